Context: an optimization exercise on an open-source flow, tuned for small area, a short achievable clock period and few clock cycles per item. The choices shown serve that exercise and are no tape-out recipe.
At most, simulation tests tie the RTL to the original design; equivalence was not proved.
The runs stand in the order in which they began. Some may have run side by side, so a run need not build on the results above it, and the first need not be the original design.
Not every run is shown, and edits may drop behaviour that the tests do not exercise.
Function not checked in runs 2 to 5, 7, 11, 14, 16, 19 and 21 to 26: the RTL went through the layout flow alone.
Power and IR drop assume default switching activity.

File: flow/run.sh
#!/bin/bash
# synth_recipe.tcl (not shown) runs the flow's synth.tcl, then flattens the netlist and writes it again
# the make line also repeats each setting of config.mk as NAME=value (left out here)
make -C /OpenROAD-flow-scripts/flow DESIGN_CONFIG=/design/flow/config.mk WORK_HOME=/design/flow/orfs CLKGATE_MAP_FILE= SYNTH_SCRIPT=/design/flow/synth_recipe.tcl finish
File: flow/config.mk
export PLATFORM = sky130hd
export DESIGN_NAME = bicubic_resizer
export DESIGN_NICKNAME = bicubic_resizer
export VERILOG_FILES = /design/flow/design.v
export SDC_FILE = /design/flow/constraint.sdc
export NUM_CORES = 4
export LEC_CHECK = 0
export CAP_MARGIN = 20
export CORE_MARGIN = 2
export CORE_UTILIZATION = 40
export SLEW_MARGIN = 20
File: flow/constraint.sdc
create_clock -name core_clock -period 8.0 [get_ports {i_clk}]
set_input_delay 1.6000 -clock core_clock [delete_from_list [all_inputs] [get_ports {i_clk}]]
set_output_delay 1.6000 -clock core_clock [all_outputs]
set_load 0.01 [all_outputs]
File: flow/design.v
package resizer_pkg;
   localparam int FRAME_W = 8;              
   localparam int FRAME_H = 6;              
   localparam int COL_W   = 4;              
   localparam int ROW_W   = 3;              
   localparam int ADDR_W  = 6;              
   localparam int TAP_OUTER  = -1;          
   localparam int TAP_INNER  = 9;           
   localparam int ROUND_ADD  = 128;         
   localparam int NORM_SHIFT = 8;           
   typedef struct packed {
      logic [7:0] b;
      logic [7:0] g;
      logic [7:0] r;
   } pixel_t;
   typedef struct packed {
      pixel_t row0;                         
      pixel_t row1;                         
      pixel_t row2;                         
      pixel_t row3;                         
   } column_t;
   localparam int COLUMN_BITS = 4 * 24;     
   typedef struct packed {
      logic col_valid;                      
      logic eol;                            
      logic eof;                            
   } beat_tag_t;
endpackage
`timescale 1ns/10ps
module bicubic_resizer (
   input  logic        i_clk,
   input  logic        i_rstn,
   input  logic [31:0] i_s_data,               
   input  logic        i_s_valid,
   output logic        o_s_ready,
   output resizer_pkg::pixel_t      o_m_data,
   output logic        o_m_valid,
   output logic        o_m_eol,
   output logic        o_m_eof,
   input  logic        i_m_ready
);
   logic [23:0] in_pix;
   logic        in_v;
   logic [23:0] r0 [8];
   logic [23:0] r1 [8];
   logic [23:0] r2 [8];
   logic [2:0] x;           
   logic [2:0] r;           
   logic [2:0] vc;          
   logic       fl;          
   logic       prev;        
   logic       prow5;       
   logic       tpend;       
   logic       tis5;        
   logic       sk_v;        
   logic       adv;         
   assign adv = ~sk_v;
   logic       pending;
   logic       st_norm, st_fl, st_any;
   logic [2:0] c;           
   logic       vstep;       
   logic       tonly;       
   logic       vrow5;
   logic       first;
   assign pending = prev | tpend;
   assign st_norm = adv & ~fl & in_v;
   assign st_fl   = adv & (fl | (~in_v & pending));
   assign st_any  = st_norm | st_fl;
   assign first   = ~fl;
   assign c       = fl ? vc : x;
   assign vstep   = st_norm ? ((r >= 3'd2) | prev) : prev;
   assign tonly   = st_fl & ~prev & tpend & (c < 3'd2);
   assign vrow5   = prev & prow5;
   logic is_t, is_b4, is_b5a, is_b5b;
   assign is_t   = ~prev & (r == 3'd2);
   assign is_b4  = prev & ~prow5;
   assign is_b5a = prev & prow5 & (r[0] | (c < x));
   assign is_b5b = prev & prow5 & ~(r[0] | (c < x));
   logic [23:0] h0, h1, h2;
   logic [23:0] ta, tb, tc, td;
   assign h0 = r0[0];
   assign h1 = r1[0];
   assign h2 = r2[0];
   assign ta = (is_t | is_b5b) ? h1 : h2;
   assign tb = is_b5b ? h0 : h1;
   assign tc = is_b5a ? h1 : h0;
   assign td = is_b5a ? h1 : ((is_b4 | is_b5b) ? h0 : in_pix);
   logic       e_em, e_sh, e_eol, e_eof;
   logic       e_a1, e_b2, e_c1, e_d2, e_d1;    
   always_comb begin
      e_em  = 1'b0;
      e_sh  = 1'b0;
      e_eol = 1'b0;
      e_eof = 1'b0;
      e_a1  = 1'b0;
      e_b2  = 1'b0;
      e_c1  = 1'b0;
      e_d2  = 1'b0;
      e_d1  = 1'b0;
      if (st_any && (vstep || tonly)) begin
         e_sh = 1'b1;
         if (c >= 3'd2) begin
            e_em = vstep;
            e_a1 = (c == 3'd2);                           
         end else if (tpend) begin
            e_em  = 1'b1;
            e_eol = (c == 3'd1);
            e_eof = (c == 3'd1) & tis5;
            if (c == 3'd0) begin
               e_d2 = 1'b1;                              
            end else if (tonly && first) begin
               e_sh = 1'b0;                              
               e_a1 = 1'b1;
               e_b2 = 1'b1;
               e_d2 = 1'b1;
            end else begin
               e_c1 = 1'b1;                              
               e_d1 = 1'b1;
            end
         end
      end
   end
   always_ff @(posedge i_clk) begin
      if (st_any) begin
         for (int j = 0; j < 7; j++) begin
            r0[j] <= r0[j+1];
            r1[j] <= r1[j+1];
            r2[j] <= r2[j+1];
         end
         r0[7] <= st_fl ? r0[0] : in_pix;
         r1[7] <= st_fl ? r1[0] : r0[0];
         r2[7] <= st_fl ? r2[0] : r1[0];
      end
   end
   logic prev_n, tpend_n, fl_n;
   always_comb begin
      prev_n  = prev;
      tpend_n = tpend;
      if (st_any) begin
         if (vstep && c == 3'd7 && vrow5) prev_n = 1'b0;
         if (st_norm && x == 3'd7 && r == 3'd5) prev_n = 1'b1;
         if (vstep && c == 3'd7) tpend_n = 1'b1;
         else if ((vstep || tonly) && c == 3'd1) tpend_n = 1'b0;
      end
      fl_n = fl;
      if (st_fl) fl_n = !(!prev_n && !tpend_n && (c + 3'd1 == x));
   end
   always_ff @(posedge i_clk) begin
      if (!i_rstn) begin
         x     <= '0;
         r     <= '0;
         vc    <= '0;
         fl    <= 1'b0;
         prev  <= 1'b0;
         prow5 <= 1'b0;
         tpend <= 1'b0;
         tis5  <= 1'b0;
      end else begin
         prev  <= prev_n;
         tpend <= tpend_n;
         fl    <= fl_n;
         if (st_any && vstep && c == 3'd7) tis5 <= vrow5;
         if (st_norm && x == 3'd7 && r == 3'd5) prow5 <= 1'b0;
         else if (st_any && vstep && c == 3'd7 && prev) prow5 <= 1'b1;
         if (st_norm) begin
            x <= x + 3'd1;
            if (x == 3'd7) r <= (r == 3'd5) ? 3'd0 : r + 3'd1;
         end
         if (st_fl) vc <= c + 3'd1;
      end
   end
   logic take, in_v_n, sk_v_n, hd_free;
   assign take    = o_s_ready & i_s_valid;
   assign in_v_n  = take | (in_v & ~st_norm);
   always_ff @(posedge i_clk) begin
      if (o_s_ready) in_pix <= i_s_data[23:0];     
   end
   always_ff @(posedge i_clk) begin
      if (!i_rstn) begin
         in_v      <= 1'b0;
         o_s_ready <= 1'b1;
      end else begin
         in_v      <= in_v_n;
         o_s_ready <= ~in_v_n | (~sk_v_n & ~fl_n);
      end
   end
   logic [2:0][8:0] p1_bc, p1_ad;
   logic p1_em, p1_sh, p1_eol, p1_eof, p1_a1, p1_b2, p1_c1, p1_d2, p1_d1;
   always_ff @(posedge i_clk) begin
      if (adv) begin
         for (int ch = 0; ch < 3; ch++) begin
            p1_bc[ch] <= {1'b0, tb[ch*8 +: 8]} + {1'b0, tc[ch*8 +: 8]};
            p1_ad[ch] <= {1'b0, ta[ch*8 +: 8]} + {1'b0, td[ch*8 +: 8]};
         end
         p1_eol <= e_eol;
         p1_eof <= e_eof;
         p1_a1  <= e_a1;
         p1_b2  <= e_b2;
         p1_c1  <= e_c1;
         p1_d2  <= e_d2;
         p1_d1  <= e_d1;
      end
   end
   logic signed [13:0] xw [4][3];      
   logic p2_em, p2_eol, p2_eof, p2_a1, p2_b2, p2_c1, p2_d2, p2_d1;
   always_ff @(posedge i_clk) begin
      if (adv && p1_sh) begin
         for (int ch = 0; ch < 3; ch++) begin
            xw[0][ch] <= xw[1][ch];
            xw[1][ch] <= xw[2][ch];
            xw[2][ch] <= xw[3][ch];
            xw[3][ch] <= $signed({1'b0, p1_bc[ch], 3'b000}) + $signed({4'b0, p1_bc[ch]})
                         - $signed({4'b0, p1_ad[ch]});
         end
      end
   end
   always_ff @(posedge i_clk) begin
      if (adv) begin
         p2_eol <= p1_eol;
         p2_eof <= p1_eof;
         p2_a1  <= p1_a1;
         p2_b2  <= p1_b2;
         p2_c1  <= p1_c1;
         p2_d2  <= p1_d2;
         p2_d1  <= p1_d1;
      end
   end
   logic signed [14:0] p3_u [3];
   logic signed [14:0] p3_w [3];
   logic p3_em, p3_eol, p3_eof;
   logic signed [13:0] ha [3], hb [3], hc [3], hd [3];
   always_comb begin
      for (int ch = 0; ch < 3; ch++) begin
         ha[ch] = p2_a1 ? xw[1][ch] : xw[0][ch];
         hb[ch] = p2_b2 ? xw[2][ch] : xw[1][ch];
         hc[ch] = p2_c1 ? xw[1][ch] : xw[2][ch];
         hd[ch] = p2_d1 ? xw[1][ch] : (p2_d2 ? xw[2][ch] : xw[3][ch]);
      end
   end
   always_ff @(posedge i_clk) begin
      if (adv) begin
         for (int ch = 0; ch < 3; ch++) begin
            p3_u[ch] <= 15'(hb[ch]) + 15'(hc[ch]);
            p3_w[ch] <= 15'(ha[ch]) + 15'(hd[ch]) - 15'sd128;
         end
         p3_eol <= p2_eol;
         p3_eof <= p2_eof;
      end
   end
   logic signed [17:0] p4_acc [3];
   logic p4_em, p4_eol, p4_eof;
   always_ff @(posedge i_clk) begin
      if (adv) begin
         for (int ch = 0; ch < 3; ch++)
            p4_acc[ch] <= (18'(p3_u[ch]) <<< 3) + 18'(p3_u[ch]) - 18'(p3_w[ch]);
         p4_eol <= p3_eol;
         p4_eof <= p3_eof;
      end
   end
   always_ff @(posedge i_clk) begin
      if (!i_rstn) begin
         p1_em <= 1'b0;
         p1_sh <= 1'b0;
         p2_em <= 1'b0;
         p3_em <= 1'b0;
         p4_em <= 1'b0;
      end else if (adv) begin
         p1_em <= e_em;
         p1_sh <= e_sh;
         p2_em <= p1_em;
         p3_em <= p2_em;
         p4_em <= p3_em;
      end
   end
   function automatic logic [7:0] clip(input logic signed [17:0] acc);
      if (acc[17])      clip = 8'd0;
      else if (acc[16]) clip = 8'd255;
      else              clip = acc[15:8];
   endfunction
   logic [25:0] pushd;
   logic [25:0] sk;
   logic        push;
   assign pushd   = {p4_eol, p4_eof, clip(p4_acc[2]), clip(p4_acc[1]), clip(p4_acc[0])};
   assign push    = adv & p4_em;
   assign hd_free = ~o_m_valid | i_m_ready;
   assign sk_v_n  = ~hd_free & (sk_v | push);
   always_ff @(posedge i_clk) begin
      if (!i_rstn) begin
         o_m_valid <= 1'b0;
         sk_v      <= 1'b0;
      end else begin
         sk_v <= sk_v_n;
         if (hd_free) o_m_valid <= sk_v | push;
      end
   end
   always_ff @(posedge i_clk) begin
      if (hd_free) begin
         if (sk_v)      {o_m_eol, o_m_eof, o_m_data} <= sk;
         else if (push) {o_m_eol, o_m_eof, o_m_data} <= pushd;
      end
      if (!hd_free && push) sk <= pushd;
   end
endmodule
==> flow_summary_export.csv, run 1 <==
group,metric,value,unit
synthesis,ys_seq_area_frac,0.652,
global_routing,grt.total_usage,0.122,
detailed_routing,via_count,23400,
sta,hold_ws,0.403,ns
placed_design,hpwl,48.6,mm
sta,finalSetupViolCount,0,
sta,period_share,0.607,
global_routing,overflow,0,
synthesis,yosysWarnings,12,
pwr,p_leak,20.0,nW
floorplan,pin_count,64,
detailed_routing,route.detailed.drc,0,
pwr,power_density,283,nW/um2
clocking,clk_path_buf_depth,3,
sta,max_freq,0.206,GHz
clocking,clk_pin_slew,0.07,ns
global_routing,grt_max_degree,199,
floorplan,dieWidth,348,um
synthesis,ys_ff_latch,1033,
sta,tightestPinTransition,1.08,ns
floorplan,dieArea,121000,um2
detailed_routing,ant_nets,0,
synthesis,avgSynthCellArea,14.7,um2
finish,area_growth,12.8,%
global_routing,grt_pass1_wl,120,mm
detailed_routing,drt-vias-per-instance,4.75,
floorplan,die_h,348,um
detailed_routing,wire_per_inst,14.8,um
synthesis,yosys.area.top_type,"edfxtp_1",
floorplan,initial_core_util,0.402,
sta,finalSetupTns,0,ns
synthesis,synth_area_leaders,"edfxtp_1 (64%), ha_1 (7.4%), mux2_2 (5.4%), fa_1 (3.2%), inv_1 (2.8%)",
sta,max-slew-margin-rel,0.278,
detailed_routing,first_pass_iters,5,
min_path,hold_path_class,"reg -> reg",
sta,fin_crit,4.85,ns
worst_setup_path,cp_max_fo,25,
clocking,cts.root.buffer_cell,"clkbuf_16",
floorplan,rows,126,
finish,fill_cells,10300,
finish,layout-drive-gt1-share,0.127,
clocking,ctsHtreeMaxLevel,3,
run_status,outcome,"finished clean",
synthesis,synthCells,3207,
floorplan,core,118000,um2
finish,seq_area,30800,um2
worst_setup_path,setup.worst_path.start_class,"register",
finish,fin_util,0.453,
finish,multi_input_area,14900,um2
clocking,cts_resized,0,
clocking,clock-sinks,1033,
clocking,post_cts_buffers,0,
clocking,cts_tree,"done",
clocking,cts_made_buffers,103,
synthesis,synth.cell_area,47300,um2
detailed_routing,drtIter0Drc,1383,
worst_setup_path,path_class,"reg -> reg",
run,drv_cap,0,
sta,hold_violations,0,
synthesis,synth_edf_count,1010,
placed_design,gp_congestion,0.778,
sta,slew_viol_final,0,
clocking,clock_latency,0.67,ns
synthesis,synth_top_cell_area_share,0.642,
clocking,ctsHoldBuffers,0,
synthesis,ys_types,67,
pwr,ir_drop,192,uV
worst_setup_path,crit_path_end_kind,"register",
global_routing,first_global_vias,23200,
placed_design,port_buffers,55,
synthesis,synthArstFlopShare,0,
sta,fin_worst_skew,0.0232,ns
finish,antenna_cells,0,
global_routing,antenna_found_initial,2,
worst_setup_path,cp.required,8.42,ns
synthesis,yosys_most_used_dff,"edfxtp_1",
synthesis,syn_nets,3596,
finish,final_nets,3706,
worst_setup_path,cp_data_arrival_time,5.27,ns
detailed_routing,wl,73.2,mm
sta,rsz0062_at_grt,"false",
## logic make-up (layout without fill, tap and decap cells)
family / count (synthesis) / in the layout / synth area share
xor+xnor: 158 / 158 / 0.0293
flops: 1033 / 1033 / 0.652
fa+ha+maj: 353 / 353 / 0.105
simple gates: 435 / 435 / 0.0417
compound gates: 486 / 486 / 0.0639
buf+inv: 420 / 612 / 0.0339
mux: 322 / 322 / 0.0742
## cells in the mapped netlist (11+ instances only)
master       n
edfxtp_1  1010
inv_1      347
ha_1       278
mux2_2     227
nor2_1     179
a21oi_1    158
o21ai_0    111
xnor2_1    108
nand2_1    105
mux2i_1     95
fa_1        75
xor2_1      50
clkbuf_1    43
nor2b_1     40
a21o_1      38
o21a_1      34
nor3_1      29
o31ai_1     25
nand2b_1    24
dfxtp_1     23
o21bai_1    18
o211ai_1    17
a31oi_1     15
buf_2       15
nand3_1     15
buf_1       13
a211oi_1    11
## area by class of cell
cell class	count	area share
inverters	347	0.0245
well taps	1536	0.0361
flip-flops and latches	1033	0.578
multi-input cells	1754	0.279
clock buffers	120	0.0508
repair buffers	78	0.0143
clock inverters	67	0.0172
## layer usage
metal,up-vias,part of all wire,track usage
li1,11900,-,-
met1,11200,0.52,0.183
met2,270,0.42,0.181
met3,98,0.035,0.0212
met4,4,0.017,0.0356
met5,-,0.00036,0
## final timing paths
| path | from | endpoint | slack, ns | depth (start not counted) |
|---|---|---|---|---|
| max | fl | p1_ad[26] | 3.15 | 20 |
| min | r2[1][21] | r2[0][21] | 0.40 | 0 |
| max reg2reg | fl | p1_ad[26] | 3.15 | 20 |
| min reg2reg | r2[1][21] | r2[0][21] | 0.40 | 0 |
## report_power, final
part	leakage (nW)	internal [W]	switching, W
registers	9.89	0.00700	0.000224
logic	8.38	0.00125	0.00156
clock network	1.75	0.00307	0.00200
## critical path, cell delays in order, from the launching register on
cell and delay, ns:
dfxtp_1 0.46, o21ai_0 0.55, ha_1 0.34, nor2b_1 0.13, o21ai_0 0.13, a21oi_1 0.13
and3_1 0.20, buf_4 0.25, nor2_2 0.14, buf_4 0.36, mux2_2 0.39, ha_1 0.20
inv_1 0.07, fa_1 0.19, nor2b_1 0.05, o21ai_0 0.23, a21boi_0 0.16, o21a_1 0.20
o21ai_0 0.15, nand2b_1 0.07, a21o_1 0.18
## state kept, by name (all words and copies together), names as in the netlist, 24 cells and up
register	flops
p1_ad	27
xw	168
p3_u	45
o_m_data	24
p1_bc	27
r1	192
p3_w	45
r2	192
p4_acc	30
in_pix	24
sk	26
r0	192
## per-stage QoR
step,setup slack (ns),cells,power (W),area (um2)
after global placement,3.11,4748,0.0101,49700
after detailed placement,3.11,4748,0.0102,49700
after CTS,3.10,4935,0.0154,53300
after floorplan,0.343,3207,0.00962,47300
final,3.15,4935,0.0151,53300
after global routing,2.63,4935,0.0160,53300
## cell usage in the layout, fill, tap and decap left out, drive strengths merged, types with 18 or more instances in the layout
cell	n
a21o	38
a21oi	162
buf	23
bufinv	20
clkbuf	120
clkdlybuf4s50	55
clkinv	39
dfxtp	23
edfxtp	1010
fa	75
ha	278
inv	349
mux2	227
mux2i	95
nand2	105
nand2b	24
nor2	180
nor2b	40
nor3	29
o21a	34
o21ai	115
o21bai	18
o31ai	26
xnor2	108
xor2	50
Testbench counts, summed over its fixed seeds: cycles 3,264, pixels 3,072.
==> run 2: changes to the inputs <==
--- a/flow/design.v
+++ b/flow/design.v
@@ -73,7 +73,12 @@
    assign vrow5   = prev & prow5;
-   logic is_t, is_b4, is_b5a, is_b5b;
-   assign is_t   = ~prev & (r == 3'd2);
-   assign is_b4  = prev & ~prow5;
-   assign is_b5a = prev & prow5 & (r[0] | (c < x));
-   assign is_b5b = prev & prow5 & ~(r[0] | (c < x));
+   function automatic logic [4:0] tap_sel(input logic pv, input logic p5, input logic [2:0] rr,
+                                          input logic lt);
+      logic t, b4, b5a, b5b;
+      t   = ~pv & (rr == 3'd2);
+      b4  = pv & ~p5;
+      b5a = pv & p5 & (rr[0] | lt);
+      b5b = pv & p5 & ~(rr[0] | lt);
+      tap_sel = {t | b5b, b5b, b5a, b5a, b4 | b5b};    
+   endfunction
+   logic sel_a1, sel_b0, sel_c1, sel_d1, sel_d0;
    logic [23:0] h0, h1, h2;
@@ -83,6 +88,6 @@
    assign h2 = r2[0];
-   assign ta = (is_t | is_b5b) ? h1 : h2;
-   assign tb = is_b5b ? h0 : h1;
-   assign tc = is_b5a ? h1 : h0;
-   assign td = is_b5a ? h1 : ((is_b4 | is_b5b) ? h0 : in_pix);
+   assign ta = sel_a1 ? h1 : h2;
+   assign tb = sel_b0 ? h0 : h1;
+   assign tc = sel_c1 ? h1 : h0;
+   assign td = sel_d1 ? h1 : (sel_d0 ? h0 : in_pix);
    logic       e_em, e_sh, e_eol, e_eof;
@@ -134,12 +139,31 @@
    end
-   logic prev_n, tpend_n, fl_n;
+   logic       prev_n, prow5_n, tpend_n, tis5_n, fl_n;
+   logic [2:0] x_n, r_n, vc_n;
    always_comb begin
       prev_n  = prev;
+      prow5_n = prow5;
       tpend_n = tpend;
+      tis5_n  = tis5;
+      x_n     = x;
+      r_n     = r;
+      vc_n    = vc;
       if (st_any) begin
-         if (vstep && c == 3'd7 && vrow5) prev_n = 1'b0;
-         if (st_norm && x == 3'd7 && r == 3'd5) prev_n = 1'b1;
-         if (vstep && c == 3'd7) tpend_n = 1'b1;
-         else if ((vstep || tonly) && c == 3'd1) tpend_n = 1'b0;
+         if (vstep && c == 3'd7) begin
+            tpend_n = 1'b1;
+            tis5_n  = vrow5;
+            if (vrow5) prev_n = 1'b0;
+            if (prev) prow5_n = 1'b1;
+         end else if ((vstep || tonly) && c == 3'd1) begin
+            tpend_n = 1'b0;
+         end
+         if (st_norm && x == 3'd7 && r == 3'd5) begin
+            prev_n  = 1'b1;
+            prow5_n = 1'b0;
+         end
+      end
+      if (st_norm) begin
+         x_n = x + 3'd1;
+         if (x == 3'd7) r_n = (r == 3'd5) ? 3'd0 : r + 3'd1;
       end
+      if (st_fl) vc_n = c + 3'd1;
       fl_n = fl;
@@ -157,14 +181,13 @@
          tis5  <= 1'b0;
+         {sel_a1, sel_b0, sel_c1, sel_d1, sel_d0} <= '0;
       end else begin
+         x     <= x_n;
+         r     <= r_n;
+         vc    <= vc_n;
+         fl    <= fl_n;
          prev  <= prev_n;
+         prow5 <= prow5_n;
          tpend <= tpend_n;
-         fl    <= fl_n;
-         if (st_any && vstep && c == 3'd7) tis5 <= vrow5;
-         if (st_norm && x == 3'd7 && r == 3'd5) prow5 <= 1'b0;
-         else if (st_any && vstep && c == 3'd7 && prev) prow5 <= 1'b1;
-         if (st_norm) begin
-            x <= x + 3'd1;
-            if (x == 3'd7) r <= (r == 3'd5) ? 3'd0 : r + 3'd1;
-         end
-         if (st_fl) vc <= c + 3'd1;
+         tis5  <= tis5_n;
+         {sel_a1, sel_b0, sel_c1, sel_d1, sel_d0} <= tap_sel(prev_n, prow5_n, r_n, fl_n & (vc_n < x_n));
       end
@@ -296,7 +319,4 @@
    always_ff @(posedge i_clk) begin
-      if (hd_free) begin
-         if (sk_v)      {o_m_eol, o_m_eof, o_m_data} <= sk;
-         else if (push) {o_m_eol, o_m_eof, o_m_data} <= pushd;
-      end
-      if (!hd_free && push) sk <= pushd;
+      if (hd_free) {o_m_eol, o_m_eof, o_m_data} <= sk_v ? sk : pushd;
+      if (push) sk <= pushd;
    end
--- a/flow/config.mk
+++ b/flow/config.mk
@@ -10,2 +10,3 @@
 export CORE_UTILIZATION = 40
+export SETUP_SLACK_MARGIN = 5
 export SLEW_MARGIN = 20
==> run 2 against run 1 <==
  * Still clean
  * Combinational power increased by 2%
  * Maximum frequency grew 49%
  * Critical path depth fell by 7
  * Critical endpoint is now p3_w[0][11]
  * Highest routed layer is now met4
  * Clock power is 4.5% lower
  * Worst setup slack gained 1.6 ns
==> flow_summary_export.csv, run 2 <==
group,metric,value,unit
detailed_routing,wire_per_inst,16.1,um
sta,max_freq,0.307,GHz
sta,slew_viol_final,0,
detailed_routing,wl,83.5,mm
synthesis,synth.cell_area,47400,um2
global_routing,grt.total_usage,0.136,
detailed_routing,via_count,24900,
global_routing,grt_max_degree,198,
pwr,pwr-share-comb,0.192,
pwr,p_sw,0.00389,W
synthesis,synth_top_cell_area_share,0.640,
placed_design,gp_congestion,0.779,
sta,tightestPinTransition,1.10,ns
sta,period_share,0.407,
clocking,clk_pin_slew,0.06,ns
detailed_routing,drtIter0Drc,1797,
floorplan,dieWidth,348,um
finish,reg.largest.list,"r0: 192 flops, r1: 192 flops, r2: 192 flops",
finish,layout-drive-gt1-share,0.159,
sta,rsz0062_at_grt,"true",
placed_design,postPlaceCellArea,49800,um2
pwr,p_sw_frac,0.261,
synthesis,ys_types,70,
synthesis,netlist_top_cells_count,"edfxtp_1 (1010), inv_1 (394), ha_1 (277), nand2_1 (269), o21ai_0 (205)",
clocking,clk_path_buf_depth,3,
placed_design,place_ws,3.74,ns
placed_design,port_buffers,55,
synthesis,ys_seq_area_frac,0.652,
worst_setup_path,setup.worst_path.start_class,"register",
synthesis,yosysWarnings,12,
sta,finalSetupViolCount,0,
sta,fin_crit,3.25,ns
floorplan,pin_count,64,
detailed_routing,route.detailed.drc,0,
min_path,hold_path_class,"reg -> reg",
placed_design,hpwl,50.5,mm
clocking,cts_made_buffers,104,
synthesis,syn_nets,3778,
sta,worst_slack,4.75,ns
floorplan,rows,126,
worst_setup_path,crit_path_end_kind,"register",
pwr,ir_drop,204,uV
finish,final_nets,3959,
synthesis,avgSynthCellArea,14.0,um2
clocking,clock-sinks,1037,
run_status,outcome,"finished clean",
worst_setup_path,cp_data_arrival_time,3.68,ns
clocking,clock_latency,0.68,ns
synthesis,yosysMostFrequentCell,"edfxtp_1",
min_path,worstHoldPathCells,0,
run,drv_cap,0,
detailed_routing,drt-vias-per-instance,4.79,
sta,hold_violations,0,
worst_setup_path,cp.required,8.42,ns
synthesis,ys_ff_latch,1037,
floorplan,initial_core_util,0.402,
clocking,ctsHoldBuffers,0,
min_path,hold_end,"r1[0][0]",
synthesis,yosys.area.top_type,"edfxtp_1",
finish,layout_commonest_cell,"edfxtp_1",
finish,finalInstanceArea,55400,um2
min_path,min-delay-start,"r1[1][0]",
sta,fin_worst_skew,0.0222,ns
clocking,ctsHtreeMaxLevel,3,
sta,max-slew-margin-rel,0.268,
pwr,p_seq_frac,0.483,
clocking,cts.root.buffer_cell,"clkbuf_16",
global_routing,antenna_found_initial,0,
synthesis,synthArstFlopShare,0,
floorplan,dieArea,121000,um2
synthesis,synthCells,3390,
floorplan,core,118000,um2
worst_setup_path,regToRegStartpoint,"p2_c1",
floorplan,die_h,348,um
global_routing,first_global_vias,24400,
synthesis,yosys_most_used_dff,"edfxtp_1",
finish,antenna_cells,0,
global_routing,overflow,0,
clocking,cts_tree,"done",
worst_setup_path,path_class,"reg -> reg",
sta,finalSetupTns,0,ns
worst_setup_path,timing.rr.end,"p3_w[0][11]",
pwr,clkPwrFrac,0.325,
synthesis,synth_edf_count,1010,
worst_setup_path,rr_worst_depth,13,
finish,area_growth,16.9,%
global_routing,grt_pass1_wl,131,mm
detailed_routing,first_pass_iters,6,
synthesis,synth_area_leaders,"edfxtp_1 (64%), ha_1 (7.3%), fa_1 (3.2%), inv_1 (3.1%), mux2_2 (3.0%)",
pwr,intPower,0.0110,W
detailed_routing,ant_nets,0,
pwr,p_leak,20.9,nW
finish,final_cell_mix,"edfxtp_1 (1010), inv_1 (383), nand2_1 (266)",
finish,fill_cells,10200,
worst_setup_path,cp_max_fo,7,
pwr,power_density,270,nW/um2
worst_setup_path,worst-r2r-setup-slack,4.75,ns
-- run 2: cell count changes after synthesis, sizes merged, moves of 9 or more --
cell	previous run	this run
inv	347	394
a21oi	162	124
nand2	105	269
o21a	34	43
xor2	50	36
a21boi	9	19
buf	30	16
mux2	227	125
xnor2	108	120
clkbuf	43	67
o21ai	115	205
nand2b	24	11
-- run 2: critical path: stages (launching register included) --
cell and delay [ns]:
edfxtp_1 0.43, buf_12 0.18, buf_12 0.13, o21ai_1 0.24
ha_4 0.25, ha_4 0.16, fa_2 0.34, a21o_1 0.20
a21oi_2 0.24, o21bai_4 0.11, a2111oi_4 0.38, o41ai_2 0.09
a21oi_1 0.17, xnor2_1 0.09
-- run 2: timing repair --
| item | 4_1_cts | 5_1_grt |
|---|---|---|
| endpoints found under the setup margin | 577 | 223 |
| setup buffers | 42 | 24 |
| pin swaps | 60 | 70 |
| resized for setup | 198 | 137 |
| gates cloned | 14 | 2 |
-- run 2: worst max-delay path by stage --
stage	end	from
5_1_grt	p3_w[0][11]	p2_c1
3_5_place_dp	p3_w[0][11]	p2_a1
6_report	p3_w[0][11]	p2_c1
2_1_floorplan	r0[0][0]	sk_v
4_1_cts	p3_u[1][14]	p2_c1
3_3_place_gp	p3_w[1][13]	p2_c1
-- run 2: power by group through the flow --
stage	Sequential (W)	Combinational, W	Clock (W)
floorplan	0.00728	0.00224	0
global route	0.00727	0.00331	0.00521
global placement	0.00729	0.00276	0
detailed placement	0.00733	0.00279	0
CTS	0.00721	0.00284	0.00502
finish	0.00721	0.00287	0.00485
-- run 2: final cells by class --
cell class / instances / area, um2 / share of cell area
Sequential cell: 1037 / 30900 / 0.558
Clock inverter: 75 / 749 / 0.0135
Inverter: 394 / 1480 / 0.0268
Clock buffer: 118 / 2690 / 0.0485
Tap cell: 1536 / 1920 / 0.0347
Multi-Input combinational cell: 1877 / 15800 / 0.284
Timing Repair Buffer: 157 / 1910 / 0.0344
-- run 2: metal layers --
layer	GRT usage	vias to the layer above	wire (um)
met5	0	-	0
met4	0.0394	0	1820
met3	0.0215	130	2780
met2	0.215	318	38100
met1	0.193	11800	40800
li1	-	12600	-
-- run 2: cells by family (layout without fill, tap and decap cells) --
| kind of cell | count (synthesis) | after routing | synth area share |
|---|---|---|---|
| DFF | 1037 | 1037 | 0.652 |
| and+or+nand+nor | 587 | 588 | 0.0539 |
| AOI/OAI and AO/OA | 554 | 554 | 0.0717 |
| buffers and inverters | 477 | 744 | 0.0378 |
| adders and majority gates | 352 | 352 | 0.105 |
| muxes | 227 | 227 | 0.0513 |
| xor gates and xnor gates | 156 | 156 | 0.0288 |
-- run 2: stage by stage --
stage / instances / total power [W] / hold slack [ns] / utilization
5_1_grt: 5194 / 0.0158 / 0.410 / 0.470
6_report: 5194 / 0.0149 / 0.403 / 0.470
2_1_floorplan: 3390 / 0.00952 / 0.400 / -
3_3_place_gp: 4919 / 0.0100 / 0.400 / 0.423
3_5_place_dp: 4919 / 0.0101 / 0.405 / 0.423
4_1_cts: 5168 / 0.0151 / 0.406 / 0.463
==> run 3: changes to the inputs <==
--- a/flow/config.mk
+++ b/flow/config.mk
@@ -10,3 +10,3 @@
 export CORE_UTILIZATION = 40
-export SETUP_SLACK_MARGIN = 5
+export SETUP_SLACK_MARGIN = 4
 export SLEW_MARGIN = 20
==> run 3 against run 2 <==
  * First-iteration DRC count up 0.28%
  * Synthesized cell count unchanged
  * Sequential power about the same
  * Power down 0.31%
  * Still clean on timing, DRC and antenna
  * Wire length down 7.4%
  * Worst hold slack better by 0.0069 ns
  * Core utilization down 1.7 points
  * Combinational power down 3%
  * Non-clock buffer count down 80
  * Die area unchanged
  * Maximum frequency down 13%
  * Largest cell class unchanged
  * Global-route usage down 0.80 points
==> flow_summary_export.csv, run 3 <==
group,metric,value,unit
run_status,outcome,"finished clean",
floorplan,pin_count,64,
detailed_routing,wl,77.3,mm
synthesis,synth_edf_count,1010,
synthesis,netlist_top_cells_count,"edfxtp_1 (1010), inv_1 (394), ha_1 (277), nand2_1 (269), o21ai_0 (205)",
synthesis,synthArstFlopShare,0,
finish,area_growth,12.7,%
synthesis,ys_ff_latch,1037,
synthesis,yosysWarnings,12,
global_routing,first_global_vias,24100,
worst_setup_path,crit_slowest_cell,"fa_1",
clocking,clk_path_buf_depth,3,
clocking,clk_pin_slew,0.06,ns
finish,antenna_cells,0,
global_routing,grt_pass1_wl,125,mm
detailed_routing,route.detailed.drc,0,
detailed_routing,first_pass_iters,5,
placed_design,hpwl,50.9,mm
worst_setup_path,cp.depth,12,
detailed_routing,via_count,24100,
sta,tightestPinTransition,1.04,ns
worst_setup_path,crit_path_end_kind,"register",
worst_setup_path,path_class,"reg -> reg",
sta,period_share,0.467,
synthesis,yosys_most_used_dff,"edfxtp_1",
min_path,hold_path_class,"reg -> reg",
worst_setup_path,timing.rr.end,"p3_w[0][11]",
clocking,clock-sinks,1037,
worst_setup_path,cp_max_fo,42,
global_routing,antenna_found_initial,0,
worst_setup_path,crit_family,"compound AO/OA/AOI/OAI gates",
synthesis,syn_nets,3778,
worst_setup_path,worst-r2r-setup-slack,4.26,ns
worst_setup_path,regToRegStartpoint,"p2_a1",
worst_setup_path,crit_end,"p3_w[0][11]",
pwr,ir_drop,185,uV
clocking,post_cts_buffers,0,
synthesis,synth.cell_area,47400,um2
floorplan,rows,126,
worst_setup_path,crit_start,"p2_a1",
sta,fin_crit,3.74,ns
floorplan,core,118000,um2
synthesis,avgSynthCellArea,14.0,um2
synthesis,yosys.area.top_type,"edfxtp_1",
synthesis,yosysMostFrequentCell,"edfxtp_1",
pwr,fin_total_pwr,0.0149,W
placed_design,port_buffers,55,
worst_setup_path,max_stage_delay,0.46,ns
clocking,clock_latency,0.68,ns
sta,max_freq,0.267,GHz
detailed_routing,wire_per_inst,15.1,um
finish,reg.largest.list,"r0: 192 flops, r1: 192 flops, r2: 192 flops",
worst_setup_path,rr_worst_depth,12,
global_routing,grt.total_usage,0.128,
clocking,ctsHtreeMaxLevel,3,
detailed_routing,drtIter0Drc,1802,
sta,rsz0062_at_grt,"false",
global_routing,grt_max_degree,190,
finish,instances_no_fill,5115,
worst_setup_path,cp.required,8.42,ns
floorplan,initial_core_util,0.402,
finish,layout-drive-gt1-share,0.0964,
clocking,cts_tree,"done",
clocking,cts.root.buffer_cell,"clkbuf_16",
synthesis,synth_area_leaders,"edfxtp_1 (64%), ha_1 (7.3%), fa_1 (3.2%), inv_1 (3.1%), mux2_2 (3.0%)",
sta,hold_violations,0,
sta,fin_worst_skew,0.0163,ns
run,drv_cap,0,
sta,finalSetupTns,0,ns
clocking,cts_made_buffers,105,
worst_setup_path,crit_chain,"buf_8 > mux2_2 > ha_1 > ha_1 > fa_1 > a21o_1 > a21oi_1 > o21bai_1 > a2111oi_2 > o41ai_1 > a21oi_1 > xnor2_1",
sta,finalSetupViolCount,0,
sta,worst_slack,4.26,ns
pwr,p_leak,20.2,nW
finish,final_cell_mix,"edfxtp_1 (1010), inv_1 (393), ha_1 (277)",
worst_setup_path,critPathBufInv,1,
placed_design,place_ws,3.61,ns
synthesis,synthCells,3390,
floorplan,dieArea,121000,um2
pwr,power_density,279,nW/um2
detailed_routing,drt-vias-per-instance,4.71,
sta,max-slew-margin-rel,0.304,
finish,layout_commonest_cell,"edfxtp_1",
floorplan,die_h,348,um
global_routing,overflow,0,
worst_setup_path,cp_data_arrival_time,4.16,ns
synthesis,ys_seq_area_frac,0.652,
worst_setup_path,setup.worst_path.start_class,"register",
synthesis,synth_top_cell_area_share,0.640,
detailed_routing,ant_nets,0,
floorplan,dieWidth,348,um
synthesis,ys_types,70,
finish,final_nets,3880,
placed_design,dp_cells,4920,
placed_design,gp_congestion,0.786,
sta,slew_viol_final,0,
[run 3: cell counts after synthesis]
No cell type changed its count.
[run 3: metal layers]
layer / global-route usage / vias to the layer above / part of all wire
met5: 0 / - / 0
met4: 0.0378 / 0 / 0.019
met3: 0.0206 / 106 / 0.034
met2: 0.195 / 273 / 0.43
met1: 0.187 / 11300 / 0.51
li1: - / 12400 / -
[run 3: cell type report]
type,count,area [um2]
fillers,10300,64400
flip-flops and latches,1037,30900
clock inverters,80,830
inverters,394,1480
well taps,1536,1920
clock buffers,114,2680
repair buffers,77,813
multi-input cells,1877,14800
[run 3: repair_timing]
item                       in CTS  in global routing
hold buffers                    0                  0
setup endpoints to repair      66                 67
pin swaps                       0                  1
gates cloned                    0                  1
gates resized for setup         6                 17
[run 3: cell families after synthesis]
group	share of synthesized area
flip-flops	0.652
adder cells (fa/ha/maj)	0.105
AND/OR/NAND/NOR	0.0539
AO/OA/AOI/OAI	0.0717
buffers and inverters	0.0378
XOR/XNOR	0.0288
multiplexers	0.0513
[run 3: worst min-delay path by stage]
stage / startpoint / end / slack (ns) / depth (start not counted)
floorplan: p1_a1 / p2_a1 / 0.40 / 0
global placement: r0[6][17] / r0[5][17] / 0.40 / 0
detailed placement: p3_eol / p4_eol / 0.40 / 0
CTS: r1[3][5] / r1[2][5] / 0.41 / 0
global route: r2[7][21] / r2[6][21] / 0.42 / 0
finish: r1[6][0] / r1[5][0] / 0.41 / 0
[run 3: through the flow]
step                      hold slack, ns  utilization  cell area (um2)
after global placement             0.400        0.423            49800
after floorplan                    0.400            -            47400
after CTS                          0.408        0.453            53300
after global routing               0.415        0.453            53400
final                              0.410        0.453            53400
after detailed placement           0.405        0.423            49800
[run 3: where the power goes]
| part | internal (W) | switching [W] | total (W) |
|---|---|---|---|
| sequential | 0.00699 | 0.000215 | 0.00721 |
| combinational | 0.00119 | 0.00160 | 0.00279 |
| clock | 0.00283 | 0.00206 | 0.00489 |
==> run 4: changes to the inputs <==
--- a/flow/design.v
+++ b/flow/design.v
@@ -58,3 +58,3 @@
    logic       pending;
-   logic       st_norm, st_fl, st_any;
+   logic       st_norm, st_fl, st_any;    
    logic [2:0] c;           
@@ -65,5 +65,2 @@
    assign pending = prev | tpend;
-   assign st_norm = adv & ~fl & in_v;
-   assign st_fl   = adv & (fl | (~in_v & pending));
-   assign st_any  = st_norm | st_fl;
    assign first   = ~fl;
@@ -198,3 +195,3 @@
    always_ff @(posedge i_clk) begin
-      if (o_s_ready) in_pix <= i_s_data[23:0];     
+      if (~in_v | st_norm) in_pix <= i_s_data[23:0];     
    end
@@ -204,2 +201,5 @@
          o_s_ready <= 1'b1;
+         st_norm   <= 1'b0;
+         st_fl     <= 1'b0;
+         st_any    <= 1'b0;
       end else begin
@@ -207,2 +207,5 @@
          o_s_ready <= ~in_v_n | (~sk_v_n & ~fl_n);
+         st_norm   <= ~sk_v_n & ~fl_n & in_v_n;
+         st_fl     <= ~sk_v_n & (fl_n | (~in_v_n & (prev_n | tpend_n)));
+         st_any    <= ~sk_v_n & (fl_n | in_v_n | prev_n | tpend_n);
       end
--- a/flow/config.mk
+++ b/flow/config.mk
@@ -10,3 +10,3 @@
 export CORE_UTILIZATION = 40
-export SETUP_SLACK_MARGIN = 4
+export SETUP_SLACK_MARGIN = 5
 export SLEW_MARGIN = 20
==> run 4 against run 3 <==
  * Synthesized cell count fell by 2.3%
  * Die area grew 0.57%
  * Power decreased by 5.3%
  * Final cell count about the same
  * Global-route usage grew 0.47 points
  * Flip-flop and latch count increased by 3
  * Combinational power is 21% lower
  * Largest power group unchanged
  * Critical endpoint is now p3_w[2][13]
  * Worst hold slack lost 0.0086 ns
  * Still clean
==> flow_summary_export.csv, run 4 <==
group,metric,value,unit
clocking,cts_made_buffers,107,
detailed_routing,drt-vias-per-instance,4.83,
synthesis,yosysWarnings,12,
synthesis,synth_area_leaders,"edfxtp_1 (64%), ha_1 (7.2%), mux2_2 (4.1%), fa_1 (3.2%), inv_1 (2.8%)",
worst_setup_path,crit_chain,"buf_6 > buf_12 > buf_12 > mux2_2 > ha_1 > ha_2 > fa_2 > a21o_1 > a21oi_2 > nand2b_4 > a21oi_1 > o31a_1 > o21ai_2 > xnor2_1",
global_routing,grt_max_degree,209,
synthesis,yosys.area_share.adder,0.104,
floorplan,dieArea,122000,um2
worst_setup_path,cp.required,8.44,ns
finish,finalInstanceArea,55600,um2
detailed_routing,ant_nets,0,
worst_setup_path,cp_data_arrival_time,3.65,ns
placed_design,dp_cells,4847,
clocking,clk_pin_slew,0.06,ns
pwr,power_density,253,nW/um2
pwr,ir_drop,183,uV
worst_setup_path,setup.worst_path.start_class,"register",
sta,hold_ws,0.401,ns
synthesis,synth-simple-area-share,0.0506,
synthesis,synth_top_cell_area_share,0.637,
sta,fin_crit,3.21,ns
pwr,p_leak,20.7,nW
synthesis,synth.cell_area,47600,um2
placed_design,postPlaceCellArea,50100,um2
sta,hold_violations,0,
finish,area_growth,16.7,%
worst_setup_path,max_stage_delay,0.36,ns
floorplan,rows,126,
detailed_routing,wl_met1,40.6,mm
synthesis,yosys.area.top_type,"edfxtp_1",
floorplan,pin_count,64,
pwr,clkPwrFrac,0.362,
finish,reg.largest.list,"r0: 192 flops, r1: 192 flops, r2: 192 flops",
synthesis,ys_ff_latch,1040,
worst_setup_path,crit_slowest_cell,"edfxtp_1",
global_routing,grt.total_usage,0.132,
synthesis,synthMuxAreaShare,0.0636,
finish,layout_commonest_cell,"edfxtp_1",
sta,worst_slack,4.79,ns
pwr,intPower,0.0106,W
placed_design,place_ws,3.85,ns
synthesis,synthArstFlopShare,0,
pwr,pwr-share-comb,0.156,
sta,max-slew-margin-rel,0.357,
finish,antenna_cells,0,
global_routing,antenna_found_initial,0,
sta,finalSetupViolCount,0,
min_path,hold_path_class,"reg -> reg",
worst_setup_path,path_class,"reg -> reg",
placed_design,gp_congestion,0.770,
pwr,p_sw,0.00353,W
synthesis,avgSynthCellArea,14.4,um2
global_routing,first_global_vias,24300,
floorplan,core,118000,um2
floorplan,initial_core_util,0.404,
worst_setup_path,crit_family,"compound AO/OA/AOI/OAI gates",
synthesis,synthCells,3313,
synthesis,syn_nets,3700,
worst_setup_path,crit_path_end_kind,"register",
synthesis,synthXorXnorAreaFrac,0.0257,
synthesis,ys_types,65,
sta,fin_worst_skew,0.0251,ns
placed_design,hpwl,51.9,mm
run_status,outcome,"finished clean",
synthesis,yosys_most_used_dff,"edfxtp_1",
synthesis,synth_edf_count,1010,
run,drv_cap,0,
floorplan,die_h,349,um
global_routing,overflow,0,
clocking,ctsHtreeMaxLevel,3,
finish,final_cell_mix,"edfxtp_1 (1010), inv_1 (350), ha_1 (238)",
detailed_routing,drtIter0Drc,1405,
detailed_routing,first_pass_iters,4,
sta,finalSetupTns,0,ns
clocking,clk_path_buf_depth,3,
synthesis,synth_comb_area_leader,"adder cells",
finish,instances_no_fill,5116,
worst_setup_path,critPathBufInv,3,
worst_setup_path,cp_max_fo,7,
clocking,ctsHoldBuffers,0,
global_routing,grt_pass1_wl,129,mm
synthesis,ys_seq_area_frac,0.649,
finish,layout-drive-gt1-share,0.172,
detailed_routing,wl_met3,2.51,mm
pwr,p_seq_frac,0.482,
sta,max_freq,0.311,GHz
sta,period_share,0.402,
floorplan,dieWidth,349,um
detailed_routing,via_count,24700,
sta,slew_viol_final,0,
pwr,p_sw_frac,0.251,
synthesis,netlist_top_cells_count,"edfxtp_1 (1010), inv_1 (357), ha_1 (276), nor2_1 (194), o21ai_0 (193)",
clocking,clock_latency,0.69,ns
clocking,cts_tree,"done",
detailed_routing,routed.top_layer,"met4",
synthesis,synth-compound-area-share,0.0725,
worst_setup_path,cpMostUsedCell,"buf_12",
detailed_routing,dr_wl_met2,38.1,mm
finish,final_nets,3874,
detailed_routing,wl,83.3,mm
detailed_routing,route.detailed.drc,0,
placed_design,port_buffers,55,
synthesis,yosysMostFrequentCell,"edfxtp_1",
clocking,cts.root.buffer_cell,"clkbuf_16",
sta,tightestPinTransition,0.964,ns
detailed_routing,wire_per_inst,16.3,um
clocking,clock-sinks,1040,
sta,rsz0062_at_grt,"true",
==> run 4: cell count changes in the layout (fill, tap and decap cells not counted), moves of 19 or more <==
| cell | before | now |
|---|---|---|
| dlygate4sd2_1 | 0 | 25 |
| buf_4 | 12 | 52 |
| ha_4 | 0 | 30 |
| o21ai_0 | 205 | 156 |
| a21oi_1 | 122 | 89 |
| clkdlybuf4s50_1 | 55 | 27 |
| nand2_1 | 268 | 149 |
| a21oi_2 | 1 | 32 |
| o21ai_2 | 0 | 19 |
| inv_1 | 393 | 350 |
| ha_1 | 277 | 238 |
| xnor2_1 | 120 | 100 |
| mux2_2 | 125 | 171 |
==> run 4: timing repair <==
| item | in CTS | in global routing |
|---|---|---|
| setup buffers | 29 | 25 |
| endpoints found under the hold margin | 0 | 0 |
| pin swaps | 31 | 71 |
| gates cloned | 6 | 5 |
| gates resized for setup | 128 | 165 |
| endpoints found under the setup margin | 95 | 78 |
==> run 4: final timing paths <==
kind                            slack, ns           to  cells after the start      start
worst min-delay path                 0.40    r2[0][17]                      0  r2[1][17]
worst max register to register       4.79  p3_w[2][13]                     14      p2_a1
worst min register to register       0.40    r2[0][17]                      0  r2[1][17]
worst max-delay path                 4.79  p3_w[2][13]                     14      p2_a1
==> run 4: final cells by class <==
type / count / area (um2)
clock buffers: 119 / 2740
clock inverters: 83 / 918
fillers: 10100 / 62500
inverters: 357 / 1340
multi-input cells: 1837 / 16100
flip-flops and latches: 1040 / 30900
well taps: 1536 / 1920
repair buffers: 144 / 1650
==> run 4: stage by stage <==
stage                      util  power [W]
final                     0.471     0.0141
after global routing      0.471     0.0148
after CTS                 0.462     0.0143
after detailed placement  0.424    0.00907
after global placement    0.424    0.00903
after floorplan               -    0.00856
==> run 4: routing by layer <==
metal | vias to the layer above | track usage
met3 | 124 | 0.0216
met2 | 270 | 0.209
met5 | - | 0
met1 | 11900 | 0.187
met4 | 0 | 0.0420
li1 | 12400 | -
==> run 4: kinds of logic after synthesis <==
group | Yosys count
xor+xnor | 140
simple gates | 524
flops | 1040
mux | 281
buf+inv | 436
fa+ha+maj | 351
compound gates | 541
==> run 4: power groups by stage <==
stage | combinational (W) | sequential [W] | clock [W]
after floorplan | 0.00159 | 0.00696 | 0
after global placement | 0.00213 | 0.00690 | 0
final | 0.00220 | 0.00679 | 0.00511
after detailed placement | 0.00215 | 0.00692 | 0
after global routing | 0.00249 | 0.00683 | 0.00547
after CTS | 0.00218 | 0.00681 | 0.00528
==> run 5: changes to the inputs <==
--- a/flow/config.mk
+++ b/flow/config.mk
@@ -9,3 +9,4 @@
 export CORE_MARGIN = 2
-export CORE_UTILIZATION = 40
+export CORE_UTILIZATION = 65
+export PLACE_DENSITY = 0.75
 export SETUP_SLACK_MARGIN = 5
==> run 5 against run 4 <==
  * Still clean
  * Final cell count decreased by 11%
  * Worst setup slack lost 0.091 ns
  * Via count increased by 5.2%
  * Register-to-register slack got worse by 0.09 ns
  * Non-clock buffer count is 16 higher
  * Critical path type unchanged
  * Critical endpoint is now p3_w[0][10]
  * Largest cell class unchanged
==> flow_summary_export.csv, run 5 <==
group,metric,value,unit
worst_setup_path,rr_worst_depth,12,
synthesis,synthArstFlopShare,0,
detailed_routing,drt-vias-per-instance,5.73,
clocking,clk_path_buf_depth,3,
finish,final_nets,3883,
synthesis,synth_edf_count,1010,
synthesis,syn_nets,3700,
clocking,cts.root.buffer_cell,"clkbuf_16",
sta,max_freq,0.302,GHz
synthesis,yosys_most_used_dff,"edfxtp_1",
worst_setup_path,cp_data_arrival_time,3.70,ns
finish,antenna_cells,0,
synthesis,synth_area_leaders,"edfxtp_1 (64%), ha_1 (7.2%), mux2_2 (4.1%), fa_1 (3.2%), inv_1 (2.8%)",
worst_setup_path,worst-r2r-setup-slack,4.69,ns
synthesis,ys_ff_latch,1040,
global_routing,grt.total_usage,0.220,
floorplan,dieArea,75500,um2
worst_setup_path,crit_path_end_kind,"register",
global_routing,first_global_vias,25500,
floorplan,initial_core_util,0.655,
sta,slew_viol_final,0,
synthesis,synth.cell_area,47600,um2
worst_setup_path,crit_slowest_cell,"edfxtp_1",
worst_setup_path,cp.required,8.39,ns
detailed_routing,wire_per_inst,19.4,um
synthesis,synth_top_cell_area_share,0.637,
placed_design,hpwl,51.8,mm
worst_setup_path,setup.worst_path.start_class,"register",
sta,finalSetupTns,0,ns
global_routing,grt_pass1_wl,132,mm
sta,hold_violations,0,
floorplan,dieWidth,275,um
detailed_routing,first_pass_iters,5,
run,drv_cap,0,
synthesis,yosysMostFrequentCell,"edfxtp_1",
worst_setup_path,regToRegStartpoint,"p2_a1",
sta,fin_crit,3.31,ns
detailed_routing,ant_nets,0,
finish,layout_commonest_cell,"edfxtp_1",
sta,rsz0062_at_grt,"true",
placed_design,postPlaceCellArea,49400,um2
worst_setup_path,crit_chain,"buf_4 > clkbuf_16 > mux2_2 > ha_4 > ha_4 > a21o_1 > a21o_1 > a211oi_2 > o21bai_1 > a21oi_2 > nor4bb_1 > or3_1",
sta,finalSetupViolCount,0,
finish,finalInstanceArea,54700,um2
floorplan,core,72700,um2
pwr,ir_drop,234,uV
min_path,min-delay-start,"r0[1][16]",
detailed_routing,wl,88.2,mm
clocking,clock-sinks,1040,
pwr,p_leak,20.7,nW
worst_setup_path,path_class,"reg -> reg",
detailed_routing,route.detailed.drc,0,
run_status,outcome,"finished clean",
detailed_routing,drtIter0Drc,1951,
synthesis,netlist_top_cells_count,"edfxtp_1 (1010), inv_1 (357), ha_1 (276), nor2_1 (194), o21ai_0 (193)",
global_routing,grt_max_degree,219,
finish,final_cell_mix,"edfxtp_1 (1010), inv_1 (350), ha_1 (246)",
floorplan,rows,99,
min_path,hold_path_class,"reg -> reg",
sta,period_share,0.413,
global_routing,grt_util_met2,0.353,
clocking,cts_made_buffers,100,
synthesis,ys_seq_area_frac,0.649,
clocking,ctsHtreeMaxLevel,3,
global_routing,grtUsageMet1,0.317,
finish,fin_util,0.752,
min_path,hold_end,"r0[0][16]",
placed_design,port_buffers,55,
worst_setup_path,max_stage_delay,0.42,ns
min_path,worstHoldPathCells,0,
synthesis,yosys.area.top_type,"edfxtp_1",
pwr,power_density,252,nW/um2
detailed_routing,via_count,26000,
finish,area_growth,14.8,%
clocking,cts_tree,"done",
sta,max-slew-margin-rel,0.307,
worst_setup_path,timing.rr.end,"p3_w[0][10]",
global_routing,top_usage_layer,"met2",
floorplan,die_h,275,um
synthesis,synthCells,3313,
sta,tightestPinTransition,1.04,ns
synthesis,avgSynthCellArea,14.4,um2
synthesis,ys_types,65,
finish,reg.largest.list,"r0: 192 flops, r1: 192 flops, r2: 192 flops",
placed_design,gp_congestion,0.891,
global_routing,overflow,0,
worst_setup_path,cp_max_fo,5,
clocking,clk_pin_slew,0.06,ns
global_routing,antenna_found_initial,0,
sta,fin_worst_skew,0.0231,ns
floorplan,pin_count,64,
clocking,clock_latency,0.65,ns
global_routing,grtUsageMet3,0.0273,
synthesis,yosysWarnings,12,
finish,layout-drive-gt1-share,0.173,
[run 5: final cells by class]
type / instances / area (um2)
Sequential cell: 1040 / 30900
Fill cell: 4287 / 18000
Clock buffer: 121 / 2670
Tap cell: 959 / 1200
Multi-Input combinational cell: 1837 / 16000
Inverter: 357 / 1340
Timing Repair Buffer: 160 / 1830
Clock inverter: 60 / 712
[run 5: repair_timing]
action / 4_1_cts / 5_1_grt
setup endpoints to repair: 258 / 380
gates cloned: 6 / 11
gates resized for setup: 95 / 181
setup buffers: 27 / 39
hold buffers: 0 / 0
pin swaps: 25 / 79
[run 5: how the worst max path moves through the flow]
| stage | start | endpoint | slack, ns | cells past startpoint |
|---|---|---|---|---|
| after global routing | p2_a1 | p3_w[0][10] | 4.62 | 12 |
| final | p2_a1 | p3_w[0][10] | 4.69 | 12 |
| after floorplan | st_any | sel_a1 | 2.49 | 7 |
| after detailed placement | p2_b2 | p3_u[2][14] | 4.03 | 12 |
| after global placement | p2_b2 | p3_u[2][14] | 4.07 | 12 |
| after CTS | p2_a1 | p3_w[2][14] | 4.85 | 11 |
[run 5: kinds of logic (layout without fill, tap and decap cells)]
logic type | Yosys count | after routing | synth area share
muxes | 281 | 281 | 0.0636
DFF | 1040 | 1040 | 0.649
buffers and inverters | 436 | 698 | 0.0345
AOI/OAI and AO/OA | 541 | 541 | 0.0725
and+or+nand+nor | 524 | 524 | 0.0506
xor gates and xnor gates | 140 | 140 | 0.0257
adders and majority gates | 351 | 351 | 0.104
[run 5: layer usage]
metal  routed length (um)  vias up
li1                     -    12400
met1                39600    12800
met2                41400      602
met3                 3430      190
met4                 3690        0
met5                    0        -
[run 5: worst max-delay path, delay by kind of cell (launching register included)]
| family | cells | cell delay [ns] |
|---|---|---|
| AO/OA/AOI/OAI | 5 | 0.95 |
| multiplexers | 1 | 0.36 |
| AND/OR/NAND/NOR | 2 | 0.44 |
| adder cells (fa/ha/maj) | 2 | 0.49 |
| flip-flops | 1 | 0.42 |
| buffers and inverters | 2 | 0.39 |
[run 5: metrics by stage]
stage               power, W  setup WS [ns]  hold WS (ns)  instances
global placement     0.00892           4.07         0.400       4270
CTS                   0.0138           4.85         0.408       4484
detailed placement   0.00903           4.03         0.405       4270
floorplan            0.00856           2.49         0.400       3313
finish                0.0138           4.69         0.403       4534
global route          0.0144           4.62         0.413       4534
[run 5: where the power goes]
group / leakage [nW] / switching (W) / total (W) / internal, W
registers: 10.1 / 0.000190 / 0.00682 / 0.00663
clock network: 1.63 / 0.00200 / 0.00478 / 0.00278
logic: 8.99 / 0.00126 / 0.00219 / 0.000939
==> run 6: changes to the inputs <==
--- a/flow/design.v
+++ b/flow/design.v
@@ -89,35 +89,22 @@
    assign td = sel_d1 ? h1 : (sel_d0 ? h0 : in_pix);
-   logic       e_em, e_sh, e_eol, e_eof;
-   logic       e_a1, e_b2, e_c1, e_d2, e_d1;    
+   logic       e_em, e_hv, e_t0, e_c0, e_c7, e_sub, e_eol, e_eof;
    always_comb begin
       e_em  = 1'b0;
-      e_sh  = 1'b0;
+      e_hv  = 1'b0;
+      e_t0  = 1'b0;
       e_eol = 1'b0;
       e_eof = 1'b0;
-      e_a1  = 1'b0;
-      e_b2  = 1'b0;
-      e_c1  = 1'b0;
-      e_d2  = 1'b0;
-      e_d1  = 1'b0;
-      if (st_any && (vstep || tonly)) begin
-         e_sh = 1'b1;
-         if (c >= 3'd2) begin
-            e_em = vstep;
-            e_a1 = (c == 3'd2);                           
-         end else if (tpend) begin
-            e_em  = 1'b1;
-            e_eol = (c == 3'd1);
-            e_eof = (c == 3'd1) & tis5;
-            if (c == 3'd0) begin
-               e_d2 = 1'b1;                              
-            end else if (tonly && first) begin
-               e_sh = 1'b0;                              
-               e_a1 = 1'b1;
-               e_b2 = 1'b1;
-               e_d2 = 1'b1;
-            end else begin
-               e_c1 = 1'b1;                              
-               e_d1 = 1'b1;
-            end
-         end
+      e_c0  = (c == 3'd0);
+      e_c7  = (c == 3'd7);
+      e_sub = (c >= 3'd2);
+      if (st_any && vstep) begin
+         e_hv = 1'b1;
+         e_em = (c >= 3'd2) | tpend;
+      end else if (st_any && tonly) begin
+         e_t0 = (c == 3'd0);
+         e_em = 1'b1;
+      end
+      if (c == 3'd1 && tpend) begin
+         e_eol = 1'b1;
+         e_eof = tis5;
       end
@@ -213,3 +200,3 @@
    logic [2:0][8:0] p1_bc, p1_ad;
-   logic p1_em, p1_sh, p1_eol, p1_eof, p1_a1, p1_b2, p1_c1, p1_d2, p1_d1;
+   logic p1_em, p1_hv, p1_t0, p1_c0, p1_c7, p1_sub, p1_eol, p1_eof;
    always_ff @(posedge i_clk) begin
@@ -220,22 +207,16 @@
          end
+         p1_c0  <= e_c0;
+         p1_c7  <= e_c7;
+         p1_sub <= e_sub;
          p1_eol <= e_eol;
          p1_eof <= e_eof;
-         p1_a1  <= e_a1;
-         p1_b2  <= e_b2;
-         p1_c1  <= e_c1;
-         p1_d2  <= e_d2;
-         p1_d1  <= e_d1;
       end
    end
-   logic signed [13:0] xw [4][3];      
-   logic p2_em, p2_eol, p2_eof, p2_a1, p2_b2, p2_c1, p2_d2, p2_d1;
+   logic signed [13:0] vs [3];
+   logic p2_em, p2_hv, p2_t0, p2_c0, p2_c7, p2_sub, p2_eol, p2_eof;
    always_ff @(posedge i_clk) begin
-      if (adv && p1_sh) begin
-         for (int ch = 0; ch < 3; ch++) begin
-            xw[0][ch] <= xw[1][ch];
-            xw[1][ch] <= xw[2][ch];
-            xw[2][ch] <= xw[3][ch];
-            xw[3][ch] <= $signed({1'b0, p1_bc[ch], 3'b000}) + $signed({4'b0, p1_bc[ch]})
-                         - $signed({4'b0, p1_ad[ch]});
-         end
+      if (adv && p1_hv) begin
+         for (int ch = 0; ch < 3; ch++)
+            vs[ch] <= $signed({1'b0, p1_bc[ch], 3'b000}) + $signed({4'b0, p1_bc[ch]})
+                      - $signed({4'b0, p1_ad[ch]}) + 14'sd8;
       end
@@ -244,21 +225,25 @@
       if (adv) begin
+         p2_c0  <= p1_c0;
+         p2_c7  <= p1_c7;
+         p2_sub <= p1_sub;
          p2_eol <= p1_eol;
          p2_eof <= p1_eof;
-         p2_a1  <= p1_a1;
-         p2_b2  <= p1_b2;
-         p2_c1  <= p1_c1;
-         p2_d2  <= p1_d2;
-         p2_d1  <= p1_d1;
       end
    end
-   logic signed [14:0] p3_u [3];
-   logic signed [14:0] p3_w [3];
+   logic signed [17:0] q1 [3];
+   logic signed [16:0] q2 [3];
+   logic signed [13:0] q3 [3];
+   logic [2:0][9:0]    p3_acc;                  
    logic p3_em, p3_eol, p3_eof;
-   logic signed [13:0] ha [3], hb [3], hc [3], hd [3];
+   logic signed [17:0] q1_a [3], q1_b [3], q1_n [3], bt [3];
+   logic signed [16:0] q2_b [3], q2_c [3], q2_n [3];
    always_comb begin
       for (int ch = 0; ch < 3; ch++) begin
-         ha[ch] = p2_a1 ? xw[1][ch] : xw[0][ch];
-         hb[ch] = p2_b2 ? xw[2][ch] : xw[1][ch];
-         hc[ch] = p2_c1 ? xw[1][ch] : xw[2][ch];
-         hd[ch] = p2_d1 ? xw[1][ch] : (p2_d2 ? xw[2][ch] : xw[3][ch]);
+         q1_a[ch] = p2_c0 ? (18'(q3[ch]) <<< 3) : (18'(vs[ch]) <<< 3);
+         q1_b[ch] = (p2_c0 | p2_c7) ? 18'sd0 : 18'(vs[ch]);
+         q1_n[ch] = 18'(q2[ch]) + q1_a[ch] + q1_b[ch];
+         q2_b[ch] = p2_c0 ? 17'sd0 : 17'(vs[ch]);
+         q2_c[ch] = p2_c0 ? 17'sd0 : 17'(q3[ch]);
+         q2_n[ch] = (17'(vs[ch]) <<< 3) + q2_b[ch] - q2_c[ch];
+         bt[ch]   = q1[ch] - (p2_sub ? 18'(vs[ch]) : 18'sd0);
       end
@@ -268,4 +253,8 @@
          for (int ch = 0; ch < 3; ch++) begin
-            p3_u[ch] <= 15'(hb[ch]) + 15'(hc[ch]);
-            p3_w[ch] <= 15'(ha[ch]) + 15'(hd[ch]) - 15'sd128;
+            if (p2_hv || p2_t0) q1[ch] <= q1_n[ch];
+            if (p2_hv) begin
+               q2[ch] <= q2_n[ch];
+               q3[ch] <= vs[ch];
+            end
+            p3_acc[ch] <= bt[ch][17:8];
          end
@@ -275,12 +264,2 @@
    end
-   logic signed [17:0] p4_acc [3];
-   logic p4_em, p4_eol, p4_eof;
-   always_ff @(posedge i_clk) begin
-      if (adv) begin
-         for (int ch = 0; ch < 3; ch++)
-            p4_acc[ch] <= (18'(p3_u[ch]) <<< 3) + 18'(p3_u[ch]) - 18'(p3_w[ch]);
-         p4_eol <= p3_eol;
-         p4_eof <= p3_eof;
-      end
-   end
    always_ff @(posedge i_clk) begin
@@ -288,18 +267,22 @@
          p1_em <= 1'b0;
-         p1_sh <= 1'b0;
+         p1_hv <= 1'b0;
+         p1_t0 <= 1'b0;
          p2_em <= 1'b0;
+         p2_hv <= 1'b0;
+         p2_t0 <= 1'b0;
          p3_em <= 1'b0;
-         p4_em <= 1'b0;
       end else if (adv) begin
          p1_em <= e_em;
-         p1_sh <= e_sh;
+         p1_hv <= e_hv;
+         p1_t0 <= e_t0;
          p2_em <= p1_em;
+         p2_hv <= p1_hv;
+         p2_t0 <= p1_t0;
          p3_em <= p2_em;
-         p4_em <= p3_em;
       end
    end
-   function automatic logic [7:0] clip(input logic signed [17:0] acc);
-      if (acc[17])      clip = 8'd0;
-      else if (acc[16]) clip = 8'd255;
-      else              clip = acc[15:8];
+   function automatic logic [7:0] clip(input logic [9:0] acc);    
+      if (acc[9])      clip = 8'd0;
+      else if (acc[8]) clip = 8'd255;
+      else             clip = acc[7:0];
    endfunction
@@ -308,4 +291,4 @@
    logic        push;
-   assign pushd   = {p4_eol, p4_eof, clip(p4_acc[2]), clip(p4_acc[1]), clip(p4_acc[0])};
-   assign push    = adv & p4_em;
+   assign pushd   = {p3_eol, p3_eof, clip(p3_acc[2]), clip(p3_acc[1]), clip(p3_acc[0])};
+   assign push    = adv & p3_em;
    assign hd_free = ~o_m_valid | i_m_ready;
--- a/flow/config.mk
+++ b/flow/config.mk
@@ -9,4 +9,3 @@
 export CORE_MARGIN = 2
-export CORE_UTILIZATION = 65
-export PLACE_DENSITY = 0.75
+export CORE_UTILIZATION = 40
 export SETUP_SLACK_MARGIN = 5
==> run 6 against run 5 <==
  * Maximum frequency decreased by 4.2%
  * Largest power group unchanged
  * Critical path type unchanged
  * Sequential power decreased by 1%
  * Final cell count increased by 14%
==> flow_summary_export.csv, run 6 <==
group,metric,value,unit
sta,finalSetupTns,0,ns
sta,finalSetupViolCount,0,
synthesis,netlist_top_cells_count,"edfxtp_1 (937), inv_1 (422), ha_1 (291), nand2_1 (185), nor2_1 (169)",
min_path,hold_path_class,"reg -> reg",
floorplan,pin_count,64,
finish,reg.largest.list,"r0: 192 flops, r1: 192 flops, r2: 192 flops",
detailed_routing,drtIter0Drc,1518,
global_routing,grt.total_usage,0.143,
finish,area_growth,19.0,%
placed_design,postPlaceCellArea,49100,um2
worst_setup_path,cp_max_fo,9,
worst_setup_path,crit_family,"compound AO/OA/AOI/OAI gates",
sta,max-slew-margin-rel,0.295,
clocking,ctsHtreeMaxLevel,3,
finish,final_nets,4005,
detailed_routing,route.detailed.drc,0,
worst_setup_path,cp_data_arrival_time,3.87,ns
detailed_routing,first_pass_iters,5,
finish,finalInstanceArea,54900,um2
detailed_routing,drt-vias-per-instance,4.81,
sta,tightestPinTransition,1.06,ns
placed_design,port_buffers,55,
floorplan,core,114000,um2
clocking,clk_path_buf_depth,3,
clocking,cts_made_buffers,103,
synthesis,ys_seq_area_frac,0.624,
detailed_routing,wire_per_inst,16.3,um
placed_design,hpwl,53.6,mm
worst_setup_path,worst-r2r-setup-slack,4.55,ns
global_routing,overflow,0,
finish,layout_commonest_cell,"edfxtp_1",
clocking,cts.root.buffer_cell,"clkbuf_16",
finish,multi_input_area,17400,um2
synthesis,synthArstFlopShare,0,
pwr,p_leak,21.0,nW
floorplan,die_h,343,um
detailed_routing,via_count,24800,
finish,antenna_cells,0,
worst_setup_path,setup.worst_path.start_class,"register",
clocking,clk_pin_slew,0.06,ns
clocking,ctsHoldBuffers,0,
floorplan,rows,124,
worst_setup_path,path_class,"reg -> reg",
synthesis,synthCells,3342,
sta,hold_violations,0,
run,drv_cap,0,
synthesis,ys_ff_latch,969,
global_routing,grt_pass1_wl,134,mm
sta,rsz0062_at_grt,"true",
clocking,cts_tree,"done",
synthesis,synth_top_cell_area_share,0.610,
worst_setup_path,crit_slowest_cell,"fa_1",
synthesis,ys_types,71,
global_routing,grt_max_degree,202,
pwr,ir_drop,189,uV
synthesis,avgSynthCellArea,13.8,um2
sta,slew_viol_final,0,
placed_design,gp_congestion,0.768,
global_routing,antenna_found_initial,0,
synthesis,synth.cell_area,46100,um2
synthesis,synth_area_leaders,"edfxtp_1 (61%), ha_1 (7.9%), fa_1 (5.0%), inv_1 (3.4%), mux2_2 (2.3%)",
clocking,clock-sinks,969,
worst_setup_path,critPathBufInv,4,
worst_setup_path,cp.required,8.42,ns
floorplan,dieArea,118000,um2
finish,layout-drive-gt1-share,0.193,
detailed_routing,ant_nets,0,
pwr,power_density,316,nW/um2
global_routing,first_global_vias,25100,
synthesis,syn_nets,3783,
sta,hold_ws,0.409,ns
finish,seq_area,28800,um2
sta,period_share,0.431,
worst_setup_path,crit_chain,"buf_12 > buf_16 > nand2b_4 > or2_4 > fa_1 > inv_2 > ha_4 > a21oi_4 > o21ai_2 > a31o_4 > a221oi_4 > buf_4 > o21ai_1 > a21oi_1 > xnor2_1",
synthesis,yosysMostFrequentCell,"edfxtp_1",
sta,max_freq,0.290,GHz
worst_setup_path,max_stage_delay,0.55,ns
floorplan,initial_core_util,0.403,
synthesis,yosys.area.top_type,"edfxtp_1",
worst_setup_path,crit_path_end_kind,"register",
finish,fill_cells,9844,
detailed_routing,wl,84.3,mm
synthesis,synth_edf_count,937,
floorplan,dieWidth,343,um
run_status,outcome,"finished clean",
clocking,clock_latency,0.68,ns
sta,fin_worst_skew,0.0250,ns
synthesis,yosys_most_used_dff,"edfxtp_1",
synthesis,yosysWarnings,15,
finish,final_cell_mix,"edfxtp_1 (937), inv_1 (402), ha_1 (229)",
sta,fin_crit,3.45,ns
run 6: changes by cell type after synthesis, moves of 16 or more:
cell,change
mux2_2,-81
edfxtp_1,-73
mux2i_1,-66
inv_1,+65
o21ai_0,-40
fa_1,+39
nand2b_1,+35
nand2_1,+34
or2_2,+31
a21boi_0,+29
nor2_1,-25
a21oi_1,+21
xor2_1,+17
nor2b_1,+16
run 6: power breakdown:
part           internal [W]  leakage [nW]  switching, W
Combinational       0.00286          10.2       0.00311
Clock               0.00275          1.61       0.00193
Sequential          0.00651          9.26      0.000212
run 6: final timing paths:
check,start,endpoint,cells past startpoint
hold / removal,r1[1][15],r1[0][15],0
hold reg to reg,r1[1][15],r1[0][15],0
setup reg to reg,p2_c0,q1[0][17],15
setup / recovery,p2_c0,q1[0][17],15
run 6: logic make-up after synthesis:
family	count (synthesis)	share of synthesized area
buf+inv	494	0.0406
mux	134	0.0316
fa+ha+maj	405	0.128
simple gates	627	0.0657
compound gates	541	0.0767
flops	969	0.624
xor+xnor	172	0.0327
run 6: final cells by class:
cell class              count  share of cell area
flip-flops and latches    969               0.525
well taps                1512              0.0345
repair buffers            189              0.0348
clock buffers             138              0.0505
multi-input cells        1879               0.317
clock inverters            50             0.00989
inverters                 422              0.0290
run 6: per-layer routing:
| layer | global-route usage | wire, um | up-vias | share of wire |
|---|---|---|---|---|
| met5 | 0 | 0 | - | 0 |
| met2 | 0.225 | 38300 | 309 | 0.45 |
| met1 | 0.205 | 41100 | 12000 | 0.49 |
| met3 | 0.0233 | 2980 | 110 | 0.035 |
| li1 | - | - | 12300 | - |
| met4 | 0.0438 | 1870 | 0 | 0.022 |
run 6: repair_timing:
| item | 4_1_cts | 5_1_grt |
|---|---|---|
| setup buffers | 76 | 29 |
| cloned | 7 | 1 |
| resized for setup | 213 | 122 |
| endpoints found under the setup margin | 337 | 94 |
| pin swaps | 79 | 73 |
run 6: stage by stage:
stage / util / setup slack (ns) / std cells / power, W
after detailed placement: 0.429 / 3.50 / 4858 / 0.0114
after global routing: 0.480 / 4.43 / 5159 / 0.0184
final: 0.480 / 4.55 / 5159 / 0.0174
after CTS: 0.473 / 4.51 / 5129 / 0.0170
after floorplan: - / 2.14 / 3342 / 0.0104
after global placement: 0.429 / 3.55 / 4858 / 0.0113
Testbench counts for the RTL of run 6, summed over its fixed seeds: cycles 3,256, pixels 3,072.
==> run 7: changes to the inputs <==
--- a/flow/design.v
+++ b/flow/design.v
@@ -42,3 +42,3 @@
    logic [23:0] in_pix;
-   logic        in_v;
+   assign in_pix = i_s_data[23:0];                
    logic [23:0] r0 [8];
@@ -58,3 +58,4 @@
    logic       pending;
-   logic       st_norm, st_fl, st_any;    
+   logic       st_norm, st_fl, st_any;
+   logic       fl_go, fl_may;                 
    logic [2:0] c;           
@@ -67,2 +68,5 @@
    assign c       = fl ? vc : x;
+   assign st_norm = o_s_ready & i_s_valid;
+   assign st_fl   = fl_go | (fl_may & ~i_s_valid);
+   assign st_any  = st_norm | st_fl;
    assign vstep   = st_norm ? ((r >= 3'd2) | prev) : prev;
@@ -178,21 +182,12 @@
    end
-   logic take, in_v_n, sk_v_n, hd_free;
-   assign take    = o_s_ready & i_s_valid;
-   assign in_v_n  = take | (in_v & ~st_norm);
-   always_ff @(posedge i_clk) begin
-      if (~in_v | st_norm) in_pix <= i_s_data[23:0];     
-   end
+   logic sk_v_n, hd_free;
    always_ff @(posedge i_clk) begin
       if (!i_rstn) begin
-         in_v      <= 1'b0;
          o_s_ready <= 1'b1;
-         st_norm   <= 1'b0;
-         st_fl     <= 1'b0;
-         st_any    <= 1'b0;
+         fl_go     <= 1'b0;
+         fl_may    <= 1'b0;
       end else begin
-         in_v      <= in_v_n;
-         o_s_ready <= ~in_v_n | (~sk_v_n & ~fl_n);
-         st_norm   <= ~sk_v_n & ~fl_n & in_v_n;
-         st_fl     <= ~sk_v_n & (fl_n | (~in_v_n & (prev_n | tpend_n)));
-         st_any    <= ~sk_v_n & (fl_n | in_v_n | prev_n | tpend_n);
+         o_s_ready <= ~sk_v_n & ~fl_n;
+         fl_go     <= ~sk_v_n & fl_n;
+         fl_may    <= ~sk_v_n & ~fl_n & (prev_n | tpend_n);
       end
@@ -235,4 +230,2 @@
    logic signed [13:0] q3 [3];
-   logic [2:0][9:0]    p3_acc;                  
-   logic p3_em, p3_eol, p3_eof;
    logic signed [17:0] q1_a [3], q1_b [3], q1_n [3], bt [3];
@@ -258,6 +251,3 @@
             end
-            p3_acc[ch] <= bt[ch][17:8];
          end
-         p3_eol <= p2_eol;
-         p3_eof <= p2_eof;
       end
@@ -272,3 +262,2 @@
          p2_t0 <= 1'b0;
-         p3_em <= 1'b0;
       end else if (adv) begin
@@ -280,3 +269,2 @@
          p2_t0 <= p1_t0;
-         p3_em <= p2_em;
       end
@@ -291,4 +279,4 @@
    logic        push;
-   assign pushd   = {p3_eol, p3_eof, clip(p3_acc[2]), clip(p3_acc[1]), clip(p3_acc[0])};
-   assign push    = adv & p3_em;
+   assign pushd   = {p2_eol, p2_eof, clip(bt[2][17:8]), clip(bt[1][17:8]), clip(bt[0][17:8])};
+   assign push    = adv & p2_em;
    assign hd_free = ~o_m_valid | i_m_ready;
--- a/flow/config.mk
+++ b/flow/config.mk
@@ -7,2 +7,3 @@
 export LEC_CHECK = 0
+export ABC_AREA = 1
 export CAP_MARGIN = 20
==> run 7 against run 6 <==
  * Critical path depth rose by 1
  * Power down 20%
  * Clock skew grew 0.0095 ns
  * Combinational power is 36% lower
  * Wire length rose by 13%
  * Die area hardly changed
  * Global-route usage up 1.4 points
  * Sequential share of layout area fell by 3.7 points
  * Critical endpoint is now q2[1][14]
  * Highest routed layer unchanged
==> flow_summary_export.csv, run 7 <==
group,metric,value,unit
run_status,outcome,"finished clean",
global_routing,first_global_vias,28100,
global_routing,grt_max_degree,191,
finish,area_growth,20.5,%
global_routing,overflow,0,
worst_setup_path,crit_path_end_kind,"register",
sta,period_share,0.395,
worst_setup_path,crit_chain,"buf_6 > buf_12 > buf_16 > buf_6 > buf_6 > nor2_4 > inv_2 > fa_1 > inv_2 > ha_4 > a21o_1 > a21oi_2 > nand3_2 > nand3_2 > nand2_2 > xor2_2",
pwr,ir_drop,177,uV
placed_design,hpwl,60.3,mm
detailed_routing,wire_per_inst,16.1,um
clocking,clock_latency,0.68,ns
detailed_routing,drt-vias-per-instance,4.81,
finish,final_cell_mix,"edfxtp_1 (881), inv_1 (655), nand2_1 (632)",
synthesis,synth_top_cell_area_share,0.574,
finish,antenna_cells,0,
global_routing,antenna_found_initial,1,
sta,finalSetupTns,0,ns
sta,max-slew-margin-rel,0.336,
worst_setup_path,crit_family,"buffers and inverters",
floorplan,dieArea,118000,um2
floorplan,initial_core_util,0.403,
synthesis,yosys.area.top_type,"edfxtp_1",
synthesis,avgSynthCellArea,11.3,um2
detailed_routing,first_pass_iters,7,
placed_design,dp_cells,5598,
pwr,p_sw,0.00415,W
synthesis,synth_area_leaders,"edfxtp_1 (57%), ha_1 (7.9%), inv_1 (5.7%), nand2_1 (5.6%), fa_1 (5.0%)",
placed_design,gp_congestion,0.861,
worst_setup_path,critPathBufInv,7,
worst_setup_path,cp_max_fo,7,
sta,tightestPinTransition,0.996,ns
clocking,clock-sinks,910,
detailed_routing,route.detailed.drc,0,
pwr,power_density,251,nW/um2
finish,reg.largest.list,"r0: 192 flops, r1: 192 flops, r2: 192 flops",
synthesis,synthCells,4077,
finish,fill_cells,9791,
synthesis,yosysMostFrequentCell,"edfxtp_1",
sta,hold_violations,0,
clocking,clk_pin_slew,0.06,ns
floorplan,core,114000,um2
synthesis,synth_edf_count,881,
global_routing,grt.total_usage,0.157,
detailed_routing,drtIter0Drc,1826,
clocking,cts.root.buffer_cell,"clkbuf_16",
synthesis,ys_types,51,
floorplan,die_h,343,um
global_routing,grt_pass1_wl,148,mm
worst_setup_path,crit_slowest_cell,"fa_1",
pwr,p_sw_frac,0.297,
sta,max_freq,0.316,GHz
detailed_routing,wl,94.9,mm
floorplan,pin_count,64,
clocking,clk_path_buf_depth,3,
finish,layout-drive-gt1-share,0.192,
finish,multi_input_area,18600,um2
pwr,p_leak,23.0,nW
detailed_routing,ant_nets,0,
synthesis,synth.cell_area,46100,um2
sta,fin_worst_skew,0.0345,ns
floorplan,dieWidth,343,um
worst_setup_path,cp.required,8.41,ns
finish,instances_no_fill,5909,
clocking,cts_tree,"done",
finish,layout_commonest_cell,"edfxtp_1",
synthesis,synthArstFlopShare,0,
pwr,pwr-share-comb,0.273,
synthesis,syn_nets,4518,
sta,finalSetupViolCount,0,
synthesis,ys_seq_area_frac,0.587,
clocking,ctsHtreeMaxLevel,3,
pwr,intPower,0.00981,W
placed_design,port_buffers,55,
pwr,clkPwrFrac,0.313,
pwr,p_seq_frac,0.414,
clocking,ctsHoldBuffers,0,
synthesis,yosys_most_used_dff,"edfxtp_1",
detailed_routing,via_count,28400,
sta,rsz0062_at_grt,"true",
synthesis,yosysWarnings,15,
run,drv_cap,0,
clocking,cts_made_buffers,94,
worst_setup_path,cpMostUsedCell,"buf_6",
worst_setup_path,setup.worst_path.start_class,"register",
floorplan,rows,124,
sta,fin_crit,3.16,ns
worst_setup_path,max_stage_delay,0.50,ns
finish,final_nets,4757,
synthesis,ys_ff_latch,910,
sta,slew_viol_final,0,
finish,seq_area,27000,um2
worst_setup_path,cp_data_arrival_time,3.57,ns
synthesis,netlist_top_cells_count,"edfxtp_1 (881), inv_1 (694), nand2_1 (684), ha_1 (291), a21oi_1 (259)",
min_path,hold_path_class,"reg -> reg",
worst_setup_path,path_class,"reg -> reg",
run 7: worst register-to-register path: stages, from the launching register on:
cell	delay (ns)
edfxtp_1	0.46
buf_6	0.17
buf_12	0.14
buf_16	0.18
buf_6	0.13
buf_6	0.10
nor2_4	0.08
inv_2	0.04
fa_1	0.50
inv_2	0.05
ha_4	0.26
a21o_1	0.19
a21oi_2	0.16
nand3_2	0.13
nand3_2	0.09
nand2_2	0.06
xor2_2	0.16
run 7: power groups by stage:
stage | registers, W | clock network, W | logic [W]
after floorplan | 0.00587 | 0 | 0.00224
after global placement | 0.00587 | 0 | 0.00285
after detailed placement | 0.00588 | 0 | 0.00289
after CTS | 0.00578 | 0.00449 | 0.00336
after global routing | 0.00580 | 0.00466 | 0.00427
final | 0.00578 | 0.00437 | 0.00381
run 7: cell type report:
cell class                 instances  share of cell area
sequential                       910               0.487
multi-input combinational       2399               0.336
inverter                         702              0.0482
clock buffer                     108              0.0439
timing repair buffer             208              0.0385
tap                             1512              0.0341
clock inverter                    69              0.0124
timing repair inverter             1            0.000203
run 7: cell families after synthesis:
logic type	Yosys count	share of synthesized area
adder cells (fa/ha/maj)	405	0.129
flip-flops	910	0.587
AO/OA/AOI/OAI	608	0.0709
buffers and inverters	769	0.0640
AND/OR/NAND/NOR	1223	0.119
XOR/XNOR	162	0.0310
run 7: final timing paths:
check                           startpoint         to  slack (ns)  cells after the start
worst max-delay path                 p2_c0  q2[1][14]        4.84                     16
worst max register to register       p2_c0  q2[1][14]        4.84                     16
worst min-delay path              r2[1][7]   r2[0][7]        0.41                      0
worst min register to register    r2[1][7]   r2[0][7]        0.41                      0
run 7: routing by layer:
metal,wire length [um],track usage,vias to the layer above
li1,-,-,14200
met1,44300,0.218,13400
met2,43600,0.254,608
met3,4170,0.0204,172
met4,2910,0.0596,0
met5,0,0,-
run 7: timing repair:
action	4_1_cts	5_1_grt
pin swaps	76	166
cloned	13	2
endpoints found under the setup margin	782	248
resized for setup	380	316
setup buffers	53	66
run 7: through the flow:
step	hold slack [ns]	power [W]	setup WS (ns)	util	area (um2)
final	0.406	0.0140	4.84	0.486	55500
after global routing	0.413	0.0147	4.73	0.486	55500
after CTS	0.410	0.0136	4.86	0.471	53800
after detailed placement	0.405	0.00877	3.05	0.424	48500
after global placement	0.400	0.00872	3.04	0.424	48500
after floorplan	0.400	0.00811	3.09	-	46100
==> run 8: changes to the inputs <==
==> flow/design.v: back to that of run 6 <==
==> run 8 against run 7 <==
  * Register-to-register slack improved by 0.16 ns
  * Critical path depth decreased by 1
  * Die area increased by 1.6%
  * Count of clock-buffer cells in the layout increased by 3
  * First-iteration DRC count decreased by 2.0%
  * Non-clock buffer count decreased by 87
  * Still clean on timing, DRC and antenna
  * Clock power increased by 4%
  * Flip-flop and latch count increased by 59
  * Maximum frequency increased by 5.2%
==> flow_summary_export.csv, run 8 <==
group,metric,value,unit
finish,fin_util,0.470,
synthesis,synth_area_leaders,"edfxtp_1 (60%), ha_1 (7.8%), nand2_1 (5.3%), inv_1 (5.1%), fa_1 (4.9%)",
finish,layout-drive-gt1-share,0.119,
pwr,intPower,0.0124,W
detailed_routing,ant_nets,0,
clocking,clock_latency,0.67,ns
placed_design,gp_congestion,0.839,
global_routing,antenna_found_initial,0,
synthesis,netlist_top_cells_count,"edfxtp_1 (937), nand2_1 (662), inv_1 (631), ha_1 (291), nor2_1 (290)",
worst_setup_path,worst-r2r-setup-slack,4.99,ns
synthesis,avgSynthCellArea,11.7,um2
sta,rsz0062_at_grt,"true",
pwr,p_seq_frac,0.368,
synthesis,yosys.area.top_type,"edfxtp_1",
detailed_routing,wl,87.0,mm
synthesis,yosysWarnings,15,
sta,hold_violations,0,
global_routing,overflow,0,
clocking,clock-sinks,969,
placed_design,dp_cells,5540,
synthesis,synthCells,4010,
sta,slew_viol_final,0,
clocking,clk_path_buf_depth,3,
finish,multi_input_area,16900,um2
sta,fin_crit,3.01,ns
finish,reg.largest.list,"r0: 192 flops, r1: 192 flops, r2: 192 flops",
placed_design,port_buffers,55,
clocking,cts_tree,"done",
worst_setup_path,timing.rr.end,"q1[2][14]",
worst_setup_path,critPathBufInv,3,
detailed_routing,first_pass_iters,5,
worst_setup_path,crit_family,"adder cells",
finish,final_nets,4600,
clocking,cts_made_buffers,97,
sta,tightestPinTransition,0.961,ns
finish,final_cell_mix,"edfxtp_1 (937), nand2_1 (638), inv_1 (629)",
finish,seq_area,28800,um2
min_path,hold_path_class,"reg -> reg",
floorplan,rows,125,
detailed_routing,route.detailed.drc,0,
floorplan,core,116000,um2
worst_setup_path,crit_path_end_kind,"register",
pwr,p_sw_frac,0.342,
detailed_routing,wire_per_inst,15.1,um
synthesis,ys_seq_area_frac,0.615,
clocking,cts.root.buffer_cell,"clkbuf_16",
worst_setup_path,cp_data_arrival_time,3.43,ns
pwr,ir_drop,178,uV
worst_setup_path,regToRegStartpoint,"p2_c0",
floorplan,die_h,346,um
worst_setup_path,crit_slowest_cell,"fa_1",
placed_design,place_ws,3.98,ns
run,drv_cap,0,
worst_setup_path,cpMostUsedCell,"nand2_1",
detailed_routing,drt-vias-per-instance,4.75,
finish,area_growth,16.6,%
synthesis,yosysMostFrequentCell,"edfxtp_1",
worst_setup_path,cp.depth,15,
synthesis,synth.cell_area,46800,um2
synthesis,ys_types,38,
clocking,clk_pin_slew,0.06,ns
detailed_routing,drtIter0Drc,1789,
worst_setup_path,max_stage_delay,0.47,ns
synthesis,syn_nets,4451,
min_path,worstHoldPathCells,0,
pwr,pwr-share-comb,0.392,
sta,worst_slack,4.99,ns
worst_setup_path,path_class,"reg -> reg",
synthesis,ys_ff_latch,969,
worst_setup_path,cp_max_fo,11,
pwr,clkPwrFrac,0.240,
detailed_routing,via_count,27400,
run_status,outcome,"finished clean",
global_routing,first_global_vias,26500,
worst_setup_path,cp.required,8.42,ns
floorplan,initial_core_util,0.403,
floorplan,dieWidth,346,um
worst_setup_path,crit_chain,"buf_6 > bufbuf_16 > nor2_2 > a21oi_1 > fa_1 > inv_1 > ha_4 > a21o_1 > nand3_1 > nand2_1 > nand2_1 > nand3_2 > nand2_1 > nand2_1 > xor2_2",
sta,fin_worst_skew,0.0207,ns
pwr,power_density,347,nW/um2
placed_design,hpwl,59.2,mm
clocking,ctsHoldBuffers,0,
sta,period_share,0.376,
pwr,p_sw,0.00648,W
pwr,p_leak,22.3,nW
sta,finalSetupViolCount,0,
floorplan,dieArea,120000,um2
worst_setup_path,rr_worst_depth,15,
global_routing,grt.total_usage,0.143,
synthesis,synth_edf_count,937,
finish,instances_no_fill,5766,
finish,layout_commonest_cell,"edfxtp_1",
finish,fill_cells,10300,
synthesis,yosys_most_used_dff,"edfxtp_1",
global_routing,grt_pass1_wl,138,mm
floorplan,pin_count,64,
synthesis,synth_top_cell_area_share,0.601,
worst_setup_path,setup.worst_path.start_class,"register",
sta,max-slew-margin-rel,0.359,
global_routing,grt_max_degree,202,
sta,max_freq,0.333,GHz
synthesis,synthArstFlopShare,0,
min_path,hold_end,"r1[1][8]",
sta,hold_ws,0.402,ns
min_path,min-delay-start,"r1[2][8]",
sta,finalSetupTns,0,ns
clocking,ctsHtreeMaxLevel,3,
finish,antenna_cells,0,
==> run 8: worst max-delay path by stage <==
stage	endpoint	startpoint
after floorplan	st_any	st_any
after global placement	q1[0][17]	p2_c0
after detailed placement	q1[1][11]	p2_c0
after CTS	q2[1][11]	p2_c0
after global routing	q1[2][14]	p2_c0
final	q1[2][14]	p2_c0
==> run 8: power groups by stage <==
stage               Combinational (W)  Sequential (W)  Clock (W)
finish                        0.00741         0.00697    0.00455
global placement              0.00616         0.00706          0
global route                  0.00842         0.00703    0.00489
detailed placement            0.00623         0.00709          0
floorplan                     0.00473         0.00716          0
CTS                           0.00680         0.00698    0.00470
==> run 8: area by class of cell <==
class / instances / share of cell area
repair buffers: 121 / 0.0239
clock buffers: 111 / 0.0466
clock inverters: 71 / 0.0126
repair inverters: 1 / 0.000138
flip-flops and latches: 969 / 0.528
multi-input cells: 2327 / 0.310
inverters: 642 / 0.0446
well taps: 1524 / 0.0349
==> run 8: worst register-to-register path, cell delays in order, from the launching register on <==
cell and delay, ns:
edfxtp_1 0.34, buf_6 0.18, bufbuf_16 0.33, nor2_2 0.06, a21oi_1 0.24, fa_1 0.47
inv_1 0.10, ha_4 0.21, a21o_1 0.19, nand3_1 0.09, nand2_1 0.06, nand2_1 0.07
nand3_2 0.10, nand2_1 0.08, nand2_1 0.08, xor2_2 0.16
==> run 8: routing by layer <==
layer  global-route usage  vias up  wire length (um)  share of wire
met5                    0        -                 0              0
met4               0.0454        0              2060          0.024
met3               0.0212      126              3310          0.038
met2                0.223      398             39000           0.45
met1                0.205    13000             42600           0.49
li1                     -    13900                 -              -
==> run 8: metrics by stage <==
step                      cell area [um2]  total power, W
after floorplan                     46900          0.0119
after global placement              49200          0.0132
after detailed placement            49200          0.0133
after CTS                           53500          0.0185
after global routing                54600          0.0203
final                               54600          0.0189
==> run 8: kinds of logic after synthesis <==
family	count (synthesis)	share of synthesized area
and+or+nand+nor	1105	0.0938
DFF	969	0.615
buffers and inverters	714	0.0575
AOI/OAI and AO/OA	635	0.0735
adders and majority gates	405	0.127
xor gates and xnor gates	182	0.0340
==> run 8: what timing repair did <==
item / 4_1_cts / 5_1_grt
endpoints found under the setup margin: 130 / 426
gates cloned: 7 / 2
setup buffers: 21 / 14
resized for setup: 179 / 192
pin swaps: 24 / 38
Testbench counts for the RTL of run 8, summed over its fixed seeds: cycles 3,256, pixels 3,072.
==> run 9: changes to the inputs <==
--- a/flow/config.mk
+++ b/flow/config.mk
@@ -11,2 +11,4 @@
 export CORE_UTILIZATION = 40
+export CTS_CLUSTER_DIAMETER = 80
+export CTS_CLUSTER_SIZE = 24
 export SETUP_SLACK_MARGIN = 5
==> run 9 against run 8 <==
  * Largest power group unchanged
  * Via count decreased by 0.62%
  * Maximum frequency down 0.25%
  * Cell area is 1.4% lower
  * First-iteration DRC count rose by 5.6%
  * Still clean
==> flow_summary_export.csv, run 9 <==
group,metric,value,unit
pwr,power_density,332,nW/um2
synthesis,synth.cell_area,46800,um2
sta,period_share,0.377,
synthesis,synth_top_cell_area_share,0.601,
synthesis,yosys_most_used_dff,"edfxtp_1",
sta,max-slew-margin-rel,0.278,
clocking,clock-sinks,969,
clocking,ctsHoldBuffers,0,
detailed_routing,wl,86.8,mm
sta,fin_crit,3.01,ns
detailed_routing,wl_met1,42.1,mm
finish,antenna_cells,0,
detailed_routing,ant_nets,0,
placed_design,place_ws,3.98,ns
pwr,ir_drop,202,uV
clocking,cts.root.buffer_cell,"clkbuf_16",
synthesis,synth_edf_count,937,
clocking,clk_pin_slew,0.09,ns
detailed_routing,first_pass_iters,5,
synthesis,yosysMostFrequentCell,"edfxtp_1",
floorplan,dieWidth,346,um
pwr,p_leak,21.7,nW
clocking,clock_latency,0.68,ns
synthesis,netlist_top_cells_count,"edfxtp_1 (937), nand2_1 (662), inv_1 (631), ha_1 (291), nor2_1 (290)",
detailed_routing,drt-vias-per-instance,4.79,
finish,finalInstanceArea,53800,um2
sta,finalSetupViolCount,0,
worst_setup_path,setup.worst_path.start_class,"register",
detailed_routing,wire_per_inst,15.3,um
synthesis,ys_seq_area_frac,0.615,
floorplan,dieArea,120000,um2
global_routing,grt.total_usage,0.141,
synthesis,ys_ff_latch,969,
detailed_routing,via_count,27200,
global_routing,first_global_vias,26000,
synthesis,synth_area_leaders,"edfxtp_1 (60%), ha_1 (7.8%), nand2_1 (5.3%), inv_1 (5.1%), fa_1 (4.9%)",
global_routing,antenna_found_initial,0,
placed_design,hpwl,59.2,mm
floorplan,rows,125,
finish,final_nets,4574,
sta,worst_slack,4.99,ns
sta,fin_worst_skew,0.0211,ns
finish,layout_commonest_cell,"edfxtp_1",
global_routing,grt_pass1_wl,136,mm
synthesis,yosys.area.top_type,"edfxtp_1",
sta,rsz0062_at_grt,"true",
floorplan,initial_core_util,0.403,
clocking,cts_tree,"done",
worst_setup_path,cp_data_arrival_time,3.43,ns
clocking,ctsHtreeMaxLevel,2,
placed_design,port_buffers,55,
sta,slew_viol_final,0,
global_routing,grt_max_degree,202,
sta,finalSetupTns,0,ns
sta,tightestPinTransition,1.08,ns
finish,area_growth,14.9,%
global_routing,overflow,0,
synthesis,yosysWarnings,15,
finish,final_cell_mix,"edfxtp_1 (937), nand2_1 (620), inv_1 (617)",
synthesis,synthArstFlopShare,0,
worst_setup_path,crit_path_end_kind,"register",
worst_setup_path,path_class,"reg -> reg",
detailed_routing,dr_wl_met2,39.1,mm
worst_setup_path,cp.required,8.42,ns
detailed_routing,route.detailed.drc,0,
detailed_routing,wl_met3,3.40,mm
sta,hold_violations,0,
run,drv_cap,0,
synthesis,syn_nets,4451,
synthesis,ys_types,38,
finish,fill_cells,10300,
min_path,hold_path_class,"reg -> reg",
worst_setup_path,cp_max_fo,7,
floorplan,die_h,346,um
finish,layout-drive-gt1-share,0.122,
placed_design,postPlaceCellArea,49200,um2
floorplan,core,116000,um2
synthesis,synthCells,4010,
clocking,cts_made_buffers,54,
detailed_routing,drtIter0Drc,1890,
placed_design,gp_congestion,0.839,
finish,reg.largest.list,"r0: 192 flops, r1: 192 flops, r2: 192 flops",
clocking,clk_path_buf_depth,3,
synthesis,avgSynthCellArea,11.7,um2
detailed_routing,routed.top_layer,"met4",
sta,max_freq,0.332,GHz
floorplan,pin_count,64,
run_status,outcome,"finished clean",
run 9: layer usage:
metal	vias up	global-route usage
li1	13800	-
met1	12900	0.206
met2	451	0.221
met3	105	0.0167
met4	0	0.0414
met5	-	0
run 9: worst paths after layout:
path | start | endpoint | slack (ns) | cells after the start
worst min-delay path | r2[7][2] | r2[6][2] | 0.41 | 0
worst min register to register | r2[7][2] | r2[6][2] | 0.41 | 0
worst max-delay path | p2_c0 | q1[0][15] | 4.99 | 15
worst max register to register | p2_c0 | q1[0][15] | 4.99 | 15
run 9: kinds of logic after synthesis:
kind of cell | synth area share
fa+ha+maj | 0.127
simple gates | 0.0938
xor+xnor | 0.0340
buf+inv | 0.0575
compound gates | 0.0735
flops | 0.615
run 9: area by class of cell:
class | instances | area (um2) | area share
well taps | 1524 | 1910 | 0.0354
clock buffers | 61 | 1430 | 0.0266
repair inverters | 1 | 7.51 | 0.000140
flip-flops and latches | 969 | 28800 | 0.535
repair buffers | 138 | 1540 | 0.0285
inverters | 642 | 2440 | 0.0453
multi-input cells | 2327 | 17400 | 0.323
clock inverters | 22 | 309 | 0.00574
run 9: power breakdown:
group	switching, W	total [W]	internal [W]
combinational	0.00455	0.00786	0.00332
sequential	0.000212	0.00696	0.00674
clock	0.00168	0.00305	0.00137
total	0.00644	0.0179	0.0114
run 9: what timing repair did:
item | in CTS | in global routing
setup buffers | 19 | 29
pin swaps | 25 | 87
endpoints found under the hold margin | 0 | 0
endpoints found under the setup margin | 132 | 432
gates cloned | 7 | 6
gates resized for setup | 200 | 287
run 9: worst max-delay path, stage by stage (launching register included):
cell	delay (ns)
edfxtp_1	0.40
buf_8	0.17
buf_12	0.16
buf_16	0.14
nor2_4	0.12
a21oi_4	0.05
fa_1	0.55
inv_2	0.05
ha_4	0.23
a21oi_2	0.15
nand2_2	0.10
a21oi_4	0.18
buf_6	0.12
nand3b_1	0.09
nand2_1	0.06
xor2_1	0.15
run 9: per-stage QoR:
stage | utilization | cells | hold WS [ns] | total power, W
6_report | 0.463 | 5684 | 0.406 | 0.0179
5_1_grt | 0.463 | 5684 | 0.421 | 0.0192
3_5_place_dp | 0.424 | 5540 | 0.405 | 0.0133
2_1_floorplan | - | 4010 | 0.400 | 0.0119
3_3_place_gp | 0.424 | 5540 | 0.400 | 0.0132
4_1_cts | 0.448 | 5649 | 0.412 | 0.0170
==> run 10: changes to the inputs <==
--- a/flow/config.mk
+++ b/flow/config.mk
@@ -11,4 +11,4 @@
 export CORE_UTILIZATION = 40
-export CTS_CLUSTER_DIAMETER = 80
-export CTS_CLUSTER_SIZE = 24
+export CTS_CLUSTER_DIAMETER = 100
+export CTS_CLUSTER_SIZE = 32
 export SETUP_SLACK_MARGIN = 5
==> run 10 against run 9 <==
  * Global-route usage is 0.11 points lower
  * Critical path type unchanged
  * Combinational power shrank 3.2%
  * Area after synthesis did not move
  * Maximum frequency rose by 0.49%
  * Still clean on timing, DRC and antenna
  * Worst hold slack better by 0.0082 ns
  * Worst setup slack gained 0.015 ns
  * Critical endpoint unchanged
==> flow_summary_export.csv, run 10 <==
group,metric,value,unit
global_routing,overflow,0,
min_path,min-delay-start,"r1[1][15]",
pwr,pwr-share-comb,0.443,
floorplan,initial_core_util,0.403,
sta,finalSetupTns,0,ns
worst_setup_path,crit_path_end_kind,"register",
clocking,clk_path_buf_depth,3,
floorplan,pin_count,64,
detailed_routing,drtIter0Drc,1899,
synthesis,avgSynthCellArea,11.7,um2
min_path,hold_path_class,"reg -> reg",
detailed_routing,route.detailed.drc,0,
pwr,power_density,324,nW/um2
placed_design,hpwl,59.2,mm
sta,finalSetupViolCount,0,
clocking,cts_made_buffers,41,
detailed_routing,first_pass_iters,5,
detailed_routing,drt-vias-per-instance,4.77,
run,drv_cap,0,
clocking,clk_pin_slew,0.12,ns
detailed_routing,ant_nets,0,
synthesis,yosys_most_used_dff,"edfxtp_1",
pwr,ir_drop,205,uV
synthesis,synth_edf_count,937,
synthesis,synthCells,4010,
synthesis,synth.cell_area,46800,um2
worst_setup_path,path_class,"reg -> reg",
worst_setup_path,cp.required,8.39,ns
finish,final_cell_mix,"edfxtp_1 (937), nand2_1 (624), inv_1 (622)",
detailed_routing,wl,85.9,mm
detailed_routing,via_count,27000,
global_routing,antenna_found_initial,0,
global_routing,grt_max_degree,202,
sta,hold_ws,0.415,ns
finish,final_nets,4554,
worst_setup_path,worst-r2r-setup-slack,5.00,ns
synthesis,synth_area_leaders,"edfxtp_1 (60%), ha_1 (7.8%), nand2_1 (5.3%), inv_1 (5.1%), fa_1 (4.9%)",
sta,slew_viol_final,0,
clocking,clock_latency,0.65,ns
pwr,p_leak,21.4,nW
placed_design,port_buffers,55,
pwr,p_seq_frac,0.405,
synthesis,synthArstFlopShare,0,
synthesis,yosys.area.top_type,"edfxtp_1",
global_routing,grt_pass1_wl,135,mm
pwr,p_sw,0.00624,W
worst_setup_path,crit_family,"adder cells",
floorplan,die_h,346,um
detailed_routing,wire_per_inst,15.2,um
sta,max_freq,0.333,GHz
synthesis,syn_nets,4451,
worst_setup_path,crit_chain,"buf_6 > nor2_4 > buf_12 > buf_12 > nand2_4 > fa_1 > inv_2 > ha_4 > a21oi_2 > nand2_2 > a21oi_4 > buf_6 > nand3b_1 > nand2_1 > xor2_1",
synthesis,netlist_top_cells_count,"edfxtp_1 (937), nand2_1 (662), inv_1 (631), ha_1 (291), nor2_1 (290)",
sta,period_share,0.375,
clocking,clock-sinks,969,
clocking,cts_tree,"done",
synthesis,yosysWarnings,15,
finish,reg.largest.list,"r0: 192 flops, r1: 192 flops, r2: 192 flops",
sta,max-slew-margin-rel,0.355,
finish,layout_commonest_cell,"edfxtp_1",
worst_setup_path,cp_max_fo,8,
pwr,clkPwrFrac,0.151,
finish,area_growth,13.2,%
worst_setup_path,regToRegStartpoint,"p2_c0",
floorplan,core,116000,um2
synthesis,yosysMostFrequentCell,"edfxtp_1",
clocking,ctsHtreeMaxLevel,2,
global_routing,first_global_vias,25800,
worst_setup_path,crit_slowest_cell,"fa_1",
clocking,cts.root.buffer_cell,"clkbuf_16",
pwr,p_sw_frac,0.364,
floorplan,dieArea,120000,um2
sta,fin_crit,3.00,ns
sta,rsz0062_at_grt,"true",
global_routing,grt.total_usage,0.139,
finish,layout-drive-gt1-share,0.110,
finish,antenna_cells,0,
placed_design,dp_cells,5540,
synthesis,synth_top_cell_area_share,0.601,
synthesis,ys_types,38,
worst_setup_path,max_stage_delay,0.55,ns
worst_setup_path,critPathBufInv,5,
worst_setup_path,cp_data_arrival_time,3.39,ns
worst_setup_path,setup.worst_path.start_class,"register",
placed_design,gp_congestion,0.839,
floorplan,dieWidth,346,um
run_status,outcome,"finished clean",
worst_setup_path,crit_start,"p2_c0",
sta,fin_worst_skew,0.0263,ns
finish,fin_util,0.456,
sta,hold_violations,0,
synthesis,ys_seq_area_frac,0.615,
synthesis,ys_ff_latch,969,
finish,instances_no_fill,5654,
sta,tightestPinTransition,0.967,ns
pwr,intPower,0.0109,W
floorplan,rows,125,
run 10: cell counts after synthesis:
Identical to the previous run, type by type.
run 10: kinds of logic after synthesis:
family,share of synthesized area
fa+ha+maj,0.127
simple gates,0.0938
flops,0.615
xor+xnor,0.0340
buf+inv,0.0575
compound gates,0.0735
run 10: worst reg2reg max path, cell delays in order, from the launching register on:
cell and delay (ns):
edfxtp_1 0.39, buf_6 0.16, nor2_4 0.12, buf_12 0.15, buf_12 0.14, nand2_4 0.06, fa_1 0.55, inv_2 0.05
ha_4 0.25, a21oi_2 0.14, nand2_2 0.09, a21oi_4 0.19, buf_6 0.12, nand3b_1 0.09, nand2_1 0.06, xor2_1 0.17
run 10: cell type report:
type	instances	area (um2)
clock inverter	18	255
timing repair inverter	1	7.51
fill	10500	63200
clock buffer	42	1030
sequential	969	28800
tap	1524	1910
inverter	642	2440
multi-input combinational	2327	17200
timing repair buffer	131	1350
run 10: worst paths after layout:
check         endpoint  depth (start not counted)
min          r1[0][15]                          0
min reg2reg  r1[0][15]                          0
max reg2reg  q1[0][15]                         15
max          q1[0][15]                         15
run 10: layer usage:
metal | up-vias | track usage | share of wire | wire, um
li1 | 13700 | - | - | -
met1 | 12800 | 0.204 | 0.49 | 42500
met2 | 341 | 0.220 | 0.45 | 39000
met3 | 73 | 0.0167 | 0.032 | 2710
met4 | 0 | 0.0370 | 0.020 | 1720
met5 | - | 0 | 0 | 0
run 10: repair_timing:
action                                  4_1_cts  5_1_grt
setup buffers                                27       19
pin swaps                                    26       73
gates cloned                                  6        2
endpoints found under the setup margin      133      436
hold buffers                                  0        0
gates resized for setup                     176      269
run 10: power by group through the flow:
stage / Clock, W / Combinational (W) / Sequential (W)
after floorplan: 0 / 0.00473 / 0.00716
after detailed placement: 0 / 0.00623 / 0.00709
final: 0.00259 / 0.00761 / 0.00695
after CTS: 0.00272 / 0.00677 / 0.00696
after global placement: 0 / 0.00616 / 0.00706
after global routing: 0.00286 / 0.00862 / 0.00702
run 10: metrics by stage:
stage / instance area, um2 / setup slack [ns] / total power, W
after floorplan: 46900 / 2.70 / 0.0119
after global placement: 49200 / 4.00 / 0.0132
after detailed placement: 49200 / 3.98 / 0.0133
after CTS: 51500 / 4.89 / 0.0165
after global routing: 53000 / 4.86 / 0.0185
final: 53000 / 5.00 / 0.0172
==> run 11: changes to the inputs <==
--- a/flow/design.v
+++ b/flow/design.v
@@ -235,4 +235,2 @@
    logic signed [13:0] q3 [3];
-   logic [2:0][9:0]    p3_acc;                  
-   logic p3_em, p3_eol, p3_eof;
    logic signed [17:0] q1_a [3], q1_b [3], q1_n [3], bt [3];
@@ -258,6 +256,3 @@
             end
-            p3_acc[ch] <= bt[ch][17:8];
          end
-         p3_eol <= p2_eol;
-         p3_eof <= p2_eof;
       end
@@ -272,3 +267,2 @@
          p2_t0 <= 1'b0;
-         p3_em <= 1'b0;
       end else if (adv) begin
@@ -280,3 +274,2 @@
          p2_t0 <= p1_t0;
-         p3_em <= p2_em;
       end
@@ -291,4 +284,4 @@
    logic        push;
-   assign pushd   = {p3_eol, p3_eof, clip(p3_acc[2]), clip(p3_acc[1]), clip(p3_acc[0])};
-   assign push    = adv & p3_em;
+   assign pushd   = {p2_eol, p2_eof, clip(bt[2][17:8]), clip(bt[1][17:8]), clip(bt[0][17:8])};
+   assign push    = adv & p2_em;
    assign hd_free = ~o_m_valid | i_m_ready;
--- a/flow/config.mk
+++ b/flow/config.mk
@@ -11,4 +11,4 @@
 export CORE_UTILIZATION = 40
-export CTS_CLUSTER_DIAMETER = 100
-export CTS_CLUSTER_SIZE = 32
+export CTS_CLUSTER_DIAMETER = 80
+export CTS_CLUSTER_SIZE = 24
 export SETUP_SLACK_MARGIN = 5
==> run 11 against run 10 <==
  * Still clean
  * Sequential share of layout area is 2.5 points lower
  * Flip-flop and latch count is 33 lower
  * Combinational power is 4.1% higher
  * Maximum frequency is 3.2% lower
  * Critical path depth is 2 higher
  * Final cell count is 3.1% higher
  * Die area is 0.44% lower
  * Clock power is about 10% higher
  * Register-to-register slack worse by 0.098 ns
  * First-iteration DRC count is 0.74% lower
  * Worst setup slack worse by 0.098 ns
==> flow_summary_export.csv, run 11 <==
group,metric,value,unit
run_status,outcome,"finished clean",
global_routing,first_global_vias,26800,
floorplan,pin_count,64,
clocking,clock-sinks,936,
synthesis,netlist_top_cells_count,"edfxtp_1 (905), nand2_1 (722), inv_1 (705), ha_1 (291), a21oi_1 (270)",
clocking,clock_latency,0.64,ns
floorplan,dieArea,119000,um2
finish,finalInstanceArea,53600,um2
sta,tightestPinTransition,1.17,ns
sta,hold_violations,0,
synthesis,synthCells,4129,
min_path,worstHoldPathCells,0,
worst_setup_path,crit_path_end_kind,"register",
synthesis,synth.cell_area,46600,um2
floorplan,initial_core_util,0.402,
pwr,fin_total_pwr,0.0174,W
clocking,cts_tree,"done",
worst_setup_path,setup.worst_path.start_class,"register",
worst_setup_path,path_class,"reg -> reg",
sta,finalSetupViolCount,0,
pwr,p_seq_frac,0.380,
detailed_routing,route.detailed.drc,0,
synthesis,yosysMostFrequentCell,"edfxtp_1",
placed_design,postPlaceCellArea,49000,um2
pwr,pwr-share-comb,0.456,
detailed_routing,drt-vias-per-instance,4.80,
sta,rsz0062_at_grt,"true",
finish,layout_commonest_cell,"edfxtp_1",
min_path,min-delay-start,"r1[6][13]",
synthesis,ys_seq_area_frac,0.596,
clocking,clk_path_buf_depth,3,
pwr,intPower,0.0110,W
pwr,p_sw_frac,0.365,
synthesis,avgSynthCellArea,11.3,um2
pwr,clkPwrFrac,0.164,
global_routing,grt.total_usage,0.139,
sta,fin_crit,3.10,ns
finish,final_nets,4716,
placed_design,hpwl,59.0,mm
detailed_routing,wire_per_inst,15.2,um
detailed_routing,via_count,28000,
finish,area_growth,15.1,%
sta,max_freq,0.323,GHz
synthesis,yosysWarnings,15,
worst_setup_path,timing.rr.end,"q1[1][17]",
synthesis,synthArstFlopShare,0,
sta,finalSetupTns,0,ns
synthesis,syn_nets,4570,
synthesis,yosys.area.top_type,"edfxtp_1",
clocking,ctsHtreeMaxLevel,2,
global_routing,overflow,0,
global_routing,grt_max_degree,162,
min_path,hold_end,"r1[5][13]",
clocking,cts.root.buffer_cell,"clkbuf_16",
min_path,hold_path_class,"reg -> reg",
finish,fill_cells,10400,
sta,fin_worst_skew,0.0193,ns
synthesis,synth_top_cell_area_share,0.583,
run,drv_cap,0,
pwr,power_density,324,nW/um2
floorplan,die_h,345,um
floorplan,core,116000,um2
synthesis,ys_ff_latch,936,
detailed_routing,wl,88.4,mm
worst_setup_path,cp.required,8.39,ns
worst_setup_path,cp_data_arrival_time,3.49,ns
synthesis,ys_types,42,
pwr,p_leak,22.0,nW
finish,final_cell_mix,"edfxtp_1 (905), inv_1 (687), nand2_1 (670)",
detailed_routing,first_pass_iters,5,
placed_design,gp_congestion,0.868,
clocking,cts_made_buffers,51,
pwr,ir_drop,190,uV
placed_design,port_buffers,55,
global_routing,antenna_found_initial,0,
detailed_routing,ant_nets,0,
sta,hold_ws,0.409,ns
sta,slew_viol_final,0,
global_routing,grt_pass1_wl,136,mm
worst_setup_path,regToRegStartpoint,"p2_c0",
floorplan,rows,125,
worst_setup_path,worst-r2r-setup-slack,4.90,ns
clocking,ctsHoldBuffers,0,
clocking,clk_pin_slew,0.09,ns
finish,reg.largest.list,"r0: 192 flops, r1: 192 flops, r2: 192 flops",
detailed_routing,drtIter0Drc,1885,
finish,layout-drive-gt1-share,0.140,
sta,max-slew-margin-rel,0.213,
pwr,p_sw,0.00634,W
worst_setup_path,cp_max_fo,11,
synthesis,synth_edf_count,905,
synthesis,synth_area_leaders,"edfxtp_1 (58%), ha_1 (7.8%), nand2_1 (5.8%), inv_1 (5.7%), fa_1 (4.9%)",
finish,antenna_cells,0,
sta,period_share,0.387,
floorplan,dieWidth,345,um
synthesis,yosys_most_used_dff,"edfxtp_1",
finish,fin_util,0.463,
worst_setup_path,rr_worst_depth,17,
-- run 11: changes by cell type after synthesis, sizes merged, moves of 10 or more --
cell | before | now
nand2 | 662 | 745
nand3 | 102 | 176
inv | 639 | 709
nor2 | 291 | 251
edfxtp | 937 | 905
xor2 | 139 | 127
a21o | 31 | 21
-- run 11: critical path, cell delays in order, from the launching register on --
cell and delay (ns):
edfxtp_1 0.41, buf_4 0.16, buf_12 0.15, buf_16 0.16, nor2_1 0.17, a21oi_1 0.10
fa_1 0.51, inv_2 0.05, ha_4 0.25, a21oi_2 0.15, nand2_2 0.08, nand3_1 0.10
nand2_2 0.09, nand3_1 0.10, nand2_2 0.10, nand3_1 0.09, nand2_1 0.06, xor2_1 0.13
-- run 11: how the worst max path moves through the flow --
stage,startpoint,to,slack (ns),cells after the start
floorplan,st_any,st_norm,2.70,8
CTS,p2_c0,q2[0][11],4.88,16
finish,p2_c0,q1[1][17],4.90,17
global placement,p2_c0,q1[0][17],4.14,13
detailed placement,p2_c0,q1[0][17],4.15,13
global route,p2_c0,q1[1][17],4.77,17
-- run 11: cell families (layout without fill, tap and decap cells) --
kind of cell / after synthesis / after routing / share of synthesized area
buffers and inverters: 781 / 958 / 0.0634
and+or+nand+nor: 1231 / 1231 / 0.113
DFF: 936 / 936 / 0.596
adders and majority gates: 405 / 405 / 0.127
xor gates and xnor gates: 164 / 164 / 0.0308
AOI/OAI and AO/OA: 612 / 612 / 0.0698
-- run 11: area by class of cell --
cell class              count  area (um2)  area share
clock buffers              61        1310      0.0245
clock inverters            23         277     0.00515
inverters                 713        2690      0.0502
multi-input cells        2412       17900       0.334
flip-flops and latches    936       27800       0.518
well taps                1524        1910      0.0355
repair buffers            161        1720      0.0320
-- run 11: metrics by stage --
| step | setup WS (ns) | std cells |
|---|---|---|
| global placement | 4.14 | 5666 |
| floorplan | 2.70 | 4129 |
| CTS | 4.88 | 5772 |
| finish | 4.90 | 5830 |
| detailed placement | 4.15 | 5666 |
| global route | 4.77 | 5830 |
-- run 11: timing repair --
item                                    CTS  global route
setup buffers                            17            50
pin swaps                                13            83
gates cloned                              5             8
resized for setup                       185           337
endpoints found under the setup margin  162           117
-- run 11: power by group through the flow --
| stage | clock network [W] | registers, W | logic [W] |
|---|---|---|---|
| CTS | 0.00297 | 0.00662 | 0.00674 |
| detailed placement | 0 | 0.00673 | 0.00612 |
| global placement | 0 | 0.00670 | 0.00607 |
| floorplan | 0 | 0.00684 | 0.00468 |
| global route | 0.00313 | 0.00667 | 0.00892 |
| finish | 0.00285 | 0.00661 | 0.00792 |
-- run 11: routing by layer --
metal,track usage,up-vias,share of wire
met5,0,-,0
li1,-,14200,-
met4,0.0338,0,0.023
met2,0.226,432,0.45
met1,0.200,13300,0.48
met3,0.0169,130,0.038
==> run 12: changes to the inputs <==
--- a/flow/design.v
+++ b/flow/design.v
@@ -235,2 +235,4 @@
    logic signed [13:0] q3 [3];
+   logic [2:0][9:0]    p3_acc;                  
+   logic p3_em, p3_eol, p3_eof;
    logic signed [17:0] q1_a [3], q1_b [3], q1_n [3], bt [3];
@@ -256,3 +258,6 @@
             end
+            p3_acc[ch] <= bt[ch][17:8];
          end
+         p3_eol <= p2_eol;
+         p3_eof <= p2_eof;
       end
@@ -267,2 +272,3 @@
          p2_t0 <= 1'b0;
+         p3_em <= 1'b0;
       end else if (adv) begin
@@ -274,2 +280,3 @@
          p2_t0 <= p1_t0;
+         p3_em <= p2_em;
       end
@@ -284,4 +291,4 @@
    logic        push;
-   assign pushd   = {p2_eol, p2_eof, clip(bt[2][17:8]), clip(bt[1][17:8]), clip(bt[0][17:8])};
-   assign push    = adv & p2_em;
+   assign pushd   = {p3_eol, p3_eof, clip(p3_acc[2]), clip(p3_acc[1]), clip(p3_acc[0])};
+   assign push    = adv & p3_em;
    assign hd_free = ~o_m_valid | i_m_ready;
--- a/flow/config.mk
+++ b/flow/config.mk
@@ -11,4 +11,4 @@
 export CORE_UTILIZATION = 40
-export CTS_CLUSTER_DIAMETER = 80
-export CTS_CLUSTER_SIZE = 24
+export CTS_CLUSTER_DIAMETER = 50
+export CTS_CLUSTER_SIZE = 30
 export SETUP_SLACK_MARGIN = 5
==> run 12 against run 11 <==
  * Still clean on timing, DRC and antenna
  * Count of clock-buffer cells in the layout up 39
  * Area after synthesis up 0.44%
  * Flip-flop and latch count up 33
  * Power up 10%
  * Sequential share of layout area up 0.62 points
  * Critical endpoint is now q1[0][15]
  * Largest cell class unchanged
==> flow_summary_export.csv, run 12 <==
group,metric,value,unit
run_status,outcome,"finished clean",
floorplan,rows,125,
pwr,fin_total_pwr,0.0192,W
pwr,p_leak,22.4,nW
synthesis,synth_area_leaders,"edfxtp_1 (60%), ha_1 (7.8%), nand2_1 (5.3%), inv_1 (5.1%), fa_1 (4.9%)",
finish,fill_cells,10300,
clocking,clock_latency,0.68,ns
global_routing,grtUsageMet3,0.0209,
sta,slew_viol_final,0,
worst_setup_path,crit_path_end_kind,"register",
synthesis,synth.cell_area,46800,um2
run,drv_cap,0,
worst_setup_path,crit_start,"p2_c0",
finish,seq_area,28800,um2
detailed_routing,wl,86.9,mm
global_routing,top_usage_layer,"met2",
detailed_routing,drt-vias-per-instance,4.77,
global_routing,grtUsageMet1,0.204,
placed_design,gp_congestion,0.839,
finish,multi_input_area,16900,um2
finish,final_cell_mix,"edfxtp_1 (937), nand2_1 (641), inv_1 (628)",
placed_design,port_buffers,55,
global_routing,overflow,0,
worst_setup_path,worst-r2r-setup-slack,4.99,ns
synthesis,netlist_top_cells_count,"edfxtp_1 (937), nand2_1 (662), inv_1 (631), ha_1 (291), nor2_1 (290)",
synthesis,yosys.area.top_type,"edfxtp_1",
synthesis,synth_edf_count,937,
sta,finalSetupTns,0,ns
worst_setup_path,regToRegStartpoint,"p2_c0",
global_routing,grt.total_usage,0.143,
finish,final_nets,4605,
pwr,ir_drop,167,uV
floorplan,dieArea,120000,um2
finish,layout-drive-gt1-share,0.124,
floorplan,pin_count,64,
worst_setup_path,cp_data_arrival_time,3.42,ns
worst_setup_path,cp.required,8.41,ns
placed_design,hpwl,59.2,mm
detailed_routing,via_count,27500,
sta,tightestPinTransition,1.03,ns
global_routing,grt_max_degree,202,
synthesis,ys_ff_latch,969,
floorplan,core,116000,um2
worst_setup_path,path_class,"reg -> reg",
finish,area_growth,17.2,%
detailed_routing,first_pass_iters,5,
floorplan,initial_core_util,0.403,
finish,layout_commonest_cell,"edfxtp_1",
pwr,power_density,349,nW/um2
synthesis,yosysMostFrequentCell,"edfxtp_1",
synthesis,ys_seq_area_frac,0.615,
synthesis,synthCells,4010,
finish,antenna_cells,0,
synthesis,synth_top_cell_area_share,0.601,
clocking,cts_tree,"done",
floorplan,die_h,346,um
sta,rsz0062_at_grt,"true",
sta,fin_worst_skew,0.0259,ns
global_routing,first_global_vias,26500,
clocking,clk_path_buf_depth,3,
synthesis,syn_nets,4451,
clocking,clk_pin_slew,0.07,ns
min_path,hold_path_class,"reg -> reg",
clocking,clock-sinks,969,
sta,hold_violations,0,
clocking,ctsHtreeMaxLevel,3,
worst_setup_path,rr_worst_depth,15,
clocking,ctsHoldBuffers,0,
worst_setup_path,cp_max_fo,7,
floorplan,dieWidth,346,um
synthesis,yosysWarnings,15,
worst_setup_path,timing.rr.end,"q1[0][15]",
synthesis,avgSynthCellArea,11.7,um2
min_path,worstHoldPathCells,0,
sta,max_freq,0.332,GHz
synthesis,synthArstFlopShare,0,
synthesis,yosys_most_used_dff,"edfxtp_1",
detailed_routing,route.detailed.drc,0,
min_path,min-delay-start,"r2[5][17]",
global_routing,grt_util_met2,0.224,
finish,reg.largest.list,"r0: 192 flops, r1: 192 flops, r2: 192 flops",
detailed_routing,ant_nets,0,
finish,fin_util,0.472,
sta,period_share,0.377,
sta,finalSetupViolCount,0,
sta,max-slew-margin-rel,0.313,
min_path,hold_end,"r2[4][17]",
global_routing,grt_pass1_wl,138,mm
global_routing,antenna_found_initial,0,
synthesis,ys_types,38,
clocking,cts.root.buffer_cell,"clkbuf_16",
sta,fin_crit,3.01,ns
worst_setup_path,setup.worst_path.start_class,"register",
detailed_routing,drtIter0Drc,1789,
clocking,cts_made_buffers,97,
detailed_routing,wire_per_inst,15.1,um
-- run 12: worst max path at each step --
stage	cells past startpoint	to	slack (ns)
final	15	q1[0][15]	4.99
after global routing	15	q1[0][15]	4.84
after CTS	15	q1[0][15]	4.89
after detailed placement	11	q1[1][11]	3.98
after global placement	12	q1[0][17]	4.00
after floorplan	9	st_any	2.70
-- run 12: final cells by class --
cell class,count,share of cell area
Sequential cell,969,0.525
Multi-Input combinational cell,2327,0.308
Clock buffer,100,0.0444
Inverter,642,0.0444
Tap cell,1524,0.0347
Timing Repair Buffer,126,0.0245
Clock inverter,82,0.0191
Timing Repair inverter,1,0.000137
-- run 12: timing repair --
action / 4_1_cts / 5_1_grt
setup endpoints to repair: 134 / 437
pin swaps: 27 / 46
setup buffers: 19 / 21
gates cloned: 7 / 2
resized for setup: 188 / 180
-- run 12: report_power, final --
group	internal (W)	switching (W)	total (W)
logic	0.00311	0.00434	0.00745
registers	0.00675	0.000213	0.00696
clock network	0.00250	0.00224	0.00475
total	0.0124	0.00680	0.0192
-- run 12: routing by layer --
metal,vias up,part of all wire
met5,-,0
met4,0,0.025
met3,129,0.038
met2,455,0.45
met1,13000,0.49
li1,14000,-
-- run 12: cells by family after synthesis --
family                   share of synthesized area
adder cells (fa/ha/maj)                      0.127
AO/OA/AOI/OAI                               0.0735
XOR/XNOR                                    0.0340
buffers and inverters                       0.0575
flip-flops                                   0.615
AND/OR/NAND/NOR                             0.0938
-- run 12: worst max-delay path, cell delays in order (launching register included) --
cell and delay [ns]:
edfxtp_1 0.38, buf_6 0.17, nor2_4 0.13, buf_12 0.14
buf_12 0.13, nand2_1 0.07, fa_1 0.50, inv_1 0.06
ha_4 0.23, a21oi_2 0.13, nand2_1 0.10, a21oi_2 0.21
buf_4 0.15, nand3b_1 0.09, nand2_1 0.06, xor2_1 0.15
-- run 12: through the flow --
step | hold WS, ns | worst slack, ns | cell area, um2 | std cells
floorplan | 0.400 | 2.70 | 46900 | 4010
global route | 0.410 | 4.84 | 54900 | 5771
detailed placement | 0.405 | 3.98 | 49200 | 5540
global placement | 0.400 | 4.00 | 49200 | 5540
CTS | 0.407 | 4.89 | 53800 | 5748
finish | 0.411 | 4.99 | 54900 | 5771
Testbench counts for the RTL of run 12, summed over its fixed seeds: cycles 3,256, pixels 3,072.
==> run 13: changes to the inputs <==
--- a/flow/config.mk
+++ b/flow/config.mk
@@ -11,5 +11,6 @@
 export CORE_UTILIZATION = 40
-export CTS_CLUSTER_DIAMETER = 50
-export CTS_CLUSTER_SIZE = 30
+export CTS_CLUSTER_DIAMETER = 80
+export CTS_CLUSTER_SIZE = 24
 export SETUP_SLACK_MARGIN = 5
 export SLEW_MARGIN = 20
+export TNS_END_PERCENT = 0
==> run 13 against run 12 <==
  * Clock power down 34%
  * Critical path type unchanged
  * Worst hold slack worse by 0.014 ns
  * Register-to-register slack worse by 0.14 ns
  * Global-route usage down 0.16 points
  * Combinational power down 6.2%
==> flow_summary_export.csv, run 13 <==
group,metric,value,unit
run_status,outcome,"finished clean",
worst_setup_path,rr_worst_depth,13,
sta,slew_viol_final,0,
pwr,ir_drop,220,uV
sta,max_freq,0.317,GHz
clocking,clock-sinks,969,
clocking,cts_made_buffers,54,
worst_setup_path,crit_chain,"buf_12 > nor2_4 > clkinv_4 > nor2_1 > fa_1 > ha_1 > a21oi_1 > nand2_2 > a21oi_2 > o21ai_2 > nand3_1 > nand2_1 > xor2_1",
placed_design,hpwl,60.3,mm
synthesis,ys_ff_latch,969,
detailed_routing,wl,87.1,mm
synthesis,ys_types,38,
synthesis,ys_seq_area_frac,0.615,
min_path,hold_path_class,"reg -> reg",
pwr,p_sw_frac,0.357,
worst_setup_path,crit_family,"adder cells",
clocking,ctsHtreeMaxLevel,2,
worst_setup_path,path_class,"reg -> reg",
min_path,min-delay-start,"r2[1][0]",
worst_setup_path,cp.depth,13,
synthesis,synth_area_leaders,"edfxtp_1 (60%), ha_1 (7.8%), nand2_1 (5.3%), inv_1 (5.1%), fa_1 (4.9%)",
sta,rsz0062_at_grt,"true",
worst_setup_path,max_stage_delay,0.45,ns
sta,period_share,0.395,
floorplan,initial_core_util,0.403,
finish,layout-drive-gt1-share,0.0744,
synthesis,avgSynthCellArea,11.7,um2
worst_setup_path,critPathBufInv,2,
sta,finalSetupViolCount,0,
clocking,cts.root.buffer_cell,"clkbuf_16",
pwr,intPower,0.0110,W
global_routing,grt.total_usage,0.141,
worst_setup_path,regToRegStartpoint,"p2_c0",
finish,final_cell_mix,"edfxtp_1 (937), nand2_1 (643), inv_1 (628)",
worst_setup_path,cp_max_fo,7,
global_routing,first_global_vias,26500,
synthesis,netlist_top_cells_count,"edfxtp_1 (937), nand2_1 (662), inv_1 (631), ha_1 (291), nor2_1 (290)",
finish,layout_commonest_cell,"edfxtp_1",
run,drv_cap,0,
pwr,clkPwrFrac,0.184,
synthesis,synth.cell_area,46800,um2
synthesis,synthArstFlopShare,0,
finish,fill_cells,10600,
clocking,clk_path_buf_depth,3,
global_routing,grt_max_degree,170,
pwr,pwr-share-comb,0.409,
floorplan,pin_count,64,
pwr,p_seq_frac,0.407,
sta,fin_crit,3.16,ns
synthesis,synthCells,4010,
min_path,worstHoldPathCells,0,
placed_design,port_buffers,55,
worst_setup_path,crit_slowest_cell,"edfxtp_1",
global_routing,grt_pass1_wl,137,mm
detailed_routing,drt-vias-per-instance,4.79,
floorplan,dieWidth,346,um
detailed_routing,first_pass_iters,5,
sta,max-slew-margin-rel,0.346,
sta,hold_violations,0,
global_routing,antenna_found_initial,0,
pwr,fin_total_pwr,0.0171,W
detailed_routing,via_count,27200,
floorplan,dieArea,120000,um2
synthesis,synth_edf_count,937,
finish,final_nets,4555,
sta,tightestPinTransition,0.980,ns
clocking,clk_pin_slew,0.09,ns
sta,finalSetupTns,0,ns
synthesis,yosysWarnings,15,
synthesis,yosys.area.top_type,"edfxtp_1",
clocking,cts_tree,"done",
worst_setup_path,cp_data_arrival_time,3.58,ns
global_routing,overflow,0,
sta,hold_ws,0.397,ns
synthesis,synth_top_cell_area_share,0.601,
finish,fin_util,0.450,
worst_setup_path,setup.worst_path.start_class,"register",
pwr,p_leak,21.5,nW
floorplan,rows,125,
pwr,p_sw,0.00610,W
synthesis,yosysMostFrequentCell,"edfxtp_1",
clocking,clock_latency,0.71,ns
finish,area_growth,11.6,%
floorplan,core,116000,um2
detailed_routing,wire_per_inst,15.4,um
worst_setup_path,cp.required,8.43,ns
finish,antenna_cells,0,
sta,fin_worst_skew,0.0456,ns
pwr,power_density,327,nW/um2
floorplan,die_h,346,um
detailed_routing,drtIter0Drc,1914,
placed_design,gp_congestion,0.856,
detailed_routing,ant_nets,0,
synthesis,syn_nets,4451,
finish,reg.largest.list,"r0: 192 flops, r1: 192 flops, r2: 192 flops",
synthesis,yosys_most_used_dff,"edfxtp_1",
detailed_routing,route.detailed.drc,0,
worst_setup_path,crit_start,"p2_c0",
worst_setup_path,crit_path_end_kind,"register",
[run 13: cell counts after synthesis]
No cell type changed its count.
[run 13: worst register-to-register path, delay by kind of cell (launching register included)]
family	cells	cell delay [ns]
adders and majority gates	2	0.80
AOI/OAI and AO/OA	3	0.48
xor gates and xnor gates	1	0.15
and+or+nand+nor	5	0.69
buffers and inverters	2	0.33
DFF	1	0.45
[run 13: layer usage]
metal  vias to the layer above  part of all wire  track usage
li1                      13800                 -            -
met1                     12900              0.48        0.201
met5                         -                 0            0
met2                       410              0.46        0.227
met4                         0             0.023       0.0381
met3                       113             0.037       0.0193
[run 13: layout make-up]
type                       instances  area (um2)  share of cell area
timing repair inverter             1        6.26            0.000120
inverter                         642        2420              0.0463
clock inverter                    29         444             0.00850
tap                             1524        1910              0.0365
timing repair buffer             119        1220              0.0233
clock buffer                      54        1350              0.0259
multi-input combinational       2327       16100               0.309
sequential                       969       28800               0.551
[run 13: logic make-up (layout without fill, tap and decap cells)]
family / count (synthesis) / in the layout / synth area share
AND/OR/NAND/NOR: 1105 / 1105 / 0.0938
XOR/XNOR: 182 / 182 / 0.0340
adder cells (fa/ha/maj): 405 / 405 / 0.127
buffers and inverters: 714 / 845 / 0.0575
flip-flops: 969 / 969 / 0.615
AO/OA/AOI/OAI: 635 / 635 / 0.0735
[run 13: timing repair]
action / CTS / global route
setup buffers: 3 / 27
setup endpoints to repair: 119 / 111
hold buffers: 0 / 0
pin swaps: 1 / 31
gates cloned: 1 / 6
gates resized for setup: 42 / 159
[run 13: path summary, 6_finish.rpt]
path | to | slack [ns]
setup reg to reg | q1[1][16] | 4.84
hold reg to reg | r2[0][0] | 0.40
hold / removal | r2[0][0] | 0.40
setup / recovery | q1[1][16] | 4.84
[run 13: power groups by stage]
stage	registers (W)	logic, W	clock network [W]
4_1_cts	0.00697	0.00637	0.00326
6_report	0.00696	0.00699	0.00314
3_5_place_dp	0.00708	0.00626	0
3_3_place_gp	0.00706	0.00621	0
2_1_floorplan	0.00716	0.00472	0
5_1_grt	0.00703	0.00800	0.00342
[run 13: metrics by stage]
step,cells,worst slack (ns),area [um2]
finish,5665,4.84,52300
global route,5665,4.69,52300
CTS,5632,4.80,51200
detailed placement,5545,4.12,49300
global placement,5545,4.14,49300
floorplan,4010,2.69,46800
==> run 14: changes to the inputs <==
--- a/flow/design.v
+++ b/flow/design.v
@@ -215,3 +215,4 @@
    logic signed [13:0] vs [3];
-   logic p2_em, p2_hv, p2_t0, p2_c0, p2_c7, p2_sub, p2_eol, p2_eof;
+   logic p2_em, p2_hv, p2_t0, p2_sub, p2_eol, p2_eof;
+   logic p2_c0, p2_nc0, p2_nc07;
    always_ff @(posedge i_clk) begin
@@ -225,4 +226,5 @@
       if (adv) begin
-         p2_c0  <= p1_c0;
-         p2_c7  <= p1_c7;
+         p2_c0   <= p1_c0;
+         p2_nc0  <= ~p1_c0;
+         p2_nc07 <= ~(p1_c0 | p1_c7);
          p2_sub <= p1_sub;
@@ -242,6 +244,6 @@
          q1_a[ch] = p2_c0 ? (18'(q3[ch]) <<< 3) : (18'(vs[ch]) <<< 3);
-         q1_b[ch] = (p2_c0 | p2_c7) ? 18'sd0 : 18'(vs[ch]);
+         q1_b[ch] = p2_nc07 ? 18'(vs[ch]) : 18'sd0;
          q1_n[ch] = 18'(q2[ch]) + q1_a[ch] + q1_b[ch];
-         q2_b[ch] = p2_c0 ? 17'sd0 : 17'(vs[ch]);
-         q2_c[ch] = p2_c0 ? 17'sd0 : 17'(q3[ch]);
+         q2_b[ch] = p2_nc0 ? 17'(vs[ch]) : 17'sd0;
+         q2_c[ch] = p2_nc0 ? 17'(q3[ch]) : 17'sd0;
          q2_n[ch] = (17'(vs[ch]) <<< 3) + q2_b[ch] - q2_c[ch];
--- a/flow/config.mk
+++ b/flow/config.mk
@@ -15,2 +15 @@
 export SLEW_MARGIN = 20
-export TNS_END_PERCENT = 0
==> run 14 against run 13 <==
  * Still clean on timing, DRC and antenna
  * Flip-flop and latch count grew 1
  * Worst hold slack improved by 0.020 ns
  * Core utilization down 0.38 points
  * Final cell count decreased by 1.0%
  * Non-clock buffer count down 18
  * Critical path type unchanged
==> flow_summary_export.csv, run 14 <==
group,metric,value,unit
worst_setup_path,cp_data_arrival_time,3.44,ns
synthesis,netlist_top_cells_count,"edfxtp_1 (938), nand2_1 (750), inv_1 (562), ha_1 (291), a21oi_1 (267)",
pwr,p_sw,0.00584,W
synthesis,ys_types,44,
synthesis,yosysMostFrequentCell,"edfxtp_1",
clocking,clock_latency,0.64,ns
worst_setup_path,path_class,"reg -> reg",
global_routing,top_usage_layer,"met2",
placed_design,hpwl,56.8,mm
placed_design,postPlaceCellArea,49200,um2
clocking,clk_pin_slew,0.09,ns
finish,layout_commonest_cell,"edfxtp_1",
global_routing,grtUsageMet1,0.199,
finish,finalInstanceArea,51700,um2
synthesis,synthCells,3974,
synthesis,ys_ff_latch,970,
placed_design,dp_cells,5495,
pwr,clkPwrFrac,0.178,
detailed_routing,wire_per_inst,15.0,um
sta,finalSetupTns,0,ns
min_path,hold_path_class,"reg -> reg",
synthesis,yosys.area.top_type,"edfxtp_1",
floorplan,die_h,346,um
sta,max-slew-margin-rel,0.283,
sta,period_share,0.381,
finish,area_growth,10.6,%
synthesis,yosys_most_used_dff,"edfxtp_1",
worst_setup_path,crit_path_end_kind,"register",
global_routing,grt.total_usage,0.138,
pwr,p_seq_frac,0.421,
floorplan,dieArea,120000,um2
synthesis,ys_seq_area_frac,0.616,
worst_setup_path,cp_max_fo,19,
floorplan,initial_core_util,0.403,
finish,final_cell_mix,"edfxtp_1 (938), nand2_1 (745), inv_1 (559)",
synthesis,synth_area_leaders,"edfxtp_1 (60%), ha_1 (7.8%), nand2_1 (6.0%), fa_1 (4.9%), inv_1 (4.5%)",
clocking,cts_made_buffers,52,
worst_setup_path,timing.rr.end,"q1[0][15]",
sta,max_freq,0.328,GHz
min_path,worstHoldPathCells,0,
global_routing,first_global_vias,26200,
min_path,hold_end,"r0[2][13]",
global_routing,grtUsageMet3,0.0159,
placed_design,gp_congestion,0.845,
synthesis,synth.cell_area,46800,um2
pwr,power_density,321,nW/um2
floorplan,rows,125,
worst_setup_path,cp.required,8.38,ns
detailed_routing,drt-vias-per-instance,4.79,
synthesis,yosysWarnings,15,
pwr,p_leak,21.2,nW
global_routing,overflow,0,
detailed_routing,route.detailed.drc,0,
run_status,outcome,"finished clean",
worst_setup_path,worst-r2r-setup-slack,4.95,ns
sta,fin_worst_skew,0.0174,ns
clocking,cts_tree,"done",
global_routing,grt_pass1_wl,135,mm
pwr,pwr-share-comb,0.401,
synthesis,synth_top_cell_area_share,0.602,
global_routing,grt_max_degree,205,
floorplan,dieWidth,346,um
clocking,ctsHtreeMaxLevel,2,
sta,rsz0062_at_grt,"true",
finish,antenna_cells,0,
pwr,p_sw_frac,0.351,
clocking,clock-sinks,970,
floorplan,pin_count,64,
synthesis,avgSynthCellArea,11.8,um2
sta,tightestPinTransition,1.08,ns
clocking,clk_path_buf_depth,3,
global_routing,grt_util_met2,0.222,
sta,hold_ws,0.417,ns
detailed_routing,drtIter0Drc,1866,
detailed_routing,via_count,26800,
synthesis,synth_edf_count,938,
sta,slew_viol_final,0,
detailed_routing,wl,84.0,mm
pwr,intPower,0.0108,W
sta,hold_violations,0,
clocking,cts.root.buffer_cell,"clkbuf_16",
worst_setup_path,rr_worst_depth,13,
sta,fin_crit,3.05,ns
worst_setup_path,regToRegStartpoint,"p2_c0",
worst_setup_path,setup.worst_path.start_class,"register",
floorplan,core,116000,um2
sta,finalSetupViolCount,0,
pwr,ir_drop,193,uV
finish,layout-drive-gt1-share,0.0661,
finish,instances_no_fill,5607,
synthesis,syn_nets,4415,
detailed_routing,ant_nets,0,
synthesis,synthArstFlopShare,0,
placed_design,port_buffers,55,
clocking,ctsHoldBuffers,0,
run,drv_cap,0,
finish,reg.largest.list,"r0: 192 flops, r1: 192 flops, r2: 192 flops",
finish,final_nets,4491,
global_routing,antenna_found_initial,0,
min_path,min-delay-start,"r0[3][13]",
finish,fin_util,0.446,
detailed_routing,first_pass_iters,7,
==> run 14: cell count changes in the layout (fill, tap and decap cells not counted), sizes merged, moves of 8 or more <==
cell	before	now
inv	651	573
buf	59	42
clkdlybuf4s50	38	27
nor2	291	237
nand2	662	761
a21oi	278	269
dlygate4sd2	16	28
o31ai	16	8
o21ai	256	272
clkbuf	58	66
==> run 14: final cells by class <==
| cell class | instances | area [um2] |
|---|---|---|
| clock buffers | 63 | 1350 |
| clock inverters | 24 | 297 |
| fillers | 10600 | 64300 |
| inverters | 566 | 2130 |
| multi-input cells | 2358 | 16100 |
| flip-flops and latches | 970 | 28800 |
| well taps | 1524 | 1910 |
| repair buffers | 101 | 1100 |
| repair inverters | 1 | 7.51 |
==> run 14: kinds of logic (layout without fill, tap and decap cells) <==
family / Yosys count / in the layout / synth area share
multiplexers: 6 / 6 / 0.00144
AND/OR/NAND/NOR: 1138 / 1138 / 0.0979
AO/OA/AOI/OAI: 628 / 628 / 0.0724
XOR/XNOR: 181 / 181 / 0.0339
flip-flops: 970 / 970 / 0.616
adder cells (fa/ha/maj): 405 / 405 / 0.127
buffers and inverters: 646 / 755 / 0.0520
==> run 14: metrics by stage <==
stage | total power, W | setup slack, ns
after floorplan | 0.0119 | 2.68
after global placement | 0.0131 | 4.58
after detailed placement | 0.0132 | 4.56
after CTS | 0.0164 | 4.96
after global routing | 0.0180 | 4.86
final | 0.0166 | 4.95
==> run 14: how the worst max path moves through the flow <==
stage               slack, ns  startpoint         to  depth (start not counted)
global route             4.86       p2_c0  q1[0][15]                         14
finish                   4.95       p2_c0  q1[0][15]                         13
detailed placement       4.56       p2_c0  q1[2][16]                         11
CTS                      4.96      p2_nc0  q2[1][16]                         14
global placement         4.58       p2_c0  q1[1][11]                         11
floorplan                2.68      st_any      st_fl                          9
==> run 14: per-layer routing <==
| layer | vias to the layer above | wire length (um) |
|---|---|---|
| met5 | - | 0 |
| met4 | 0 | 1980 |
| met3 | 93 | 2920 |
| met2 | 384 | 37900 |
| met1 | 12700 | 41100 |
| li1 | 13600 | - |
==> run 14: power groups by stage <==
| stage | clock network, W | logic [W] | registers [W] |
|---|---|---|---|
| floorplan | 0 | 0.00466 | 0.00720 |
| global placement | 0 | 0.00601 | 0.00709 |
| detailed placement | 0 | 0.00610 | 0.00713 |
| CTS | 0.00310 | 0.00634 | 0.00701 |
| global route | 0.00325 | 0.00766 | 0.00707 |
| finish | 0.00295 | 0.00666 | 0.00700 |
==> run 14: what timing repair did <==
item                       4_1_cts  5_1_grt
resized for setup               79       89
gates cloned                     5        3
setup endpoints to repair      112       64
setup buffers                    8        9
pin swaps                        6       14
==> run 14: critical path: stages (launching register included) <==
cell,delay (ns)
edfxtp_1,0.43
buf_4,0.18
bufbuf_16,0.31
a21oi_2,0.22
fa_1,0.44
inv_1,0.07
ha_2,0.30
a21oi_2,0.15
o21ai_0,0.10
a21oi_1,0.17
nand2_1,0.13
nand3_1,0.09
nand2_1,0.07
xor2_1,0.15
==> run 15: changes to the inputs <==
--- a/flow/design.v
+++ b/flow/design.v
@@ -215,4 +215,3 @@
    logic signed [13:0] vs [3];
-   logic p2_em, p2_hv, p2_t0, p2_sub, p2_eol, p2_eof;
-   logic p2_c0, p2_nc0, p2_nc07;
+   logic p2_em, p2_hv, p2_t0, p2_c0, p2_c7, p2_sub, p2_eol, p2_eof;
    always_ff @(posedge i_clk) begin
@@ -226,5 +225,4 @@
       if (adv) begin
-         p2_c0   <= p1_c0;
-         p2_nc0  <= ~p1_c0;
-         p2_nc07 <= ~(p1_c0 | p1_c7);
+         p2_c0  <= p1_c0;
+         p2_c7  <= p1_c7;
          p2_sub <= p1_sub;
@@ -244,6 +242,6 @@
          q1_a[ch] = p2_c0 ? (18'(q3[ch]) <<< 3) : (18'(vs[ch]) <<< 3);
-         q1_b[ch] = p2_nc07 ? 18'(vs[ch]) : 18'sd0;
+         q1_b[ch] = (p2_c0 | p2_c7) ? 18'sd0 : 18'(vs[ch]);
          q1_n[ch] = 18'(q2[ch]) + q1_a[ch] + q1_b[ch];
-         q2_b[ch] = p2_nc0 ? 17'(vs[ch]) : 17'sd0;
-         q2_c[ch] = p2_nc0 ? 17'(q3[ch]) : 17'sd0;
+         q2_b[ch] = p2_c0 ? 17'sd0 : 17'(vs[ch]);
+         q2_c[ch] = p2_c0 ? 17'sd0 : 17'(q3[ch]);
          q2_n[ch] = (17'(vs[ch]) <<< 3) + q2_b[ch] - q2_c[ch];
--- a/flow/config.mk
+++ b/flow/config.mk
@@ -11,5 +11,6 @@
 export CORE_UTILIZATION = 40
-export CTS_CLUSTER_DIAMETER = 80
-export CTS_CLUSTER_SIZE = 24
+export CTS_CLUSTER_DIAMETER = 100
+export CTS_CLUSTER_SIZE = 32
 export SETUP_SLACK_MARGIN = 5
 export SLEW_MARGIN = 20
+export TNS_END_PERCENT = 30
==> run 15 against run 14 <==
  * Maximum frequency down 5.9%
  * Synthesized cell count increased by 0.91%
  * Via count up 1.7%
  * Highest routed layer unchanged
  * Largest power group is now combinational cells
  * Sequential power shrank 0.6%
  * Count of clock-buffer cells in the layout shrank 11
==> flow_summary_export.csv, run 15 <==
group,metric,value,unit
clocking,clk_pin_slew,0.12,ns
detailed_routing,first_pass_iters,5,
synthesis,synth_top_cell_area_share,0.601,
sta,fin_crit,3.24,ns
synthesis,yosys_most_used_dff,"edfxtp_1",
synthesis,yosysWarnings,15,
placed_design,port_buffers,55,
placed_design,place_ws,3.77,ns
finish,reg.largest.list,"r0: 192 flops, r1: 192 flops, r2: 192 flops",
clocking,cts_made_buffers,42,
sta,finalSetupViolCount,0,
finish,layout-drive-gt1-share,0.120,
global_routing,grt_util_met2,0.232,
synthesis,yosysMostFrequentCell,"edfxtp_1",
global_routing,grt.total_usage,0.143,
global_routing,overflow,0,
global_routing,grtUsageMet3,0.0168,
detailed_routing,via_count,27300,
clocking,clock_latency,0.65,ns
worst_setup_path,crit_slowest_cell,"fa_1",
run,drv_cap,0,
finish,final_cell_mix,"edfxtp_1 (937), inv_1 (605), nand2_1 (603)",
detailed_routing,drtIter0Drc,1845,
worst_setup_path,cp_max_fo,7,
floorplan,pin_count,64,
worst_setup_path,cp_data_arrival_time,3.63,ns
finish,instances_no_fill,5707,
global_routing,grt_pass1_wl,139,mm
worst_setup_path,max_stage_delay,0.56,ns
sta,max_freq,0.308,GHz
detailed_routing,wire_per_inst,15.4,um
floorplan,dieArea,120000,um2
sta,worst_slack,4.76,ns
placed_design,dp_cells,5543,
sta,finalSetupTns,0,ns
detailed_routing,wl,87.7,mm
sta,period_share,0.406,
placed_design,hpwl,60.2,mm
sta,max-slew-margin-rel,0.380,
sta,slew_viol_final,0,
floorplan,initial_core_util,0.403,
clocking,clock-sinks,969,
sta,fin_worst_skew,0.0271,ns
worst_setup_path,setup.worst_path.start_class,"register",
global_routing,first_global_vias,26800,
synthesis,synth_edf_count,937,
global_routing,antenna_found_initial,0,
sta,hold_ws,0.416,ns
synthesis,avgSynthCellArea,11.7,um2
worst_setup_path,cp.required,8.39,ns
global_routing,grtUsageMet1,0.204,
floorplan,dieWidth,346,um
synthesis,ys_types,38,
floorplan,rows,125,
synthesis,yosys.area.top_type,"edfxtp_1",
pwr,p_leak,22.0,nW
synthesis,synthCells,4010,
finish,layout_commonest_cell,"edfxtp_1",
run_status,outcome,"finished clean",
synthesis,netlist_top_cells_count,"edfxtp_1 (937), nand2_1 (662), inv_1 (631), ha_1 (291), nor2_1 (290)",
clocking,cts_tree,"done",
global_routing,grt_max_degree,137,
synthesis,syn_nets,4451,
worst_setup_path,cpMostUsedCell,"nand2_2",
finish,multi_input_area,17200,um2
detailed_routing,drt-vias-per-instance,4.78,
sta,tightestPinTransition,0.930,ns
synthesis,synthArstFlopShare,0,
finish,final_nets,4598,
floorplan,die_h,346,um
clocking,ctsHoldBuffers,0,
worst_setup_path,path_class,"reg -> reg",
floorplan,core,116000,um2
clocking,clk_path_buf_depth,3,
synthesis,synth_area_leaders,"edfxtp_1 (60%), ha_1 (7.8%), nand2_1 (5.3%), inv_1 (5.1%), fa_1 (4.9%)",
detailed_routing,route.detailed.drc,0,
worst_setup_path,crit_chain,"buf_6 > buf_8 > nor2_4 > buf_12 > buf_12 > buf_6 > nand2_4 > fa_1 > inv_2 > ha_4 > a21o_1 > nand3_1 > nand2_1 > nand2_2 > nand3_4 > nand2_2 > nand2_2 > xor2_1",
clocking,ctsHtreeMaxLevel,2,
synthesis,synth.cell_area,46800,um2
min_path,hold_path_class,"reg -> reg",
detailed_routing,ant_nets,0,
worst_setup_path,crit_path_end_kind,"register",
placed_design,gp_congestion,0.853,
synthesis,ys_ff_latch,969,
finish,area_growth,14.4,%
clocking,cts.root.buffer_cell,"clkbuf_16",
global_routing,top_usage_layer,"met2",
sta,rsz0062_at_grt,"true",
finish,fill_cells,10300,
pwr,power_density,330,nW/um2
sta,hold_violations,0,
pwr,ir_drop,183,uV
synthesis,ys_seq_area_frac,0.615,
finish,seq_area,28800,um2
pwr,fin_total_pwr,0.0177,W
run 15: logic make-up (layout without fill, tap and decap cells):
logic type	after synthesis	count (layout)	share of synthesized area
AO/OA/AOI/OAI	635	635	0.0735
AND/OR/NAND/NOR	1105	1105	0.0938
flip-flops	969	969	0.615
buffers and inverters	714	886	0.0575
other	0	1	0
XOR/XNOR	182	182	0.0340
adder cells (fa/ha/maj)	405	405	0.127
run 15: what timing repair did:
item | in CTS | in global routing
pin swaps | 72 | 69
hold endpoints to repair | 0 | 0
endpoints found under the setup margin | 211 | 226
cloned | 6 | 0
resized for setup | 243 | 190
setup buffers | 59 | 29
run 15: routing by layer:
| layer | vias up | share of wire | wire length (um) |
|---|---|---|---|
| met5 | - | 0 | 0 |
| met1 | 13000 | 0.49 | 42900 |
| li1 | 13800 | - | - |
| met3 | 100 | 0.031 | 2760 |
| met2 | 387 | 0.46 | 40000 |
| met4 | 0 | 0.023 | 2000 |
run 15: final cells by class:
class                   count  share of cell area
inverters                 642              0.0454
repair buffers            175              0.0340
clock inverters            17             0.00491
clock buffers              52              0.0211
flip-flops and latches    969               0.538
multi-input cells        2327               0.321
diodes                      1           0.0000467
well taps                1524              0.0356
run 15: worst paths after layout:
path         startpoint   endpoint  slack (ns)  depth (start not counted)
max               p2_c0  q1[2][14]        4.76                         18
min            r0[1][8]   r0[0][8]        0.42                          0
max reg2reg       p2_c0  q1[2][14]        4.76                         18
min reg2reg    r0[1][8]   r0[0][8]        0.42                          0
run 15: metrics by stage:
step,utilization,area (um2)
final,0.461,53600
after global routing,0.461,53500
after CTS,0.452,52600
after detailed placement,0.424,49300
after global placement,0.424,49300
after floorplan,-,46800
run 15: report_power, final:
group,switching (W),total [W],leakage [nW],internal [W]
registers,0.000222,0.00696,9.26,0.00674
clock network,0.00163,0.00272,0.670,0.00109
logic,0.00456,0.00798,12.0,0.00342
total,0.00641,0.0177,22.0,0.0113
run 15: critical path, delay by kind of cell (launching register included):
family | cells | cell delay, ns
xor+xnor | 1 | 0.16
fa+ha+maj | 2 | 0.79
flops | 1 | 0.42
simple gates | 8 | 0.73
buf+inv | 6 | 0.70
compound gates | 1 | 0.19
Testbench counts for the RTL of run 15, summed over its fixed seeds: cycles 3,256, pixels 3,072.
==> run 16: changes to the inputs <==
--- a/flow/design.v
+++ b/flow/design.v
@@ -215,3 +215,4 @@
    logic signed [13:0] vs [3];
-   logic p2_em, p2_hv, p2_t0, p2_c0, p2_c7, p2_sub, p2_eol, p2_eof;
+   logic p2_em, p2_hv, p2_t0, p2_sub, p2_eol, p2_eof;
+   logic p2_c0, p2_nc0, p2_nc07;
    always_ff @(posedge i_clk) begin
@@ -225,4 +226,5 @@
       if (adv) begin
-         p2_c0  <= p1_c0;
-         p2_c7  <= p1_c7;
+         p2_c0   <= p1_c0;
+         p2_nc0  <= ~p1_c0;
+         p2_nc07 <= ~(p1_c0 | p1_c7);
          p2_sub <= p1_sub;
@@ -242,6 +244,6 @@
          q1_a[ch] = p2_c0 ? (18'(q3[ch]) <<< 3) : (18'(vs[ch]) <<< 3);
-         q1_b[ch] = (p2_c0 | p2_c7) ? 18'sd0 : 18'(vs[ch]);
+         q1_b[ch] = p2_nc07 ? 18'(vs[ch]) : 18'sd0;
          q1_n[ch] = 18'(q2[ch]) + q1_a[ch] + q1_b[ch];
-         q2_b[ch] = p2_c0 ? 17'sd0 : 17'(vs[ch]);
-         q2_c[ch] = p2_c0 ? 17'sd0 : 17'(q3[ch]);
+         q2_b[ch] = p2_nc0 ? 17'(vs[ch]) : 17'sd0;
+         q2_c[ch] = p2_nc0 ? 17'(q3[ch]) : 17'sd0;
          q2_n[ch] = (17'(vs[ch]) <<< 3) + q2_b[ch] - q2_c[ch];
--- a/flow/config.mk
+++ b/flow/config.mk
@@ -15,2 +15 @@
 export SLEW_MARGIN = 20
-export TNS_END_PERCENT = 30
==> run 16 against run 15 <==
  * Clock power down 6%
  * Power shrank 8.5%
  * Synthesized cell count down 0.90%
==> flow_summary_export.csv, run 16 <==
group,metric,value,unit
worst_setup_path,cpMostUsedCell,"a21oi_2",
min_path,hold_path_class,"reg -> reg",
clocking,ctsHtreeMaxLevel,2,
worst_setup_path,regToRegStartpoint,"p2_c0",
placed_design,dp_cells,5495,
clocking,clk_pin_slew,0.12,ns
sta,fin_crit,2.94,ns
finish,antenna_cells,0,
worst_setup_path,setup.worst_path.start_class,"register",
min_path,min-delay-start,"r0[6][7]",
sta,tightestPinTransition,1.14,ns
clocking,clk_path_buf_depth,3,
synthesis,yosys.area.top_type,"edfxtp_1",
finish,layout-drive-gt1-share,0.0636,
detailed_routing,first_pass_iters,5,
clocking,cts.root.buffer_cell,"clkbuf_16",
worst_setup_path,crit_chain,"buf_6 > buf_12 > mux2_2 > fa_2 > ha_4 > a21oi_2 > nand2_2 > a21oi_2 > o21ai_2 > nand3_1 > nand2_1 > xor2_1",
finish,multi_input_area,16100,um2
global_routing,grt_max_degree,205,
worst_setup_path,cp_max_fo,5,
floorplan,rows,125,
sta,slew_viol_final,0,
run_status,outcome,"finished clean",
placed_design,gp_congestion,0.845,
placed_design,hpwl,56.8,mm
finish,fill_cells,10600,
clocking,clock-sinks,970,
global_routing,antenna_found_initial,0,
synthesis,synthArstFlopShare,0,
sta,fin_worst_skew,0.0360,ns
detailed_routing,wl,83.5,mm
clocking,cts_tree,"done",
synthesis,avgSynthCellArea,11.8,um2
synthesis,yosysWarnings,15,
worst_setup_path,crit_path_end_kind,"register",
pwr,power_density,315,nW/um2
worst_setup_path,crit_slowest_cell,"fa_2",
finish,instances_no_fill,5582,
detailed_routing,ant_nets,0,
worst_setup_path,cp.required,8.38,ns
finish,area_growth,9.61,%
pwr,ir_drop,192,uV
sta,finalSetupViolCount,0,
detailed_routing,drt-vias-per-instance,4.78,
synthesis,ys_types,44,
synthesis,netlist_top_cells_count,"edfxtp_1 (938), nand2_1 (750), inv_1 (562), ha_1 (291), a21oi_1 (267)",
global_routing,grt.total_usage,0.136,
synthesis,synth_top_cell_area_share,0.602,
clocking,cts_made_buffers,40,
synthesis,synth_edf_count,938,
finish,final_nets,4476,
finish,final_cell_mix,"edfxtp_1 (938), nand2_1 (741), inv_1 (559)",
synthesis,ys_seq_area_frac,0.616,
detailed_routing,via_count,26700,
worst_setup_path,timing.rr.end,"q1[2][16]",
worst_setup_path,rr_worst_depth,12,
worst_setup_path,cp_data_arrival_time,3.32,ns
worst_setup_path,max_stage_delay,0.59,ns
global_routing,overflow,0,
sta,finalSetupTns,0,ns
detailed_routing,wire_per_inst,15.0,um
sta,hold_violations,0,
detailed_routing,route.detailed.drc,0,
global_routing,grt_pass1_wl,134,mm
sta,period_share,0.368,
synthesis,syn_nets,4415,
synthesis,ys_ff_latch,970,
sta,max-slew-margin-rel,0.240,
detailed_routing,drtIter0Drc,2124,
worst_setup_path,worst-r2r-setup-slack,5.06,ns
synthesis,synthCells,3974,
synthesis,synth.cell_area,46800,um2
worst_setup_path,crit_end,"q1[2][16]",
placed_design,port_buffers,55,
run,drv_cap,0,
global_routing,first_global_vias,26000,
floorplan,dieWidth,346,um
worst_setup_path,crit_start,"p2_c0",
sta,max_freq,0.340,GHz
floorplan,die_h,346,um
sta,rsz0062_at_grt,"true",
synthesis,yosys_most_used_dff,"edfxtp_1",
finish,seq_area,28800,um2
synthesis,yosysMostFrequentCell,"edfxtp_1",
floorplan,pin_count,64,
floorplan,initial_core_util,0.403,
finish,layout_commonest_cell,"edfxtp_1",
worst_setup_path,path_class,"reg -> reg",
pwr,p_leak,20.9,nW
floorplan,dieArea,120000,um2
floorplan,core,116000,um2
finish,reg.largest.list,"r0: 192 flops, r1: 192 flops, r2: 192 flops",
synthesis,synth_area_leaders,"edfxtp_1 (60%), ha_1 (7.8%), nand2_1 (6.0%), fa_1 (4.9%), inv_1 (4.5%)",
clocking,clock_latency,0.63,ns
## run 16: cell count changes in the layout (fill, tap and decap cells not counted), sizes merged, moves of 8 or more
cell / previous run / this run
o21ai: 256 / 272
buf: 117 / 39
inv: 651 / 574
o31ai: 16 / 8
dlymetal6s2s: 24 / 0
a21oi: 278 / 269
nand2: 662 / 761
nor2: 291 / 237
dlygate4sd2: 1 / 28
## run 16: logic make-up (layout without fill, tap and decap cells)
group                      Yosys count  count (layout)  share of synthesized area
muxes                                6               6                    0.00144
DFF                                970             970                      0.616
AOI/OAI and AO/OA                  628             628                     0.0724
xor gates and xnor gates           181             181                     0.0339
and+or+nand+nor                   1138            1138                     0.0979
buffers and inverters              646             730                     0.0520
adders and majority gates          405             405                      0.127
## run 16: layout make-up
cell class                 count  area share
timing repair inverter         1    0.000146
clock buffer                  49      0.0202
sequential                   970       0.562
timing repair buffer          98      0.0205
clock inverter                16     0.00405
inverter                     566      0.0416
tap                         1524      0.0372
multi-input combinational   2358       0.314
## run 16: worst max-delay path, delay by kind of cell, from the launching register on
family / cells / cell delay (ns)
simple gates: 3 / 0.25
buf+inv: 2 / 0.32
compound gates: 3 / 0.44
fa+ha+maj: 2 / 0.82
flops: 1 / 0.38
xor+xnor: 1 / 0.14
mux: 1 / 0.36
## run 16: routing by layer
layer	track usage	routed length, um	vias up
li1	-	-	13600
met1	0.199	41100	12700
met2	0.218	38000	333
met3	0.0152	2760	77
met4	0.0323	1630	0
met5	0	0	-
## run 16: power breakdown
part / internal, W / switching (W) / leakage, nW
sequential: 0.00676 / 0.000240 / 9.27
clock: 0.000986 / 0.00156 / 0.601
combinational: 0.00265 / 0.00397 / 11.1
## run 16: repair_timing
action | in CTS | in global routing
cloned | 4 | 4
gates resized for setup | 63 | 115
pin swaps | 0 | 23
hold buffers | 0 | 0
setup buffers | 4 | 10
endpoints found under the setup margin | 113 | 63
## run 16: how the worst min path moves through the flow
stage                 to  cells past startpoint
3_3_place_gp    r2[0][4]                      0
2_1_floorplan     p2_eof                      0
5_1_grt        r2[1][12]                      0
4_1_cts        r0[2][13]                      0
3_5_place_dp      p2_eof                      0
6_report        r0[5][7]                      0
## run 16: metrics by stage
stage	area (um2)	power [W]	hold slack, ns	setup slack (ns)	util
after floorplan	46800	0.0119	0.400	2.68	-
after global placement	49200	0.0131	0.400	4.58	0.424
after CTS	50600	0.0159	0.414	4.96	0.436
after detailed placement	49200	0.0132	0.405	4.56	0.424
after global routing	51300	0.0175	0.426	4.93	0.442
final	51300	0.0162	0.416	5.06	0.442
==> run 17: changes to the inputs <==
--- a/flow/design.v
+++ b/flow/design.v
@@ -237,4 +237,2 @@
    logic signed [13:0] q3 [3];
-   logic [2:0][9:0]    p3_acc;                  
-   logic p3_em, p3_eol, p3_eof;
    logic signed [17:0] q1_a [3], q1_b [3], q1_n [3], bt [3];
@@ -260,6 +258,3 @@
             end
-            p3_acc[ch] <= bt[ch][17:8];
          end
-         p3_eol <= p2_eol;
-         p3_eof <= p2_eof;
       end
@@ -274,3 +269,2 @@
          p2_t0 <= 1'b0;
-         p3_em <= 1'b0;
       end else if (adv) begin
@@ -282,3 +276,2 @@
          p2_t0 <= p1_t0;
-         p3_em <= p2_em;
       end
@@ -293,4 +286,4 @@
    logic        push;
-   assign pushd   = {p3_eol, p3_eof, clip(p3_acc[2]), clip(p3_acc[1]), clip(p3_acc[0])};
-   assign push    = adv & p3_em;
+   assign pushd   = {p2_eol, p2_eof, clip(bt[2][17:8]), clip(bt[1][17:8]), clip(bt[0][17:8])};
+   assign push    = adv & p2_em;
    assign hd_free = ~o_m_valid | i_m_ready;
--- a/flow/config.mk
+++ b/flow/config.mk
@@ -12,3 +12,3 @@
 export CTS_CLUSTER_DIAMETER = 100
-export CTS_CLUSTER_SIZE = 32
+export CTS_CLUSTER_SIZE = 28
 export SETUP_SLACK_MARGIN = 5
==> run 17 against run 16 <==
  * Still clean on timing, DRC and antenna
  * Non-clock buffer count grew 18
  * Synthesized cell count grew 3.4%
  * Die area shrank 0.27%
  * Via count grew 3.0%
  * Maximum frequency grew 0.24%
  * Count of clock-buffer cells in the layout grew 6
  * Critical path type unchanged
==> flow_summary_export.csv, run 17 <==
group,metric,value,unit
clocking,cts.root.buffer_cell,"clkbuf_16",
synthesis,yosysWarnings,15,
detailed_routing,wl_met3,2.95,mm
synthesis,syn_nets,4550,
worst_setup_path,setup.worst_path.start_class,"register",
floorplan,initial_core_util,0.403,
placed_design,port_buffers,55,
synthesis,avgSynthCellArea,11.4,um2
finish,multi_input_area,16800,um2
sta,slew_viol_final,0,
global_routing,grt.total_usage,0.139,
finish,seq_area,27800,um2
sta,hold_violations,0,
finish,layout-drive-gt1-share,0.0829,
synthesis,synth.cell_area,46700,um2
synthesis,ys_ff_latch,937,
detailed_routing,routed.top_layer,"met4",
floorplan,core,116000,um2
synthesis,yosys.area.top_type,"edfxtp_1",
detailed_routing,wl,85.8,mm
clocking,clock_latency,0.65,ns
worst_setup_path,critPathBufInv,2,
floorplan,dieArea,119000,um2
clocking,clk_pin_slew,0.11,ns
worst_setup_path,crit_family,"compound AO/OA/AOI/OAI gates",
synthesis,ys_types,44,
worst_setup_path,max_stage_delay,0.47,ns
run,drv_cap,0,
pwr,ir_drop,182,uV
detailed_routing,drt-vias-per-instance,4.78,
finish,antenna_cells,0,
finish,layout_commonest_cell,"edfxtp_1",
clocking,cts_made_buffers,43,
placed_design,hpwl,59.0,mm
clocking,cts_tree,"done",
clocking,clock-sinks,937,
run_status,outcome,"finished clean",
worst_setup_path,worst-r2r-setup-slack,5.07,ns
global_routing,grt_max_degree,188,
finish,final_cell_mix,"edfxtp_1 (906), nand2_1 (805), inv_1 (644)",
finish,area_growth,10.4,%
sta,finalSetupTns,0,ns
finish,fin_util,0.445,
floorplan,dieWidth,346,um
pwr,p_leak,21.4,nW
sta,max-slew-margin-rel,0.314,
min_path,hold_path_class,"reg -> reg",
detailed_routing,ant_nets,0,
floorplan,pin_count,64,
worst_setup_path,cp_max_fo,20,
synthesis,synth_top_cell_area_share,0.583,
global_routing,grt_pass1_wl,136,mm
pwr,power_density,312,nW/um2
detailed_routing,drtIter0Drc,1995,
placed_design,gp_congestion,0.845,
synthesis,synthCells,4109,
sta,tightestPinTransition,1.03,ns
worst_setup_path,crit_slowest_cell,"edfxtp_1",
synthesis,synth_edf_count,906,
global_routing,antenna_found_initial,0,
sta,max_freq,0.341,GHz
worst_setup_path,path_class,"reg -> reg",
floorplan,rows,125,
synthesis,synthArstFlopShare,0,
clocking,ctsHtreeMaxLevel,2,
detailed_routing,wire_per_inst,14.9,um
finish,final_nets,4636,
sta,fin_crit,2.93,ns
sta,rsz0062_at_grt,"true",
finish,reg.largest.list,"r0: 192 flops, r1: 192 flops, r2: 192 flops",
sta,period_share,0.367,
worst_setup_path,cp.required,8.38,ns
global_routing,overflow,0,
clocking,ctsHoldBuffers,0,
synthesis,synth_area_leaders,"edfxtp_1 (58%), ha_1 (7.8%), nand2_1 (6.5%), inv_1 (5.2%), fa_1 (4.9%)",
worst_setup_path,crit_path_end_kind,"register",
detailed_routing,first_pass_iters,5,
worst_setup_path,crit_chain,"buf_6 > buf_16 > o21ai_1 > fa_1 > ha_1 > a21oi_1 > o21ai_0 > a21oi_1 > o21ai_1 > xor2_1",
sta,fin_worst_skew,0.0305,ns
clocking,clk_path_buf_depth,3,
worst_setup_path,cp_data_arrival_time,3.31,ns
synthesis,yosysMostFrequentCell,"edfxtp_1",
finish,fill_cells,10600,
floorplan,die_h,346,um
synthesis,ys_seq_area_frac,0.596,
detailed_routing,via_count,27500,
detailed_routing,dr_wl_met2,38.9,mm
detailed_routing,route.detailed.drc,0,
global_routing,first_global_vias,26400,
detailed_routing,wl_met1,42.1,mm
synthesis,netlist_top_cells_count,"edfxtp_1 (906), nand2_1 (813), inv_1 (645), ha_1 (291), o21ai_0 (287)",
synthesis,yosys_most_used_dff,"edfxtp_1",
sta,finalSetupViolCount,0,
==> run 17: changes by cell type in the layout (fill, tap and decap cells not counted), moves of 8 or more <==
cell      change
inv_1        +85
nand2_1      +64
nor2_1       -57
nand3_1      +40
edfxtp_1     -32
nand3_2      +24
a21oi_1      -16
buf_4        +13
nand2_2      +11
o21ai_2      +11
a21oi_2       +9
xnor2_1       -9
xor2_1        -9
a21o_1        -8
==> run 17: layout make-up <==
| type | count | area share |
|---|---|---|
| Clock inverter | 15 | 0.00406 |
| Inverter | 651 | 0.0475 |
| Multi-Input combinational cell | 2446 | 0.325 |
| Tap cell | 1524 | 0.0370 |
| Timing Repair Buffer | 116 | 0.0238 |
| Sequential cell | 937 | 0.540 |
| Clock buffer | 55 | 0.0220 |
==> run 17: path summary, 6_finish.rpt <==
check           start        end  depth (start not counted)
min reg2reg  r0[1][2]   r0[0][2]                          0
max reg2reg     p2_c0  q1[2][14]                         10
min          r0[1][2]   r0[0][2]                          0
max             p2_c0  q1[2][14]                         10
==> run 17: timing repair <==
item	CTS	global route
resized for setup	64	182
setup buffers	3	26
endpoints found under the setup margin	104	117
hold endpoints to repair	0	0
pin swaps	1	19
gates cloned	3	6
==> run 17: logic make-up after synthesis <==
kind of cell	count (synthesis)	share of synthesized area
flip-flops	937	0.596
buffers and inverters	726	0.0590
AO/OA/AOI/OAI	625	0.0708
XOR/XNOR	163	0.0306
AND/OR/NAND/NOR	1250	0.115
multiplexers	3	0.000724
adder cells (fa/ha/maj)	405	0.127
==> run 17: through the flow <==
step                cells  instance area [um2]  hold slack, ns  setup WS [ns]  total power (W)
CTS                  5712                50500           0.413           4.90           0.0156
detailed placement   5636                49000           0.405           4.34           0.0129
floorplan            4109                46700           0.400           2.71           0.0116
global route         5744                51500           0.421           4.91           0.0174
finish               5744                51500           0.414           5.07           0.0160
global placement     5636                49000           0.400           4.37           0.0128
==> run 17: worst register-to-register path, delay by kind of cell (launching register included) <==
kind | cells | cell delay [ns]
AOI/OAI and AO/OA | 5 | 0.90
adders and majority gates | 2 | 0.80
DFF | 1 | 0.47
buffers and inverters | 2 | 0.36
xor gates and xnor gates | 1 | 0.15
==> run 17: power breakdown <==
part	leakage, nW	internal (W)	switching [W]
clock	0.646	0.00106	0.00154
sequential	8.92	0.00645	0.000179
combinational	11.9	0.00271	0.00411
total	21.4	0.0102	0.00583
==> run 17: routing by layer <==
layer  up-vias  GRT usage
li1      14000          -
met4         0     0.0348
met5         -          0
met3        80     0.0166
met1     13000      0.203
met2       365      0.222
Testbench counts for the RTL of run 17, summed over its fixed seeds: cycles 3,248, pixels 3,072.
==> run 18: changes to the inputs <==
--- a/flow/config.mk
+++ b/flow/config.mk
@@ -11,4 +11,4 @@
 export CORE_UTILIZATION = 40
-export CTS_CLUSTER_DIAMETER = 100
-export CTS_CLUSTER_SIZE = 28
+export CTS_CLUSTER_DIAMETER = 80
+export CTS_CLUSTER_SIZE = 24
 export SETUP_SLACK_MARGIN = 5
==> run 18 against run 17 <==
  * Still clean on timing, DRC and antenna
  * Cell area increased by 0.33%
  * Worst hold slack got worse by 0.0059 ns
  * Critical path depth decreased by 9
  * Non-clock buffer count decreased by 7
  * Combinational power about the same
  * First-iteration DRC count decreased by 6.7%
  * Maximum frequency increased by 0.81%
  * Core utilization increased by 0.15 points
==> flow_summary_export.csv, run 18 <==
group,metric,value,unit
run_status,outcome,"finished clean",
floorplan,dieArea,119000,um2
floorplan,core,116000,um2
min_path,worstHoldPathCells,0,
floorplan,initial_core_util,0.403,
clocking,cts.root.buffer_cell,"clkbuf_16",
clocking,clock-sinks,937,
detailed_routing,wl,85.2,mm
synthesis,yosysMostFrequentCell,"edfxtp_1",
worst_setup_path,worst-r2r-setup-slack,5.10,ns
clocking,ctsHtreeMaxLevel,2,
sta,tightestPinTransition,1.02,ns
finish,final_cell_mix,"edfxtp_1 (906), nand2_1 (805), inv_1 (644)",
detailed_routing,first_pass_iters,5,
detailed_routing,wire_per_inst,14.8,um
sta,max_freq,0.343,GHz
sta,fin_crit,2.91,ns
finish,layout_commonest_cell,"edfxtp_1",
worst_setup_path,setup.worst_path.start_class,"register",
detailed_routing,drtIter0Drc,1862,
min_path,hold_path_class,"reg -> reg",
sta,max-slew-margin-rel,0.321,
pwr,intPower,0.0105,W
pwr,p_sw,0.00585,W
global_routing,overflow,0,
synthesis,ys_seq_area_frac,0.596,
synthesis,synth_top_cell_area_share,0.583,
finish,fill_cells,10500,
sta,period_share,0.364,
finish,reg.largest.list,"r0: 192 flops, r1: 192 flops, r2: 192 flops",
synthesis,synth_comb_area_leader,"adder cells",
synthesis,synthCells,4109,
worst_setup_path,path_class,"reg -> out",
pwr,ir_drop,209,uV
worst_setup_path,crit_chain,"dlygate4sd2_1",
synthesis,synthMuxAreaShare,0.000724,
min_path,min-delay-start,"r1[7][17]",
placed_design,port_buffers,55,
run,drv_cap,0,
worst_setup_path,cp_data_arrival_time,1.31,ns
pwr,power_density,315,nW/um2
sta,rsz0062_at_grt,"true",
synthesis,synthXorXnorAreaFrac,0.0306,
synthesis,yosysWarnings,15,
worst_setup_path,crit_slowest_cell,"edfxtp_1",
finish,instances_no_fill,5746,
synthesis,synth.cell_area,46700,um2
worst_setup_path,cp_max_fo,1,
worst_setup_path,cp.required,6.40,ns
clocking,clock_latency,0.66,ns
sta,hold_ws,0.408,ns
synthesis,yosys_most_used_dff,"edfxtp_1",
global_routing,grt.total_usage,0.140,
sta,hold_violations,0,
floorplan,die_h,346,um
pwr,clkPwrFrac,0.176,
synthesis,avgSynthCellArea,11.4,um2
clocking,cts_tree,"done",
floorplan,rows,125,
placed_design,dp_cells,5636,
finish,area_growth,10.8,%
pwr,p_sw_frac,0.359,
detailed_routing,route.detailed.drc,0,
floorplan,dieWidth,346,um
global_routing,grt_pass1_wl,137,mm
placed_design,gp_congestion,0.845,
sta,finalSetupViolCount,0,
synthesis,synth-simple-area-share,0.115,
synthesis,synth_edf_count,906,
worst_setup_path,critPathBufInv,1,
pwr,p_seq_frac,0.407,
worst_setup_path,rr_worst_depth,12,
sta,finalSetupTns,0,ns
clocking,cts_made_buffers,50,
synthesis,ys_types,44,
detailed_routing,via_count,27400,
finish,layout-drive-gt1-share,0.0836,
sta,fin_worst_skew,0.0347,ns
sta,slew_viol_final,0,
synthesis,synthArstFlopShare,0,
clocking,clk_path_buf_depth,3,
pwr,p_leak,21.5,nW
synthesis,netlist_top_cells_count,"edfxtp_1 (906), nand2_1 (813), inv_1 (645), ha_1 (291), o21ai_0 (287)",
floorplan,pin_count,64,
detailed_routing,ant_nets,0,
clocking,ctsHoldBuffers,0,
placed_design,hpwl,59.0,mm
worst_setup_path,crit_path_end_kind,"primary output",
worst_setup_path,max_stage_delay,0.37,ns
clocking,clk_pin_slew,0.09,ns
global_routing,antenna_found_initial,0,
synthesis,yosys.area.top_type,"edfxtp_1",
pwr,pwr-share-comb,0.418,
synthesis,yosys.area_share.adder,0.127,
worst_setup_path,timing.rr.end,"q1[2][15]",
finish,antenna_cells,0,
detailed_routing,drt-vias-per-instance,4.77,
worst_setup_path,regToRegStartpoint,"p2_c0",
worst_setup_path,crit_family,"flip-flops",
global_routing,first_global_vias,26600,
finish,final_nets,4636,
synthesis,synth-compound-area-share,0.0708,
min_path,hold_end,"r1[6][17]",
pwr,fin_total_pwr,0.0163,W
synthesis,synth_area_leaders,"edfxtp_1 (58%), ha_1 (7.8%), nand2_1 (6.5%), inv_1 (5.2%), fa_1 (4.9%)",
synthesis,syn_nets,4550,
global_routing,grt_max_degree,188,
synthesis,ys_ff_latch,937,
run 18: cell counts after synthesis:
No cell type changed its count.
run 18: cell families after synthesis:
kind of cell             after synthesis
AO/OA/AOI/OAI                        625
XOR/XNOR                             163
adder cells (fa/ha/maj)              405
buffers and inverters                726
flip-flops                           937
multiplexers                           3
AND/OR/NAND/NOR                     1250
run 18: area by class of cell:
cell class	count	area, um2	share of cell area
clock buffers	60	1290	0.0249
clock inverters	19	292	0.00564
inverters	651	2450	0.0473
multi-input cells	2446	16800	0.325
flip-flops and latches	937	27800	0.539
well taps	1524	1910	0.0369
repair buffers	109	1110	0.0215
run 18: layer usage:
metal	vias up	wire, um	GRT usage	part of all wire
met5	-	0	0	0
met4	0	1960	0.0374	0.023
met3	98	2630	0.0186	0.031
met2	326	38200	0.223	0.45
met1	13000	42500	0.202	0.50
li1	14000	-	-	-
run 18: power groups by stage:
stage	Sequential [W]	Combinational [W]	Clock, W
2_1_floorplan	0.00685	0.00470	0
3_3_place_gp	0.00672	0.00607	0
3_5_place_dp	0.00675	0.00614	0
4_1_cts	0.00664	0.00631	0.00299
5_1_grt	0.00669	0.00783	0.00315
6_report	0.00663	0.00681	0.00286
run 18: timing repair:
action,CTS,global route
setup endpoints to repair,104,120
setup buffers,3,23
cloned,3,2
resized for setup,82,166
pin swaps,0,21
run 18: how the worst max path moves through the flow:
| stage | startpoint | end | slack, ns | depth (start not counted) |
|---|---|---|---|---|
| 2_1_floorplan | st_any | sel_a1 | 2.71 | 7 |
| 3_3_place_gp | p2_nc0 | q2[0][10] | 4.37 | 12 |
| 3_5_place_dp | p2_nc0 | q2[0][16] | 4.34 | 12 |
| 4_1_cts | p2_c0 | q1[2][10] | 4.90 | 14 |
| 5_1_grt | p2_c0 | q1[2][16] | 4.91 | 14 |
| 6_report | o_m_eol | o_m_eol | 5.09 | 1 |
run 18: metrics by stage:
stage          instance area [um2]   util  setup slack (ns)
6_report                     51700  0.446              5.09
2_1_floorplan                46700      -              2.71
3_3_place_gp                 49000  0.423              4.37
5_1_grt                      51700  0.446              4.91
4_1_cts                      50800  0.438              4.90
3_5_place_dp                 49000  0.423              4.34
==> run 19: changes to the inputs <==
--- a/flow/design.v
+++ b/flow/design.v
@@ -42,3 +42,3 @@
    logic [23:0] in_pix;
-   logic        in_v;
+   assign in_pix = i_s_data[23:0];                
    logic [23:0] r0 [8];
@@ -58,3 +58,4 @@
    logic       pending;
-   logic       st_norm, st_fl, st_any;    
+   logic       st_norm, st_fl, st_any;
+   logic       fl_go, fl_may;                 
    logic [2:0] c;           
@@ -67,2 +68,5 @@
    assign c       = fl ? vc : x;
+   assign st_norm = o_s_ready & i_s_valid;
+   assign st_fl   = fl_go | (fl_may & ~i_s_valid);
+   assign st_any  = st_norm | st_fl;
    assign vstep   = st_norm ? ((r >= 3'd2) | prev) : prev;
@@ -77,5 +81,5 @@
       b5b = pv & p5 & ~(rr[0] | lt);
-      tap_sel = {t | b5b, b5b, b5a, b5a, b4 | b5b};    
+      tap_sel = {t | b5b, b5b, b5a, b5a, ~(b4 | b5a | b5b)};    
    endfunction
-   logic sel_a1, sel_b0, sel_c1, sel_d1, sel_d0;
+   logic sel_a1, sel_b0, sel_c1, sel_d1, sel_in;
    logic [23:0] h0, h1, h2;
@@ -88,3 +92,3 @@
    assign tc = sel_c1 ? h1 : h0;
-   assign td = sel_d1 ? h1 : (sel_d0 ? h0 : in_pix);
+   assign td = sel_in ? in_pix : (sel_d1 ? h1 : h0);
    logic       e_em, e_hv, e_t0, e_c0, e_c7, e_sub, e_eol, e_eof;
@@ -165,3 +169,3 @@
          tis5  <= 1'b0;
-         {sel_a1, sel_b0, sel_c1, sel_d1, sel_d0} <= '0;
+         {sel_a1, sel_b0, sel_c1, sel_d1, sel_in} <= 5'b00001;
       end else begin
@@ -175,24 +179,15 @@
          tis5  <= tis5_n;
-         {sel_a1, sel_b0, sel_c1, sel_d1, sel_d0} <= tap_sel(prev_n, prow5_n, r_n, fl_n & (vc_n < x_n));
+         {sel_a1, sel_b0, sel_c1, sel_d1, sel_in} <= tap_sel(prev_n, prow5_n, r_n, fl_n & (vc_n < x_n));
       end
    end
-   logic take, in_v_n, sk_v_n, hd_free;
-   assign take    = o_s_ready & i_s_valid;
-   assign in_v_n  = take | (in_v & ~st_norm);
-   always_ff @(posedge i_clk) begin
-      if (~in_v | st_norm) in_pix <= i_s_data[23:0];     
-   end
+   logic sk_v_n, hd_free;
    always_ff @(posedge i_clk) begin
       if (!i_rstn) begin
-         in_v      <= 1'b0;
          o_s_ready <= 1'b1;
-         st_norm   <= 1'b0;
-         st_fl     <= 1'b0;
-         st_any    <= 1'b0;
+         fl_go     <= 1'b0;
+         fl_may    <= 1'b0;
       end else begin
-         in_v      <= in_v_n;
-         o_s_ready <= ~in_v_n | (~sk_v_n & ~fl_n);
-         st_norm   <= ~sk_v_n & ~fl_n & in_v_n;
-         st_fl     <= ~sk_v_n & (fl_n | (~in_v_n & (prev_n | tpend_n)));
-         st_any    <= ~sk_v_n & (fl_n | in_v_n | prev_n | tpend_n);
+         o_s_ready <= ~sk_v_n & ~fl_n;
+         fl_go     <= ~sk_v_n & fl_n;
+         fl_may    <= ~sk_v_n & ~fl_n & (prev_n | tpend_n);
       end
==> run 19 against run 18 <==
  * Critical path depth increased by 15
  * Non-clock buffer count increased by 52
  * Sequential power increased by 0.9%
  * Cell area increased by 1.9%
  * Global-route usage increased by 0.99 points
  * Clock power about the same
  * First-iteration DRC count decreased by 4.7%
  * Final cell count decreased by 0.14%
==> flow_summary_export.csv, run 19 <==
group,metric,value,unit
floorplan,rows,124,
synthesis,synth_top_cell_area_share,0.575,
worst_setup_path,rr_worst_depth,16,
worst_setup_path,path_class,"reg -> reg",
global_routing,grt.total_usage,0.150,
floorplan,initial_core_util,0.403,
sta,slew_viol_final,0,
clocking,clk_pin_slew,0.10,ns
worst_setup_path,crit_slowest_cell,"fa_1",
detailed_routing,drtIter0Drc,1774,
clocking,cts.root.buffer_cell,"clkbuf_16",
clocking,ctsHtreeMaxLevel,2,
detailed_routing,drt-vias-per-instance,4.82,
min_path,worstHoldPathCells,0,
pwr,power_density,312,nW/um2
detailed_routing,wl,90.8,mm
sta,max_freq,0.331,GHz
worst_setup_path,max_stage_delay,0.50,ns
synthesis,synthCells,4059,
clocking,clock-sinks,911,
finish,layout-drive-gt1-share,0.139,
finish,antenna_cells,0,
min_path,hold_path_class,"reg -> reg",
synthesis,synth_edf_count,882,
placed_design,gp_congestion,0.877,
sta,fin_crit,3.02,ns
worst_setup_path,critPathBufInv,4,
placed_design,port_buffers,55,
synthesis,ys_seq_area_frac,0.588,
floorplan,core,114000,um2
placed_design,hpwl,59.0,mm
worst_setup_path,crit_family,"adder cells",
synthesis,ys_types,53,
synthesis,synth.cell_area,46000,um2
worst_setup_path,cp.depth,16,
finish,area_growth,14.4,%
finish,reg.largest.list,"r0: 192 flops, r1: 192 flops, r2: 192 flops",
placed_design,place_ws,2.85,ns
synthesis,netlist_top_cells_count,"edfxtp_1 (882), nand2_1 (808), inv_1 (657), ha_1 (291), o21ai_0 (249)",
sta,hold_violations,0,
synthesis,syn_nets,4500,
sta,finalSetupViolCount,0,
floorplan,pin_count,64,
clocking,clk_path_buf_depth,3,
detailed_routing,first_pass_iters,6,
worst_setup_path,cp_max_fo,13,
floorplan,dieArea,118000,um2
finish,layout_commonest_cell,"edfxtp_1",
global_routing,first_global_vias,27500,
synthesis,yosysMostFrequentCell,"edfxtp_1",
global_routing,overflow,0,
global_routing,grt_max_degree,99,
worst_setup_path,cp_data_arrival_time,3.45,ns
detailed_routing,via_count,27700,
sta,worst_slack,4.98,ns
finish,final_cell_mix,"edfxtp_1 (882), nand2_1 (781), inv_1 (630)",
worst_setup_path,cpMostUsedCell,"nand2_1",
pwr,p_leak,21.9,nW
detailed_routing,wire_per_inst,15.8,um
finish,final_nets,4643,
floorplan,die_h,343,um
synthesis,yosys_most_used_dff,"edfxtp_1",
sta,fin_worst_skew,0.0326,ns
worst_setup_path,cp.required,8.42,ns
clocking,clock_latency,0.68,ns
run_status,outcome,"finished clean",
global_routing,antenna_found_initial,0,
detailed_routing,route.detailed.drc,0,
floorplan,dieWidth,343,um
synthesis,synthArstFlopShare,0,
sta,max-slew-margin-rel,0.262,
synthesis,ys_ff_latch,911,
synthesis,avgSynthCellArea,11.3,um2
sta,tightestPinTransition,1.11,ns
worst_setup_path,worst-r2r-setup-slack,4.98,ns
global_routing,grt_pass1_wl,142,mm
run,drv_cap,0,
synthesis,yosys.area.top_type,"edfxtp_1",
clocking,cts_made_buffers,50,
worst_setup_path,crit_chain,"buf_4 > buf_6 > buf_12 > nor2_2 > a21oi_1 > fa_1 > inv_2 > ha_4 > nand2_1 > nand2_1 > o21a_1 > a31oi_4 > o21ai_4 > nand3_2 > nand3_2 > nand2_1",
synthesis,yosysWarnings,15,
pwr,ir_drop,199,uV
worst_setup_path,setup.worst_path.start_class,"register",
clocking,cts_tree,"done",
finish,fin_util,0.461,
sta,period_share,0.378,
sta,rsz0062_at_grt,"true",
detailed_routing,ant_nets,0,
worst_setup_path,crit_path_end_kind,"register",
synthesis,synth_area_leaders,"edfxtp_1 (58%), ha_1 (7.9%), nand2_1 (6.6%), inv_1 (5.4%), fa_1 (5.0%)",
[run 19: changes by cell type in the layout (fill, tap and decap cells not counted), sizes merged, moves of 6 or more]
cell | previous run | this run
inv | 658 | 672
edfxtp | 906 | 882
nor2 | 183 | 174
o21a | 0 | 10
clkdlybuf4s50 | 27 | 18
o21ai | 294 | 267
a21oi | 260 | 235
buf | 51 | 99
nand3 | 164 | 170
[run 19: final cells by class]
cell class	count	area [um2]
Inverter	661	2500
Tap cell	1512	1890
Sequential cell	911	27100
Clock inverter	22	304
Fill cell	10400	61500
Timing Repair Buffer	161	1750
Clock buffer	54	1290
Multi-Input combinational cell	2416	17900
Timing Repair inverter	1	5.00
[run 19: final timing paths]
check,startpoint,to
worst min-delay path,r0[4][12],r0[3][12]
worst min register to register,r0[4][12],r0[3][12]
worst max register to register,p2_c0,q1[0][11]
worst max-delay path,p2_c0,q1[0][11]
[run 19: cells by family after synthesis]
logic type                 after synthesis  share of synthesized area
DFF                                    911                      0.588
and+or+nand+nor                       1257                      0.122
muxes                                    3                   0.000734
adders and majority gates              405                      0.129
buffers and inverters                  734                     0.0610
AOI/OAI and AO/OA                      587                     0.0690
xor gates and xnor gates               162                     0.0310
[run 19: where the power goes]
part           switching, W  leakage, nW  internal, W  total [W]
clock               0.00158        0.780      0.00131    0.00289
combinational       0.00408         12.3      0.00279    0.00687
sequential         0.000216         8.82      0.00647    0.00669
[run 19: layer usage]
| metal | global-route usage | wire (um) |
|---|---|---|
| met2 | 0.256 | 43000 |
| met3 | 0.0156 | 2460 |
| met1 | 0.206 | 43100 |
| met4 | 0.0378 | 2170 |
| met5 | 0 | 0 |
[run 19: worst reg2reg max path, delay by kind of cell, from the launching register on]
family                     cells  cell delay, ns
AOI/OAI and AO/OA              4            0.60
adders and majority gates      2            0.79
buffers and inverters          4            0.48
DFF                            1            0.39
and+or+nand+nor                6            0.50
[run 19: repair_timing]
item,4_1_cts,5_1_grt
resized for setup,186,286
hold buffers,0,0
setup buffers,25,42
setup endpoints to repair,755,123
pin swaps,28,98
gates cloned,10,7
[run 19: per-stage QoR]
| step | area, um2 | instances | setup TNS [ns] | total power [W] | hold WS [ns] |
|---|---|---|---|---|---|
| after floorplan | 46100 | 4059 | -1721.70 | 0.0114 | 0.400 |
| after global placement | 48400 | 5578 | 0 | 0.0126 | 0.400 |
| after detailed placement | 48400 | 5578 | 0 | 0.0126 | 0.405 |
| after CTS | 50900 | 5689 | 0 | 0.0159 | 0.410 |
| after global routing | 52700 | 5738 | 0 | 0.0177 | 0.407 |
| final | 52700 | 5738 | 0 | 0.0164 | 0.409 |
==> run 20: changes to the inputs <==
==> flow/design.v: back to that of run 17 <==
--- a/flow/config.mk
+++ b/flow/config.mk
@@ -13,2 +13,3 @@
 export CTS_CLUSTER_SIZE = 24
+export PLACE_DENSITY = 0.72
 export SETUP_SLACK_MARGIN = 5
==> run 20 against run 19 <==
  * Core utilization is 1.4 points lower
  * Die area up 1.3%
  * Maximum frequency rose by 1.9%
  * Sequential share of layout area up 2.3 points
  * Clock skew is 0.0038 ns higher
==> flow_summary_export.csv, run 20 <==
group,metric,value,unit
run_status,outcome,"finished clean",
clocking,cts_made_buffers,50,
synthesis,yosys.area.top_type,"edfxtp_1",
clocking,cts_tree,"done",
worst_setup_path,path_class,"reg -> reg",
clocking,clock-sinks,937,
detailed_routing,via_count,27700,
floorplan,dieArea,119000,um2
pwr,p_leak,21.5,nW
synthesis,synth_area_leaders,"edfxtp_1 (58%), ha_1 (7.8%), nand2_1 (6.5%), inv_1 (5.2%), fa_1 (4.9%)",
synthesis,synthCells,4109,
floorplan,core,116000,um2
placed_design,hpwl,57.9,mm
sta,fin_crit,2.97,ns
clocking,clk_path_buf_depth,3,
finish,fill_cells,10300,
pwr,p_sw,0.00589,W
clocking,ctsHtreeMaxLevel,2,
global_routing,grt.total_usage,0.134,
floorplan,die_h,346,um
synthesis,netlist_top_cells_count,"edfxtp_1 (906), nand2_1 (813), inv_1 (645), ha_1 (291), o21ai_0 (287)",
worst_setup_path,cp_data_arrival_time,3.36,ns
global_routing,grt_pass1_wl,133,mm
synthesis,ys_types,44,
synthesis,synth.cell_area,46700,um2
floorplan,initial_core_util,0.403,
synthesis,synth_edf_count,906,
worst_setup_path,setup.worst_path.start_class,"register",
detailed_routing,drtIter0Drc,1841,
floorplan,rows,125,
worst_setup_path,crit_slowest_cell,"fa_1",
sta,max-slew-margin-rel,0.349,
synthesis,synth_top_cell_area_share,0.583,
synthesis,syn_nets,4550,
finish,area_growth,11.2,%
pwr,ir_drop,217,uV
clocking,cts.root.buffer_cell,"clkbuf_16",
pwr,clkPwrFrac,0.169,
clocking,clock_latency,0.65,ns
finish,layout-drive-gt1-share,0.0849,
floorplan,pin_count,64,
floorplan,dieWidth,346,um
synthesis,ys_ff_latch,937,
worst_setup_path,crit_chain,"buf_4 > clkbuf_16 > nor2_1 > a21oi_2 > fa_1 > inv_1 > ha_1 > a21oi_1 > a21boi_4 > o21ai_4 > nand3_1 > nand2_1 > xor2_1",
sta,finalSetupTns,0,ns
sta,tightestPinTransition,0.977,ns
worst_setup_path,worst-r2r-setup-slack,5.03,ns
sta,hold_violations,0,
sta,slew_viol_final,0,
synthesis,avgSynthCellArea,11.4,um2
finish,antenna_cells,0,
detailed_routing,drt-vias-per-instance,4.82,
finish,layout_commonest_cell,"edfxtp_1",
synthesis,synthArstFlopShare,0,
global_routing,antenna_found_initial,7,
global_routing,first_global_vias,26700,
finish,final_nets,4639,
synthesis,ys_seq_area_frac,0.596,
pwr,pwr-share-comb,0.426,
detailed_routing,route.detailed.drc,0,
worst_setup_path,cp_max_fo,20,
pwr,fin_total_pwr,0.0164,W
clocking,ctsHoldBuffers,0,
synthesis,yosysWarnings,15,
pwr,power_density,315,nW/um2
detailed_routing,ant_nets,0,
worst_setup_path,crit_path_end_kind,"register",
worst_setup_path,max_stage_delay,0.48,ns
detailed_routing,wire_per_inst,14.7,um
sta,rsz0062_at_grt,"true",
placed_design,port_buffers,55,
synthesis,yosysMostFrequentCell,"edfxtp_1",
min_path,hold_path_class,"reg -> reg",
finish,final_cell_mix,"edfxtp_1 (906), nand2_1 (807), inv_1 (644)",
clocking,clk_pin_slew,0.09,ns
sta,finalSetupViolCount,0,
sta,max_freq,0.337,GHz
synthesis,yosys_most_used_dff,"edfxtp_1",
pwr,p_seq_frac,0.405,
placed_design,gp_congestion,0.878,
pwr,intPower,0.0105,W
finish,reg.largest.list,"r0: 192 flops, r1: 192 flops, r2: 192 flops",
detailed_routing,wl,84.4,mm
pwr,p_sw_frac,0.360,
run,drv_cap,0,
worst_setup_path,cp.required,8.39,ns
detailed_routing,first_pass_iters,7,
sta,fin_worst_skew,0.0364,ns
sta,period_share,0.371,
global_routing,grt_max_degree,217,
global_routing,overflow,0,
==> run 20: cell count changes after synthesis, sizes merged, moves of 9 or more <==
cell,delta
inv,-11
edfxtp,+24
a21oi,+25
o21ai,+27
nor2,+9
o21a,-10
==> run 20: logic make-up (layout without fill, tap and decap cells) <==
family / after synthesis / count (layout) / synth area share
buffers and inverters: 726 / 844 / 0.0590
AO/OA/AOI/OAI: 625 / 625 / 0.0708
adder cells (fa/ha/maj): 405 / 405 / 0.127
flip-flops: 937 / 937 / 0.596
multiplexers: 3 / 3 / 0.000724
AND/OR/NAND/NOR: 1250 / 1250 / 0.115
XOR/XNOR: 163 / 163 / 0.0306
==> run 20: stage by stage <==
stage,util,area [um2],instances,hold WS (ns),worst slack (ns)
finish,0.447,51900,5751,0.410,5.03
CTS,0.438,50700,5724,0.407,4.89
floorplan,-,46700,4109,0.400,2.71
detailed placement,0.423,49000,5635,0.405,4.39
global route,0.447,51900,5751,0.425,4.85
global placement,0.423,49000,5635,0.400,4.43
==> run 20: metal layers <==
layer,GRT usage,part of all wire,routed length (um),vias up
li1,-,-,-,14000
met1,0.185,0.47,39300,13200
met2,0.222,0.47,39600,434
met3,0.0184,0.038,3240,127
met4,0.0373,0.025,2100,14
met5,0,0.0010,87,-
==> run 20: path summary, 6_finish.rpt <==
path | end | start | depth (start not counted)
max | q1[2][11] | p2_c0 | 13
min | r0[4][0] | r0[5][0] | 0
max reg2reg | q1[2][11] | p2_c0 | 13
min reg2reg | r0[4][0] | r0[5][0] | 0
==> run 20: area by class of cell <==
| type | count | area, um2 | share of cell area |
|---|---|---|---|
| clock buffers | 63 | 1320 | 0.0255 |
| multi-input cells | 2446 | 16900 | 0.326 |
| flip-flops and latches | 937 | 27800 | 0.537 |
| clock inverters | 18 | 236 | 0.00456 |
| inverters | 651 | 2450 | 0.0472 |
| repair buffers | 112 | 1200 | 0.0231 |
| well taps | 1524 | 1910 | 0.0368 |
==> run 20: what timing repair did <==
item | in CTS | in global routing
gates resized for setup | 64 | 199
gates cloned | 2 | 6
setup endpoints to repair | 123 | 122
setup buffers | 6 | 20
pin swaps | 2 | 28
==> run 20: power groups by stage <==
stage                     registers, W  logic (W)  clock network, W
after global routing           0.00668    0.00792           0.00303
after floorplan                0.00685    0.00470                 0
after CTS                      0.00664    0.00623           0.00288
final                          0.00663    0.00697           0.00276
after detailed placement       0.00675    0.00610                 0
after global placement         0.00672    0.00597                 0
==> run 20: critical path, delay by kind of cell, from the launching register on <==
kind | cells | cell delay, ns
AOI/OAI and AO/OA | 4 | 0.63
xor gates and xnor gates | 1 | 0.14
adders and majority gates | 2 | 0.80
buffers and inverters | 3 | 0.43
DFF | 1 | 0.40
and+or+nand+nor | 3 | 0.29
Testbench counts for the RTL of run 20, summed over its fixed seeds: cycles 3,248, pixels 3,072.
==> run 21: changes to the inputs <==
--- a/flow/design.v
+++ b/flow/design.v
@@ -48,8 +48,8 @@
    logic [2:0] r;           
-   logic [2:0] vc;          
-   logic       fl;          
    logic       prev;        
-   logic       prow5;       
    logic       tpend;       
    logic       tis5;        
+   logic       ph;          
+   logic       ft;          
+   logic       tc;          
    logic       sk_v;        
@@ -57,4 +57,3 @@
    assign adv = ~sk_v;
-   logic       pending;
-   logic       st_norm, st_fl, st_any;    
+   logic       st_norm, st_ph, st_ft, st_sh;
    logic [2:0] c;           
@@ -63,28 +62,19 @@
    logic       vrow5;
-   logic       first;
-   assign pending = prev | tpend;
-   assign first   = ~fl;
-   assign c       = fl ? vc : x;
-   assign vstep   = st_norm ? ((r >= 3'd2) | prev) : prev;
-   assign tonly   = st_fl & ~prev & tpend & (c < 3'd2);
-   assign vrow5   = prev & prow5;
-   function automatic logic [4:0] tap_sel(input logic pv, input logic p5, input logic [2:0] rr,
-                                          input logic lt);
-      logic t, b4, b5a, b5b;
-      t   = ~pv & (rr == 3'd2);
-      b4  = pv & ~p5;
-      b5a = pv & p5 & (rr[0] | lt);
-      b5b = pv & p5 & ~(rr[0] | lt);
-      tap_sel = {t | b5b, b5b, b5a, b5a, b4 | b5b};    
+   assign c     = ft ? {2'b00, tc} : x;
+   assign vstep = (st_norm & (r >= 3'd2)) | ((st_norm | st_ph) & prev);
+   assign tonly = (st_ph & ~prev) | st_ft;
+   assign vrow5 = prev & (r == 3'd1);
+   function automatic logic [3:0] tap_sel(input logic pv, input logic [2:0] rr);
+      tap_sel = {~pv & (rr == 3'd2), pv & (rr == 3'd1), pv & (rr == 3'd1), pv & (rr == 3'd0)};
    endfunction
-   logic sel_a1, sel_b0, sel_c1, sel_d1, sel_d0;
+   logic sel_a1, sel_c1, sel_d1, sel_d0;
    logic [23:0] h0, h1, h2;
-   logic [23:0] ta, tb, tc, td;
-   assign h0 = r0[0];
-   assign h1 = r1[0];
-   assign h2 = r2[0];
-   assign ta = sel_a1 ? h1 : h2;
-   assign tb = sel_b0 ? h0 : h1;
-   assign tc = sel_c1 ? h1 : h0;
-   assign td = sel_d1 ? h1 : (sel_d0 ? h0 : in_pix);
+   logic [23:0] ta, tb, tc_, td;
+   assign h0  = r0[0];
+   assign h1  = r1[0];
+   assign h2  = r2[0];
+   assign ta  = sel_a1 ? h1 : h2;
+   assign tb  = h1;
+   assign tc_ = sel_c1 ? h1 : h0;
+   assign td  = sel_d1 ? h1 : (sel_d0 ? h0 : in_pix);
    logic       e_em, e_hv, e_t0, e_c0, e_c7, e_sub, e_eol, e_eof;
@@ -99,6 +89,6 @@
       e_sub = (c >= 3'd2);
-      if (st_any && vstep) begin
+      if (vstep) begin
          e_hv = 1'b1;
          e_em = (c >= 3'd2) | tpend;
-      end else if (st_any && tonly) begin
+      end else if (tonly) begin
          e_t0 = (c == 3'd0);
@@ -112,3 +102,3 @@
    always_ff @(posedge i_clk) begin
-      if (st_any) begin
+      if (st_sh) begin
          for (int j = 0; j < 7; j++) begin
@@ -118,12 +108,11 @@
          end
-         r0[7] <= st_fl ? r0[0] : in_pix;
-         r1[7] <= st_fl ? r1[0] : r0[0];
-         r2[7] <= st_fl ? r2[0] : r1[0];
+         r0[7] <= in_pix;
+         r1[7] <= r0[0];
+         r2[7] <= r1[0];
       end
    end
-   logic       prev_n, prow5_n, tpend_n, tis5_n, fl_n;
-   logic [2:0] x_n, r_n, vc_n;
+   logic       prev_n, tpend_n, tis5_n, ph_n, ft_n, tc_n;
+   logic [2:0] x_n, r_n;
    always_comb begin
       prev_n  = prev;
-      prow5_n = prow5;
       tpend_n = tpend;
@@ -132,18 +121,14 @@
       r_n     = r;
-      vc_n    = vc;
-      if (st_any) begin
-         if (vstep && c == 3'd7) begin
-            tpend_n = 1'b1;
-            tis5_n  = vrow5;
-            if (vrow5) prev_n = 1'b0;
-            if (prev) prow5_n = 1'b1;
-         end else if ((vstep || tonly) && c == 3'd1) begin
-            tpend_n = 1'b0;
-         end
-         if (st_norm && x == 3'd7 && r == 3'd5) begin
-            prev_n  = 1'b1;
-            prow5_n = 1'b0;
-         end
+      ph_n    = ph | st_ph;
+      ft_n    = ft | st_ft;
+      tc_n    = tc;
+      if (vstep && c == 3'd7) begin
+         tpend_n = 1'b1;
+         tis5_n  = vrow5;
+         if (vrow5) prev_n = 1'b0;
+      end else if ((vstep || tonly) && c == 3'd1) begin
+         tpend_n = 1'b0;
       end
-      if (st_norm) begin
+      if (st_norm && x == 3'd7 && r == 3'd5) prev_n = 1'b1;
+      if (st_norm || st_ph) begin
          x_n = x + 3'd1;
@@ -151,5 +136,11 @@
       end
-      if (st_fl) vc_n = c + 3'd1;
-      fl_n = fl;
-      if (st_fl) fl_n = !(!prev_n && !tpend_n && (c + 3'd1 == x));
+      if (st_ph && r == 3'd2 && x == 3'd1) begin      
+         x_n  = 3'd0;
+         r_n  = 3'd0;
+         ph_n = 1'b0;
+      end
+      if (st_ft) begin
+         tc_n = ~c[0];
+         if (c[0]) ft_n = 1'b0;
+      end
    end
@@ -159,9 +150,9 @@
          r     <= '0;
-         vc    <= '0;
-         fl    <= 1'b0;
          prev  <= 1'b0;
-         prow5 <= 1'b0;
          tpend <= 1'b0;
          tis5  <= 1'b0;
-         {sel_a1, sel_b0, sel_c1, sel_d1, sel_d0} <= '0;
+         ph    <= 1'b0;
+         ft    <= 1'b0;
+         tc    <= 1'b0;
+         {sel_a1, sel_c1, sel_d1, sel_d0} <= '0;
       end else begin
@@ -169,14 +160,15 @@
          r     <= r_n;
-         vc    <= vc_n;
-         fl    <= fl_n;
          prev  <= prev_n;
-         prow5 <= prow5_n;
          tpend <= tpend_n;
          tis5  <= tis5_n;
-         {sel_a1, sel_b0, sel_c1, sel_d1, sel_d0} <= tap_sel(prev_n, prow5_n, r_n, fl_n & (vc_n < x_n));
+         ph    <= ph_n;
+         ft    <= ft_n;
+         tc    <= tc_n;
+         {sel_a1, sel_c1, sel_d1, sel_d0} <= tap_sel(prev_n, r_n);
       end
    end
-   logic take, in_v_n, sk_v_n, hd_free;
+   logic take, in_v_n, sk_v_n, hd_free, idle_n;
    assign take    = o_s_ready & i_s_valid;
    assign in_v_n  = take | (in_v & ~st_norm);
+   assign idle_n  = ~sk_v_n & ~ph_n & ~ft_n & ~in_v_n;    
    always_ff @(posedge i_clk) begin
@@ -189,10 +181,13 @@
          st_norm   <= 1'b0;
-         st_fl     <= 1'b0;
-         st_any    <= 1'b0;
+         st_ph     <= 1'b0;
+         st_ft     <= 1'b0;
+         st_sh     <= 1'b0;
       end else begin
          in_v      <= in_v_n;
-         o_s_ready <= ~in_v_n | (~sk_v_n & ~fl_n);
-         st_norm   <= ~sk_v_n & ~fl_n & in_v_n;
-         st_fl     <= ~sk_v_n & (fl_n | (~in_v_n & (prev_n | tpend_n)));
-         st_any    <= ~sk_v_n & (fl_n | in_v_n | prev_n | tpend_n);
+         o_s_ready <= ~in_v_n | (~sk_v_n & ~ph_n & ~ft_n);
+         st_norm   <= ~sk_v_n & ~ph_n & ~ft_n & in_v_n;
+         st_ph     <= (~sk_v_n & ph_n) | (idle_n & prev_n & x_n == 3'd0 & r_n == 3'd0);
+         st_ft     <= (~sk_v_n & ft_n) | (idle_n & ~prev_n & tpend_n);
+         st_sh     <= (~sk_v_n & ~ph_n & ~ft_n & in_v_n) | (~sk_v_n & ph_n)
+                      | (idle_n & prev_n & x_n == 3'd0 & r_n == 3'd0);
       end
@@ -204,3 +199,3 @@
          for (int ch = 0; ch < 3; ch++) begin
-            p1_bc[ch] <= {1'b0, tb[ch*8 +: 8]} + {1'b0, tc[ch*8 +: 8]};
+            p1_bc[ch] <= {1'b0, tb[ch*8 +: 8]} + {1'b0, tc_[ch*8 +: 8]};
             p1_ad[ch] <= {1'b0, ta[ch*8 +: 8]} + {1'b0, td[ch*8 +: 8]};
--- a/flow/config.mk
+++ b/flow/config.mk
@@ -13,3 +13,2 @@
 export CTS_CLUSTER_SIZE = 24
-export PLACE_DENSITY = 0.72
 export SETUP_SLACK_MARGIN = 5
==> run 21 against run 20 <==
  * Clock skew up 0.0018 ns
  * Worst setup slack got worse by 0.049 ns
  * Sequential share of layout area rose by 0.89 points
  * Combinational power rose by 3.3%
  * Global-route usage grew 0.56 points
  * Die area fell by 3.1%
  * Non-clock buffer count is 13 higher
  * Final cell count fell by 6.3%
==> flow_summary_export.csv, run 21 <==
group,metric,value,unit
run_status,outcome,"finished clean",
global_routing,grt.total_usage,0.140,
detailed_routing,drtIter0Drc,1771,
floorplan,pin_count,64,
worst_setup_path,crit_path_end_kind,"register",
sta,worst_slack,4.99,ns
sta,slew_viol_final,0,
placed_design,postPlaceCellArea,47600,um2
min_path,min-delay-start,"r1[7][19]",
sta,finalSetupViolCount,0,
clocking,cts_made_buffers,52,
worst_setup_path,crit_chain,"buf_6 > buf_12 > mux2_2 > fa_1 > ha_4 > nand3_1 > nand3_2 > a21oi_4 > o21ai_2 > nand3_1 > nand2_1 > xor2_1",
synthesis,yosys.area.top_type,"edfxtp_1",
clocking,clk_path_buf_depth,3,
detailed_routing,wire_per_inst,15.4,um
synthesis,synth.cell_area,45200,um2
floorplan,core,112000,um2
synthesis,avgSynthCellArea,12.1,um2
floorplan,dieArea,116000,um2
sta,rsz0062_at_grt,"true",
global_routing,overflow,0,
sta,fin_worst_skew,0.0382,ns
synthesis,synthCells,3736,
synthesis,yosysMostFrequentCell,"edfxtp_1",
synthesis,ys_ff_latch,935,
sta,hold_ws,0.415,ns
placed_design,hpwl,56.9,mm
worst_setup_path,crit_start,"p2_c0",
worst_setup_path,worst-r2r-setup-slack,4.99,ns
finish,reg.largest.list,"r0: 192 flops, r1: 192 flops, r2: 192 flops",
synthesis,ys_types,46,
synthesis,synth_top_cell_area_share,0.602,
synthesis,yosys_most_used_dff,"edfxtp_1",
worst_setup_path,cp.required,8.40,ns
synthesis,syn_nets,4171,
pwr,ir_drop,244,uV
floorplan,initial_core_util,0.402,
floorplan,die_h,340,um
clocking,ctsHoldBuffers,0,
clocking,clock_latency,0.67,ns
global_routing,grt_pass1_wl,131,mm
pwr,power_density,337,nW/um2
floorplan,dieWidth,340,um
worst_setup_path,cpMostUsedCell,"nand3_1",
global_routing,grtUsageMet1,0.199,
min_path,hold_path_class,"reg -> reg",
clocking,clk_pin_slew,0.09,ns
clocking,clock-sinks,935,
worst_setup_path,setup.worst_path.start_class,"register",
min_path,worstHoldPathCells,0,
worst_setup_path,max_stage_delay,0.53,ns
worst_setup_path,path_class,"reg -> reg",
synthesis,netlist_top_cells_count,"edfxtp_1 (906), nand2_1 (695), inv_1 (553), ha_1 (285), a21oi_1 (209)",
synthesis,ys_seq_area_frac,0.615,
synthesis,synth_edf_count,906,
finish,finalInstanceArea,50900,um2
worst_setup_path,rr_worst_depth,12,
synthesis,yosysWarnings,15,
run,drv_cap,0,
detailed_routing,via_count,25800,
finish,layout_commonest_cell,"edfxtp_1",
detailed_routing,first_pass_iters,5,
detailed_routing,ant_nets,0,
global_routing,grt_max_degree,182,
global_routing,top_usage_layer,"met2",
sta,finalSetupTns,0,ns
sta,max-slew-margin-rel,0.288,
synthesis,synth_area_leaders,"edfxtp_1 (60%), ha_1 (7.9%), nand2_1 (5.8%), fa_1 (5.0%), inv_1 (4.6%)",
clocking,ctsHtreeMaxLevel,2,
finish,area_growth,12.7,%
global_routing,first_global_vias,25300,
worst_setup_path,crit_slowest_cell,"fa_1",
global_routing,grtUsageMet3,0.0181,
placed_design,place_ws,4.58,ns
finish,layout-drive-gt1-share,0.113,
worst_setup_path,cp_data_arrival_time,3.42,ns
finish,final_nets,4298,
sta,fin_crit,3.01,ns
global_routing,antenna_found_initial,4,
clocking,cts_tree,"done",
finish,final_cell_mix,"edfxtp_1 (906), nand2_1 (674), inv_1 (552)",
worst_setup_path,cp_max_fo,13,
synthesis,synthArstFlopShare,0,
sta,max_freq,0.332,GHz
worst_setup_path,regToRegStartpoint,"p2_c0",
detailed_routing,drt-vias-per-instance,4.79,
placed_design,gp_congestion,0.812,
worst_setup_path,timing.rr.end,"q1[0][11]",
detailed_routing,route.detailed.drc,0,
sta,hold_violations,0,
placed_design,port_buffers,55,
global_routing,grt_util_met2,0.226,
detailed_routing,wl,83.0,mm
sta,period_share,0.377,
clocking,cts.root.buffer_cell,"clkbuf_16",
floorplan,rows,123,
sta,tightestPinTransition,1.07,ns
min_path,hold_end,"r1[6][19]",
pwr,p_leak,20.7,nW
run 21: per-stage QoR:
stage / power [W] / std cells / util
after global routing: 0.0185 / 5387 / 0.453
after global placement: 0.0135 / 5264 / 0.424
after CTS: 0.0167 / 5352 / 0.442
after floorplan: 0.0119 / 3736 / -
after detailed placement: 0.0136 / 5264 / 0.424
final: 0.0172 / 5388 / 0.453
run 21: kinds of logic after synthesis:
| kind of cell | after synthesis | share of synthesized area |
|---|---|---|
| compound gates | 463 | 0.0558 |
| buf+inv | 610 | 0.0514 |
| flops | 935 | 0.615 |
| xor+xnor | 165 | 0.0320 |
| fa+ha+maj | 399 | 0.129 |
| simple gates | 1137 | 0.110 |
| mux | 27 | 0.00673 |
run 21: timing repair:
action                     in CTS  in global routing
gates cloned                    3                  4
setup buffers                   7                 31
setup endpoints to repair      91                104
pin swaps                       9                 47
resized for setup             107                218
run 21: power breakdown:
part           leakage [nW]  total [W]  switching, W  internal [W]
clock                 0.798    0.00290       0.00163       0.00127
combinational          11.0    0.00720       0.00434       0.00286
sequential             8.88    0.00706      0.000300       0.00676
run 21: area by class of cell:
class,instances,area (um2)
Multi-Input combinational cell,2191,16200
Clock buffer,55,1340
Timing Repair Buffer,125,1320
Inverter,558,2100
Clock inverter,23,299
Antenna cell,1,2.50
Tap cell,1500,1880
Sequential cell,935,27800
Fill cell,10100,61400
run 21: how the worst max path moves through the flow:
stage	endpoint	slack (ns)
after floorplan	r0[0][0]	3.36
after global placement	st_sh	4.58
after detailed placement	q1[0][11]	4.58
after CTS	q1[0][11]	4.90
after global routing	q1[0][11]	4.86
final	q1[0][11]	4.99
run 21: critical path: cells and delay by family (launching register included):
kind	cells	cell delay, ns
xor+xnor	1	0.15
fa+ha+maj	2	0.76
flops	1	0.44
mux	1	0.36
compound gates	2	0.33
buf+inv	2	0.27
simple gates	4	0.44
run 21: per-layer routing:
| layer | part of all wire | vias up |
|---|---|---|
| li1 | - | 13000 |
| met1 | 0.48 | 12400 |
| met2 | 0.46 | 342 |
| met3 | 0.032 | 97 |
| met4 | 0.022 | 0 |
| met5 | 0 | - |
==> run 22: changes to the inputs <==
--- a/flow/config.mk
+++ b/flow/config.mk
@@ -11,4 +11,4 @@
 export CORE_UTILIZATION = 40
-export CTS_CLUSTER_DIAMETER = 80
-export CTS_CLUSTER_SIZE = 24
+export CTS_CLUSTER_DIAMETER = 100
+export CTS_CLUSTER_SIZE = 28
 export SETUP_SLACK_MARGIN = 5
==> run 22 against run 21 <==
  * Still clean on timing, DRC and antenna
  * Wire length down 0.66%
  * Final cell count is 0.33% lower
  * Clock skew shrank 0.0073 ns
  * Critical endpoint is now q1[1][13]
==> flow_summary_export.csv, run 22 <==
group,metric,value,unit
synthesis,netlist_top_cells_count,"edfxtp_1 (906), nand2_1 (695), inv_1 (553), ha_1 (285), a21oi_1 (209)",
min_path,hold_path_class,"reg -> reg",
placed_design,port_buffers,55,
worst_setup_path,setup.worst_path.start_class,"register",
synthesis,ys_types,46,
global_routing,grtUsageMet3,0.0168,
detailed_routing,via_count,25800,
global_routing,antenna_found_initial,4,
sta,finalSetupViolCount,0,
worst_setup_path,rr_worst_depth,15,
finish,final_cell_mix,"edfxtp_1 (906), nand2_1 (679), inv_1 (550)",
sta,tightestPinTransition,1.07,ns
detailed_routing,ant_nets,0,
pwr,p_leak,20.6,nW
sta,fin_crit,3.11,ns
global_routing,overflow,0,
sta,fin_worst_skew,0.0308,ns
floorplan,pin_count,64,
synthesis,synthArstFlopShare,0,
clocking,clock-sinks,935,
detailed_routing,wire_per_inst,15.3,um
floorplan,initial_core_util,0.402,
global_routing,first_global_vias,25200,
synthesis,ys_seq_area_frac,0.615,
floorplan,die_h,340,um
synthesis,synth_edf_count,906,
worst_setup_path,cp_max_fo,7,
synthesis,synth_top_cell_area_share,0.602,
finish,fin_util,0.450,
synthesis,synth_comb_area_leader,"adder cells",
run_status,outcome,"finished clean",
pwr,power_density,334,nW/um2
synthesis,synth-compound-area-share,0.0558,
run,drv_cap,0,
sta,rsz0062_at_grt,"true",
synthesis,synthXorXnorAreaFrac,0.0320,
clocking,clk_pin_slew,0.11,ns
global_routing,top_usage_layer,"met2",
placed_design,gp_congestion,0.812,
sta,max_freq,0.322,GHz
synthesis,yosysWarnings,15,
global_routing,grt.total_usage,0.139,
synthesis,synth-simple-area-share,0.110,
sta,max-slew-margin-rel,0.288,
finish,layout-drive-gt1-share,0.102,
detailed_routing,drt-vias-per-instance,4.80,
synthesis,synth.cell_area,45200,um2
worst_setup_path,crit_path_end_kind,"register",
sta,period_share,0.389,
global_routing,grt_max_degree,182,
pwr,ir_drop,251,uV
global_routing,grt_pass1_wl,130,mm
synthesis,ys_ff_latch,935,
synthesis,syn_nets,4171,
synthesis,yosys.area_share.adder,0.129,
global_routing,grt_util_met2,0.227,
synthesis,synth_area_leaders,"edfxtp_1 (60%), ha_1 (7.9%), nand2_1 (5.8%), fa_1 (5.0%), inv_1 (4.6%)",
clocking,cts_tree,"done",
worst_setup_path,cp.required,8.37,ns
sta,hold_violations,0,
detailed_routing,first_pass_iters,5,
synthesis,yosysMostFrequentCell,"edfxtp_1",
placed_design,hpwl,56.9,mm
finish,reg.largest.list,"r0: 192 flops, r1: 192 flops, r2: 192 flops",
worst_setup_path,cp_data_arrival_time,3.48,ns
synthesis,synthCells,3736,
sta,slew_viol_final,0,
clocking,clk_path_buf_depth,3,
finish,layout_commonest_cell,"edfxtp_1",
detailed_routing,route.detailed.drc,0,
synthesis,synthMuxAreaShare,0.00673,
floorplan,core,112000,um2
floorplan,rows,123,
global_routing,grtUsageMet1,0.198,
clocking,cts_made_buffers,45,
synthesis,yosys.area.top_type,"edfxtp_1",
clocking,clock_latency,0.64,ns
finish,area_growth,11.8,%
clocking,ctsHtreeMaxLevel,2,
synthesis,avgSynthCellArea,12.1,um2
finish,final_nets,4287,
detailed_routing,drtIter0Drc,1688,
floorplan,dieWidth,340,um
worst_setup_path,path_class,"reg -> reg",
clocking,cts.root.buffer_cell,"clkbuf_16",
sta,finalSetupTns,0,ns
floorplan,dieArea,116000,um2
min_path,worstHoldPathCells,0,
synthesis,yosys_most_used_dff,"edfxtp_1",
detailed_routing,wl,82.4,mm
[run 22: cell types whose count changed in the layout (fill, tap and decap cells not counted), sizes merged, moves of 4 or more]
cell and delta:
inv -4, buf -4, clkdlybuf4s15 -5, clkbuf -10
dlygate4sd2 +5
[run 22: final timing paths]
kind | from | to | slack (ns)
setup reg to reg | p2_c0 | q1[1][13] | 4.89
hold reg to reg | r0[5][22] | r0[4][22] | 0.42
hold / removal | r0[5][22] | r0[4][22] | 0.42
setup / recovery | p2_c0 | q1[1][13] | 4.89
[run 22: area by class of cell]
class / instances / area, um2
fill: 10200 / 61800
sequential: 935 / 27800
multi-input combinational: 2191 / 16000
inverter: 558 / 2100
tap: 1500 / 1880
timing repair buffer: 121 / 1300
clock buffer: 46 / 1130
clock inverter: 18 / 300
antenna: 1 / 2.50
[run 22: kinds of logic (layout without fill, tap and decap cells)]
group,Yosys count,count (layout)
adders and majority gates,399,399
DFF,935,935
xor gates and xnor gates,165,165
and+or+nand+nor,1137,1137
muxes,27,27
other,0,1
AOI/OAI and AO/OA,463,463
buffers and inverters,610,743
[run 22: worst max-delay path, cell delays in order (launching register included)]
cell and delay [ns]:
edfxtp_1 0.47, buf_6 0.16, buf_12 0.13, buf_12 0.14
mux2_4 0.30, fa_1 0.50, ha_4 0.32, nand3_2 0.08
nand3_2 0.10, nand3_2 0.07, nand2_2 0.10, nand3_2 0.08
nand2_2 0.10, nand2_2 0.08, o21ai_2 0.14, xor2_1 0.07
[run 22: through the flow]
| step | instance area (um2) | std cells | total power, W | setup slack [ns] | hold slack (ns) |
|---|---|---|---|---|---|
| after floorplan | 45200 | 3736 | 0.0119 | 3.36 | 0.400 |
| after global placement | 47600 | 5264 | 0.0135 | 4.58 | 0.400 |
| after detailed placement | 47600 | 5264 | 0.0136 | 4.58 | 0.405 |
| after CTS | 49700 | 5345 | 0.0166 | 4.89 | 0.422 |
| after global routing | 50500 | 5369 | 0.0182 | 4.75 | 0.427 |
| final | 50500 | 5370 | 0.0169 | 4.89 | 0.417 |
[run 22: report_power, final]
part	switching [W]	internal, W
clock network	0.00158	0.00112
registers	0.000299	0.00676
logic	0.00431	0.00282
[run 22: repair_timing]
item                                    in CTS  in global routing
pin swaps                                   18                 43
setup buffers                               13                 21
gates resized for setup                    139                143
hold buffers                                 0                  0
cloned                                       4                  3
endpoints found under the hold margin        0                  0
endpoints found under the setup margin      91                101
[run 22: metal layers]
metal / vias up / wire, um
met5: - / 0
met4: 0 / 1760
met3: 99 / 2740
met2: 362 / 38000
met1: 12400 / 39900
li1: 12900 / -
==> run 23: changes to the inputs <==
--- a/flow/design.v
+++ b/flow/design.v
@@ -195,3 +195,4 @@
    logic [2:0][8:0] p1_bc, p1_ad;
-   logic p1_em, p1_hv, p1_t0, p1_c0, p1_c7, p1_sub, p1_eol, p1_eof;
+   logic p1_em, p1_hv, p1_t0, p1_sub, p1_eol, p1_eof;
+   logic p1_c0, p1_nc0, p1_c07, p1_nc07;           
    always_ff @(posedge i_clk) begin
@@ -202,4 +203,6 @@
          end
-         p1_c0  <= e_c0;
-         p1_c7  <= e_c7;
+         p1_c0   <= e_c0;
+         p1_nc0  <= ~e_c0;
+         p1_c07  <= e_c0 | e_c7;
+         p1_nc07 <= ~(e_c0 | e_c7);
          p1_sub <= e_sub;
@@ -211,3 +214,4 @@
    logic p2_em, p2_hv, p2_t0, p2_sub, p2_eol, p2_eof;
-   logic p2_c0, p2_nc0, p2_nc07;
+   logic p2_k0, p2_k1, p2_k2, p2_k3;             
+   logic p2_g0, p2_g1;                           
    always_ff @(posedge i_clk) begin
@@ -221,5 +225,8 @@
       if (adv) begin
-         p2_c0   <= p1_c0;
-         p2_nc0  <= ~p1_c0;
-         p2_nc07 <= ~(p1_c0 | p1_c7);
+         p2_k0   <= p1_c0;
+         p2_k1   <= ~p1_nc0;
+         p2_k2   <= p1_nc0;
+         p2_k3   <= ~p1_c0;
+         p2_g0   <= p1_nc07;
+         p2_g1   <= ~p1_c07;
          p2_sub <= p1_sub;
@@ -234,9 +241,14 @@
    logic signed [16:0] q2_b [3], q2_c [3], q2_n [3];
+   logic [2:0] sel8q3, addv1, addv2, subq3;      
+   assign sel8q3 = {p2_k0, p2_k1, p2_k0};
+   assign addv1  = {p2_g1, p2_g0, p2_g0};
+   assign addv2  = {~p2_k1, p2_k3, p2_k2};
+   assign subq3  = {p2_k2, p2_k3, p2_k2};
    always_comb begin
       for (int ch = 0; ch < 3; ch++) begin
-         q1_a[ch] = p2_c0 ? (18'(q3[ch]) <<< 3) : (18'(vs[ch]) <<< 3);
-         q1_b[ch] = p2_nc07 ? 18'(vs[ch]) : 18'sd0;
+         q1_a[ch] = sel8q3[ch] ? (18'(q3[ch]) <<< 3) : (18'(vs[ch]) <<< 3);
+         q1_b[ch] = addv1[ch] ? 18'(vs[ch]) : 18'sd0;
          q1_n[ch] = 18'(q2[ch]) + q1_a[ch] + q1_b[ch];
-         q2_b[ch] = p2_nc0 ? 17'(vs[ch]) : 17'sd0;
-         q2_c[ch] = p2_nc0 ? 17'(q3[ch]) : 17'sd0;
+         q2_b[ch] = addv2[ch] ? 17'(vs[ch]) : 17'sd0;
+         q2_c[ch] = subq3[ch] ? 17'(q3[ch]) : 17'sd0;
          q2_n[ch] = (17'(vs[ch]) <<< 3) + q2_b[ch] - q2_c[ch];
==> run 23 against run 22 <==
  * Still clean on timing, DRC and antenna
  * Power decreased by 7.8%
  * Register-to-register slack better by 0.11 ns
  * Cell area shrank 0.33%
  * Area after synthesis is 0.35% higher
  * Critical path type unchanged
==> flow_summary_export.csv, run 23 <==
group,metric,value,unit
run_status,outcome,"finished clean",
worst_setup_path,crit_slowest_cell,"fa_1",
run,drv_cap,0,
worst_setup_path,cp_max_fo,7,
sta,fin_crit,3.00,ns
sta,rsz0062_at_grt,"true",
min_path,min-delay-start,"r2[6][0]",
global_routing,top_usage_layer,"met2",
clocking,ctsHtreeMaxLevel,2,
clocking,cts_made_buffers,44,
detailed_routing,drtIter0Drc,1850,
clocking,cts_tree,"done",
global_routing,grt_util_met2,0.213,
finish,final_nets,4314,
placed_design,postPlaceCellArea,47800,um2
detailed_routing,drt-vias-per-instance,4.74,
clocking,clk_path_buf_depth,3,
global_routing,grtUsageMet3,0.0155,
worst_setup_path,setup.worst_path.start_class,"register",
sta,worst_slack,5.00,ns
pwr,p_sw_frac,0.345,
synthesis,ys_types,48,
worst_setup_path,path_class,"reg -> reg",
synthesis,yosysMostFrequentCell,"edfxtp_1",
synthesis,synthCells,3757,
worst_setup_path,regToRegStartpoint,"p2_k0",
pwr,p_leak,20.6,nW
sta,finalSetupTns,0,ns
clocking,clk_pin_slew,0.11,ns
worst_setup_path,crit_family,"adder cells",
sta,hold_violations,0,
clocking,clock-sinks,940,
detailed_routing,ant_nets,0,
detailed_routing,wl,80.2,mm
synthesis,yosys.area.top_type,"edfxtp_1",
clocking,clock_latency,0.65,ns
synthesis,synth.cell_area,45400,um2
worst_setup_path,crit_path_end_kind,"register",
detailed_routing,wire_per_inst,14.8,um
detailed_routing,first_pass_iters,5,
pwr,fin_total_pwr,0.0156,W
floorplan,dieArea,116000,um2
worst_setup_path,cp_data_arrival_time,3.37,ns
worst_setup_path,cp.required,8.38,ns
floorplan,pin_count,64,
sta,fin_worst_skew,0.0361,ns
pwr,p_seq_frac,0.452,
global_routing,grt_pass1_wl,128,mm
worst_setup_path,crit_start,"p2_k0",
pwr,clkPwrFrac,0.169,
finish,area_growth,11.0,%
detailed_routing,route.detailed.drc,0,
synthesis,synth_edf_count,911,
worst_setup_path,critPathBufInv,3,
global_routing,grtUsageMet1,0.202,
floorplan,dieWidth,341,um
clocking,cts.root.buffer_cell,"clkbuf_16",
finish,layout_commonest_cell,"edfxtp_1",
global_routing,antenna_found_initial,0,
sta,period_share,0.374,
global_routing,grt.total_usage,0.136,
synthesis,yosys_most_used_dff,"edfxtp_1",
finish,final_cell_mix,"edfxtp_1 (911), nand2_1 (724), inv_1 (547)",
sta,hold_ws,0.412,ns
finish,fill_cells,10200,
sta,slew_viol_final,0,
synthesis,avgSynthCellArea,12.1,um2
sta,finalSetupViolCount,0,
synthesis,yosysWarnings,15,
detailed_routing,via_count,25600,
clocking,ctsHoldBuffers,0,
pwr,power_density,309,nW/um2
min_path,hold_path_class,"reg -> reg",
synthesis,ys_seq_area_frac,0.616,
worst_setup_path,crit_chain,"buf_4 > buf_12 > nor2_1 > a21oi_1 > fa_1 > inv_1 > ha_1 > a21oi_2 > o21ai_0 > nand2_1 > nand4_1 > a31oi_1 > xor2_1",
placed_design,gp_congestion,0.890,
placed_design,port_buffers,55,
global_routing,first_global_vias,24800,
pwr,p_sw,0.00537,W
synthesis,netlist_top_cells_count,"edfxtp_1 (911), nand2_1 (740), inv_1 (550), ha_1 (285), a21oi_1 (200)",
floorplan,rows,123,
synthesis,ys_ff_latch,940,
pwr,intPower,0.0102,W
sta,max_freq,0.334,GHz
pwr,ir_drop,212,uV
floorplan,initial_core_util,0.403,
placed_design,hpwl,56.1,mm
synthesis,synthArstFlopShare,0,
worst_setup_path,max_stage_delay,0.50,ns
finish,reg.largest.list,"r0: 192 flops, r1: 192 flops, r2: 192 flops",
floorplan,core,112000,um2
sta,tightestPinTransition,0.968,ns
synthesis,syn_nets,4192,
synthesis,synth_top_cell_area_share,0.603,
placed_design,place_ws,3.84,ns
sta,max-slew-margin-rel,0.355,
finish,antenna_cells,0,
floorplan,die_h,341,um
finish,finalInstanceArea,50300,um2
global_routing,grt_max_degree,172,
synthesis,synth_area_leaders,"edfxtp_1 (60%), ha_1 (7.9%), nand2_1 (6.1%), fa_1 (5.0%), inv_1 (4.6%)",
finish,layout-drive-gt1-share,0.0902,
pwr,pwr-share-comb,0.380,
global_routing,overflow,0,
## run 23: changes by cell type in the layout (fill, tap and decap cells not counted), moves of 8 or more
cell      before  now
ha_4          29   21
nand3_2       39   31
a21oi_2       36   26
o21ai_0      129  121
nand3_1      116  130
o21ai_1       23   31
clkbuf_1       1    9
nand2_1      679  724
## run 23: worst paths after layout
| path | endpoint | slack (ns) | depth (start not counted) |
|---|---|---|---|
| min reg2reg | r2[5][0] | 0.41 | 0 |
| min | r2[5][0] | 0.41 | 0 |
| max | q1[2][14] | 5.00 | 13 |
| max reg2reg | q1[2][14] | 5.00 | 13 |
## run 23: metrics by stage
| stage | cells | util |
|---|---|---|
| 5_1_grt | 5403 | 0.448 |
| 3_5_place_dp | 5283 | 0.425 |
| 2_1_floorplan | 3757 | - |
| 3_3_place_gp | 5283 | 0.425 |
| 6_report | 5403 | 0.448 |
| 4_1_cts | 5374 | 0.440 |
## run 23: kinds of logic (layout without fill, tap and decap cells)
family,Yosys count,after routing,synth area share
compound gates,450,450,0.0542
xor+xnor,161,161,0.0311
fa+ha+maj,399,399,0.129
buf+inv,606,752,0.0509
flops,940,940,0.616
mux,25,25,0.00621
simple gates,1176,1176,0.113
## run 23: timing repair
item	CTS	global route
gates resized for setup	69	145
setup endpoints to repair	105	111
setup buffers	17	27
cloned	4	2
pin swaps	1	32
## run 23: cell type report
class,instances,area [um2],share of cell area
multi-input combinational,2211,15700,0.313
clock buffer,53,1130,0.0225
sequential,940,27900,0.555
timing repair buffer,126,1310,0.0261
tap,1500,1880,0.0373
clock inverter,17,238,0.00472
timing repair inverter,1,7.51,0.000149
inverter,555,2090,0.0416
## run 23: power groups by stage
stage	clock [W]	combinational (W)	sequential, W
floorplan	0	0.00408	0.00725
global placement	0	0.00538	0.00716
detailed placement	0	0.00542	0.00719
CTS	0.00276	0.00560	0.00705
global route	0.00291	0.00677	0.00711
finish	0.00263	0.00591	0.00703
## run 23: routing by layer
layer	wire, um	up-vias
met1	40300	12200
li1	-	13000
met5	0	-
met4	1770	0
met3	2540	96
met2	35600	320
## run 23: worst reg2reg max path, cell delays in order, from the launching register on
cell and delay (ns):
edfxtp_1 0.46, buf_4 0.18, buf_12 0.14, nor2_1 0.10, a21oi_1 0.08, fa_1 0.50, inv_1 0.04, ha_1 0.35
a21oi_2 0.18, o21ai_0 0.10, nand2_1 0.06, nand4_1 0.21, a31oi_1 0.26, xor2_1 0.08
==> run 24: changes to the inputs <==
--- a/flow/config.mk
+++ b/flow/config.mk
@@ -11,4 +11,4 @@
 export CORE_UTILIZATION = 40
-export CTS_CLUSTER_DIAMETER = 100
-export CTS_CLUSTER_SIZE = 28
+export CTS_CLUSTER_DIAMETER = 80
+export CTS_CLUSTER_SIZE = 24
 export SETUP_SLACK_MARGIN = 5
==> run 24 against run 23 <==
  * Still clean
  * Non-clock buffer count rose by 5
  * Worst hold slack lost 0.0020 ns
  * Cell area rose by 1.4%
  * Via count up 0.66%
  * First-iteration DRC count fell by 5.8%
  * Sequential share of layout area fell by 0.78 points
  * Critical path type unchanged
  * Critical endpoint is now q1[0][14]
  * Largest power group unchanged
  * Highest routed layer unchanged
==> flow_summary_export.csv, run 24 <==
group,metric,value,unit
synthesis,synth_area_leaders,"edfxtp_1 (60%), ha_1 (7.9%), nand2_1 (6.1%), fa_1 (5.0%), inv_1 (4.6%)",
sta,finalSetupViolCount,0,
synthesis,ys_seq_area_frac,0.616,
clocking,clk_path_buf_depth,3,
sta,rsz0062_at_grt,"true",
global_routing,grt_max_degree,172,
clocking,clk_pin_slew,0.10,ns
detailed_routing,drt-vias-per-instance,4.75,
synthesis,syn_nets,4192,
sta,period_share,0.369,
synthesis,ys_ff_latch,940,
floorplan,initial_core_util,0.403,
clocking,cts_tree,"done",
synthesis,yosys.area.top_type,"edfxtp_1",
global_routing,grt_pass1_wl,129,mm
sta,max-slew-margin-rel,0.362,
run,drv_cap,0,
detailed_routing,first_pass_iters,6,
floorplan,dieArea,116000,um2
synthesis,synthArstFlopShare,0,
run_status,outcome,"finished clean",
pwr,power_density,314,nW/um2
synthesis,yosys_most_used_dff,"edfxtp_1",
sta,finalSetupTns,0,ns
synthesis,synth_top_cell_area_share,0.603,
worst_setup_path,setup.worst_path.start_class,"register",
detailed_routing,ant_nets,0,
clocking,clock-sinks,940,
detailed_routing,drtIter0Drc,1742,
floorplan,pin_count,64,
finish,fin_util,0.454,
global_routing,first_global_vias,24900,
pwr,ir_drop,213,uV
global_routing,grt.total_usage,0.137,
detailed_routing,route.detailed.drc,0,
finish,final_cell_mix,"edfxtp_1 (911), nand2_1 (710), inv_1 (544)",
synthesis,ys_types,48,
floorplan,dieWidth,341,um
synthesis,yosysMostFrequentCell,"edfxtp_1",
synthesis,netlist_top_cells_count,"edfxtp_1 (911), nand2_1 (740), inv_1 (550), ha_1 (285), a21oi_1 (200)",
sta,hold_violations,0,
synthesis,synth_edf_count,911,
sta,fin_worst_skew,0.0181,ns
min_path,hold_path_class,"reg -> reg",
detailed_routing,wl,81.0,mm
sta,slew_viol_final,0,
floorplan,die_h,341,um
placed_design,hpwl,56.1,mm
clocking,cts.root.buffer_cell,"clkbuf_16",
placed_design,port_buffers,55,
synthesis,yosysWarnings,15,
worst_setup_path,cp_data_arrival_time,3.36,ns
floorplan,rows,123,
clocking,ctsHoldBuffers,0,
sta,tightestPinTransition,0.956,ns
finish,fill_cells,10200,
detailed_routing,wire_per_inst,14.9,um
clocking,ctsHtreeMaxLevel,2,
finish,layout-drive-gt1-share,0.111,
synthesis,synth.cell_area,45400,um2
global_routing,antenna_found_initial,1,
clocking,clock_latency,0.65,ns
finish,area_growth,12.6,%
synthesis,avgSynthCellArea,12.1,um2
worst_setup_path,crit_path_end_kind,"register",
finish,antenna_cells,0,
floorplan,core,112000,um2
worst_setup_path,path_class,"reg -> reg",
worst_setup_path,cp.required,8.41,ns
placed_design,gp_congestion,0.890,
finish,final_nets,4328,
finish,reg.largest.list,"r0: 192 flops, r1: 192 flops, r2: 192 flops",
finish,layout_commonest_cell,"edfxtp_1",
clocking,cts_made_buffers,53,
synthesis,synthCells,3757,
sta,max_freq,0.339,GHz
pwr,p_leak,20.9,nW
sta,fin_crit,2.95,ns
worst_setup_path,cp_max_fo,7,
detailed_routing,via_count,25800,
global_routing,overflow,0,
[run 24: cell count changes in the layout (fill, tap and decap cells not counted), sizes merged, moves of 2 or more]
cell / delta
inv: +4
bufinv: +2
bufbuf: -2
clkinv: +2
buf: +6
clkbuf: +14
[run 24: power breakdown]
| group | total (W) | internal (W) | leakage, nW | switching (W) |
|---|---|---|---|---|
| clock | 0.00301 | 0.00136 | 0.835 | 0.00165 |
| combinational | 0.00600 | 0.00245 | 11.1 | 0.00355 |
| sequential | 0.00703 | 0.00672 | 8.92 | 0.000313 |
[run 24: critical path: stages (launching register included)]
cell and delay, ns:
edfxtp_1 0.51, buf_12 0.20, mux2_4 0.31, fa_1 0.56, ha_4 0.23, a21oi_1 0.19, nand2_2 0.11, nand3_1 0.10
nand4_1 0.16, a31oi_1 0.23, xor2_1 0.09
[run 24: through the flow]
stage / worst slack, ns / power [W] / instances / instance area [um2] / hold slack [ns]
floorplan: 3.36 / 0.0113 / 3757 / 45400 / 0.400
global placement: 3.82 / 0.0125 / 5283 / 47800 / 0.400
detailed placement: 3.84 / 0.0126 / 5283 / 47800 / 0.405
CTS: 4.97 / 0.0158 / 5393 / 49900 / 0.414
global route: 4.93 / 0.0173 / 5428 / 51100 / 0.420
finish: 5.05 / 0.0160 / 5428 / 51100 / 0.410
[run 24: routing by layer]
metal  share of wire  global-route usage  wire length (um)
met2            0.45               0.214             36200
met5               0                   0                 0
met1            0.49               0.203             40000
met4           0.021              0.0328              1670
met3           0.038              0.0167              3100
[run 24: worst paths after layout]
check        cells past startpoint  slack, ns   endpoint  startpoint
max                             10       5.05  q1[0][14]       p2_k0
min                              0       0.41  r1[0][18]   r1[1][18]
max reg2reg                     10       5.05  q1[0][14]       p2_k0
min reg2reg                      0       0.41  r1[0][18]   r1[1][18]
[run 24: timing repair]
action                     in CTS  in global routing
pin swaps                       4                 50
setup buffers                  16                 32
setup endpoints to repair     105                104
resized for setup              72                220
gates cloned                    4                  3
[run 24: final cells by class]
class / instances / area (um2) / area share
clock buffer: 66 / 1380 / 0.0270
clock inverter: 24 / 350 / 0.00686
inverter: 555 / 2090 / 0.0410
multi-input combinational: 2211 / 16000 / 0.314
sequential: 940 / 27900 / 0.547
tap: 1500 / 1880 / 0.0368
timing repair buffer: 131 / 1380 / 0.0270
timing repair inverter: 1 / 7.51 / 0.000147
[run 24: kinds of logic (layout without fill, tap and decap cells)]
group                    after synthesis  in the layout  synth area share
XOR/XNOR                             161            161            0.0311
AND/OR/NAND/NOR                     1176           1176             0.113
flip-flops                           940            940             0.616
buffers and inverters                606            777            0.0509
adder cells (fa/ha/maj)              399            399             0.129
multiplexers                          25             25           0.00621
AO/OA/AOI/OAI                        450            450            0.0542
==> run 25: changes to the inputs <==
--- a/flow/design.v
+++ b/flow/design.v
@@ -48,8 +48,8 @@
    logic [2:0] r;           
+   logic [2:0] vc;          
+   logic       fl;          
    logic       prev;        
+   logic       prow5;       
    logic       tpend;       
    logic       tis5;        
-   logic       ph;          
-   logic       ft;          
-   logic       tc;          
    logic       sk_v;        
@@ -57,3 +57,4 @@
    assign adv = ~sk_v;
-   logic       st_norm, st_ph, st_ft, st_sh;
+   logic       pending;
+   logic       st_norm, st_fl, st_any;    
    logic [2:0] c;           
@@ -62,19 +63,28 @@
    logic       vrow5;
-   assign c     = ft ? {2'b00, tc} : x;
-   assign vstep = (st_norm & (r >= 3'd2)) | ((st_norm | st_ph) & prev);
-   assign tonly = (st_ph & ~prev) | st_ft;
-   assign vrow5 = prev & (r == 3'd1);
-   function automatic logic [3:0] tap_sel(input logic pv, input logic [2:0] rr);
-      tap_sel = {~pv & (rr == 3'd2), pv & (rr == 3'd1), pv & (rr == 3'd1), pv & (rr == 3'd0)};
+   logic       first;
+   assign pending = prev | tpend;
+   assign first   = ~fl;
+   assign c       = fl ? vc : x;
+   assign vstep   = st_norm ? ((r >= 3'd2) | prev) : prev;
+   assign tonly   = st_fl & ~prev & tpend & (c < 3'd2);
+   assign vrow5   = prev & prow5;
+   function automatic logic [4:0] tap_sel(input logic pv, input logic p5, input logic [2:0] rr,
+                                          input logic lt);
+      logic t, b4, b5a, b5b;
+      t   = ~pv & (rr == 3'd2);
+      b4  = pv & ~p5;
+      b5a = pv & p5 & (rr[0] | lt);
+      b5b = pv & p5 & ~(rr[0] | lt);
+      tap_sel = {t | b5b, b5b, b5a, b5a, b4 | b5b};    
    endfunction
-   logic sel_a1, sel_c1, sel_d1, sel_d0;
+   logic sel_a1, sel_b0, sel_c1, sel_d1, sel_d0;
    logic [23:0] h0, h1, h2;
-   logic [23:0] ta, tb, tc_, td;
-   assign h0  = r0[0];
-   assign h1  = r1[0];
-   assign h2  = r2[0];
-   assign ta  = sel_a1 ? h1 : h2;
-   assign tb  = h1;
-   assign tc_ = sel_c1 ? h1 : h0;
-   assign td  = sel_d1 ? h1 : (sel_d0 ? h0 : in_pix);
+   logic [23:0] ta, tb, tc, td;
+   assign h0 = r0[0];
+   assign h1 = r1[0];
+   assign h2 = r2[0];
+   assign ta = sel_a1 ? h1 : h2;
+   assign tb = sel_b0 ? h0 : h1;
+   assign tc = sel_c1 ? h1 : h0;
+   assign td = sel_d1 ? h1 : (sel_d0 ? h0 : in_pix);
    logic       e_em, e_hv, e_t0, e_c0, e_c7, e_sub, e_eol, e_eof;
@@ -89,6 +99,6 @@
       e_sub = (c >= 3'd2);
-      if (vstep) begin
+      if (st_any && vstep) begin
          e_hv = 1'b1;
          e_em = (c >= 3'd2) | tpend;
-      end else if (tonly) begin
+      end else if (st_any && tonly) begin
          e_t0 = (c == 3'd0);
@@ -102,3 +112,3 @@
    always_ff @(posedge i_clk) begin
-      if (st_sh) begin
+      if (st_any) begin
          for (int j = 0; j < 7; j++) begin
@@ -108,11 +118,12 @@
          end
-         r0[7] <= in_pix;
-         r1[7] <= r0[0];
-         r2[7] <= r1[0];
+         r0[7] <= st_fl ? r0[0] : in_pix;
+         r1[7] <= st_fl ? r1[0] : r0[0];
+         r2[7] <= st_fl ? r2[0] : r1[0];
       end
    end
-   logic       prev_n, tpend_n, tis5_n, ph_n, ft_n, tc_n;
-   logic [2:0] x_n, r_n;
+   logic       prev_n, prow5_n, tpend_n, tis5_n, fl_n;
+   logic [2:0] x_n, r_n, vc_n;
    always_comb begin
       prev_n  = prev;
+      prow5_n = prow5;
       tpend_n = tpend;
@@ -121,14 +132,18 @@
       r_n     = r;
-      ph_n    = ph | st_ph;
-      ft_n    = ft | st_ft;
-      tc_n    = tc;
-      if (vstep && c == 3'd7) begin
-         tpend_n = 1'b1;
-         tis5_n  = vrow5;
-         if (vrow5) prev_n = 1'b0;
-      end else if ((vstep || tonly) && c == 3'd1) begin
-         tpend_n = 1'b0;
+      vc_n    = vc;
+      if (st_any) begin
+         if (vstep && c == 3'd7) begin
+            tpend_n = 1'b1;
+            tis5_n  = vrow5;
+            if (vrow5) prev_n = 1'b0;
+            if (prev) prow5_n = 1'b1;
+         end else if ((vstep || tonly) && c == 3'd1) begin
+            tpend_n = 1'b0;
+         end
+         if (st_norm && x == 3'd7 && r == 3'd5) begin
+            prev_n  = 1'b1;
+            prow5_n = 1'b0;
+         end
       end
-      if (st_norm && x == 3'd7 && r == 3'd5) prev_n = 1'b1;
-      if (st_norm || st_ph) begin
+      if (st_norm) begin
          x_n = x + 3'd1;
@@ -136,11 +151,5 @@
       end
-      if (st_ph && r == 3'd2 && x == 3'd1) begin      
-         x_n  = 3'd0;
-         r_n  = 3'd0;
-         ph_n = 1'b0;
-      end
-      if (st_ft) begin
-         tc_n = ~c[0];
-         if (c[0]) ft_n = 1'b0;
-      end
+      if (st_fl) vc_n = c + 3'd1;
+      fl_n = fl;
+      if (st_fl) fl_n = !(!prev_n && !tpend_n && (c + 3'd1 == x));
    end
@@ -150,9 +159,9 @@
          r     <= '0;
+         vc    <= '0;
+         fl    <= 1'b0;
          prev  <= 1'b0;
+         prow5 <= 1'b0;
          tpend <= 1'b0;
          tis5  <= 1'b0;
-         ph    <= 1'b0;
-         ft    <= 1'b0;
-         tc    <= 1'b0;
-         {sel_a1, sel_c1, sel_d1, sel_d0} <= '0;
+         {sel_a1, sel_b0, sel_c1, sel_d1, sel_d0} <= '0;
       end else begin
@@ -160,15 +169,14 @@
          r     <= r_n;
+         vc    <= vc_n;
+         fl    <= fl_n;
          prev  <= prev_n;
+         prow5 <= prow5_n;
          tpend <= tpend_n;
          tis5  <= tis5_n;
-         ph    <= ph_n;
-         ft    <= ft_n;
-         tc    <= tc_n;
-         {sel_a1, sel_c1, sel_d1, sel_d0} <= tap_sel(prev_n, r_n);
+         {sel_a1, sel_b0, sel_c1, sel_d1, sel_d0} <= tap_sel(prev_n, prow5_n, r_n, fl_n & (vc_n < x_n));
       end
    end
-   logic take, in_v_n, sk_v_n, hd_free, idle_n;
+   logic take, in_v_n, sk_v_n, hd_free;
    assign take    = o_s_ready & i_s_valid;
    assign in_v_n  = take | (in_v & ~st_norm);
-   assign idle_n  = ~sk_v_n & ~ph_n & ~ft_n & ~in_v_n;    
    always_ff @(posedge i_clk) begin
@@ -181,13 +189,10 @@
          st_norm   <= 1'b0;
-         st_ph     <= 1'b0;
-         st_ft     <= 1'b0;
-         st_sh     <= 1'b0;
+         st_fl     <= 1'b0;
+         st_any    <= 1'b0;
       end else begin
          in_v      <= in_v_n;
-         o_s_ready <= ~in_v_n | (~sk_v_n & ~ph_n & ~ft_n);
-         st_norm   <= ~sk_v_n & ~ph_n & ~ft_n & in_v_n;
-         st_ph     <= (~sk_v_n & ph_n) | (idle_n & prev_n & x_n == 3'd0 & r_n == 3'd0);
-         st_ft     <= (~sk_v_n & ft_n) | (idle_n & ~prev_n & tpend_n);
-         st_sh     <= (~sk_v_n & ~ph_n & ~ft_n & in_v_n) | (~sk_v_n & ph_n)
-                      | (idle_n & prev_n & x_n == 3'd0 & r_n == 3'd0);
+         o_s_ready <= ~in_v_n | (~sk_v_n & ~fl_n);
+         st_norm   <= ~sk_v_n & ~fl_n & in_v_n;
+         st_fl     <= ~sk_v_n & (fl_n | (~in_v_n & (prev_n | tpend_n)));
+         st_any    <= ~sk_v_n & (fl_n | in_v_n | prev_n | tpend_n);
       end
@@ -200,3 +205,3 @@
          for (int ch = 0; ch < 3; ch++) begin
-            p1_bc[ch] <= {1'b0, tb[ch*8 +: 8]} + {1'b0, tc_[ch*8 +: 8]};
+            p1_bc[ch] <= {1'b0, tb[ch*8 +: 8]} + {1'b0, tc[ch*8 +: 8]};
             p1_ad[ch] <= {1'b0, ta[ch*8 +: 8]} + {1'b0, td[ch*8 +: 8]};
--- a/flow/config.mk
+++ b/flow/config.mk
@@ -11,4 +11,4 @@
 export CORE_UTILIZATION = 40
-export CTS_CLUSTER_DIAMETER = 80
-export CTS_CLUSTER_SIZE = 24
+export CTS_CLUSTER_DIAMETER = 100
+export CTS_CLUSTER_SIZE = 28
 export SETUP_SLACK_MARGIN = 5
==> run 25 against run 24 <==
  * Still clean on timing, DRC and antenna
  * Register-to-register slack is essentially flat
  * Clock skew grew 0.0077 ns
  * Sequential power shrank 4.6%
  * Wire length grew 6.8%
  * Worst hold slack lost 0.012 ns
  * Non-clock buffer count grew 1
  * Count of clock-buffer cells in the layout shrank 13
  * Largest power group is now combinational cells
==> flow_summary_export.csv, run 25 <==
group,metric,value,unit
run,drv_cap,0,
finish,finalInstanceArea,51700,um2
worst_setup_path,worst-r2r-setup-slack,5.04,ns
detailed_routing,drt-vias-per-instance,4.79,
min_path,min-delay-start,"r2[5][12]",
detailed_routing,drtIter0Drc,1869,
synthesis,synth_comb_area_leader,"adder cells",
detailed_routing,via_count,27500,
placed_design,hpwl,60.5,mm
sta,hold_violations,0,
worst_setup_path,crit_slowest_cell,"edfxtp_1",
worst_setup_path,cp_data_arrival_time,3.34,ns
floorplan,dieWidth,346,um
synthesis,avgSynthCellArea,11.4,um2
sta,fin_crit,2.96,ns
sta,finalSetupViolCount,0,
sta,fin_worst_skew,0.0258,ns
clocking,clk_path_buf_depth,3,
global_routing,grt_pass1_wl,139,mm
min_path,worstHoldPathCells,0,
global_routing,grt_max_degree,194,
pwr,fin_total_pwr,0.0162,W
floorplan,pin_count,64,
synthesis,yosys.area_share.adder,0.127,
synthesis,yosysWarnings,15,
floorplan,initial_core_util,0.402,
synthesis,yosys_most_used_dff,"edfxtp_1",
synthesis,ys_seq_area_frac,0.599,
clocking,ctsHoldBuffers,0,
pwr,ir_drop,236,uV
floorplan,rows,125,
synthesis,synthMuxAreaShare,0.000965,
global_routing,first_global_vias,27000,
global_routing,overflow,0,
worst_setup_path,setup.worst_path.start_class,"register",
pwr,power_density,312,nW/um2
detailed_routing,ant_nets,0,
synthesis,yosysMostFrequentCell,"edfxtp_1",
global_routing,antenna_found_initial,1,
synthesis,netlist_top_cells_count,"edfxtp_1 (911), nand2_1 (818), inv_1 (620), ha_1 (291), o21ai_0 (281)",
worst_setup_path,regToRegStartpoint,"p2_k1",
synthesis,synth_edf_count,911,
synthesis,yosys.area.top_type,"edfxtp_1",
synthesis,synthXorXnorAreaFrac,0.0309,
sta,rsz0062_at_grt,"true",
finish,final_cell_mix,"edfxtp_1 (911), nand2_1 (804), inv_1 (616)",
worst_setup_path,path_class,"reg -> reg",
finish,final_nets,4639,
floorplan,die_h,346,um
synthesis,synthArstFlopShare,0,
synthesis,synth-compound-area-share,0.0696,
worst_setup_path,crit_path_end_kind,"register",
placed_design,gp_congestion,0.891,
sta,tightestPinTransition,1.03,ns
placed_design,port_buffers,55,
detailed_routing,wire_per_inst,15.0,um
floorplan,core,116000,um2
sta,finalSetupTns,0,ns
min_path,hold_end,"r2[4][12]",
sta,slew_viol_final,0,
detailed_routing,first_pass_iters,6,
synthesis,ys_types,48,
finish,layout_commonest_cell,"edfxtp_1",
synthesis,syn_nets,4535,
clocking,clock_latency,0.63,ns
sta,period_share,0.370,
clocking,cts.root.buffer_cell,"clkbuf_16",
worst_setup_path,rr_worst_depth,14,
floorplan,dieArea,119000,um2
run_status,outcome,"finished clean",
placed_design,postPlaceCellArea,49100,um2
worst_setup_path,cp_max_fo,6,
pwr,p_leak,21.4,nW
synthesis,synth.cell_area,46700,um2
synthesis,synthCells,4094,
synthesis,synth-simple-area-share,0.116,
global_routing,grt.total_usage,0.143,
finish,antenna_cells,0,
finish,layout-drive-gt1-share,0.0822,
finish,area_growth,10.7,%
worst_setup_path,cp.required,8.38,ns
worst_setup_path,max_stage_delay,0.42,ns
clocking,clock-sinks,942,
worst_setup_path,crit_chain,"buf_4 > clkinvlp_4 > buf_4 > o21ai_1 > fa_1 > inv_1 > ha_2 > a21oi_1 > inv_1 > a21oi_2 > nand3_1 > nand3_1 > nand2_1 > xor2_1",
finish,instances_no_fill,5746,
synthesis,synth_area_leaders,"edfxtp_1 (59%), ha_1 (7.8%), nand2_1 (6.6%), inv_1 (5.0%), fa_1 (4.9%)",
sta,max_freq,0.338,GHz
sta,max-slew-margin-rel,0.316,
clocking,ctsHtreeMaxLevel,2,
detailed_routing,wl,86.5,mm
worst_setup_path,critPathBufInv,5,
synthesis,synth_top_cell_area_share,0.586,
worst_setup_path,crit_family,"adder cells",
clocking,cts_made_buffers,43,
synthesis,ys_ff_latch,942,
worst_setup_path,timing.rr.end,"q1[1][14]",
placed_design,dp_cells,5621,
clocking,clk_pin_slew,0.10,ns
finish,reg.largest.list,"r0: 192 flops, r1: 192 flops, r2: 192 flops",
min_path,hold_path_class,"reg -> reg",
clocking,cts_tree,"done",
detailed_routing,route.detailed.drc,0,
[run 25: cell types whose count changed after synthesis, sizes merged, moves of 7 or more]
cell | before | now
a21oi | 201 | 256
buf | 9 | 16
clkbuf | 42 | 58
inv | 555 | 626
mux2 | 25 | 4
nand2 | 764 | 842
nand3 | 164 | 173
nor2 | 174 | 188
o21ai | 161 | 292
o21bai | 20 | 9
xnor2 | 28 | 40
xor2 | 133 | 125
[run 25: routing by layer]
metal	routed length, um	share of wire	vias up	track usage
li1	-	-	14000	-
met1	42700	0.49	13100	0.204
met2	39300	0.45	344	0.235
met3	2620	0.030	96	0.0147
met4	1860	0.022	2	0.0325
met5	10	0.00012	-	0
[run 25: worst max path at each step]
| stage | from | endpoint | cells after the start |
|---|---|---|---|
| after CTS | p2_k0 | q1[0][17] | 11 |
| after global routing | p2_k1 | q1[1][16] | 14 |
| after global placement | p2_k1 | q2[2][11] | 12 |
| final | p2_k1 | q1[1][14] | 14 |
| after floorplan | st_any | st_norm | 8 |
| after detailed placement | p2_k1 | q2[2][11] | 12 |
[run 25: repair_timing]
item	in CTS	in global routing
setup endpoints to repair	107	354
pin swaps	0	24
setup buffers	19	33
gates resized for setup	72	171
gates cloned	4	0
[run 25: area by class of cell]
| cell class | count | area [um2] |
|---|---|---|
| Multi-Input combinational cell | 2450 | 16800 |
| Tap cell | 1524 | 1910 |
| Inverter | 628 | 2370 |
| Timing Repair Buffer | 132 | 1310 |
| Timing Repair inverter | 1 | 7.51 |
| Clock inverter | 16 | 231 |
| Fill cell | 10600 | 64300 |
| Sequential cell | 942 | 28000 |
| Clock buffer | 53 | 1110 |
[run 25: power by group]
group	internal [W]	total [W]	switching [W]	leakage (nW)
logic	0.00278	0.00684	0.00406	11.7
clock network	0.00108	0.00261	0.00154	0.648
registers	0.00650	0.00671	0.000208	8.97
[run 25: kinds of logic after synthesis]
| family | after synthesis |
|---|---|
| and+or+nand+nor | 1261 |
| buffers and inverters | 702 |
| DFF | 942 |
| adders and majority gates | 405 |
| AOI/OAI and AO/OA | 615 |
| xor gates and xnor gates | 165 |
| muxes | 4 |
[run 25: through the flow]
stage          setup WS, ns  utilization  hold WS [ns]
2_1_floorplan          2.73            -         0.400
3_3_place_gp           3.94        0.423         0.400
3_5_place_dp           3.93        0.423         0.405
4_1_cts                4.88        0.437         0.395
5_1_grt                4.88        0.446         0.399
6_report               5.04        0.446         0.398
==> run 26: changes to the inputs <==
--- a/flow/config.mk
+++ b/flow/config.mk
@@ -11,4 +11,4 @@
 export CORE_UTILIZATION = 40
-export CTS_CLUSTER_DIAMETER = 100
-export CTS_CLUSTER_SIZE = 28
+export CTS_CLUSTER_DIAMETER = 80
+export CTS_CLUSTER_SIZE = 24
 export SETUP_SLACK_MARGIN = 5
==> run 26 against run 25 <==
  * Critical path depth down 4
  * Maximum frequency decreased by 2.5%
  * Register-to-register slack lost 0.08 ns
  * Largest power group unchanged
  * Area after synthesis stayed put
  * Final cell count is 0.19% higher
  * Clock power grew 14%
  * First-iteration DRC count is 0.70% lower
  * Synthesized cell count did not move
  * Power rose by 2.3%
  * Sequential power barely moved
  * Wire length rose by 1.6%
  * Still clean
  * Global-route usage rose by 0.13 points
==> flow_summary_export.csv, run 26 <==
group,metric,value,unit
clocking,clk_path_buf_depth,3,
worst_setup_path,path_class,"reg -> reg",
synthesis,synth_top_cell_area_share,0.586,
worst_setup_path,timing.rr.end,"q1[0][17]",
synthesis,ys_types,48,
worst_setup_path,setup.worst_path.start_class,"register",
worst_setup_path,max_stage_delay,0.54,ns
pwr,power_density,318,nW/um2
synthesis,ys_seq_area_frac,0.599,
pwr,p_leak,21.5,nW
synthesis,yosysWarnings,15,
synthesis,synthCells,4094,
floorplan,rows,125,
worst_setup_path,crit_start,"p2_k0",
sta,max_freq,0.330,GHz
synthesis,syn_nets,4535,
detailed_routing,drtIter0Drc,1856,
clocking,cts.root.buffer_cell,"clkbuf_16",
detailed_routing,ant_nets,0,
sta,fin_worst_skew,0.0212,ns
clocking,cts_tree,"done",
clocking,cts_made_buffers,53,
worst_setup_path,crit_end,"q1[0][17]",
worst_setup_path,worst-r2r-setup-slack,4.97,ns
floorplan,pin_count,64,
sta,period_share,0.379,
worst_setup_path,cp_data_arrival_time,3.45,ns
sta,fin_crit,3.03,ns
finish,final_cell_mix,"edfxtp_1 (911), nand2_1 (807), inv_1 (616)",
clocking,clock-sinks,942,
synthesis,synth_edf_count,911,
detailed_routing,route.detailed.drc,0,
finish,layout_commonest_cell,"edfxtp_1",
worst_setup_path,cp_max_fo,26,
run,drv_cap,0,
run_status,outcome,"finished clean",
global_routing,grt.total_usage,0.144,
global_routing,grt_max_degree,194,
synthesis,synthArstFlopShare,0,
finish,antenna_cells,0,
detailed_routing,wl_met1,42.9,mm
floorplan,dieWidth,346,um
detailed_routing,routed.top_layer,"met5",
sta,finalSetupTns,0,ns
detailed_routing,wire_per_inst,15.3,um
detailed_routing,drt-vias-per-instance,4.80,
global_routing,antenna_found_initial,1,
placed_design,hpwl,60.5,mm
floorplan,die_h,346,um
worst_setup_path,regToRegStartpoint,"p2_k0",
global_routing,first_global_vias,27000,
clocking,ctsHtreeMaxLevel,2,
worst_setup_path,crit_path_end_kind,"register",
sta,tightestPinTransition,1.06,ns
synthesis,yosys.area.top_type,"edfxtp_1",
detailed_routing,via_count,27700,
pwr,ir_drop,186,uV
worst_setup_path,rr_worst_depth,10,
synthesis,avgSynthCellArea,11.4,um2
worst_setup_path,crit_chain,"buf_4 > bufbuf_16 > o21ai_0 > fa_1 > ha_1 > a21oi_1 > o21ai_0 > a21oi_1 > nand2_1 > xor2_1",
detailed_routing,dr_wl_met2,39.8,mm
detailed_routing,first_pass_iters,5,
synthesis,synth_area_leaders,"edfxtp_1 (59%), ha_1 (7.8%), nand2_1 (6.6%), inv_1 (5.0%), fa_1 (4.9%)",
sta,rsz0062_at_grt,"true",
clocking,clk_pin_slew,0.09,ns
finish,finalInstanceArea,52000,um2
finish,area_growth,11.5,%
sta,hold_violations,0,
finish,final_nets,4643,
global_routing,grt_pass1_wl,139,mm
worst_setup_path,cp.required,8.42,ns
finish,layout-drive-gt1-share,0.0836,
floorplan,core,116000,um2
floorplan,initial_core_util,0.402,
synthesis,yosysMostFrequentCell,"edfxtp_1",
min_path,hold_path_class,"reg -> reg",
sta,finalSetupViolCount,0,
synthesis,yosys_most_used_dff,"edfxtp_1",
synthesis,synth.cell_area,46700,um2
global_routing,overflow,0,
placed_design,gp_congestion,0.891,
synthesis,ys_ff_latch,942,
placed_design,postPlaceCellArea,49100,um2
pwr,fin_total_pwr,0.0165,W
sta,max-slew-margin-rel,0.286,
floorplan,dieArea,119000,um2
finish,reg.largest.list,"r0: 192 flops, r1: 192 flops, r2: 192 flops",
placed_design,port_buffers,55,
detailed_routing,wl_met3,2.76,mm
sta,slew_viol_final,0,
clocking,clock_latency,0.67,ns
detailed_routing,wl,87.8,mm
worst_setup_path,crit_slowest_cell,"fa_1",
synthesis,netlist_top_cells_count,"edfxtp_1 (911), nand2_1 (818), inv_1 (620), ha_1 (291), o21ai_0 (281)",
run 26: cell counts after synthesis:
Identical to the previous run, type by type.
run 26: per-layer routing:
| layer | vias up | track usage |
|---|---|---|
| met4 | 2 | 0.0443 |
| met5 | - | 0 |
| li1 | 14000 | - |
| met3 | 110 | 0.0151 |
| met2 | 358 | 0.233 |
| met1 | 13100 | 0.204 |
run 26: how the worst min path moves through the flow:
stage / depth (start not counted) / end / slack [ns] / start
floorplan: 0 / p2_eof / 0.40 / p1_eof
global placement: 0 / r1[0][2] / 0.40 / r1[1][2]
detailed placement: 0 / r0[0][17] / 0.40 / r0[1][17]
CTS: 0 / r2[5][4] / 0.41 / r2[6][4]
global route: 0 / r0[6][3] / 0.41 / r0[7][3]
finish: 0 / r2[5][6] / 0.41 / r2[6][6]
run 26: through the flow:
| stage | cells | utilization | hold WS [ns] | worst slack [ns] |
|---|---|---|---|---|
| floorplan | 4094 | - | 0.400 | 2.73 |
| global placement | 5621 | 0.423 | 0.400 | 3.94 |
| detailed placement | 5621 | 0.423 | 0.405 | 3.93 |
| CTS | 5730 | 0.440 | 0.407 | 4.88 |
| global route | 5757 | 0.449 | 0.408 | 4.84 |
| finish | 5757 | 0.449 | 0.406 | 4.97 |
run 26: area by class of cell:
class | instances | area, um2
well taps | 1524 | 1910
repair inverters | 1 | 7.51
fillers | 10500 | 64000
multi-input cells | 2450 | 16800
clock buffers | 63 | 1360
repair buffers | 126 | 1330
clock inverters | 23 | 322
inverters | 628 | 2370
flip-flops and latches | 942 | 28000
run 26: cells by family (layout without fill, tap and decap cells):
kind of cell,count (synthesis),in the layout,synth area share
buffers and inverters,702,841,0.0570
AOI/OAI and AO/OA,615,615,0.0696
muxes,4,4,0.000964
DFF,942,942,0.599
xor gates and xnor gates,165,165,0.0309
adders and majority gates,405,405,0.127
and+or+nand+nor,1261,1261,0.116
run 26: where the power goes:
| part | total [W] | switching (W) | leakage [nW] | internal [W] |
|---|---|---|---|---|
| clock | 0.00298 | 0.00167 | 0.815 | 0.00132 |
| sequential | 0.00671 | 0.000210 | 8.97 | 0.00650 |
| combinational | 0.00684 | 0.00407 | 11.7 | 0.00277 |
| total | 0.0165 | 0.00595 | 21.5 | 0.0106 |
run 26: what timing repair did:
action                                 4_1_cts  5_1_grt
hold buffers                                 0        0
gates resized for setup                     72      161
setup endpoints to repair                  107      357
setup buffers                               19       23
pin swaps                                    1       18
endpoints found under the hold margin        0        0
cloned                                       4        4
run 26: worst max-delay path: cells and delay by family (launching register included):
family	cells	cell delay (ns)
buf+inv	2	0.50
compound gates	4	0.81
xor+xnor	1	0.14
simple gates	1	0.08
fa+ha+maj	2	0.88
flops	1	0.37

what the ideal ports hide:
Ports are ideal in the flow. The routed layouts listed here were re-timed in OpenROAD. Step 1, drivers: a clkbuf_16 drives i_clk and a buf_2 each remaining input, both assumed. Step 2 times the ports against the registers' clock, not the clock port: input delays grow and output delays shrink by t, the midpoint of the rising clock arrivals with the driver on. a / b / c = no drivers / after step 1 / after step 2; a / b = the first two.
run	shift t [ns]	setup slack, ns	worst hold slack (ns)	worst register clock-pin slew, ns
run 1	0.722	3.148 / 3.148 / 3.148	0.403 / 0.403 / 0.403	0.07 / 0.07
run 2	0.738	4.746 / 4.746 / 4.692	0.403 / 0.403 / 0.403	0.07 / 0.07
run 3	0.740	4.260 / 4.260 / 4.260	0.410 / 0.410 / 0.410	0.07 / 0.07
run 4	0.754	4.785 / 4.785 / 4.652	0.401 / 0.401 / 0.401	0.07 / 0.07
run 5	0.704	4.694 / 4.694 / 4.694	0.403 / 0.403 / 0.403	0.07 / 0.07
run 6	0.734	4.548 / 4.548 / 4.548	0.409 / 0.409 / 0.409	0.06 / 0.06
run 7	0.726	4.837 / 4.837 / 4.378	0.406 / 0.406 / 0.406	0.07 / 0.07
run 8	0.732	4.993 / 4.993 / 4.757	0.402 / 0.402 / 0.402	0.06 / 0.06
run 9	0.748	4.986 / 4.986 / 4.785	0.406 / 0.406 / 0.406	0.09 / 0.09
run 10	0.708	5.000 / 5.000 / 4.784	0.415 / 0.415 / 0.415	0.12 / 0.12
run 11	0.700	4.902 / 4.902 / 4.578	0.409 / 0.409 / 0.409	0.10 / 0.10
run 12	0.742	4.986 / 4.986 / 4.767	0.411 / 0.411 / 0.411	0.09 / 0.09
run 13	0.759	4.843 / 4.802 / 4.758	0.397 / 0.397 / 0.397	0.10 / 0.10
run 14	0.702	4.948 / 4.948 / 4.818	0.417 / 0.417 / 0.417	0.10 / 0.10
run 15	0.710	4.756 / 4.756 / 4.756	0.416 / 0.416 / 0.416	0.12 / 0.12
run 16	0.689	5.058 / 5.045 / 4.840	0.416 / 0.416 / 0.416	0.12 / 0.12
run 17	0.707	5.065 / 5.040 / 4.573	0.414 / 0.414 / 0.414	0.11 / 0.11
run 18	0.714	5.089 / 5.021 / 4.539	0.408 / 0.408 / 0.408	0.10 / 0.10
run 19	0.722	4.977 / 4.977 / 4.318	0.409 / 0.409 / 0.409	0.10 / 0.10
run 20	0.698	5.035 / 5.032 / 4.564	0.410 / 0.410 / 0.410	0.10 / 0.10
run 21	0.718	4.986 / 4.986 / 4.636	0.415 / 0.415 / 0.415	0.10 / 0.10
run 22	0.690	4.890 / 4.890 / 4.612	0.417 / 0.417 / 0.417	0.11 / 0.11
run 23	0.696	5.005 / 5.005 / 4.629	0.412 / 0.412 / 0.412	0.11 / 0.11
run 24	0.714	5.052 / 5.018 / 4.622	0.410 / 0.410 / 0.410	0.10 / 0.10
run 25	0.688	5.042 / 5.030 / 4.669	0.398 / 0.398 / 0.398	0.11 / 0.11
run 26	0.740	4.966 / 4.966 / 4.704	0.406 / 0.406 / 0.406	0.10 / 0.10
After both steps every run listed still meets setup and hold. The setup slack of run 19, which loses most, moves by 0.000 ns with the drivers and by -0.659 ns with both steps.
